This design comes from an exercise in tuning for small area, a short achievable clock period and few clock cycles per item on the open sky130 flow, not from production work. RTL that was checked went through simulation tests only; none was proved equivalent to the original. The runs stand in the order in which they began. Some may have run side by side, so a run need not build on the results above it, and the first need not be the original design. The series may have gaps, and a smaller design here may also do less where the tests do not look. The RTL of runs 2 to 4 was laid out without a check of its function. Power and IR drop assume default switching activity.

==> flow/constraint.sdc <==
create_clock -name core_clock -period 6.0 [get_ports {CLK100MHZ}]
set_input_delay 1.2000 -clock core_clock [delete_from_list [all_inputs] [get_ports {CLK100MHZ}]]
set_output_delay 1.2000 -clock core_clock [all_outputs]
set_load 0.01 [all_outputs]
==> flow/config.mk <==
export PLATFORM = sky130hd
export DESIGN_NAME = mem_bank_responder
export DESIGN_NICKNAME = mem_bank_responder
export VERILOG_FILES = /design/flow/design.v
export SDC_FILE = /design/flow/constraint.sdc
export NUM_CORES = 4
export LEC_CHECK = 0
export CAP_MARGIN = 20
export CORE_MARGIN = 2
export CORE_UTILIZATION = 40
export PLACE_DENSITY = 0.6
export SLEW_MARGIN = 20
==> flow/run.sh <==
#!/bin/bash
# synth_recipe.tcl (not shown) runs the flow's synth.tcl, then flattens the netlist and writes it again
# the make line also repeats each setting of config.mk as NAME=value (left out here)
make -C /OpenROAD-flow-scripts/flow DESIGN_CONFIG=/design/flow/config.mk WORK_HOME=/design/flow/orfs CLKGATE_MAP_FILE= SYNTH_SCRIPT=/design/flow/synth_recipe.tcl finish
==> flow/design.v <==
module mem_bank_responder #(
   parameter int                DATA_W      = 16,
   parameter int                ADDR_W      = 8,
   parameter int                WAIT_CYCLES = 2,
   parameter logic [ADDR_W-1:0] PROT_LIMIT  = ADDR_W'(8'h40)
) (
   input  logic              CLK100MHZ,
   input  logic              RST,
   input  logic              mb_sel,
   input  logic [ADDR_W-1:0] pc_addr,
   input  logic [ADDR_W-1:0] mb_addr,
   input  logic              mb_read,
   input  logic              mb_write,
   input  logic [DATA_W-1:0] mb_wdata,
   output logic [DATA_W-1:0] mb_rdata,
   output logic              mb_ack,
   output logic              mb_busy,
   output logic              mb_err
);
   localparam int DEPTH = 1 << ADDR_W;
   localparam bit PROT_EN = 1'b0;
   localparam logic [2:0] S_IDLE   = 3'd0;
   localparam logic [2:0] S_WAIT   = 3'd1;
   localparam logic [2:0] S_ACCESS = 3'd2;
   localparam logic [2:0] S_RESP   = 3'd3;
   localparam logic [2:0] S_HOLD   = 3'd4;
   logic [2:0]        state;
   logic [3:0]        wait_cnt;
   logic              strobe_q;      
   logic              armed;         
   logic              req_read;      
   logic              req_write;
   logic              req_reject;
   logic [ADDR_W-1:0] req_addr;
   logic [DATA_W-1:0] req_wdata;
   logic [DATA_W-1:0] mem [DEPTH];
   logic              strobe_any;
   logic              req_edge;
   logic [ADDR_W-1:0] sel_addr;
   logic              reject_now;
   assign strobe_any = mb_read | mb_write;
   assign sel_addr   = mb_sel ? mb_addr : pc_addr;
   assign req_edge   = strobe_any & ~strobe_q & armed;
   assign reject_now = (mb_read & mb_write)
                     | (PROT_EN & mb_write & ~mb_read & (sel_addr < PROT_LIMIT));
   always_ff @(posedge CLK100MHZ) begin
      if (RST) begin
         state      <= S_IDLE;
         wait_cnt   <= '0;
         strobe_q   <= 1'b0;
         armed      <= 1'b0;
         req_read   <= 1'b0;
         req_write  <= 1'b0;
         req_reject <= 1'b0;
         req_addr   <= '0;
         req_wdata  <= '0;
         mb_rdata   <= '0;
         mb_ack     <= 1'b0;
         mb_busy    <= 1'b0;
         mb_err     <= 1'b0;
      end else begin
         strobe_q <= strobe_any;
         if (!strobe_any) begin
            armed <= 1'b1;
         end
         mb_ack <= 1'b0;
         mb_err <= 1'b0;
         case (state)
            S_IDLE: begin
               if (req_edge) begin
                  req_read   <= mb_read & ~reject_now;
                  req_write  <= mb_write & ~reject_now;
                  req_reject <= reject_now;
                  req_addr   <= sel_addr;
                  req_wdata  <= mb_wdata;
                  mb_busy    <= 1'b1;
                  if (WAIT_CYCLES == 0) begin
                     state <= S_ACCESS;
                  end else begin
                     wait_cnt <= 4'(WAIT_CYCLES);
                     state    <= S_WAIT;
                  end
               end
            end
            S_WAIT: begin
               if (wait_cnt <= 4'd1) begin
                  state <= S_ACCESS;
               end else begin
                  wait_cnt <= wait_cnt - 4'd1;
               end
            end
            S_ACCESS: begin
               if (req_read) begin
                  mb_rdata <= mem[req_addr];
               end
               state <= S_RESP;
            end
            S_RESP: begin
               mb_ack <= 1'b1;
               mb_err <= req_reject;
               state  <= S_HOLD;
            end
            S_HOLD: begin
               if (!strobe_any) begin
                  mb_busy <= 1'b0;
                  state   <= S_IDLE;
               end
            end
            default: begin
               mb_busy <= 1'b0;
               state   <= S_IDLE;
            end
         endcase
      end
   end
   always_ff @(posedge CLK100MHZ) begin
      if (state == S_ACCESS && req_write) begin
         mem[req_addr] <= req_wdata;
      end
   end
endmodule
==> run_results.csv, run 1 <==
group,metric,value,unit
detailed_routing,drtPass1Iterations,5,
detailed_routing,wirelength_met1,178000,µm
clock_network,clkLatencyLatePin,0.98,ns
sta,fmax,0.214,GHz
floorplan,die_y,636,µm
floorplan,core,399000,µm²
sta,layout_min_cycle_time,4.66,ns
global_routing,grt_usage,0.218,
synth,syn_area_per_cell,21.8,µm²
worst_setup_path,rr_endpoint,"mb_rdata[8]$_SDFFE_PP0P_",
synth,synthTopCellsByArea,"edfxtp_1 (77%), mux4_2 (14%), mux2i_1 (1.8%)",
synth,synth_top_cell_area_share,0.769,
detailed_routing,ant_nets,0,
clock_network,clk_pin_slew,0.06,ns
synth,yosysWarnings,1,
global_routing,grt_max_degree,176,
synth,synth-edff-count,4096,
run_status,status,"timing/DRC/antenna clean",
floorplan,dieArea,405000,µm²
clock_network,cts_num_sinks,4151,
detailed_routing,drtIter0Drc,11282,
detailed_routing,wl,448000,µm
floorplan,ios,56,
cells_and_area,syn2layout_area_growth,14.0,%
floorplan,start_util,0.401,
detailed_routing,drcViolationCount,0,
clock_network,cts_buffers,410,
pwr,power.density,339,nW/µm²
synth,async_flop_share,0,
clock_network,cts-root-buf,"clkbuf_16",
synth,yosysTopAreaCell,"edfxtp_1",
global_routing,grt_pass1_vias,79168,
sta,relSlewSlack,0.122,
placement,gp_congestion,0.884,
worst_setup_path,critPathMaxFanout,39,
worst_setup_path,path_class,"flop to flop",
cells_and_area,drive_gt1_frac,0.271,
sta,hold_viol,0,
cells_and_area,final_util,0.457,
worst_hold_path,min_to,"req_reject$_SDFFE_PP0P_",
worst_setup_path,critPathArrivalTime,5.55,ns
worst_hold_path,hold_depth,2,
worst_setup_path,crit_chain,"buf_4 -> nand2_1 -> nor2_4 -> a221oi_1 -> a21oi_1 -> nor2_1 -> a311oi_1",
worst_setup_path,cp_data_required_time,6.88,ns
job,drv_cap,0,
sta,tns,0,ns
pwr,power,0.0618,W
cells_and_area,layout_commonest_cell,"edfxtp_1",
worst_hold_path,hp-class,"flop to flop",
detailed_routing,wl_met3,41600,µm
sta,finClkSkew,0.0587,ns
clock_network,htree_levels,5,
sta,tightest_slew,1.32,ns
clock_network,cts_hold_buffers,0,
detailed_routing,viasPerCell,5.96,
cells_and_area,nNetsFinal,7864,
placement,placed_area,169000,µm²
clock_network,post-cts-setup-buffers,0,
floorplan,dieWidth,636,µm
worst_setup_path,end_kind,"flop",
detailed_routing,dr.max_layer_used,"met5",
global_routing,gr-total-overflow,0,
cells_and_area,fillers,32921,
placement,hpwl,276000,µm
detailed_routing,wl_per_cell,33.3,µm
clock_network,cts_tree,"built",
cells_and_area,final_cell_mix,"edfxtp_1 (4096), mux4_2 (971), clkbuf_16 (416), buf_4 (415), mux2i_1 (290)",
synth,synth.ff_latch_count,4151,
sta,setup_violations,0,
detailed_routing,vias,80060,
synth,syn_nets,7370,
pwr,irDropWorstVdd,0.273,mV
worst_setup_path,cp-start-kind,"flop",
placement,port_buffers,55,
sta,rsz0062_at_grt,"false",
worst_hold_path,hp-start,"req_reject$_SDFFE_PP0P_",
floorplan,rows,232,
clock_network,cts_resized,0,
pwr,p_leak,57.9,nW
worst_setup_path,reg2reg_from,"req_addr[5]$_SDFFE_PP0P_",
synth,syn_inst,7331,
global_routing,grt_first_pass_wirelength,627000,µm
sta,period_share,0.777,
worst_setup_path,rrSetupSlack,1.34,ns
synth,synthesis.area,160000,µm²
worst_setup_path,slowest_stage,"nor2_4",
clock_network,clockBufferDepth,4,
sta,final_max_slew_viol_count,0,
synth,yosysSeqAreaShare,0.776,
cells_and_area,final_area,182000,µm²
worst_setup_path,critPathMaxStageDelay,0.87,ns
detailed_routing,met2WireLength,209000,µm
synth,synth_cell_types,75,
synth,ys.flop_type,"edfxtp_1",
worst_setup_path,r2r_cells,7,
global_routing,antenna_found_initial,23,
area by class of cell:
type	instances	area, µm²	share of cell area
multi-input cells	2734	33600	0.184
clock inverters	254	2540	0.0139
diodes	7	17.5	0.0000960
well taps	5265	6590	0.0361
inverters	13	63.8	0.000350
clock buffers	505	10800	0.0593
repair buffers	515	4540	0.0249
flip-flops and latches	4151	124000	0.681
Yosys cell counts, types with 30 or more instances:
cell type	instances
a21oi_1	102
a22oi_1	65
a32oi_1	40
buf_2	110
buf_4	112
buf_6	60
clkbuf_1	122
dfxtp_1	55
edfxtp_1	4096
mux2_2	30
mux2i_1	290
mux4_2	971
nand2_1	260
nand3_1	48
nor2_1	380
nor3_1	37
o21ai_0	69
o22ai_1	94
stage by stage:
| step | setup WS (ns) | hold WS (ns) | cells |
|---|---|---|---|
| final | 1.34 | 0.455 | 13444 |
| after global routing | 1.40 | 0.483 | 13438 |
| after CTS | 1.40 | 0.458 | 13435 |
| after detailed placement | 1.43 | 0.449 | 12676 |
| after global placement | 0.868 | 0.434 | 12668 |
| after floorplan | 1.75 | 0.427 | 7331 |
per-layer routing:
| layer | global-route usage | vias up |
|---|---|---|
| li1 | - | 31862 |
| met1 | 0.306 | 43180 |
| met2 | 0.339 | 4288 |
| met3 | 0.0405 | 722 |
| met4 | 0.0804 | 8 |
| met5 | 0 | - |
where the power goes:
part | switching [W] | internal [W]
Combinational | 0.00272 | 0.00152
Clock | 0.0111 | 0.0145
Sequential | 0.000168 | 0.0318
logic make-up (layout without fill, tap and decap cells):
kind of cell | Yosys count | in the layout | synth area share
flops | 4151 | 4151 | 0.776
mux | 1302 | 1302 | 0.159
simple gates | 848 | 848 | 0.0231
compound gates | 578 | 578 | 0.0250
buf+inv | 446 | 1287 | 0.0171
xor+xnor | 4 | 4 | 0.000219
fa+ha+maj | 2 | 2 | 0.000156
other cells | 0 | 7 | 0
flip-flops by register name (all words and copies together) (netlist names), 3 cells and up:
| register | cells |
|---|---|
| mem | 4096 |
| mb_rdata | 16 |
| req_wdata | 16 |
| req_addr | 8 |
| wait_cnt | 4 |
| state | 3 |
critical path, delay by kind of cell (launching register included):
| kind | cells | cell delay, ns |
|---|---|---|
| AO/OA/AOI/OAI | 3 | 1.18 |
| buffers and inverters | 1 | 0.62 |
| flip-flops | 1 | 0.69 |
| AND/OR/NAND/NOR | 3 | 1.95 |
worst max path at each step:
stage	slack (ns)	to	startpoint	cells after the start
after floorplan	1.75	mem[0][0]$_DFFE_PP_	req_wdata[0]$_SDFFE_PP0P_	0
after global placement	0.87	mb_rdata[8]$_SDFFE_PP0P_	req_addr[1]$_SDFFE_PP0P_	8
after detailed placement	1.43	mb_rdata[8]$_SDFFE_PP0P_	req_addr[1]$_SDFFE_PP0P_	10
after CTS	1.40	mb_rdata[8]$_SDFFE_PP0P_	req_addr[1]$_SDFFE_PP0P_	10
after global routing	1.40	mb_rdata[8]$_SDFFE_PP0P_	req_addr[1]$_SDFFE_PP0P_	10
final	1.34	mb_rdata[8]$_SDFFE_PP0P_	req_addr[5]$_SDFFE_PP0P_	7
Testbench counts, summed over its fixed seeds: cycles 95,984, items 12,000.
==> run 2: changes to the inputs <==
==> flow/design.v (replaced) <==
module mem_bank_responder #(
   parameter int                DATA_W      = 16,
   parameter int                ADDR_W      = 8,
   parameter int                WAIT_CYCLES = 2,    
   parameter logic [ADDR_W-1:0] PROT_LIMIT  = ADDR_W'(8'h40)
) (
   input  logic              CLK100MHZ,
   input  logic              RST,
   input  logic              mb_sel,
   input  logic [ADDR_W-1:0] pc_addr,
   input  logic [ADDR_W-1:0] mb_addr,
   input  logic              mb_read,
   input  logic              mb_write,
   input  logic [DATA_W-1:0] mb_wdata,
   output logic [DATA_W-1:0] mb_rdata,
   output logic              mb_ack,
   output logic              mb_busy,
   output logic              mb_err
);
   localparam int DEPTH = 1 << ADDR_W;
   localparam int LO_W  = 4;                   
   localparam int HI_W  = ADDR_W - LO_W;       
   localparam int NGRP  = 1 << HI_W;
   localparam int GSZ   = 1 << LO_W;
   localparam bit PROT_EN = 1'b0;
   localparam int RING_B = 2;                    
   localparam int RING   = 1 << RING_B;
   localparam int NRING  = DEPTH / RING;
   localparam int AGE_W  = $clog2(RING + 2);
   localparam logic [AGE_W-1:0] AGE_OLD = AGE_W'(RING + 1);
   logic              strobe_q;      
   logic              armed;         
   logic              req_wait;      
   logic              ack_q;
   logic              busy_q;
   logic              err_q;
   logic [RING_B-1:0] rot;           
   logic              rot_init;      
   logic [RING_B-1:0] tgt_q [RING];  
   logic              sb_v    [2];
   logic [ADDR_W-1:0] sb_addr [2];
   logic [DATA_W-1:0] sb_data [2];
   logic              sb_ptr;        
   logic [ADDR_W-1:0] lw_addr;       
   logic [AGE_W-1:0]  lw_age;        
   logic [DATA_W-1:0] ring [NRING][RING];
   logic              strobe_any;
   logic              req_edge;
   logic              req_active;
   logic              req_ok;
   logic              accept;
   logic [ADDR_W-1:0] sel_addr;
   logic              reject_now;
   logic              store_now;
   logic              recent;
   logic              sb_c    [2];   
   logic [DATA_W-1:0] wbus;
   logic [RING-1:0]   pos_hit;       
   logic [GSZ-1:0]    lo_oh;
   logic [NGRP-1:0]   hi_oh;
   logic [DATA_W-1:0] rd_grp [NGRP];
   logic [DATA_W-1:0] rd_d;
   assign strobe_any = mb_read | mb_write;
   assign sel_addr   = mb_sel ? mb_addr : pc_addr;
   assign req_edge   = strobe_any & ~strobe_q & armed;
   assign req_active = req_edge | req_wait;
   assign reject_now = (mb_read & mb_write)
                     | (PROT_EN & mb_write & ~mb_read & (sel_addr < PROT_LIMIT));
   assign store_now  = mb_write & ~reject_now;
   assign recent = (lw_age <= AGE_W'(RING));
   always_comb begin
      if (reject_now)
         req_ok = 1'b1;
      else if (mb_write)
         req_ok = !(recent && lw_age != AGE_W'(RING)
                    && sel_addr[RING_B-1:0] == lw_addr[RING_B-1:0]);
      else
         req_ok = !(recent && sel_addr == lw_addr);
   end
   assign accept = req_active & req_ok;
   always_ff @(posedge CLK100MHZ) begin
      if (RST) begin
         strobe_q <= 1'b0;
         armed    <= 1'b0;
         req_wait <= 1'b0;
         ack_q    <= 1'b0;
         busy_q   <= 1'b0;
         err_q    <= 1'b0;
      end else begin
         strobe_q <= strobe_any;
         if (!strobe_any) begin
            armed <= 1'b1;
         end
         req_wait <= req_active & ~req_ok;
         ack_q    <= accept;
         busy_q   <= req_active;
         err_q    <= accept & reject_now;
      end
   end
   always_comb begin
      for (int k = 0; k < 2; k++)
         sb_c[k] = sb_v[k] && (sb_addr[k][RING_B-1:0] == ~rot);
      wbus = sb_c[0] ? sb_data[0] : sb_data[1];
   end
   always_ff @(posedge CLK100MHZ) begin
      if (!RST || rot_init) begin
         rot <= rot + 1'b1;
         for (int p = 0; p < RING; p++) tgt_q[p] <= RING_B'(p) - rot - 1'b1;
         for (int k = 0; k < 2; k++) begin
            if (sb_c[k]) sb_v[k] <= 1'b0;
         end
         if (lw_age != AGE_OLD) lw_age <= lw_age + 1'b1;
         if (!RST && accept && store_now) begin
            sb_v[sb_ptr]    <= 1'b1;
            sb_addr[sb_ptr] <= sel_addr;
            sb_data[sb_ptr] <= mb_wdata;
            sb_ptr          <= ~sb_ptr;
            lw_addr         <= sel_addr;
            lw_age          <= AGE_W'(1);
         end
      end else begin
         rot      <= '0;
         for (int p = 0; p < RING; p++) tgt_q[p] <= RING_B'(p);
         sb_v[0]  <= 1'b0;
         sb_v[1]  <= 1'b0;
         sb_ptr   <= 1'b0;
         lw_age   <= AGE_OLD;
         rot_init <= 1'b1;
      end
   end
   always_comb begin
      for (int p = 0; p < RING; p++) pos_hit[p] = (sel_addr[RING_B-1:0] == tgt_q[p]);
      for (int i = 0; i < GSZ; i++)
         lo_oh[i] = pos_hit[i % RING]
                  & (sel_addr[LO_W-1:RING_B] == (LO_W-RING_B)'(i / RING));
      for (int g = 0; g < NGRP; g++) hi_oh[g] = (sel_addr[ADDR_W-1:LO_W] == HI_W'(g));
      rd_d = '0;
      for (int g = 0; g < NGRP; g++) begin
         rd_grp[g] = '0;
         for (int i = 0; i < GSZ; i++) begin
            rd_grp[g] = rd_grp[g]
                      | ({DATA_W{lo_oh[i]}} & ring[(g*GSZ + i) / RING][i % RING]);
         end
         rd_d = rd_d | ({DATA_W{hi_oh[g]}} & rd_grp[g]);
      end
   end
   always_ff @(posedge CLK100MHZ) begin
      mb_rdata <= rd_d;
   end
   assign mb_ack  = ack_q;
   assign mb_busy = busy_q;
   assign mb_err  = err_q;
   always_ff @(posedge CLK100MHZ) begin
      for (int r = 0; r < NRING; r++) begin
         for (int p = 1; p < RING; p++) ring[r][p] <= ring[r][p-1];
         if ((sb_c[0] && sb_addr[0][ADDR_W-1:RING_B] == (ADDR_W-RING_B)'(r))
          || (sb_c[1] && sb_addr[1][ADDR_W-1:RING_B] == (ADDR_W-RING_B)'(r)))
            ring[r][0] <= wbus;
         else
            ring[r][0] <= ring[r][RING-1];
      end
   end
endmodule
--- a/flow/config.mk
+++ b/flow/config.mk
@@ -9,4 +9,6 @@
 export CORE_MARGIN = 2
-export CORE_UTILIZATION = 40
-export PLACE_DENSITY = 0.6
+export CORE_UTILIZATION = 55
+export PLACE_DENSITY = 0.7
+export SETUP_SLACK_MARGIN = 3.2
 export SLEW_MARGIN = 20
+export TNS_END_PERCENT = 100
==> run 2 against run 1 <==
Compared with the run above:
- clock-buffer cell count grew 48
- highest routed layer unchanged
- final area decreased by 20%
- hold slack worse by 0.17 ns
- utilization increased by 21 points
- global-route usage is 14 points higher
- critical path type is now primary input to flop
==> run_results.csv, run 2 <==
group,metric,value,unit
run_status,status,"timing/DRC/antenna clean",
worst_setup_path,critPathMaxFanout,6,
synth,yosysSeqAreaShare,0.695,
worst_setup_path,rr_endpoint,"mb_rdata[6]$_DFF_P_",
sta,relSlewSlack,0.369,
detailed_routing,drtIter0Drc,14371,
detailed_routing,ant_nets,0,
synth,ys.flop_type,"dfxtp_1",
cells_and_area,syn2layout_area_growth,20.3,%
sta,hold_slack,0.282,ns
sta,setup_violations,0,
worst_setup_path,path_class,"primary input to flop",
global_routing,gr-total-overflow,0,
synth,synth.most_common_cell,"dfxtp_1",
job,drv_cap,0,
worst_hold_path,hp-start,"ring[53][15]$_DFF_P_",
detailed_routing,wl,422000,µm
sta,final_max_slew_viol_count,0,
synth,synth.ff_latch_count,4186,
synth,synthTopCellsByArea,"dfxtp_1 (68%), a22oi_1 (8.7%), a21oi_1 (5.2%)",
worst_setup_path,rrSetupSlack,2.16,ns
clock_network,htree_levels,5,
placement,hpwl,236000,µm
global_routing,grt_pass1_vias,93305,
synth,syn_inst,10711,
worst_setup_path,end_kind,"flop",
floorplan,dieWidth,474,µm
sta,hold_viol,0,
cells_and_area,final_cell_mix,"dfxtp_1 (4111), a22oi_1 (1378), a21oi_1 (1249), nor2_1 (1131), clkbuf_16 (414)",
cells_and_area,top_regs,"ring x4096, sb_data x32",
detailed_routing,wl_per_cell,29.7,µm
synth,syn_nets,10751,
placement,port_buffers,55,
cells_and_area,final_cells,14211,
floorplan,dieArea,225000,µm²
cells_and_area,fillers,15601,
floorplan,start_util,0.553,
pwr,power_frac_clock,0.461,
worst_hold_path,hold_depth,0,
pwr,irDropWorstVdd,0.311,mV
worst_setup_path,critPathArrivalTime,4.80,ns
sta,tightest_slew,0.947,ns
synth,yosysWarnings,5,
clock_network,clockBufferDepth,4,
floorplan,ios,56,
synth,synthesis.area,121000,µm²
synth,synth_cell_types,60,
pwr,p_seq_frac,0.506,
synth,yosysTopAreaCell,"dfxtp_1",
worst_setup_path,r2r_cells,13,
worst_hold_path,min_to,"ring[54][15]$_DFF_P_",
clock_network,cts-root-buf,"clkbuf_16",
cells_and_area,regMostFlops,"ring",
clock_network,cts_hold_buffers,0,
clock_network,cts_num_sinks,4186,
worst_setup_path,cp_data_required_time,6.85,ns
cells_and_area,nNetsFinal,11089,
placement,gp_congestion,0.932,
detailed_routing,drcViolationCount,0,
pwr,p_leak,54.9,nW
sta,rsz0062_at_grt,"true",
clock_network,clk_pin_slew,0.06,ns
cells_and_area,largest_reg_flops,4096,
global_routing,antenna_found_initial,25,
pwr,switching_share,0.216,
clock_network,clkLatencyLatePin,1.02,ns
detailed_routing,viasPerCell,6.59,
pwr,pwr-share-comb,0.033,
placement,dp.cells,13281,
global_routing,grt_first_pass_wirelength,607000,µm
pwr,p_switching,0.0119,W
synth,async_flop_share,0,
global_routing,grt_usage,0.359,
worst_setup_path,reg2reg_from,"tgt_q[2][0]$_DFF_P_",
synth,synth-edff-count,58,
clock_network,cts_buffers,398,
worst_setup_path,cp-start-kind,"primary input",
floorplan,rows,172,
worst_hold_path,hp-class,"flop to flop",
cells_and_area,multi_input_area,35600,µm²
cells_and_area,seq_area,84400,µm²
detailed_routing,drtPass1Iterations,9,
sta,period_share,0.658,
floorplan,die_y,474,µm
pwr,internal-power,0.0434,W
synth,synth_common_cells,"dfxtp_1 (4128), a22oi_1 (1408), a21oi_1 (1250)",
global_routing,grt_max_degree,69,
synth,syn_area_per_cell,11.3,µm²
sta,layout_min_cycle_time,3.95,ns
detailed_routing,vias,93622,
clock_network,cts_tree,"built",
floorplan,core,220000,µm²
cells_and_area,layout_commonest_cell,"dfxtp_1",
sta,tns,0,ns
cells_and_area,drive_gt1_frac,0.149,
synth,synth_top_cell_area_share,0.681,
pwr,power.density,379,nW/µm²
sta,finClkSkew,0.0816,ns
sta,fmax,0.253,GHz
==> run 2: cell types whose count changed in the layout (fill, tap and decap cells not counted), moves of 289 or more <==
cell / before / now
dfxtp_1: 31 / 4111
edfxtp_1: 4096 / 58
a22oi_1: 65 / 1378
a21oi_1: 102 / 1249
mux4_2: 971 / 0
nor2_1: 282 / 1131
mux2i_1: 290 / 1
==> run 2: layout make-up <==
| cell class | count | area share |
|---|---|---|
| clock buffer | 553 | 0.0785 |
| antenna | 3 | 0.0000514 |
| tap | 2871 | 0.0246 |
| timing repair inverter | 1 | 0.0000514 |
| inverter | 15 | 0.000411 |
| multi-input combinational | 5675 | 0.244 |
| clock inverter | 135 | 0.0117 |
| sequential | 4186 | 0.578 |
| timing repair buffer | 772 | 0.0626 |
==> run 2: what timing repair did <==
item / in CTS / in global routing
pin swaps: 159 / 76
setup buffers: 150 / 42
resized for setup: 555 / 91
gates cloned: 34 / 13
endpoints found under the setup margin: 1124 / 636
==> run 2: worst max-delay path, cell delays in order <==
cell and delay, ns:
buf_12 0.11, mux2i_4 0.18, buf_12 0.15, xnor2_4 0.28, buf_12 0.17, buf_8 0.12
nor3_4 0.10, buf_12 0.16, a22oi_2 0.18, nand2_1 0.07, o31ai_1 0.27, buf_4 0.23
nand4_1 0.52, or4_4 0.66, or3_1 0.37
==> run 2: worst max-delay path by stage <==
| stage | depth (start not counted) | to | slack (ns) | startpoint |
|---|---|---|---|---|
| after global routing | 15 | mb_rdata[6]$_DFF_P_ | 2.14 | mb_sel |
| after CTS | 14 | mb_rdata[6]$_DFF_P_ | 2.25 | mb_sel |
| final | 15 | mb_rdata[6]$_DFF_P_ | 2.05 | mb_sel |
| after global placement | 10 | mb_rdata[6]$_DFF_P_ | 0.02 | mb_sel |
| after floorplan | 12 | mb_rdata[10]$_DFF_P_ | 1.95 | mb_sel |
| after detailed placement | 10 | mb_rdata[6]$_DFF_P_ | -0.09 | mb_sel |
==> run 2: logic make-up after synthesis <==
logic type               Yosys count  synth area share
adder cells (fa/ha/maj)            3          0.000309
AND/OR/NAND/NOR                 1952            0.0704
buffers and inverters            855            0.0280
XOR/XNOR                          23           0.00222
multiplexers                      24           0.00220
flip-flops                      4186             0.695
AO/OA/AOI/OAI                   3668             0.202
==> run 2: per-layer routing <==
metal | up-vias | track usage | wire, µm
met2 | 6735 | 0.553 | 186000
met1 | 45677 | 0.463 | 159000
met3 | 1414 | 0.0848 | 50200
met4 | 24 | 0.211 | 26700
li1 | 39772 | - | -
met5 | - | 0 | 170
==> run 2: power groups by stage <==
stage	clock network, W	registers, W	logic [W]
global placement	0	0.0286	0.00135
global route	0.0266	0.0280	0.00182
floorplan	0	0.0286	0.000622
finish	0.0255	0.0280	0.00184
detailed placement	0	0.0286	0.00137
CTS	0.0255	0.0280	0.00167
==> run 2: through the flow <==
step	area (µm²)	setup WS, ns	power (W)	utilization
2_1_floorplan	122000	1.95	0.0292	-
3_3_place_gp	128000	0.0183	0.0299	0.582
3_5_place_dp	128000	-0.0921	0.0300	0.582
4_1_cts	145000	2.25	0.0551	0.660
5_1_grt	146000	2.14	0.0564	0.665
6_report	146000	2.05	0.0553	0.665
==> run 3: changes to the inputs <==
--- a/flow/design.v
+++ b/flow/design.v
@@ -43,4 +43,4 @@
    logic              sb_ptr;        
+   logic [AGE_W-1:0]  lw_age;        
    logic [ADDR_W-1:0] lw_addr;       
-   logic [AGE_W-1:0]  lw_age;        
    logic [DATA_W-1:0] ring [NRING][RING];
@@ -69,3 +69,4 @@
    assign store_now  = mb_write & ~reject_now;
-   assign recent = (lw_age <= AGE_W'(RING));
+   assign lw_addr = sb_addr[~sb_ptr];
+   assign recent  = (lw_age <= AGE_W'(RING));
    always_comb begin
@@ -113,8 +114,5 @@
          if (!RST && accept && store_now) begin
-            sb_v[sb_ptr]    <= 1'b1;
-            sb_addr[sb_ptr] <= sel_addr;
-            sb_data[sb_ptr] <= mb_wdata;
-            sb_ptr          <= ~sb_ptr;
-            lw_addr         <= sel_addr;
-            lw_age          <= AGE_W'(1);
+            sb_v[sb_ptr] <= 1'b1;
+            sb_ptr       <= ~sb_ptr;
+            lw_age       <= AGE_W'(1);
          end
@@ -128,2 +126,10 @@
          rot_init <= 1'b1;
+      end
+   end
+   always_ff @(posedge CLK100MHZ) begin
+      for (int k = 0; k < 2; k++) begin
+         if (sb_ptr == 1'(k)) begin
+            sb_addr[k] <= sel_addr;
+            sb_data[k] <= mb_wdata;
+         end
       end
==> flow/flow/run.sh (new file) <==
#!/bin/bash
# Standard layout, with a few placement/CTS arguments added to config.mk.
set -e
cp standard.sh standard_copy.sh.txt
cp config.mk config_orig.mk.txt
cat >> config.mk <<'EOT'
export BUFFER_PORTS_ARGS = -buffer_cell sky130_fd_sc_hd__buf_4
export CTS_ARGS = -sink_clustering_enable -repair_clock_nets -dont_use_dummy_load
EOT
bash standard.sh > standard.log 2>&1
==> flow/standard.sh (new file) <==
#!/bin/bash
# synth_recipe.tcl (not shown) runs the flow's synth.tcl, then flattens the netlist and writes it again
# the make line also repeats each setting of config.mk as NAME=value (left out here)
make -C /OpenROAD-flow-scripts/flow DESIGN_CONFIG=/design/flow/config.mk WORK_HOME=/design/flow/orfs CLKGATE_MAP_FILE= SYNTH_SCRIPT=/design/flow/synth_recipe.tcl "${@:-finish}"
--- a/flow/config.mk
+++ b/flow/config.mk
@@ -14 +14,3 @@
 export TNS_END_PERCENT = 100
+export BUFFER_PORTS_ARGS = -buffer_cell sky130_fd_sc_hd__buf_4
+export CTS_ARGS = -sink_clustering_enable -repair_clock_nets -dont_use_dummy_load
removed: flow/run.sh
==> run 3 against run 2 <==
Compared with the run above:
- still clean on timing, DRC and antenna
- die area down 0.12%
- synthesized cell count about the same
- sequential cell count down 8
- critical path depth down 1
- utilization down 1.3 points
- routed wire length up 1.3%
- final area down 2.0%
- critical endpoint is now mb_rdata[14]$_DFF_P_
==> run_results.csv, run 3 <==
group,metric,value,unit
worst_setup_path,crit_chain,"buf_16 -> mux2i_4 -> buf_12 -> xnor2_4 -> buf_12 -> buf_8 -> nor3_2 -> buf_12 -> buf_16 -> a22oi_1 -> nand2_1 -> o31ai_4 -> nand4_1 -> or4_1",
detailed_routing,ant_nets,0,
sta,tightest_slew,1.21,ns
synth,synthTopCellsByArea,"dfxtp_1 (68%), a22oi_1 (8.7%), a21oi_1 (5.2%)",
detailed_routing,drtIter0Drc,14763,
run_status,status,"timing/DRC/antenna clean",
sta,relSlewSlack,0.190,
global_routing,grt_max_degree,65,
worst_setup_path,critPathArrivalTime,4.84,ns
synth,async_flop_share,0,
sta,layout_min_cycle_time,4.02,ns
pwr,power.density,362,nW/µm²
floorplan,ios,56,
synth,synth_cell_types,62,
worst_setup_path,cp_data_required_time,6.82,ns
sta,fmax,0.249,GHz
sta,setup_violations,0,
job,drv_cap,0,
worst_hold_path,hp-class,"flop to flop",
cells_and_area,nNetsFinal,11055,
worst_setup_path,end_kind,"flop",
floorplan,die_y,474,µm
synth,synth_compound_area_frac,0.203,
synth,syn_area_per_cell,11.3,µm²
floorplan,start_util,0.552,
clock_network,cts_tree,"built",
synth,syn_inst,10707,
clock_network,cts_num_sinks,4178,
sta,final_max_slew_viol_count,0,
detailed_routing,dr.max_layer_used,"met5",
worst_setup_path,path_buf_inv,6,
synth,yosysSeqAreaShare,0.694,
detailed_routing,wl,427000,µm
floorplan,dieArea,224000,µm²
detailed_routing,wirelength_met1,162000,µm
clock_network,cts-root-buf,"clkbuf_16",
synth,synth_xor_area_frac,0.00206,
clock_network,clockBufferDepth,4,
sta,hold_viol,0,
cells_and_area,largest_reg_flops,4096,
cells_and_area,final_cell_mix,"dfxtp_1 (4110), a22oi_1 (1381), a21oi_1 (1247), nor2_1 (1132), buf_4 (433)",
detailed_routing,met2WireLength,183000,µm
sta,rsz0062_at_grt,"true",
synth,synth_mux_area_frac,0.00286,
cells_and_area,drive_gt1_frac,0.136,
synth,ys.flop_type,"dfxtp_1",
cells_and_area,final_util,0.652,
synth,synth_fa_ha_area_frac,0.000310,
cells_and_area,top_regs,"ring x4096, sb_data x32",
pwr,p_leak,53.6,nW
worst_setup_path,slowest_stage,"or4_1",
clock_network,cts_buffers,399,
synth,yosysWarnings,7,
global_routing,grt_first_pass_wirelength,612000,µm
worst_setup_path,critPathMaxStageDelay,0.71,ns
cells_and_area,syn2layout_area_growth,18.1,%
clock_network,clk_pin_slew,0.07,ns
floorplan,rows,172,
global_routing,antenna_found_initial,30,
cells_and_area,final_cells,13890,
synth,synth_common_cells,"dfxtp_1 (4128), a22oi_1 (1408), a21oi_1 (1250)",
detailed_routing,viasPerCell,6.73,
detailed_routing,vias,93504,
detailed_routing,wl_met3,56600,µm
worst_setup_path,cp-start-kind,"primary input",
placement,hpwl,231000,µm
cells_and_area,layout_commonest_cell,"dfxtp_1",
synth,synth.most_common_cell,"dfxtp_1",
detailed_routing,drtPass1Iterations,10,
synth,syn_nets,10747,
synth,synth_top_cell_area_share,0.682,
worst_setup_path,path_class,"primary input to flop",
floorplan,dieWidth,474,µm
global_routing,grt_pass1_vias,92152,
floorplan,core,220000,µm²
global_routing,grt_usage,0.367,
worst_setup_path,cp_top_family,"simple AND/OR/NAND/NOR gates",
sta,period_share,0.671,
placement,gp_congestion,0.921,
sta,finClkSkew,0.0980,ns
synth,synthSimpleGateAreaFrac,0.0704,
detailed_routing,wl_per_cell,30.8,µm
cells_and_area,regMostFlops,"ring",
pwr,irDropWorstVdd,0.331,mV
placement,dp.cells,13203,
cells_and_area,final_area,143000,µm²
clock_network,htree_levels,5,
synth,synth_comb_area_leader,"compound AO/OA/AOI/OAI gates",
synth,yosysTopAreaCell,"dfxtp_1",
synth,synth-edff-count,50,
clock_network,cts_hold_buffers,0,
placement,placed_area,127000,µm²
detailed_routing,drcViolationCount,0,
synth,synthesis.area,121000,µm²
global_routing,gr-total-overflow,0,
placement,port_buffers,55,
worst_setup_path,cp_common_cell,"buf_12",
worst_setup_path,critPathMaxFanout,18,
clock_network,clkLatencyLatePin,1.00,ns
synth,synth.ff_latch_count,4178,
-- run 3: cell families after synthesis --
family	Yosys count
buffers and inverters	854
multiplexers	32
XOR/XNOR	23
AND/OR/NAND/NOR	1949
AO/OA/AOI/OAI	3668
flip-flops	4178
adder cells (fa/ha/maj)	3
-- run 3: worst paths after layout --
check        cells after the start  slack, ns                 start              endpoint
max                             14       1.98                mb_sel  mb_rdata[14]$_DFF_P_
min                              0       0.29  ring[70][11]$_DFF_P_  ring[71][11]$_DFF_P_
max reg2reg                     11       2.20   tgt_q[2][0]$_DFF_P_  mb_rdata[14]$_DFF_P_
min reg2reg                      0       0.29  ring[70][11]$_DFF_P_  ring[71][11]$_DFF_P_
-- run 3: per-stage QoR --
step / total power, W / hold WS, ns / setup TNS, ns / setup WS (ns)
6_report: 0.0518 / 0.292 / 0 / 1.98
5_1_grt: 0.0528 / 0.301 / 0 / 2.12
4_1_cts: 0.0515 / 0.293 / 0 / 2.27
3_5_place_dp: 0.0304 / 0.332 / -0.404 / -0.404
3_3_place_gp: 0.0304 / 0.326 / -0.414 / -0.414
2_1_floorplan: 0.0296 / 0.323 / 0 / 1.99
-- run 3: repair_timing --
item,4_1_cts,5_1_grt
cloned,53,2
pin swaps,142,58
endpoints found under the setup margin,1064,738
resized for setup,467,121
setup buffers,180,46
-- run 3: cell type report --
cell class / count / area (µm²)
repair buffers: 741 / 9150
flip-flops and latches: 4178 / 84200
fillers: 15824 / 76400
well taps: 2871 / 3590
multi-input cells: 5681 / 36100
inverters: 14 / 52.6
diodes: 6 / 15.0
clock buffers: 399 / 9980
-- run 3: per-layer routing --
metal,vias up,global-route usage
met2,7144,0.542
met4,28,0.212
met5,-,0
met3,1313,0.105
li1,39405,-
met1,45614,0.481
-- run 3: power breakdown --
| group | internal [W] | total (W) | switching, W |
|---|---|---|---|
| clock network | 0.0116 | 0.0213 | 0.00969 |
| registers | 0.0281 | 0.0283 | 0.000185 |
| logic | 0.000671 | 0.00218 | 0.00151 |
==> run 4: changes to the inputs <==
--- a/flow/design.v
+++ b/flow/design.v
@@ -24,2 +24,3 @@
    localparam int GSZ   = 1 << LO_W;
+   localparam int NPART = 2;
    localparam bit PROT_EN = 1'b0;
@@ -61,3 +62,4 @@
    logic [DATA_W-1:0] rd_grp [NGRP];
-   logic [DATA_W-1:0] rd_d;
+   logic [DATA_W-1:0] rd_part   [NPART];   
+   logic [DATA_W-1:0] rd_part_q [NPART];
    assign strobe_any = mb_read | mb_write;
@@ -142,3 +144,3 @@
       for (int g = 0; g < NGRP; g++) hi_oh[g] = (sel_addr[ADDR_W-1:LO_W] == HI_W'(g));
-      rd_d = '0;
+      for (int j = 0; j < NPART; j++) rd_part[j] = '0;
       for (int g = 0; g < NGRP; g++) begin
@@ -149,3 +151,4 @@
          end
-         rd_d = rd_d | ({DATA_W{hi_oh[g]}} & rd_grp[g]);
+         rd_part[g / (NGRP / NPART)] = rd_part[g / (NGRP / NPART)]
+                                     | ({DATA_W{hi_oh[g]}} & rd_grp[g]);
       end
@@ -153,3 +156,7 @@
    always_ff @(posedge CLK100MHZ) begin
-      mb_rdata <= rd_d;
+      for (int j = 0; j < NPART; j++) rd_part_q[j] <= rd_part[j];
+   end
+   always_comb begin
+      mb_rdata = '0;
+      for (int j = 0; j < NPART; j++) mb_rdata = mb_rdata | rd_part_q[j];
    end
==> flow/run.sh (new file) <==
#!/bin/bash
# synth_recipe.tcl (not shown) runs the flow's synth.tcl, then flattens the netlist and writes it again
# the make line also repeats each setting of config.mk as NAME=value (left out here)
make -C /OpenROAD-flow-scripts/flow DESIGN_CONFIG=/design/flow/config.mk WORK_HOME=/design/flow/orfs CLKGATE_MAP_FILE= SYNTH_SCRIPT=/design/flow/synth_recipe.tcl finish
==> flow/config.mk (replaced) <==
export PLATFORM = sky130hd
export DESIGN_NAME = mem_bank_responder
export DESIGN_NICKNAME = mem_bank_responder
export VERILOG_FILES = /design/flow/design.v
export SDC_FILE = /design/flow/constraint.sdc
export NUM_CORES = 4
export LEC_CHECK = 0
export CAP_MARGIN = 20
export CORE_MARGIN = 2
export CORE_UTILIZATION = 65
export PLACE_DENSITY = 0.75
export SETUP_SLACK_MARGIN = 3.0
export SLEW_MARGIN = 20
export TNS_END_PERCENT = 100
removed: flow/flow/run.sh
removed: flow/standard.sh
==> run 4 against run 3 <==
Compared with the run above:
- combinational power decreased by 9.2%
- fmax increased by 2.5%
- setup slack improved by 0.098 ns
- sequential share of layout area decreased by 1.3 points
- synthesized cell count decreased by 2.0%
- sequential power about the same
- global-route usage increased by 8.0 points
- area after synthesis decreased by 0.34%
- die area decreased by 16%
- utilization increased by 14 points
- highest routed layer unchanged
==> run_results.csv, run 4 <==
group,metric,value,unit
synth,synthTopCellsByArea,"dfxtp_1 (69%), a22oi_1 (9.9%), a21oi_1 (4.3%)",
global_routing,grt_usage,0.447,
pwr,irDropWorstVdd,0.434,mV
placement,hpwl,221000,µm
floorplan,rows,158,
worst_hold_path,hp-class,"flop to flop",
placement,gp_congestion,0.930,
sta,hold_viol,0,
clock_network,clockBufferDepth,4,
sta,period_share,0.654,
clock_network,cts_hold_buffers,0,
sta,relSlewSlack,0.234,
synth,synth.most_common_cell,"dfxtp_1",
sta,rsz0062_at_grt,"true",
synth,yosysSeqAreaShare,0.699,
floorplan,dieArea,189000,µm²
synth,synth_cell_types,60,
worst_setup_path,cp_data_required_time,6.87,ns
synth,synth-edff-count,50,
synth,synthesis.area,121000,µm²
clock_network,cts_num_sinks,4194,
global_routing,grt_pass1_vias,95208,
global_routing,grt_first_pass_wirelength,631000,µm
synth,yosysTopAreaCell,"dfxtp_1",
worst_setup_path,slowest_stage,"o31ai_4",
sta,layout_min_cycle_time,3.93,ns
sta,finClkSkew,0.0734,ns
synth,syn_area_per_cell,11.5,µm²
cells_and_area,layout_commonest_cell,"dfxtp_1",
cells_and_area,fillers,10146,
clock_network,htree_levels,5,
sta,hold_slack,0.309,ns
cells_and_area,top_regs,"ring x4096, rd_part_q x32, sb_data x32",
cells_and_area,largest_reg_flops,4096,
global_routing,gr-total-overflow,0,
worst_setup_path,end_kind,"flop",
detailed_routing,vias,97019,
worst_setup_path,rrSetupSlack,2.37,ns
synth,syn_nets,10533,
worst_setup_path,cp-start-kind,"primary input",
cells_and_area,syn2layout_area_growth,21.6,%
job,drv_cap,0,
global_routing,antenna_found_initial,34,
worst_setup_path,critPathMaxFanout,8,
pwr,p_leak,55.2,nW
sta,final_max_slew_viol_count,0,
detailed_routing,drcViolationCount,0,
pwr,power,0.0561,W
clock_network,cts_buffers,389,
detailed_routing,wl_per_cell,33.4,µm
detailed_routing,viasPerCell,7.15,
placement,port_buffers,55,
worst_setup_path,cp_common_cell,"buf_12",
cells_and_area,regMostFlops,"ring",
sta,layout_setup_ws,2.07,ns
floorplan,dieWidth,435,µm
synth,syn_inst,10493,
synth,ys.flop_type,"dfxtp_1",
detailed_routing,ant_nets,0,
worst_setup_path,path_class,"primary input to flop",
floorplan,ios,56,
worst_setup_path,critPathMaxStageDelay,0.66,ns
clock_network,clk_pin_slew,0.07,ns
clock_network,clkLatencyLatePin,1.03,ns
floorplan,start_util,0.653,
sta,fmax,0.255,GHz
cells_and_area,drive_gt1_frac,0.162,
global_routing,grt_max_degree,74,
clock_network,cts_tree,"built",
worst_setup_path,crit_chain,"buf_12 -> mux2i_4 -> buf_12 -> buf_12 -> xnor2_4 -> buf_12 -> nor3_4 -> buf_12 -> buf_12 -> buf_16 -> a222oi_1 -> nand3_1 -> o31ai_4 -> and4_4 -> o2111ai_2",
synth,async_flop_share,0,
detailed_routing,drtIter0Drc,17070,
cells_and_area,final_cell_mix,"dfxtp_1 (4120), a22oi_1 (1490), nor2_1 (1075), a21oi_1 (1042), clkbuf_16 (408)",
synth,synth.ff_latch_count,4194,
synth,synth_common_cells,"dfxtp_1 (4144), a22oi_1 (1600), nor2_1 (1118)",
placement,place_ws,0.223,ns
clock_network,cts-root-buf,"clkbuf_16",
pwr,power.density,382,nW/µm²
floorplan,core,185000,µm²
synth,yosysWarnings,9,
cells_and_area,nNetsFinal,10798,
sta,setup_violations,0,
worst_setup_path,critPathArrivalTime,4.79,ns
sta,tightest_slew,1.15,ns
detailed_routing,drtPass1Iterations,9,
synth,synth_top_cell_area_share,0.686,
detailed_routing,wl,453000,µm
run_status,status,"timing/DRC/antenna clean",
floorplan,die_y,435,µm
run 4: cell type report:
type                    instances  area (µm²)  area share
multi-input cells            5482       36600       0.249
inverters                      15        56.3    0.000383
well taps                    2480        3100      0.0211
diodes                         28        70.1    0.000477
flip-flops and latches       4194       84500       0.575
repair buffers                676        9280      0.0632
clock buffers                 577       11700      0.0799
clock inverters               114        1580      0.0108
run 4: routing by layer:
layer / global-route usage / vias up / routed length, µm / part of all wire
met4: 0.320 / 30 / 40100 / 0.088
met3: 0.142 / 2519 / 66400 / 0.15
li1: - / 38857 / - / -
met5: 0.00580 / - / 527 / 0.0012
met2: 0.654 / 8762 / 189000 / 0.42
met1: 0.559 / 46851 / 157000 / 0.35
run 4: kinds of logic (layout without fill, tap and decap cells):
group	Yosys count	in the layout	share of synthesized area
multiplexers	32	32	0.00287
adder cells (fa/ha/maj)	3	3	0.000311
flip-flops	4194	4194	0.699
other	0	28	0
buffers and inverters	820	1382	0.0279
AO/OA/AOI/OAI	3400	3400	0.192
XOR/XNOR	20	20	0.00188
AND/OR/NAND/NOR	2024	2027	0.0761
run 4: worst paths after layout:
check / cells after the start / from / endpoint
hold reg to reg: 0 / ring[76][15]$_DFF_P_ / ring[77][15]$_DFF_P_
setup / recovery: 15 / mb_sel / rd_part_q[0][14]$_DFF_P_
setup reg to reg: 11 / rot[0]$_DFF_P_ / rd_part_q[0][14]$_DFF_P_
hold / removal: 0 / ring[76][15]$_DFF_P_ / ring[77][15]$_DFF_P_
run 4: power breakdown:
group | leakage (nW) | total (W) | switching, W | internal, W
Combinational | 14.7 | 0.00198 | 0.00139 | 0.000598
Clock | 6.57 | 0.0258 | 0.0107 | 0.0151
Sequential | 33.9 | 0.0284 | 0.000195 | 0.0282
Total | 55.2 | 0.0561 | 0.0123 | 0.0439
run 4: metrics by stage:
step                setup TNS, ns  utilization  instances  instance area (µm²)
finish                          0        0.794      13566               147000
global route                    0        0.794      13541               147000
CTS                             0        0.787      13472               146000
detailed placement              0        0.680      12550               126000
global placement           -0.779        0.679      12539               126000
floorplan                       0            -      10493               121000
run 4: repair_timing:
action | in CTS | in global routing
cloned | 72 | 9
pin swaps | 263 | 160
endpoints found under the setup margin | 826 | 506
setup buffers | 159 | 56
gates resized for setup | 810 | 130
run 4: critical path, delay by kind of cell:
family	cells	cell delay, ns
compound gates	3	1.28
xor+xnor	1	0.34
buf+inv	7	1.01
mux	1	0.18
simple gates	3	0.75
==> run 5: changes to the inputs <==
==> flow/design.v (replaced) <==
module mem_bank_responder #(
   parameter int                DATA_W      = 16,
   parameter int                ADDR_W      = 8,
   parameter int                WAIT_CYCLES = 2,    
   parameter logic [ADDR_W-1:0] PROT_LIMIT  = ADDR_W'(8'h40)
) (
   input  logic              CLK100MHZ,
   input  logic              RST,
   input  logic              mb_sel,
   input  logic [ADDR_W-1:0] pc_addr,
   input  logic [ADDR_W-1:0] mb_addr,
   input  logic              mb_read,
   input  logic              mb_write,
   input  logic [DATA_W-1:0] mb_wdata,
   output logic [DATA_W-1:0] mb_rdata,
   output logic              mb_ack,
   output logic              mb_busy,
   output logic              mb_err
);
   localparam int DEPTH = 1 << ADDR_W;
   localparam int LO_W  = 4;                   
   localparam int HI_W  = ADDR_W - LO_W;       
   localparam int NGRP  = 1 << HI_W;
   localparam int GSZ   = 1 << LO_W;
   localparam bit PROT_EN = 1'b0;
   localparam int NPAIR = DEPTH / 2;
   logic              strobe_q;      
   logic              armed;         
   logic              ack_q;
   logic              err_q;
   logic              wr_q;          
   logic              wr2_q;         
   logic [ADDR_W-1:0] waddr_q;
   logic [DATA_W-1:0] wdata_q;
   logic              phase;         
   logic              phase_init;    
   logic [DATA_W-1:0] front [NPAIR];
   logic [DATA_W-1:0] back  [NPAIR];
   logic              strobe_any;
   logic              req_edge;
   logic [ADDR_W-1:0] sel_addr;
   logic [ADDR_W-1:0] phys_addr;     
   logic              reject_now;
   logic              commit;
   logic [GSZ-1:0]    lo_oh;
   logic [NGRP-1:0]   hi_oh;
   logic [DATA_W-1:0] rd_grp [NGRP];
   logic [DATA_W-1:0] rd_d;
   assign strobe_any = mb_read | mb_write;
   assign sel_addr   = mb_sel ? mb_addr : pc_addr;
   assign phys_addr  = {sel_addr[ADDR_W-1:1], sel_addr[0] ^ phase};
   assign req_edge   = strobe_any & ~strobe_q & armed;
   assign reject_now = (mb_read & mb_write)
                     | (PROT_EN & mb_write & ~mb_read & (sel_addr < PROT_LIMIT));
   always_ff @(posedge CLK100MHZ) begin
      if (RST) begin
         strobe_q <= 1'b0;
         armed    <= 1'b0;
         ack_q    <= 1'b0;
         err_q    <= 1'b0;
         wr_q     <= 1'b0;
         wr2_q    <= 1'b0;
      end else begin
         strobe_q <= strobe_any;
         if (!strobe_any) begin
            armed <= 1'b1;
         end
         ack_q <= req_edge;
         err_q <= req_edge & reject_now;
         wr_q  <= req_edge & mb_write & ~reject_now;
         wr2_q <= wr_q & ~commit;
      end
   end
   always_ff @(posedge CLK100MHZ) begin
      if (!RST || phase_init) begin
         phase <= ~phase;
      end else begin
         phase      <= 1'b0;
         phase_init <= 1'b1;
      end
   end
   always_comb begin
      for (int i = 0; i < GSZ; i++) lo_oh[i] = (phys_addr[LO_W-1:0] == LO_W'(i));
      for (int g = 0; g < NGRP; g++) hi_oh[g] = (phys_addr[ADDR_W-1:LO_W] == HI_W'(g));
      rd_d = '0;
      for (int g = 0; g < NGRP; g++) begin
         rd_grp[g] = '0;
         for (int i = 0; i < GSZ; i += 2) begin
            rd_grp[g] = rd_grp[g]
                      | ({DATA_W{lo_oh[i]}}   & front[(g*GSZ + i) / 2])
                      | ({DATA_W{lo_oh[i+1]}} & back[(g*GSZ + i) / 2]);
         end
         rd_d = rd_d | ({DATA_W{hi_oh[g]}} & rd_grp[g]);
      end
   end
   always_ff @(posedge CLK100MHZ) begin
      waddr_q  <= sel_addr;
      wdata_q  <= mb_wdata;
      mb_rdata <= rd_d;
   end
   assign mb_ack  = ack_q;
   assign mb_busy = ack_q;
   assign mb_err  = err_q;
   assign commit = (wr_q & (waddr_q[0] ^ phase)) | wr2_q;
   always_ff @(posedge CLK100MHZ) begin
      for (int k = 0; k < NPAIR; k++) begin
         back[k]  <= front[k];
         front[k] <= (commit && waddr_q[ADDR_W-1:1] == (ADDR_W-1)'(k)) ? wdata_q : back[k];
      end
   end
endmodule
--- a/flow/config.mk
+++ b/flow/config.mk
@@ -9,5 +9,5 @@
 export CORE_MARGIN = 2
-export CORE_UTILIZATION = 65
-export PLACE_DENSITY = 0.75
-export SETUP_SLACK_MARGIN = 3.0
+export CORE_UTILIZATION = 55
+export PLACE_DENSITY = 0.7
+export SETUP_SLACK_MARGIN = 3.2
 export SLEW_MARGIN = 20
==> run 5 against run 4 <==
Compared with the run above:
- still clean on timing, DRC and antenna
- die area up 30%
- hold slack got worse by 0.0048 ns
- fmax rose by 15%
- sequential cell count fell by 51
- non-clock buffer count up 29
- critical endpoint is now mb_rdata[6]$_DFF_P_
==> run_results.csv, run 5 <==
group,metric,value,unit
synth,yosysTopAreaCell,"dfxtp_1",
clock_network,clockBufferDepth,4,
worst_setup_path,cp_common_cell,"buf_4",
synth,synthTopCellsByArea,"dfxtp_1 (62%), mux2_2 (17%), a22o_1 (4.2%)",
worst_setup_path,r2r_cells,13,
worst_setup_path,path_buf_inv,8,
run_status,status,"timing/DRC/antenna clean",
worst_setup_path,cp_data_required_time,6.91,ns
synth,syn_nets,10149,
sta,finClkSkew,0.0912,ns
pwr,power.density,350,nW/µm²
sta,layout_setup_ws,2.57,ns
detailed_routing,drtIter0Drc,11252,
clock_network,htree_levels,5,
pwr,irDropWorstVdd,0.370,mV
worst_setup_path,critPathArrivalTime,4.34,ns
clock_network,clk_pin_slew,0.07,ns
synth,ys.flop_type,"dfxtp_1",
pwr,p_leak,63.2,nW
synth,yosysWarnings,4,
sta,layout_min_cycle_time,3.43,ns
synth,yosysSeqAreaShare,0.622,
worst_hold_path,hold_depth,0,
sta,setup_violations,0,
worst_setup_path,cp-start-kind,"primary input",
sta,tns,0,ns
worst_hold_path,hp-start,"front[37][3]$_DFF_P_",
detailed_routing,ant_nets,0,
clock_network,cts-root-buf,"clkbuf_16",
synth,async_flop_share,0,
worst_setup_path,path_depth,14,
cells_and_area,final_cell_mix,"dfxtp_1 (4110), mux2_2 (2049), a22o_1 (639), a22oi_1 (509), clkbuf_16 (429)",
synth,synth_cell_types,46,
synth,syn_inst,10112,
floorplan,dieWidth,497,µm
detailed_routing,drcViolationCount,0,
clock_network,cts_buffers,407,
detailed_routing,wl,452000,µm
detailed_routing,wl_per_cell,32.6,µm
worst_setup_path,cp_top_family,"buffers and inverters",
cells_and_area,nNetsFinal,10376,
worst_setup_path,critPathMaxFanout,11,
global_routing,gr-total-overflow,0,
sta,period_share,0.571,
detailed_routing,viasPerCell,6.67,
cells_and_area,layout_commonest_cell,"dfxtp_1",
global_routing,grt_first_pass_wirelength,645000,µm
worst_setup_path,path_class,"primary input to flop",
worst_hold_path,min_to,"back[37][3]$_DFF_P_",
sta,hold_viol,0,
floorplan,start_util,0.554,
placement,dp.cells,12903,
sta,fmax,0.292,GHz
global_routing,antenna_found_initial,21,
detailed_routing,vias,92382,
synth,synth_common_cells,"dfxtp_1 (4143), mux2_2 (2049), clkbuf_1 (672)",
worst_setup_path,end_kind,"flop",
synth,synth.most_common_cell,"dfxtp_1",
global_routing,grt_usage,0.353,
synth,synth.ff_latch_count,4143,
worst_setup_path,rrSetupSlack,2.59,ns
placement,hpwl,259000,µm
floorplan,rows,180,
worst_setup_path,crit_chain,"buf_2 -> buf_12 -> buf_4 -> mux2i_1 -> buf_4 -> inv_1 -> nor2_1 -> nand2_2 -> buf_4 -> a31oi_1 -> buf_4 -> nor4_2 -> buf_4 -> nand4_1",
clock_network,cts_num_sinks,4143,
sta,rsz0062_at_grt,"true",
cells_and_area,final_cells,13854,
placement,gp_congestion,0.910,
global_routing,grt_pass1_vias,93952,
floorplan,die_y,497,µm
placement,port_buffers,55,
cells_and_area,final_util,0.665,
floorplan,core,241000,µm²
global_routing,grt_max_degree,83,
worst_hold_path,hp-class,"flop to flop",
job,drv_cap,0,
worst_setup_path,rr_endpoint,"mb_rdata[9]$_DFF_P_",
synth,synthesis.area,133000,µm²
floorplan,dieArea,247000,µm²
cells_and_area,top_regs,"back x2048, front x2048",
worst_setup_path,slowest_stage,"nand2_2",
worst_setup_path,reg2reg_from,"phase$_DFF_P_",
clock_network,cts_hold_buffers,0,
clock_network,clkLatencyLatePin,1.02,ns
placement,place_ws,0.210,ns
clock_network,cts_tree,"built",
floorplan,ios,56,
synth,syn_area_per_cell,13.2,µm²
sta,tightest_slew,1.16,ns
sta,relSlewSlack,0.227,
cells_and_area,syn2layout_area_growth,20.2,%
synth,synth-edff-count,0,
detailed_routing,drtPass1Iterations,9,
cells_and_area,drive_gt1_frac,0.373,
worst_setup_path,critPathMaxStageDelay,0.53,ns
synth,synth_top_cell_area_share,0.622,
sta,final_max_slew_viol_count,0,
## run 5: stage by stage
stage	hold WS, ns	total power [W]	area [µm²]
after detailed placement	0.335	0.0297	140000
after global routing	0.304	0.0572	160000
after global placement	0.332	0.0297	139000
after CTS	0.293	0.0559	159000
after floorplan	0.330	0.0289	135000
final	0.304	0.0561	160000
## run 5: how the worst max path moves through the flow
stage                        from                   end  slack, ns
floorplan                  mb_sel   mb_rdata[0]$_DFF_P_       2.89
global placement       mb_addr[0]   mb_rdata[2]$_DFF_P_      -0.22
detailed placement     pc_addr[0]  mb_rdata[10]$_DFF_P_       0.21
CTS                 phase$_DFF_P_  mb_rdata[10]$_DFF_P_       2.70
global route        phase$_DFF_P_   mb_rdata[9]$_DFF_P_       2.59
finish                     mb_sel   mb_rdata[6]$_DFF_P_       2.57
## run 5: routing by layer
metal	part of all wire	vias to the layer above	track usage
met2	0.44	5254	0.546
li1	-	39065	-
met3	0.10	1336	0.0751
met1	0.39	46717	0.459
met4	0.060	10	0.197
met5	0.00017	-	0
## run 5: cells by family (layout without fill, tap and decap cells)
group                  count (synthesis)  after routing  share of synthesized area
AO/OA/AOI/OAI                       2443           2444                      0.151
XOR/XNOR                               5              5                   0.000441
buffers and inverters                904           1443                     0.0274
flip-flops                          4143           4143                      0.622
multiplexers                        2182           2182                      0.183
other                                  0             10                          0
AND/OR/NAND/NOR                      435            442                     0.0169
## run 5: repair_timing
| item | 4_1_cts | 5_1_grt |
|---|---|---|
| setup buffers | 123 | 38 |
| pin swaps | 153 | 90 |
| setup endpoints to repair | 2083 | 1336 |
| gates cloned | 33 | 15 |
| resized for setup | 695 | 166 |
## run 5: power breakdown
group          total [W]  internal (W)  switching, W  leakage (nW)
Combinational    0.00181      0.000480       0.00133          23.0
Sequential        0.0277        0.0275      0.000154          33.4
Clock             0.0266        0.0158        0.0108          6.89
Total             0.0561        0.0438        0.0123          63.2
## run 5: cell type report
| type | instances | area, µm² |
|---|---|---|
| sequential | 4143 | 83100 |
| fill | 16677 | 80700 |
| multi-input combinational | 5073 | 51000 |
| clock buffer | 577 | 11900 |
| timing repair buffer | 705 | 8280 |
| tap | 3185 | 3990 |
| clock inverter | 152 | 2030 |
| inverter | 9 | 33.8 |
| antenna | 10 | 25.0 |
Testbench counts for the RTL of run 5, summed over its fixed seeds: cycles 35,992, items 12,000.
==> run 6: changes to the inputs <==
==> flow/design.v (replaced) <==
module mem_bank_responder #(
   parameter int                DATA_W      = 16,
   parameter int                ADDR_W      = 8,
   parameter int                WAIT_CYCLES = 2,    
   parameter logic [ADDR_W-1:0] PROT_LIMIT  = ADDR_W'(8'h40)
) (
   input  logic              CLK100MHZ,
   input  logic              RST,
   input  logic              mb_sel,
   input  logic [ADDR_W-1:0] pc_addr,
   input  logic [ADDR_W-1:0] mb_addr,
   input  logic              mb_read,
   input  logic              mb_write,
   input  logic [DATA_W-1:0] mb_wdata,
   output logic [DATA_W-1:0] mb_rdata,
   output logic              mb_ack,
   output logic              mb_busy,
   output logic              mb_err
);
   localparam int DEPTH = 1 << ADDR_W;
   localparam int LO_W  = 4;                   
   localparam int HI_W  = ADDR_W - LO_W;       
   localparam int NGRP  = 1 << HI_W;
   localparam int GSZ   = 1 << LO_W;
   localparam int NPART = 4;
   localparam bit PROT_EN = 1'b0;
   localparam int RING_B = 2;                    
   localparam int RING   = 1 << RING_B;
   localparam int NRING  = DEPTH / RING;
   localparam int AGE_W  = 3;                    
   localparam logic [AGE_W-1:0] AGE_OLD = AGE_W'(RING + 1);
   logic              strobe_q;      
   logic              armed;         
   logic              req_wait;      
   logic              ack_q;
   logic              busy_q;
   logic              err_q;
   logic [RING_B-1:0] rot;           
   logic              rot_init;      
   logic [RING_B-1:0] tgt_q [RING];  
   logic              sb_v    [2];
   logic [ADDR_W-1:0] sb_addr [2];
   logic [DATA_W-1:0] sb_data [2];
   logic              sb_ptr;        
   logic [AGE_W-1:0]  lw_age;        
   logic [ADDR_W-1:0] lw_addr;       
   logic [DATA_W-1:0] ring [NRING][RING];
   logic              strobe_any;
   logic              req_edge;
   logic              req_active;
   logic              req_ok;
   logic              accept;
   logic [ADDR_W-1:0] sel_addr;
   logic              reject_now;
   logic              store_now;
   logic              recent;
   logic              sb_c    [2];   
   logic [DATA_W-1:0] wbus;
   logic [RING-1:0]   pos_hit;       
   logic [GSZ-1:0]    lo_oh;
   logic [NGRP-1:0]   hi_oh;
   logic [DATA_W-1:0] rd_grp [NGRP];
   logic [DATA_W-1:0] rd_part   [NPART];   
   logic [DATA_W-1:0] rd_part_n [NPART];   
   assign strobe_any = mb_read | mb_write;
   assign sel_addr   = mb_sel ? mb_addr : pc_addr;
   assign req_edge   = strobe_any & ~strobe_q & armed;
   assign req_active = req_edge | req_wait;
   assign reject_now = (mb_read & mb_write)
                     | (PROT_EN & mb_write & ~mb_read & (sel_addr < PROT_LIMIT));
   assign store_now  = mb_write & ~reject_now;
   assign lw_addr = sb_addr[~sb_ptr];
   assign recent  = (lw_age <= AGE_W'(RING));
   always_comb begin
      if (reject_now)
         req_ok = 1'b1;
      else if (mb_write)
         req_ok = !(recent && lw_age != AGE_W'(RING)
                    && sel_addr[RING_B-1:0] == lw_addr[RING_B-1:0]);
      else
         req_ok = !(recent && sel_addr == lw_addr);
   end
   assign accept = req_active & req_ok;
   always_ff @(posedge CLK100MHZ) begin
      if (RST) begin
         strobe_q <= 1'b0;
         armed    <= 1'b0;
         req_wait <= 1'b0;
         ack_q    <= 1'b0;
         busy_q   <= 1'b0;
         err_q    <= 1'b0;
      end else begin
         strobe_q <= strobe_any;
         if (!strobe_any) begin
            armed <= 1'b1;
         end
         req_wait <= req_active & ~req_ok;
         ack_q    <= accept;
         busy_q   <= req_active;
         err_q    <= accept & reject_now;
      end
   end
   always_comb begin
      for (int k = 0; k < 2; k++)
         sb_c[k] = sb_v[k] && (sb_addr[k][RING_B-1:0] == ~rot);
      wbus = sb_c[0] ? sb_data[0] : sb_data[1];
   end
   always_ff @(posedge CLK100MHZ) begin
      if (!RST || rot_init) begin
         rot <= rot + 1'b1;
         for (int p = 0; p < RING; p++) tgt_q[p] <= RING_B'(p) - rot - 1'b1;
         for (int k = 0; k < 2; k++) begin
            if (sb_c[k]) sb_v[k] <= 1'b0;
         end
         if (lw_age < AGE_OLD) lw_age <= lw_age + 1'b1;
         if (!RST && accept && store_now) begin
            sb_v[sb_ptr] <= 1'b1;
            sb_ptr       <= ~sb_ptr;
            lw_age       <= AGE_W'(1);
         end
      end else begin
         rot      <= '0;
         for (int p = 0; p < RING; p++) tgt_q[p] <= RING_B'(p);
         sb_v[0]  <= 1'b0;
         sb_v[1]  <= 1'b0;
         sb_ptr   <= 1'b0;
         lw_age   <= AGE_OLD;
         rot_init <= 1'b1;
      end
   end
   always_ff @(posedge CLK100MHZ) begin
      for (int k = 0; k < 2; k++) begin
         if (sb_ptr == 1'(k)) begin
            sb_addr[k] <= sel_addr;
            sb_data[k] <= mb_wdata;
         end
      end
   end
   always_comb begin
      for (int p = 0; p < RING; p++) pos_hit[p] = (sel_addr[RING_B-1:0] == tgt_q[p]);
      for (int i = 0; i < GSZ; i++)
         lo_oh[i] = pos_hit[i % RING]
                  & (sel_addr[LO_W-1:RING_B] == (LO_W-RING_B)'(i / RING));
      for (int g = 0; g < NGRP; g++) hi_oh[g] = (sel_addr[ADDR_W-1:LO_W] == HI_W'(g));
      for (int j = 0; j < NPART; j++) rd_part[j] = '0;
      for (int g = 0; g < NGRP; g++) begin
         rd_grp[g] = '0;
         for (int i = 0; i < GSZ; i++) begin
            rd_grp[g] = rd_grp[g]
                      | ({DATA_W{lo_oh[i]}} & ring[(g*GSZ + i) / RING][i % RING]);
         end
         rd_part[g / (NGRP / NPART)] = rd_part[g / (NGRP / NPART)]
                                     | ({DATA_W{hi_oh[g]}} & rd_grp[g]);
      end
   end
   always_ff @(posedge CLK100MHZ) begin
      for (int j = 0; j < NPART; j++) rd_part_n[j] <= ~rd_part[j];
   end
   always_comb begin
      mb_rdata = '1;
      for (int j = 0; j < NPART; j++) mb_rdata = mb_rdata & rd_part_n[j];
      mb_rdata = ~mb_rdata;
   end
   assign mb_ack  = ack_q;
   assign mb_busy = busy_q;
   assign mb_err  = err_q;
   always_ff @(posedge CLK100MHZ) begin
      for (int r = 0; r < NRING; r++) begin
         for (int p = 1; p < RING; p++) ring[r][p] <= ring[r][p-1];
         if ((sb_c[0] && sb_addr[0][ADDR_W-1:RING_B] == (ADDR_W-RING_B)'(r))
          || (sb_c[1] && sb_addr[1][ADDR_W-1:RING_B] == (ADDR_W-RING_B)'(r)))
            ring[r][0] <= wbus;
         else
            ring[r][0] <= ring[r][RING-1];
      end
   end
endmodule
==> flow/flow/run.sh (new file) <==
#!/bin/bash
set -euo pipefail
cat >> config.mk <<'EOT'
export BUFFER_PORTS_ARGS = -buffer_cell sky130_fd_sc_hd__buf_4
export CTS_ARGS = -sink_clustering_enable -repair_clock_nets -dont_use_dummy_load -buf_list sky130_fd_sc_hd__clkbuf_16 -sink_clustering_size 24 -sink_clustering_max_diameter 60
EOT
bash standard.sh > standard.log 2>&1
==> flow/standard.sh (new file) <==
#!/bin/bash
# synth_recipe.tcl (not shown) runs the flow's synth.tcl, then flattens the netlist and writes it again
# the make line also repeats each setting of config.mk as NAME=value (left out here)
make -C /OpenROAD-flow-scripts/flow DESIGN_CONFIG=/design/flow/config.mk WORK_HOME=/design/flow/orfs CLKGATE_MAP_FILE= SYNTH_SCRIPT=/design/flow/synth_recipe.tcl "${@:-finish}"
--- a/flow/config.mk
+++ b/flow/config.mk
@@ -10,5 +10,10 @@
 export CORE_UTILIZATION = 55
+export CTS_BUF_LIST = sky130_fd_sc_hd__clkbuf_16
+export CTS_CLUSTER_DIAMETER = 60
+export CTS_CLUSTER_SIZE = 24
 export PLACE_DENSITY = 0.7
-export SETUP_SLACK_MARGIN = 3.2
+export SETUP_SLACK_MARGIN = 3.0
 export SLEW_MARGIN = 20
 export TNS_END_PERCENT = 100
+export BUFFER_PORTS_ARGS = -buffer_cell sky130_fd_sc_hd__buf_4
+export CTS_ARGS = -sink_clustering_enable -repair_clock_nets -dont_use_dummy_load -buf_list sky130_fd_sc_hd__clkbuf_16 -sink_clustering_size 24 -sink_clustering_max_diameter 60
removed: flow/run.sh
==> run 6 against run 5 <==
Compared with the run above:
- register-to-register slack better by 0.44 ns
- first-iteration DRC count is 4.2% higher
- die area is 7.9% lower
- synthesized cell count is 4.7% higher
- final cell count is 4.1% lower
- non-clock buffer count is 309 lower
- critical endpoint is now rd_part_n[0][5]$_DFF_P_
- hold slack worse by 0.0068 ns
- combinational power is 3% higher
- largest cell class unchanged
- global-route usage is 2.8 points lower
==> run_results.csv, run 6 <==
group,metric,value,unit
synth,syn_area_per_cell,11.6,µm²
sta,layout_min_cycle_time,3.21,ns
pwr,irDropWorstVdd,0.243,mV
synth,synth_common_cells,"dfxtp_1 (4176), nor2_1 (1301), a21oi_1 (1026)",
synth,syn_nets,10630,
detailed_routing,vias,88233,
synth,ys.flop_type,"dfxtp_1",
global_routing,antenna_found_initial,14,
clock_network,htree_levels,4,
pwr,power.density,335,nW/µm²
synth,synth-edff-count,50,
global_routing,grt_usage,0.325,
worst_setup_path,path_class,"primary input to flop",
synth,synthesis.area,123000,µm²
clock_network,clk_pin_slew,0.09,ns
cells_and_area,nNetsFinal,10351,
cells_and_area,top_regs,"ring x4096, rd_part_n x64, sb_data x32",
placement,hpwl,210000,µm
clock_network,cts_buffers,206,
floorplan,start_util,0.553,
floorplan,ios,56,
floorplan,dieWidth,476,µm
synth,yosysTopAreaCell,"dfxtp_1",
clock_network,cts_tree,"built",
synth,yosysSeqAreaShare,0.693,
sta,relSlewSlack,0.315,
sta,final_max_slew_viol_count,0,
clock_network,cts_num_sinks,4226,
synth,synth_cell_types,48,
sta,fmax,0.311,GHz
synth,synth.most_common_cell,"dfxtp_1",
floorplan,core,222000,µm²
global_routing,grt_max_degree,125,
worst_setup_path,critPathMaxFanout,89,
sta,hold_viol,0,
run_status,status,"timing/DRC/antenna clean",
floorplan,die_y,476,µm
worst_setup_path,cp-start-kind,"primary input",
worst_hold_path,hp-class,"flop to flop",
sta,tightest_slew,1.03,ns
global_routing,grt_first_pass_wirelength,561000,µm
pwr,power,0.0450,W
job,drv_cap,0,
detailed_routing,drcViolationCount,0,
worst_setup_path,end_kind,"flop",
cells_and_area,drive_gt1_frac,0.0843,
sta,period_share,0.535,
worst_setup_path,cp_data_required_time,6.78,ns
sta,tns,0,ns
clock_network,clockBufferDepth,3,
sta,finClkSkew,0.0836,ns
synth,syn_inst,10591,
synth,synthTopCellsByArea,"dfxtp_1 (68%), a22oi_1 (6.3%), a21oi_1 (4.2%)",
detailed_routing,wl,388000,µm
sta,rsz0062_at_grt,"true",
detailed_routing,wl_per_cell,29.2,µm
placement,dp.cells,12988,
clock_network,cts-root-buf,"clkbuf_16",
worst_setup_path,reg2reg_from,"sb_addr[0][1]$_DFFE_PN_",
cells_and_area,largest_reg_flops,4096,
cells_and_area,syn2layout_area_growth,9.21,%
cells_and_area,final_cells,13292,
synth,async_flop_share,0,
cells_and_area,final_cell_mix,"dfxtp_1 (4134), nor2_1 (1295), a21oi_1 (1026), a22oi_1 (1024)",
placement,port_buffers,55,
clock_network,clkLatencyLatePin,0.91,ns
cells_and_area,regMostFlops,"ring",
global_routing,gr-total-overflow,0,
global_routing,grt_pass1_vias,85645,
synth,synth.ff_latch_count,4226,
synth,synth_top_cell_area_share,0.681,
detailed_routing,ant_nets,0,
detailed_routing,drtPass1Iterations,9,
detailed_routing,viasPerCell,6.64,
worst_setup_path,critPathArrivalTime,3.99,ns
worst_hold_path,hp-start,"ring[85][5]$_DFF_P_",
pwr,p_leak,46.4,nW
placement,gp_congestion,0.898,
floorplan,rows,173,
cells_and_area,layout_commonest_cell,"dfxtp_1",
worst_setup_path,startpoint,"mb_sel",
sta,setup_violations,0,
floorplan,dieArea,227000,µm²
detailed_routing,drtIter0Drc,11726,
synth,yosysWarnings,9,
## run 6: cell types whose count changed after synthesis, moves of 128 or more
cell      previous run  this run
a222oi_1           256         0
a22o_1             640       512
nor2_1              57      1301
o22ai_1              0       545
mux2_2            2049         3
o211a_1            128         0
a21oi_1            131      1026
buf_2              147       276
a22oi_1            512      1024
a221oi_1           384       512
## run 6: layout make-up
type | instances | area, µm²
inverter | 15 | 56.3
fill | 17594 | 88000
tap | 2975 | 3720
timing repair buffer | 396 | 4520
antenna | 7 | 17.5
multi-input combinational | 5467 | 35400
clock buffer | 206 | 5150
sequential | 4226 | 85200
## run 6: timing repair
item                                    4_1_cts  5_1_grt
hold buffers                                  0        0
pin swaps                                    29       40
endpoints found under the setup margin      754      692
setup buffers                                57       14
gates resized for setup                     144      117
gates cloned                                 12        8
## run 6: kinds of logic (layout without fill, tap and decap cells)
family / count (synthesis) / count (layout) / synth area share
mux: 34 / 34 / 0.00301
fa+ha+maj: 2 / 2 / 0.000204
compound gates: 3914 / 3914 / 0.222
buf+inv: 904 / 617 / 0.0311
simple gates: 1492 / 1498 / 0.0487
other cells: 0 / 7 / 0
flops: 4226 / 4226 / 0.693
xor+xnor: 19 / 19 / 0.00163
## run 6: power by group
| part | internal, W | switching [W] | total (W) |
|---|---|---|---|
| Combinational | 0.000426 | 0.00143 | 0.00186 |
| Sequential | 0.0284 | 0.000179 | 0.0285 |
| Clock | 0.00610 | 0.00848 | 0.0146 |
| Total | 0.0349 | 0.0101 | 0.0450 |
## run 6: path summary, 6_finish.rpt
check                                               end  slack [ns]  cells past startpoint
worst max-delay path            rd_part_n[0][5]$_DFF_P_        2.79                     12
worst min-delay path                ring[86][5]$_DFF_P_        0.30                      0
worst max register to register     ring[192][4]$_DFF_P_        3.03                      8
worst min register to register      ring[86][5]$_DFF_P_        0.30                      0
## run 6: worst max-delay path, stage by stage
cell and delay [ns]:
buf_12 0.14, mux2i_4 0.26, buf_12 0.15, xnor2_4 0.15, buf_6 0.15, buf_4 0.11, nor3_4 0.04, buf_4 0.14
buf_12 0.17, a221oi_1 0.55, a31oi_2 0.27, nor4_2 0.30
## run 6: metal layers
metal / vias up / global-route usage / wire, µm / part of all wire
met4: 14 / 0.152 / 19000 / 0.049
met5: - / 0 / 163 / 0.00042
met3: 927 / 0.0636 / 40000 / 0.10
met2: 5301 / 0.506 / 173000 / 0.45
met1: 43670 / 0.436 / 156000 / 0.40
li1: 38321 / - / - / -
## run 6: metrics by stage
step | hold WS, ns | cell area [µm²] | util | setup WS [ns]
6_report | 0.297 | 134000 | 0.604 | 2.79
2_1_floorplan | 0.326 | 123000 | - | 2.85
3_3_place_gp | 0.331 | 127000 | 0.570 | 1.38
4_1_cts | 0.295 | 133000 | 0.600 | 2.75
3_5_place_dp | 0.335 | 127000 | 0.570 | 1.36
5_1_grt | 0.288 | 134000 | 0.604 | 2.83
Testbench counts for the RTL of run 6, summed over its fixed seeds: cycles 36,215, items 12,000.
==> run 7: changes to the inputs <==
==> flow/run.sh (new file) <==
#!/bin/bash
# synth_recipe.tcl (not shown) runs the flow's synth.tcl, then flattens the netlist and writes it again
# the make line also repeats each setting of config.mk as NAME=value (left out here)
make -C /OpenROAD-flow-scripts/flow DESIGN_CONFIG=/design/flow/config.mk WORK_HOME=/design/flow/orfs CLKGATE_MAP_FILE= SYNTH_SCRIPT=/design/flow/synth_recipe.tcl finish
==> flow/config.mk (replaced) <==
export PLATFORM = sky130hd
export DESIGN_NAME = mem_bank_responder
export DESIGN_NICKNAME = mem_bank_responder
export VERILOG_FILES = /design/flow/design.v
export SDC_FILE = /design/flow/constraint.sdc
export NUM_CORES = 4
export LEC_CHECK = 0
export CAP_MARGIN = 20
export CORE_MARGIN = 2
export CORE_UTILIZATION = 55
export CTS_BUF_LIST = sky130_fd_sc_hd__clkbuf_16
export CTS_CLUSTER_DIAMETER = 50
export CTS_CLUSTER_SIZE = 20
export PLACE_DENSITY = 0.7
export SETUP_SLACK_MARGIN = 3.0
export SLEW_MARGIN = 20
export TNS_END_PERCENT = 100
removed: flow/flow/run.sh
removed: flow/standard.sh
==> run 7 against run 6 <==
Compared with the run above:
- area after synthesis stayed put
- via count is 2.0% higher
- total power is 12% higher
- register-to-register slack hardly changed
- clock skew is 0.044 ns lower
- final cell count is 2.6% higher
- global-route usage is 0.45 points higher
- sequential share of layout area is 2.3 points lower
- sequential cell count stayed put
- fmax hardly changed
- critical path type is now flop to output pin
==> run_results.csv, run 7 <==
group,metric,value,unit
synth,syn_nets,10630,
placement,hpwl,220000,µm
global_routing,grt_first_pass_wirelength,570000,µm
placement,port_buffers,55,
placement,place_ws,0.490,ns
synth,synth.ff_latch_count,4226,
clock_network,htree_levels,5,
sta,fmax,0.311,GHz
clock_network,clk_pin_slew,0.08,ns
synth,yosysTopAreaCell,"dfxtp_1",
sta,tightest_slew,0.856,ns
pwr,pwr-share-comb,0.039,
cells_and_area,layout_commonest_cell,"dfxtp_1",
detailed_routing,wl,393000,µm
sta,setup_violations,0,
synth,synthesis.area,123000,µm²
sta,rsz0062_at_grt,"true",
detailed_routing,vias,90029,
cells_and_area,fillers,16881,
floorplan,start_util,0.553,
detailed_routing,drtPass1Iterations,9,
global_routing,gr-total-overflow,0,
global_routing,met1_usage,0.427,
synth,synth_common_cells,"dfxtp_1 (4176), nor2_1 (1301), a21oi_1 (1026)",
worst_setup_path,cp-start-kind,"flop",
cells_and_area,syn2layout_area_growth,13.4,%
detailed_routing,wl_per_cell,28.8,µm
pwr,p_switching,0.0115,W
global_routing,grt_pass1_vias,88264,
floorplan,core,222000,µm²
pwr,p_leak,49.0,nW
synth,ys.flop_type,"dfxtp_1",
global_routing,use_met2,0.526,
run_status,status,"timing/DRC/antenna clean",
synth,yosysWarnings,9,
global_routing,grtUsageMet3,0.0622,
worst_setup_path,cp_data_required_time,4.80,ns
sta,layout_min_cycle_time,3.21,ns
sta,layout_setup_ws,2.79,ns
floorplan,ios,56,
cells_and_area,top_regs,"ring x4096, rd_part_n x64, sb_data x32",
synth,syn_area_per_cell,11.6,µm²
clock_network,cts_num_sinks,4226,
synth,synthTopCellsByArea,"dfxtp_1 (68%), a22oi_1 (6.3%), a21oi_1 (4.2%)",
clock_network,cts_buffers,299,
synth,syn_inst,10591,
synth,synth-edff-count,50,
job,drv_cap,0,
clock_network,cts_tree,"built",
clock_network,clockBufferDepth,4,
pwr,switching_share,0.229,
floorplan,die_y,476,µm
cells_and_area,final_cell_mix,"dfxtp_1 (4134), nor2_1 (1295), a21oi_1 (1026), a22oi_1 (1024)",
global_routing,antenna_found_initial,19,
global_routing,grt_usage,0.329,
sta,relSlewSlack,0.430,
pwr,power.density,362,nW/µm²
detailed_routing,drcViolationCount,0,
floorplan,dieWidth,476,µm
pwr,power_frac_clock,0.396,
synth,yosysSeqAreaShare,0.693,
worst_setup_path,critPathArrivalTime,2.01,ns
clock_network,cts-root-buf,"clkbuf_16",
cells_and_area,drive_gt1_frac,0.104,
sta,tns,0,ns
placement,dp.cells,13074,
floorplan,rows,173,
global_routing,grt_max_degree,88,
synth,synth_cell_types,48,
cells_and_area,final_cells,13635,
pwr,irDropWorstVdd,0.209,mV
worst_setup_path,critPathMaxFanout,1,
synth,synth.most_common_cell,"dfxtp_1",
clock_network,clkLatencyLatePin,0.96,ns
worst_setup_path,end_kind,"output pin",
detailed_routing,viasPerCell,6.60,
worst_setup_path,path_class,"flop to output pin",
floorplan,dieArea,227000,µm²
pwr,internal-power,0.0389,W
cells_and_area,nNetsFinal,10539,
detailed_routing,ant_nets,0,
global_routing,grt-busiest-layer,"met2",
synth,async_flop_share,0,
cells_and_area,largest_reg_flops,4096,
sta,hold_viol,0,
sta,final_max_slew_viol_count,0,
sta,finClkSkew,0.0398,ns
pwr,p_seq_frac,0.566,
sta,period_share,0.536,
detailed_routing,drtIter0Drc,11495,
placement,gp_congestion,0.904,
synth,synth_top_cell_area_share,0.681,
cells_and_area,regMostFlops,"ring",
worst_hold_path,hp-class,"flop to flop",
-- run 7: changes by cell type in the layout (fill, tap and decap cells not counted), sizes merged, moves of 4 or more --
cell	change
buf	+55
bufbuf	+4
bufinv	+13
clkbuf	+104
clkdlybuf4s50	+27
clkinv	+60
clkinvlp	+13
dlygate4sd2	+8
inv	+59
-- run 7: what timing repair did --
action | 4_1_cts | 5_1_grt
gates cloned | 13 | 6
setup buffers | 64 | 16
hold buffers | 0 | 0
endpoints found under the setup margin | 791 | 647
resized for setup | 261 | 94
pin swaps | 45 | 32
-- run 7: critical path, stage by stage (launching register included) --
cell and delay [ns]:
dfxtp_4 0.46, nand4_1 0.32, buf_2 0.25
-- run 7: per-stage QoR --
stage               utilization  total power [W]  hold slack [ns]  area (µm²)
floorplan                     -           0.0300            0.326      123000
global placement          0.575           0.0308            0.331      128000
detailed placement        0.575           0.0309            0.335      128000
CTS                       0.623           0.0503            0.322      138000
global route              0.627           0.0516            0.329      139000
finish                    0.627           0.0504            0.322      139000
-- run 7: routing by layer --
layer	wire length (µm)	vias to the layer above
li1	-	38898
met3	37100	1061
met5	101	-
met4	20100	16
met1	155000	44791
met2	180000	5263
-- run 7: power groups by stage --
stage | Clock, W | Sequential, W | Combinational, W
3_5_place_dp | 0 | 0.0292 | 0.00169
3_3_place_gp | 0 | 0.0292 | 0.00166
2_1_floorplan | 0 | 0.0291 | 0.000872
4_1_cts | 0.0200 | 0.0285 | 0.00183
5_1_grt | 0.0211 | 0.0285 | 0.00195
6_report | 0.0199 | 0.0285 | 0.00195
-- run 7: kinds of logic (layout without fill, tap and decap cells) --
kind of cell	Yosys count	count (layout)	synth area share
XOR/XNOR	19	19	0.00163
AO/OA/AOI/OAI	3914	3914	0.222
other	0	8	0
adder cells (fa/ha/maj)	2	2	0.000204
flip-flops	4226	4226	0.693
AND/OR/NAND/NOR	1492	1495	0.0487
multiplexers	34	34	0.00301
buffers and inverters	904	962	0.0311
-- run 7: final timing paths --
kind                                start                   to  slack (ns)  cells after the start
setup reg to reg           rot[1]$_DFF_P_  ring[64][0]$_DFF_P_        3.03                      8
setup / recovery  rd_part_n[0][7]$_DFF_P_          mb_rdata[7]        2.79                      2
hold / removal        ring[92][2]$_DFF_P_  ring[93][2]$_DFF_P_        0.32                      0
hold reg to reg       ring[92][2]$_DFF_P_  ring[93][2]$_DFF_P_        0.32                      0
-- run 7: cell type report --
cell class                      instances  area (µm²)  area share
Tap cell                             2975        3720      0.0267
Inverter                               15        56.3    0.000405
Antenna cell                            8        20.0    0.000144
Clock buffer                          308        7710      0.0554
Clock inverter                        145        1410      0.0102
Timing Repair Buffer                  494        5780      0.0416
Sequential cell                      4226       85200       0.612
Multi-Input combinational cell       5464       35300       0.253
==> run 8: changes to the inputs <==
==> flow/flow/run.sh (new file) <==
#!/bin/bash
set -euo pipefail
cat >> config.mk <<'EOT'
export BUFFER_PORTS_ARGS = -buffer_cell sky130_fd_sc_hd__buf_4
export CTS_ARGS = -sink_clustering_enable -repair_clock_nets -dont_use_dummy_load -buf_list sky130_fd_sc_hd__clkbuf_16 -sink_clustering_size 24 -sink_clustering_max_diameter 60
EOT
bash standard.sh > standard.log 2>&1
==> flow/standard.sh (new file) <==
#!/bin/bash
# synth_recipe.tcl (not shown) runs the flow's synth.tcl, then flattens the netlist and writes it again
# the make line also repeats each setting of config.mk as NAME=value (left out here)
make -C /OpenROAD-flow-scripts/flow DESIGN_CONFIG=/design/flow/config.mk WORK_HOME=/design/flow/orfs CLKGATE_MAP_FILE= SYNTH_SCRIPT=/design/flow/synth_recipe.tcl "${@:-finish}"
--- a/flow/config.mk
+++ b/flow/config.mk
@@ -11,7 +11,9 @@
 export CTS_BUF_LIST = sky130_fd_sc_hd__clkbuf_16
-export CTS_CLUSTER_DIAMETER = 50
-export CTS_CLUSTER_SIZE = 20
+export CTS_CLUSTER_DIAMETER = 60
+export CTS_CLUSTER_SIZE = 24
 export PLACE_DENSITY = 0.7
-export SETUP_SLACK_MARGIN = 3.0
+export SETUP_SLACK_MARGIN = 3.5
 export SLEW_MARGIN = 20
 export TNS_END_PERCENT = 100
+export BUFFER_PORTS_ARGS = -buffer_cell sky130_fd_sc_hd__buf_4
+export CTS_ARGS = -sink_clustering_enable -repair_clock_nets -dont_use_dummy_load -buf_list sky130_fd_sc_hd__clkbuf_16 -sink_clustering_size 24 -sink_clustering_max_diameter 60
removed: flow/run.sh
==> run 8 against run 7 <==
Compared with the run above:
- sequential share of layout area fell by 3.0 points
- fmax fell by 2.8%
- sequential power barely moved
- critical path depth did not move
- critical endpoint unchanged
- largest cell class unchanged
==> run_results.csv, run 8 <==
group,metric,value,unit
sta,period_share,0.551,
worst_hold_path,hp-class,"flop to flop",
pwr,pwr-share-comb,0.061,
sta,final_max_slew_viol_count,0,
cells_and_area,nNetsFinal,10799,
global_routing,gr-total-overflow,0,
detailed_routing,wl_per_cell,33.3,µm
clock_network,cts_num_sinks,4226,
clock_network,clk_pin_slew,0.09,ns
clock_network,cts_buffers,203,
cells_and_area,layout_commonest_cell,"dfxtp_1",
synth,synthesis.area,123000,µm²
global_routing,grt_first_pass_wirelength,638000,µm
worst_setup_path,cp-start-kind,"flop",
synth,synth-edff-count,50,
pwr,irDropWorstVdd,0.276,mV
global_routing,grt_usage,0.379,
worst_setup_path,critPathArrivalTime,2.11,ns
cells_and_area,drive_gt1_frac,0.168,
detailed_routing,vias,94888,
detailed_routing,wl,458000,µm
synth,synth_top_cell_area_share,0.681,
detailed_routing,wl_met3,57100,µm
floorplan,start_util,0.553,
sta,tns,0,ns
synth,synth_mux_area_frac,0.00301,
clock_network,cts-root-buf,"clkbuf_16",
pwr,internal-power,0.0353,W
detailed_routing,viasPerCell,6.90,
clock_network,clkLatencyLatePin,0.91,ns
synth,synth.ff_latch_count,4226,
pwr,power,0.0459,W
global_routing,antenna_found_initial,26,
global_routing,grt_pass1_vias,91609,
synth,yosysWarnings,9,
clock_network,cts_hold_buffers,0,
sta,layout_min_cycle_time,3.31,ns
floorplan,dieWidth,476,µm
clock_network,htree_levels,4,
synth,ys.flop_type,"dfxtp_1",
job,drv_cap,0,
sta,finClkSkew,0.0726,ns
sta,hold_viol,0,
placement,hpwl,221000,µm
pwr,switching_share,0.231,
global_routing,grt_max_degree,121,
sta,tightest_slew,0.814,ns
floorplan,dieArea,227000,µm²
run_status,status,"timing/DRC/antenna clean",
detailed_routing,drtPass1Iterations,14,
clock_network,cts_tree,"built",
pwr,p_leak,51.6,nW
worst_setup_path,path_class,"flop to output pin",
synth,syn_nets,10630,
synth,synth.most_common_cell,"dfxtp_1",
detailed_routing,ant_nets,0,
pwr,power.density,314,nW/µm²
synth,yosysTopAreaCell,"dfxtp_1",
synth,synth_compound_area_frac,0.222,
clock_network,clockBufferDepth,3,
sta,fmax,0.302,GHz
floorplan,ios,56,
pwr,power_frac_clock,0.317,
detailed_routing,dr.max_layer_used,"met5",
synth,synth_common_cells,"dfxtp_1 (4176), nor2_1 (1301), a21oi_1 (1026)",
synth,syn_area_per_cell,11.6,µm²
cells_and_area,syn2layout_area_growth,19.2,%
synth,yosysSeqAreaShare,0.693,
synth,synth_comb_area_leader,"compound AO/OA/AOI/OAI gates",
detailed_routing,drtIter0Drc,14964,
worst_setup_path,end_kind,"output pin",
placement,gp_congestion,0.905,
floorplan,core,222000,µm²
pwr,p_switching,0.0106,W
cells_and_area,final_cell_mix,"dfxtp_1 (4128), nor2_1 (1286), a21oi_1 (1024), a22oi_1 (1024), a22o_1 (507)",
synth,async_flop_share,0,
floorplan,die_y,476,µm
placement,port_buffers,55,
synth,synthTopCellsByArea,"dfxtp_1 (68%), a22oi_1 (6.3%), a21oi_1 (4.2%)",
worst_setup_path,critPathMaxFanout,1,
floorplan,rows,173,
synth,synth_xor_area_frac,0.00163,
worst_setup_path,cp_data_required_time,4.80,ns
cells_and_area,top_regs,"ring x4096, rd_part_n x64, sb_data x32",
synth,synthSimpleGateAreaFrac,0.0487,
detailed_routing,wirelength_met1,165000,µm
sta,setup_violations,0,
cells_and_area,largest_reg_flops,4096,
detailed_routing,drcViolationCount,0,
pwr,p_seq_frac,0.622,
sta,relSlewSlack,0.457,
detailed_routing,met2WireLength,196000,µm
synth,syn_inst,10591,
synth,synth_cell_types,48,
cells_and_area,regMostFlops,"ring",
synth,synth_fa_ha_area_frac,0.000204,
sta,rsz0062_at_grt,"true",
==> run 8: final timing paths <==
path                                               from                       to  slack, ns  depth (start not counted)
worst max-delay path            rd_part_n[0][7]$_DFF_P_              mb_rdata[7]       2.69                          2
worst min-delay path               ring[248][0]$_DFF_P_     ring[249][0]$_DFF_P_       0.31                          0
worst max register to register   lw_age[0]$_SDFFE_PP1P_  lw_age[2]$_SDFFCE_PP0P_       3.16                          9
worst min register to register     ring[248][0]$_DFF_P_     ring[249][0]$_DFF_P_       0.31                          0
==> run 8: final cells by class <==
type | count | area, µm²
flip-flops and latches | 4226 | 85200
fillers | 15577 | 75800
multi-input cells | 5467 | 39300
repair buffers | 847 | 12800
clock buffers | 203 | 5080
well taps | 2975 | 3720
inverters | 15 | 63.8
diodes | 13 | 32.5
==> run 8: repair_timing <==
item / CTS / global route
setup endpoints to repair: 1117 / 1109
gates resized for setup: 951 / 348
cloned: 125 / 7
pin swaps: 368 / 178
setup buffers: 270 / 72
==> run 8: layer usage <==
layer | GRT usage | vias up
met2 | 0.565 | 7361
li1 | - | 39318
met4 | 0.286 | 24
met5 | 0 | -
met1 | 0.474 | 46302
met3 | 0.0983 | 1883
==> run 8: critical path: stages, from the launching register on <==
cell,delay [ns]
dfxtp_4,0.49
nand4_1,0.42
buf_4,0.31
==> run 8: kinds of logic (layout without fill, tap and decap cells) <==
kind of cell	count (synthesis)	count (layout)
AO/OA/AOI/OAI	3914	3915
XOR/XNOR	19	19
multiplexers	34	34
AND/OR/NAND/NOR	1492	1497
flip-flops	4226	4226
buffers and inverters	904	1065
other	0	13
adder cells (fa/ha/maj)	2	2
==> run 8: power by group through the flow <==
stage / clock network [W] / registers [W] / logic, W
floorplan: 0 / 0.0291 / 0.000874
global placement: 0 / 0.0292 / 0.00167
detailed placement: 0 / 0.0292 / 0.00169
CTS: 0.0144 / 0.0285 / 0.00251
global route: 0.0154 / 0.0286 / 0.00276
finish: 0.0146 / 0.0286 / 0.00281
==> run 8: stage by stage <==
stage / utilization / cells / cell area (µm²) / setup slack [ns] / hold slack (ns)
floorplan: - / 10591 / 123000 / 2.85 / 0.326
global placement: 0.573 / 13053 / 127000 / 1.19 / 0.332
detailed placement: 0.574 / 13056 / 127000 / 1.17 / 0.335
CTS: 0.645 / 13654 / 143000 / 2.69 / 0.306
global route: 0.658 / 13736 / 146000 / 2.71 / 0.316
finish: 0.659 / 13746 / 146000 / 2.69 / 0.314
==> run 9: changes to the inputs <==
--- a/flow/config.mk
+++ b/flow/config.mk
@@ -9,3 +9,3 @@
 export CORE_MARGIN = 2
-export CORE_UTILIZATION = 55
+export CORE_UTILIZATION = 45
 export CTS_BUF_LIST = sky130_fd_sc_hd__clkbuf_16
@@ -13,3 +13,3 @@
 export CTS_CLUSTER_SIZE = 24
-export PLACE_DENSITY = 0.7
+export PLACE_DENSITY = 0.6
 export SETUP_SLACK_MARGIN = 3.5
==> run 9 against run 8 <==
Compared with the run above:
- global-route usage fell by 5.4 points
- area after synthesis did not move
- critical endpoint is now mb_rdata[4]
- clock power barely moved
- sequential cell count did not move
- highest routed layer unchanged
- largest power group unchanged
==> run_results.csv, run 9 <==
group,metric,value,unit
worst_setup_path,cp-start-kind,"flop",
placement,port_buffers,55,
sta,tns,0,ns
pwr,switching_share,0.233,
worst_setup_path,rrSetupSlack,3.35,ns
clock_network,cts_num_sinks,4226,
cells_and_area,regMostFlops,"ring",
synth,syn_area_per_cell,11.6,µm²
worst_setup_path,rr_endpoint,"rd_part_n[1][5]$_DFF_P_",
cells_and_area,drive_gt1_frac,0.166,
pwr,p_leak,51.7,nW
sta,layout_setup_ws,2.74,ns
floorplan,rows,191,
run_status,status,"timing/DRC/antenna clean",
clock_network,clockBufferDepth,3,
worst_hold_path,min_to,"ring[233][0]$_DFF_P_",
sta,relSlewSlack,0.476,
sta,final_max_slew_viol_count,0,
cells_and_area,final_cell_mix,"dfxtp_1 (4123), nor2_1 (1274), a21oi_1 (1025), a22oi_1 (1022), a22o_1 (509)",
pwr,irDropWorstVdd,0.321,mV
placement,place_ws,1.29,ns
worst_setup_path,end_kind,"output pin",
synth,synth_common_cells,"dfxtp_1 (4176), nor2_1 (1301), a21oi_1 (1026)",
cells_and_area,final_cells,14340,
global_routing,grt_pass1_vias,89592,
synth,synth_xor_area_frac,0.00163,
pwr,p_switching,0.0108,W
clock_network,cts-root-buf,"clkbuf_16",
floorplan,dieArea,277000,µm²
synth,ys.flop_type,"dfxtp_1",
global_routing,antenna_found_initial,26,
cells_and_area,largest_reg_flops,4096,
synth,async_flop_share,0,
synth,synthSimpleGateAreaFrac,0.0487,
pwr,power.density,315,nW/µm²
detailed_routing,drtIter0Drc,12209,
pwr,p_seq_frac,0.617,
synth,synth_top_cell_area_share,0.681,
detailed_routing,drcViolationCount,0,
worst_hold_path,hold_depth,0,
global_routing,gr-total-overflow,0,
pwr,internal-power,0.0355,W
synth,synthesis.area,123000,µm²
detailed_routing,wl_per_cell,32.9,µm
placement,dp.cells,13628,
cells_and_area,syn2layout_area_growth,19.8,%
worst_setup_path,cp_data_required_time,4.80,ns
synth,yosysSeqAreaShare,0.693,
floorplan,ios,56,
synth,syn_inst,10591,
detailed_routing,wl,472000,µm
pwr,power_frac_clock,0.321,
synth,synthTopCellsByArea,"dfxtp_1 (68%), a22oi_1 (6.3%), a21oi_1 (4.2%)",
synth,synth_cell_types,48,
global_routing,grt_usage,0.326,
worst_setup_path,critPathArrivalTime,2.06,ns
detailed_routing,drtPass1Iterations,12,
synth,synth.ff_latch_count,4226,
worst_hold_path,hp-class,"flop to flop",
floorplan,core,271000,µm²
clock_network,clk_pin_slew,0.09,ns
sta,layout_min_cycle_time,3.26,ns
clock_network,clkLatencyLatePin,0.90,ns
worst_setup_path,path_class,"flop to output pin",
sta,tightest_slew,0.786,ns
floorplan,dieWidth,526,µm
global_routing,grt_first_pass_wirelength,658000,µm
clock_network,cts_tree,"built",
placement,hpwl,224000,µm
sta,hold_viol,0,
synth,syn_nets,10630,
cells_and_area,layout_commonest_cell,"dfxtp_1",
clock_network,htree_levels,4,
worst_setup_path,r2r_cells,14,
synth,synth-edff-count,50,
detailed_routing,ant_nets,0,
sta,period_share,0.543,
detailed_routing,viasPerCell,6.45,
detailed_routing,vias,92544,
floorplan,die_y,526,µm
cells_and_area,top_regs,"ring x4096, rd_part_n x64, sb_data x32",
synth,synth_compound_area_frac,0.222,
synth,synth_comb_area_leader,"compound AO/OA/AOI/OAI gates",
synth,synth.most_common_cell,"dfxtp_1",
cells_and_area,fillers,22335,
sta,fmax,0.307,GHz
synth,yosysTopAreaCell,"dfxtp_1",
placement,gp_congestion,0.861,
synth,synth_mux_area_frac,0.00301,
worst_hold_path,hp-start,"ring[232][0]$_DFF_P_",
synth,synth_fa_ha_area_frac,0.000204,
floorplan,start_util,0.453,
clock_network,cts_buffers,208,
worst_setup_path,reg2reg_from,"rot[0]$_DFF_P_",
sta,finClkSkew,0.118,ns
pwr,pwr-share-comb,0.062,
worst_setup_path,critPathMaxFanout,1,
synth,yosysWarnings,9,
sta,setup_violations,0,
sta,rsz0062_at_grt,"true",
job,drv_cap,0,
cells_and_area,nNetsFinal,10803,
global_routing,grt_max_degree,113,
clock_network,cts_hold_buffers,0,
run 9: cell counts after synthesis:
Identical to the previous run, type by type.
run 9: through the flow:
stage | cell area [µm²] | hold WS (ns) | total power, W | util
finish | 147000 | 0.257 | 0.0462 | 0.543
global route | 147000 | 0.249 | 0.0473 | 0.542
CTS | 144000 | 0.255 | 0.0460 | 0.533
detailed placement | 128000 | 0.335 | 0.0309 | 0.473
global placement | 128000 | 0.332 | 0.0309 | 0.472
floorplan | 123000 | 0.326 | 0.0300 | -
run 9: cell type report:
cell class	instances	area, µm²	share of cell area
timing repair buffer	843	13100	0.0891
clock buffer	208	5200	0.0354
antenna	8	20.0	0.000136
inverter	15	58.8	0.000400
sequential	4226	85200	0.580
multi-input combinational	5470	38900	0.265
tap	3570	4470	0.0304
run 9: cells by family (layout without fill, tap and decap cells):
| logic type | Yosys count | count (layout) |
|---|---|---|
| other cells | 0 | 8 |
| flops | 4226 | 4226 |
| xor+xnor | 19 | 19 |
| buf+inv | 904 | 1066 |
| compound gates | 3914 | 3918 |
| fa+ha+maj | 2 | 2 |
| mux | 34 | 34 |
| simple gates | 1492 | 1497 |
run 9: how the worst max path moves through the flow:
stage | slack [ns] | startpoint | cells after the start | to
floorplan | 2.85 | mb_sel | 11 | rd_part_n[0][2]$_DFF_P_
global placement | 1.07 | mb_sel | 9 | rd_part_n[0][6]$_DFF_P_
detailed placement | 1.29 | mb_sel | 10 | rd_part_n[0][6]$_DFF_P_
CTS | 2.69 | rd_part_n[2][4]$_DFF_P_ | 2 | mb_rdata[4]
global route | 2.77 | rd_part_n[2][4]$_DFF_P_ | 2 | mb_rdata[4]
finish | 2.74 | rd_part_n[2][4]$_DFF_P_ | 2 | mb_rdata[4]
run 9: routing by layer:
metal	part of all wire	GRT usage
met1	0.39	0.420
met2	0.44	0.499
met3	0.10	0.0704
met4	0.070	0.200
met5	0.00019	0
run 9: repair_timing:
| item | in CTS | in global routing |
|---|---|---|
| hold endpoints to repair | 0 | 0 |
| setup endpoints to repair | 1117 | 944 |
| gates resized for setup | 917 | 347 |
| cloned | 138 | 10 |
| pin swaps | 385 | 236 |
| setup buffers | 294 | 54 |
run 9: worst max-delay path: stages (launching register included):
cell and delay, ns:
dfxtp_4 0.51, nand4_1 0.36, buf_4 0.28
run 9: power by group through the flow:
stage               clock network [W]  logic [W]  registers (W)
floorplan                           0   0.000874         0.0291
global placement                    0    0.00170         0.0292
detailed placement                  0    0.00172         0.0292
CTS                            0.0148    0.00264         0.0285
global route                   0.0159    0.00285         0.0286
finish                         0.0148    0.00287         0.0285
==> run 10: changes to the inputs <==
--- a/flow/design.v
+++ b/flow/design.v
@@ -29,2 +29,3 @@
    localparam int NRING  = DEPTH / RING;
+   localparam int GPP    = NGRP / RING;          
    localparam int AGE_W  = 3;                    
@@ -78,3 +79,3 @@
          req_ok = !(recent && lw_age != AGE_W'(RING)
-                    && sel_addr[RING_B-1:0] == lw_addr[RING_B-1:0]);
+                    && sel_addr[ADDR_W-1 -: RING_B] == lw_addr[ADDR_W-1 -: RING_B]);
       else
@@ -104,3 +105,3 @@
       for (int k = 0; k < 2; k++)
-         sb_c[k] = sb_v[k] && (sb_addr[k][RING_B-1:0] == ~rot);
+         sb_c[k] = sb_v[k] && (sb_addr[k][ADDR_W-1 -: RING_B] == ~rot);
       wbus = sb_c[0] ? sb_data[0] : sb_data[1];
@@ -139,7 +140,7 @@
    always_comb begin
-      for (int p = 0; p < RING; p++) pos_hit[p] = (sel_addr[RING_B-1:0] == tgt_q[p]);
-      for (int i = 0; i < GSZ; i++)
-         lo_oh[i] = pos_hit[i % RING]
-                  & (sel_addr[LO_W-1:RING_B] == (LO_W-RING_B)'(i / RING));
-      for (int g = 0; g < NGRP; g++) hi_oh[g] = (sel_addr[ADDR_W-1:LO_W] == HI_W'(g));
+      for (int p = 0; p < RING; p++) pos_hit[p] = (sel_addr[ADDR_W-1 -: RING_B] == tgt_q[p]);
+      for (int i = 0; i < GSZ; i++) lo_oh[i] = (sel_addr[LO_W-1:0] == LO_W'(i));
+      for (int g = 0; g < NGRP; g++)
+         hi_oh[g] = pos_hit[g / GPP]
+                  & (sel_addr[ADDR_W-RING_B-1:LO_W] == (HI_W-RING_B)'(g % GPP));
       for (int j = 0; j < NPART; j++) rd_part[j] = '0;
@@ -149,3 +150,3 @@
             rd_grp[g] = rd_grp[g]
-                      | ({DATA_W{lo_oh[i]}} & ring[(g*GSZ + i) / RING][i % RING]);
+                      | ({DATA_W{lo_oh[i]}} & ring[(g % GPP) * GSZ + i][g / GPP]);
          end
@@ -169,4 +170,4 @@
          for (int p = 1; p < RING; p++) ring[r][p] <= ring[r][p-1];
-         if ((sb_c[0] && sb_addr[0][ADDR_W-1:RING_B] == (ADDR_W-RING_B)'(r))
-          || (sb_c[1] && sb_addr[1][ADDR_W-1:RING_B] == (ADDR_W-RING_B)'(r)))
+         if ((sb_c[0] && sb_addr[0][ADDR_W-RING_B-1:0] == (ADDR_W-RING_B)'(r))
+          || (sb_c[1] && sb_addr[1][ADDR_W-RING_B-1:0] == (ADDR_W-RING_B)'(r)))
             ring[r][0] <= wbus;
--- a/flow/config.mk
+++ b/flow/config.mk
@@ -9,3 +9,3 @@
 export CORE_MARGIN = 2
-export CORE_UTILIZATION = 45
+export CORE_UTILIZATION = 55
 export CTS_BUF_LIST = sky130_fd_sc_hd__clkbuf_16
@@ -13,4 +13,4 @@
 export CTS_CLUSTER_SIZE = 24
-export PLACE_DENSITY = 0.6
-export SETUP_SLACK_MARGIN = 3.5
+export PLACE_DENSITY = 0.7
+export SETUP_SLACK_MARGIN = 3.0
 export SLEW_MARGIN = 20
==> run 10 against run 9 <==
Compared with the run above:
- still clean
- global-route usage rose by 15 points
- via count up 12%
- largest power group unchanged
- area after synthesis up 1.2%
- clock skew fell by 0.026 ns
- total power fell by 1.0%
- final cell count decreased by 2.3%
==> run_results.csv, run 10 <==
group,metric,value,unit
detailed_routing,met2WireLength,220000,µm
clock_network,clkLatencyLatePin,0.93,ns
detailed_routing,drtPass1Iterations,13,
synth,async_flop_share,0,
global_routing,grt_max_degree,74,
cells_and_area,final_cells,14004,
synth,yosysSeqAreaShare,0.685,
pwr,power.density,329,nW/µm²
synth,syn_area_per_cell,11.4,µm²
cells_and_area,drive_gt1_frac,0.111,
cells_and_area,regMostFlops,"ring",
clock_network,cts-root-buf,"clkbuf_16",
synth,yosysTopAreaCell,"dfxtp_1",
cells_and_area,layout_commonest_cell,"dfxtp_1",
detailed_routing,dr.max_layer_used,"met5",
placement,gp_congestion,1.04,
placement,port_buffers,55,
synth,synth-edff-count,50,
floorplan,core,225000,µm²
synth,synthesis.area,124000,µm²
worst_setup_path,path_class,"primary input to flop",
detailed_routing,drcViolationCount,0,
floorplan,dieWidth,479,µm
sta,period_share,0.536,
clock_network,cts_hold_buffers,0,
sta,final_max_slew_viol_count,0,
sta,layout_setup_ws,2.78,ns
detailed_routing,viasPerCell,7.40,
synth,ys.flop_type,"dfxtp_1",
synth,synth.ff_latch_count,4226,
sta,setup_violations,0,
global_routing,grt_pass1_vias,95106,
pwr,p_leak,50.6,nW
floorplan,rows,174,
detailed_routing,vias,103596,
clock_network,clockBufferDepth,3,
sta,fmax,0.311,GHz
floorplan,ios,56,
floorplan,die_y,479,µm
job,drv_cap,0,
synth,synth_top_cell_area_share,0.673,
placement,place_ws,0.871,ns
synth,synth_cell_types,86,
sta,rsz0062_at_grt,"true",
detailed_routing,wirelength_met1,195000,µm
clock_network,cts_num_sinks,4226,
clock_network,cts_tree,"built",
floorplan,start_util,0.553,
detailed_routing,wl,578000,µm
cells_and_area,final_cell_mix,"dfxtp_1 (4170), a21oi_1 (1192), nor2_1 (1068), a22oi_1 (1063), buf_4 (465)",
detailed_routing,wl_per_cell,41.3,µm
sta,layout_min_cycle_time,3.22,ns
cells_and_area,top_regs,"ring x4096, rd_part_n x64, sb_data x32",
sta,hold_viol,0,
placement,hpwl,349000,µm
detailed_routing,ant_nets,0,
worst_setup_path,end_kind,"flop",
floorplan,dieArea,230000,µm²
detailed_routing,drtIter0Drc,23930,
worst_setup_path,cp_data_required_time,6.85,ns
cells_and_area,nNetsFinal,10974,
pwr,irDropWorstVdd,0.341,mV
sta,relSlewSlack,0.0891,
synth,syn_nets,10920,
synth,synth.most_common_cell,"dfxtp_1",
cells_and_area,largest_reg_flops,4096,
global_routing,grt_first_pass_wirelength,768000,µm
clock_network,clk_pin_slew,0.10,ns
global_routing,antenna_found_initial,83,
synth,yosysWarnings,9,
placement,dp.cells,13458,
pwr,power,0.0458,W
run_status,status,"timing/DRC/antenna clean",
worst_setup_path,critPathMaxFanout,10,
sta,tightest_slew,1.36,ns
global_routing,grt_usage,0.480,
detailed_routing,wl_met3,102000,µm
synth,synthTopCellsByArea,"dfxtp_1 (67%), a22oi_1 (6.4%), a21oi_1 (4.8%)",
synth,synth_common_cells,"dfxtp_1 (4176), a21oi_1 (1194), nor2_1 (1113)",
sta,tns,0,ns
worst_setup_path,critPathArrivalTime,4.06,ns
worst_hold_path,hp-class,"flop to flop",
global_routing,gr-total-overflow,0,
clock_network,htree_levels,4,
worst_setup_path,cp-start-kind,"primary input",
clock_network,cts_buffers,208,
sta,finClkSkew,0.0926,ns
synth,syn_inst,10881,
cells_and_area,syn2layout_area_growth,12.1,%
## run 10: cell count changes after synthesis, moves of 269 or more
| cell | delta |
|---|---|
| a22o_1 | -271 |
| a222oi_1 | +269 |
| nand2_1 | +403 |
| o21ai_0 | +307 |
| a221oi_1 | -339 |
| o22ai_1 | -445 |
## run 10: kinds of logic after synthesis
group | count (synthesis) | share of synthesized area
fa+ha+maj | 2 | 0.000201
simple gates | 2037 | 0.0713
xor+xnor | 19 | 0.00134
compound gates | 3676 | 0.205
buf+inv | 862 | 0.0321
flops | 4226 | 0.685
mux | 59 | 0.00538
## run 10: routing by layer
layer  track usage  up-vias
met4         0.395       48
met3         0.222     3148
met5       0.00124        -
met2         0.639    11162
met1         0.589    49412
li1              -    39826
## run 10: critical path, stage by stage
cell      delay [ns]
buf_4           0.23
nor2b_2         0.57
a22o_4          0.30
buf_4           0.16
buf_4           0.28
buf_4           0.31
a22oi_1         0.14
o211ai_1        0.20
o31a_1          0.39
and4bb_1        0.26
## run 10: path summary, 6_finish.rpt
path	startpoint	endpoint	slack (ns)	cells after the start
max	pc_addr[2]	rd_part_n[3][14]$_DFF_P_	2.78	10
min	ring[110][4]$_DFF_P_	ring[111][4]$_DFF_P_	0.28	0
max reg2reg	rot[0]$_DFF_P_	ring[124][0]$_DFF_P_	2.87	8
min reg2reg	ring[110][4]$_DFF_P_	ring[111][4]$_DFF_P_	0.28	0
## run 10: final cells by class
cell class | instances | area, µm²
multi-input cells | 5799 | 37400
inverters | 17 | 81.3
flip-flops and latches | 4226 | 85100
clock buffers | 208 | 5200
well taps | 2992 | 3740
diodes | 79 | 198
repair buffers | 683 | 7560
fillers | 17615 | 85400
## run 10: stage by stage
step | hold WS (ns) | util | instance area [µm²]
6_report | 0.280 | 0.620 | 139000
5_1_grt | 0.290 | 0.619 | 139000
4_1_cts | 0.287 | 0.615 | 138000
3_5_place_dp | 0.331 | 0.579 | 130000
3_3_place_gp | 0.328 | 0.578 | 130000
2_1_floorplan | 0.324 | - | 125000
## run 10: where the power goes
part | internal [W] | switching (W) | total, W
Combinational | 0.000499 | 0.00182 | 0.00232
Sequential | 0.0284 | 0.000196 | 0.0286
Clock | 0.00615 | 0.00874 | 0.0149
Total | 0.0350 | 0.0108 | 0.0458
## run 10: timing repair
| action | 4_1_cts | 5_1_grt |
|---|---|---|
| cloned | 16 | 5 |
| endpoints found under the setup margin | 791 | 415 |
| resized for setup | 172 | 84 |
| setup buffers | 189 | 48 |
| pin swaps | 90 | 26 |
| hold endpoints to repair | 0 | 0 |
Testbench counts for the RTL of run 10, summed over its fixed seeds: cycles 36,252, items 12,000.
==> run 11: changes to the inputs <==
--- a/flow/config.mk
+++ b/flow/config.mk
@@ -16,3 +16,3 @@
 export SLEW_MARGIN = 20
-export TNS_END_PERCENT = 100
+export TNS_END_PERCENT = 20
 export BUFFER_PORTS_ARGS = -buffer_cell sky130_fd_sc_hd__buf_4
==> run 11 against run 10 <==
Compared with the run above:
- utilization is 0.084 points lower
- combinational power hardly changed
- sequential power hardly changed
- critical endpoint is now rd_part_n[1][5]$_DFF_P_
- via count is 0.24% lower
- critical path type unchanged
- hold slack worse by 0.0054 ns
- final cell count is 0.23% higher
- non-clock buffer count is 21 higher
- area after synthesis stayed put
- fmax is 6.6% lower
- synthesized cell count stayed put
- first-iteration DRC count is 0.13% higher
- register-to-register slack worse by 0.14 ns
==> run_results.csv, run 11 <==
group,metric,value,unit
detailed_routing,drtIter0Drc,23962,
global_routing,grt_max_degree,65,
clock_network,htree_levels,4,
sta,hold_viol,0,
synth,synth_compound_area_frac,0.205,
synth,synth.most_common_cell,"dfxtp_1",
worst_setup_path,slowest_stage,"nor2_4",
pwr,p_leak,50.6,nW
cells_and_area,layout_commonest_cell,"dfxtp_1",
synth,syn_area_per_cell,11.4,µm²
cells_and_area,final_util,0.619,
synth,yosysTopAreaCell,"dfxtp_1",
job,drv_cap,0,
clock_network,cts_num_sinks,4226,
worst_setup_path,cp-start-kind,"primary input",
synth,synth_top_cell_area_share,0.673,
worst_setup_path,critPathArrivalTime,4.27,ns
detailed_routing,viasPerCell,7.36,
synth,ys.flop_type,"dfxtp_1",
synth,synthesis.area,124000,µm²
floorplan,dieWidth,479,µm
cells_and_area,regMostFlops,"ring",
placement,dp.cells,13514,
synth,synth_xor_area_frac,0.00134,
global_routing,grt_usage,0.485,
synth,synth_cell_types,86,
worst_setup_path,startpoint,"mb_sel",
sta,hold_slack,0.275,ns
pwr,power.density,330,nW/µm²
floorplan,start_util,0.553,
cells_and_area,final_cell_mix,"dfxtp_1 (4174), a21oi_1 (1192), nor2_1 (1070), a22oi_1 (1058), buf_4 (520)",
sta,period_share,0.574,
pwr,irDropWorstVdd,0.290,mV
cells_and_area,drive_gt1_frac,0.112,
synth,yosysSeqAreaShare,0.685,
worst_setup_path,path_buf_inv,2,
sta,fmax,0.290,GHz
worst_hold_path,hp-start,"ring[224][8]$_DFF_P_",
floorplan,ios,56,
synth,synthSimpleGateAreaFrac,0.0713,
worst_setup_path,path_class,"primary input to flop",
sta,final_max_slew_viol_count,0,
floorplan,core,225000,µm²
clock_network,clkLatencyLatePin,0.95,ns
clock_network,cts_tree,"built",
global_routing,grt_first_pass_wirelength,776000,µm
worst_setup_path,crit_chain,"bufbuf_16 -> or3_4 -> nor2_4 -> buf_4 -> a222oi_1 -> o2111ai_1 -> o21ai_0 -> and4_1",
cells_and_area,syn2layout_area_growth,11.9,%
sta,layout_min_cycle_time,3.44,ns
cells_and_area,nNetsFinal,10997,
detailed_routing,drtPass1Iterations,13,
worst_setup_path,reg2reg_from,"sb_addr[0][6]$_DFFE_PN_",
cells_and_area,final_cells,14036,
synth,synth_fa_ha_area_frac,0.000201,
synth,synthTopCellsByArea,"dfxtp_1 (67%), a22oi_1 (6.4%), a21oi_1 (4.8%)",
worst_setup_path,cp_data_required_time,6.83,ns
sta,tightest_slew,1.29,ns
floorplan,dieArea,230000,µm²
worst_setup_path,critPathMaxStageDelay,0.67,ns
global_routing,gr-total-overflow,0,
sta,setup_violations,0,
synth,syn_inst,10881,
sta,relSlewSlack,0.135,
floorplan,rows,174,
global_routing,antenna_found_initial,93,
clock_network,cts-root-buf,"clkbuf_16",
synth,synth_common_cells,"dfxtp_1 (4176), a21oi_1 (1194), nor2_1 (1113)",
placement,port_buffers,55,
worst_setup_path,cp_top_family,"simple AND/OR/NAND/NOR gates",
synth,async_flop_share,0,
worst_hold_path,hp-class,"flop to flop",
detailed_routing,ant_nets,0,
clock_network,cts_buffers,211,
global_routing,grt_pass1_vias,95419,
clock_network,clockBufferDepth,3,
detailed_routing,wl_per_cell,41.2,µm
synth,syn_nets,10920,
placement,gp_congestion,1.04,
detailed_routing,drcViolationCount,0,
synth,synth.ff_latch_count,4226,
detailed_routing,vias,103344,
synth,synth_mux_area_frac,0.00538,
cells_and_area,largest_reg_flops,4096,
synth,synth_comb_area_leader,"compound AO/OA/AOI/OAI gates",
sta,rsz0062_at_grt,"true",
synth,yosysWarnings,9,
placement,hpwl,357000,µm
sta,finClkSkew,0.103,ns
worst_setup_path,end_kind,"flop",
sta,tns,0,ns
detailed_routing,wl,578000,µm
placement,place_ws,0.742,ns
run_status,status,"timing/DRC/antenna clean",
worst_setup_path,critPathMaxFanout,14,
cells_and_area,top_regs,"ring x4096, rd_part_n x64, sb_data x32",
sta,layout_setup_ws,2.56,ns
synth,synth-edff-count,50,
clock_network,clk_pin_slew,0.10,ns
floorplan,die_y,479,µm
## run 11: changes by cell type in the layout (fill, tap and decap cells not counted), sizes merged
cell    previous run  this run
bufinv             0         2
o21a              21        19
clkinv             1         0
bufbuf             9        10
buf              671       691
clkbuf           211       214
diode             79        88
## run 11: through the flow
| stage | area [µm²] | total power (W) |
|---|---|---|
| global route | 139000 | 0.0466 |
| global placement | 130000 | 0.0310 |
| detailed placement | 130000 | 0.0311 |
| CTS | 138000 | 0.0454 |
| finish | 139000 | 0.0459 |
| floorplan | 125000 | 0.0299 |
## run 11: area by class of cell
| class | count | area [µm²] |
|---|---|---|
| diodes | 88 | 220 |
| clock buffers | 211 | 5280 |
| fillers | 17703 | 85600 |
| inverters | 17 | 116 |
| multi-input cells | 5797 | 37200 |
| flip-flops and latches | 4226 | 85100 |
| well taps | 2992 | 3740 |
| repair buffers | 704 | 7460 |
| repair inverters | 1 | 8.76 |
## run 11: cell families after synthesis
logic type | count (synthesis)
and+or+nand+nor | 2037
DFF | 4226
xor gates and xnor gates | 19
muxes | 59
buffers and inverters | 862
adders and majority gates | 2
AOI/OAI and AO/OA | 3676
## run 11: final timing paths
path | endpoint | slack (ns) | cells after the start
hold reg to reg | ring[225][8]$_DFF_P_ | 0.27 | 0
setup / recovery | rd_part_n[1][5]$_DFF_P_ | 2.56 | 8
setup reg to reg | ring[32][11]$_DFF_P_ | 2.73 | 10
hold / removal | ring[225][8]$_DFF_P_ | 0.27 | 0
## run 11: layer usage
metal,up-vias,share of wire,routed length (µm),global-route usage
met1,49343,0.34,198000,0.599
met5,-,0.00068,396,0
met2,11125,0.38,219000,0.637
met3,2953,0.17,100000,0.224
met4,54,0.10,60500,0.410
li1,39869,-,-,-
## run 11: power by group
group / leakage, nW / total (W) / switching (W) / internal [W]
Sequential: 34.2 / 0.0286 / 0.000197 / 0.0284
Combinational: 13.8 / 0.00234 / 0.00182 / 0.000530
Clock: 2.60 / 0.0150 / 0.00877 / 0.00624
## run 11: what timing repair did
item                                    in CTS  in global routing
hold buffers                                 0                  0
gates cloned                                17                  3
pin swaps                                   60                 33
setup buffers                              138                 63
resized for setup                          197                 34
endpoints found under the setup margin     675                605
==> run 12: changes to the inputs <==
--- a/flow/design.v
+++ b/flow/design.v
@@ -24,3 +24,3 @@
    localparam int GSZ   = 1 << LO_W;
-   localparam int NPART = 4;
+   localparam int NPART = 2;
    localparam bit PROT_EN = 1'b0;
--- a/flow/config.mk
+++ b/flow/config.mk
@@ -16,3 +16,3 @@
 export SLEW_MARGIN = 20
-export TNS_END_PERCENT = 20
+export TNS_END_PERCENT = 100
 export BUFFER_PORTS_ARGS = -buffer_cell sky130_fd_sc_hd__buf_4
==> run 12 against run 11 <==
Compared with the run above:
- area after synthesis decreased by 2.2%
- register-to-register slack improved by 0.12 ns
- clock-buffer cell count decreased by 2
- highest routed layer unchanged
==> run_results.csv, run 12 <==
group,metric,value,unit
worst_hold_path,hold_depth,0,
pwr,power.density,325,nW/µm²
run_status,status,"timing/DRC/antenna clean",
worst_setup_path,reg2reg_from,"rot[0]$_DFF_P_",
detailed_routing,drcViolationCount,0,
floorplan,core,220000,µm²
sta,period_share,0.618,
synth,yosysTopAreaCell,"dfxtp_1",
detailed_routing,wl_per_cell,32.0,µm
worst_setup_path,path_class,"primary input to flop",
floorplan,rows,172,
worst_setup_path,rr_endpoint,"rd_part_n[1][10]$_DFF_P_",
worst_setup_path,crit_chain,"buf_16 -> buf_12 -> buf_4 -> nand3_4 -> o32ai_4 -> buf_12 -> buf_16 -> a22oi_2 -> o211ai_1 -> o21ai_4 -> nand4_1 -> a2111oi_2",
clock_network,cts_num_sinks,4194,
floorplan,start_util,0.553,
global_routing,antenna_found_initial,20,
sta,fmax,0.270,GHz
worst_hold_path,hp-class,"flop to flop",
synth,synthesis.area,122000,µm²
sta,tns,0,ns
clock_network,clk_pin_slew,0.09,ns
pwr,p_seq_frac,0.633,
sta,layout_min_cycle_time,3.71,ns
synth,syn_area_per_cell,11.7,µm²
clock_network,clkLatencyLatePin,0.93,ns
worst_setup_path,cp_data_required_time,6.77,ns
global_routing,grtUsageMet3,0.0991,
synth,async_flop_share,0,
placement,gp_congestion,0.968,
sta,hold_viol,0,
placement,port_buffers,55,
pwr,p_leak,49.7,nW
worst_setup_path,r2r_cells,8,
synth,synth.most_common_cell,"dfxtp_1",
cells_and_area,final_cell_mix,"dfxtp_1 (4138), a22oi_1 (1392), a21oi_1 (1091), nor2_1 (1059), buf_4 (411)",
placement,place_ws,0.326,ns
sta,relSlewSlack,0.188,
pwr,power,0.0446,W
floorplan,dieWidth,474,µm
synth,synth-edff-count,50,
floorplan,ios,56,
synth,synth_common_cells,"dfxtp_1 (4144), a22oi_1 (1432), a21oi_1 (1091)",
pwr,internal-power,0.0348,W
synth,synth_top_cell_area_share,0.683,
worst_setup_path,rrSetupSlack,2.85,ns
worst_hold_path,hp-start,"ring[57][2]$_DFF_P_",
pwr,irDropWorstVdd,0.276,mV
pwr,power_frac_clock,0.329,
floorplan,dieArea,225000,µm²
worst_setup_path,slowest_stage,"nand4_1",
worst_hold_path,min_to,"ring[58][2]$_DFF_P_",
worst_setup_path,path_buf_inv,5,
synth,synth.ff_latch_count,4194,
clock_network,cts_tree,"built",
synth,yosysSeqAreaShare,0.695,
worst_setup_path,cp_top_family,"compound AO/OA/AOI/OAI gates",
clock_network,cts_hold_buffers,0,
worst_setup_path,critPathArrivalTime,4.47,ns
synth,yosysWarnings,9,
global_routing,gr-total-overflow,0,
cells_and_area,layout_commonest_cell,"dfxtp_1",
global_routing,grt_max_degree,126,
floorplan,die_y,474,µm
cells_and_area,final_util,0.624,
sta,final_max_slew_viol_count,0,
cells_and_area,fillers,16741,
detailed_routing,drtPass1Iterations,11,
placement,hpwl,245000,µm
detailed_routing,vias,88981,
synth,synth_cell_types,63,
pwr,p_switching,0.00981,W
detailed_routing,wl,428000,µm
detailed_routing,viasPerCell,6.66,
synth,syn_inst,10345,
global_routing,grt_first_pass_wirelength,588000,µm
worst_setup_path,end_kind,"flop",
sta,hold_slack,0.278,ns
sta,rsz0062_at_grt,"true",
global_routing,use_met2,0.532,
pwr,pwr-share-comb,0.038,
global_routing,met1_usage,0.464,
cells_and_area,nNetsFinal,10431,
global_routing,grt_usage,0.358,
synth,synthTopCellsByArea,"dfxtp_1 (68%), a22oi_1 (8.8%), a21oi_1 (4.5%)",
worst_setup_path,cp-start-kind,"primary input",
cells_and_area,top_regs,"ring x4096, rd_part_n x32, sb_data x32",
cells_and_area,largest_reg_flops,4096,
sta,tightest_slew,1.19,ns
sta,setup_violations,0,
detailed_routing,drtIter0Drc,14922,
synth,syn_nets,10384,
pwr,switching_share,0.220,
worst_setup_path,critPathMaxFanout,50,
clock_network,clockBufferDepth,3,
clock_network,cts_buffers,209,
sta,finClkSkew,0.113,ns
clock_network,htree_levels,4,
global_routing,grt-busiest-layer,"met2",
detailed_routing,ant_nets,0,
cells_and_area,syn2layout_area_growth,12.8,%
synth,ys.flop_type,"dfxtp_1",
worst_setup_path,critPathMaxStageDelay,0.78,ns
sta,layout_setup_ws,2.29,ns
job,drv_cap,0,
clock_network,cts-root-buf,"clkbuf_16",
global_routing,grt_pass1_vias,84633,
cells_and_area,regMostFlops,"ring",
cells_and_area,drive_gt1_frac,0.127,
run 12: worst max-delay path by stage:
stage                 from                  endpoint  slack, ns  cells past startpoint
floorplan           mb_sel   rd_part_n[1][0]$_DFF_P_       2.88                     12
CTS                 mb_sel   rd_part_n[1][7]$_DFF_P_       2.63                     11
finish              mb_sel  rd_part_n[0][15]$_DFF_P_       2.29                     12
global route        mb_sel   rd_part_n[1][7]$_DFF_P_       2.39                     11
detailed placement  mb_sel   rd_part_n[1][7]$_DFF_P_       0.33                     11
global placement    mb_sel   rd_part_n[1][7]$_DFF_P_       0.46                     11
run 12: layout make-up:
type	instances	area (µm²)	share of cell area
Sequential cell	4194	84500	0.616
Timing Repair Buffer	639	7910	0.0577
Multi-Input combinational cell	5327	35600	0.260
Inverter	19	97.6	0.000712
Tap cell	2958	3700	0.0270
Timing Repair inverter	2	17.5	0.000128
Clock buffer	209	5230	0.0381
Antenna cell	15	37.5	0.000274
run 12: metal layers:
layer / wire, µm / vias up
met5: 63 / -
met4: 31100 / 10
met3: 53500 / 1229
met2: 182000 / 6240
met1: 162000 / 43675
li1: - / 37827
run 12: cells by family after synthesis:
group,after synthesis,share of synthesized area
multiplexers,246,0.0226
XOR/XNOR,18,0.00130
adder cells (fa/ha/maj),2,0.000206
flip-flops,4194,0.695
buffers and inverters,826,0.0292
AND/OR/NAND/NOR,1604,0.0571
AO/OA/AOI/OAI,3455,0.194
run 12: worst register-to-register path, delay by kind of cell (launching register included):
kind	cells	cell delay, ns
flip-flops	1	0.46
buffers and inverters	2	0.41
AND/OR/NAND/NOR	4	1.73
XOR/XNOR	1	0.31
AO/OA/AOI/OAI	1	0.11
run 12: through the flow:
step,area (µm²),instances
6_report,137000,13363
2_1_floorplan,122000,10345
5_1_grt,137000,13354
3_5_place_dp,126000,12850
3_3_place_gp,126000,12849
4_1_cts,135000,13257
run 12: power by group through the flow:
stage	clock network, W	registers [W]	logic [W]
6_report	0.0147	0.0282	0.00170
5_1_grt	0.0156	0.0282	0.00170
4_1_cts	0.0146	0.0282	0.00150
3_5_place_dp	0	0.0288	0.00115
3_3_place_gp	0	0.0288	0.00113
2_1_floorplan	0	0.0288	0.000665
run 12: repair_timing:
item,in CTS,in global routing
gates cloned,48,26
gates resized for setup,351,161
setup buffers,150,65
pin swaps,160,158
endpoints found under the setup margin,566,84
endpoints found under the hold margin,0,0
Testbench counts for the RTL of run 12, summed over its fixed seeds: cycles 36,252, items 12,000.
==> run 13: changes to the inputs <==
--- a/flow/design.v
+++ b/flow/design.v
@@ -24,3 +24,3 @@
    localparam int GSZ   = 1 << LO_W;
-   localparam int NPART = 2;
+   localparam int NPART = 4;
    localparam bit PROT_EN = 1'b0;
@@ -29,3 +29,2 @@
    localparam int NRING  = DEPTH / RING;
-   localparam int GPP    = NGRP / RING;          
    localparam int AGE_W  = 3;                    
@@ -79,3 +78,3 @@
          req_ok = !(recent && lw_age != AGE_W'(RING)
-                    && sel_addr[ADDR_W-1 -: RING_B] == lw_addr[ADDR_W-1 -: RING_B]);
+                    && sel_addr[RING_B-1:0] == lw_addr[RING_B-1:0]);
       else
@@ -105,3 +104,3 @@
       for (int k = 0; k < 2; k++)
-         sb_c[k] = sb_v[k] && (sb_addr[k][ADDR_W-1 -: RING_B] == ~rot);
+         sb_c[k] = sb_v[k] && (sb_addr[k][RING_B-1:0] == ~rot);
       wbus = sb_c[0] ? sb_data[0] : sb_data[1];
@@ -140,7 +139,7 @@
    always_comb begin
-      for (int p = 0; p < RING; p++) pos_hit[p] = (sel_addr[ADDR_W-1 -: RING_B] == tgt_q[p]);
-      for (int i = 0; i < GSZ; i++) lo_oh[i] = (sel_addr[LO_W-1:0] == LO_W'(i));
-      for (int g = 0; g < NGRP; g++)
-         hi_oh[g] = pos_hit[g / GPP]
-                  & (sel_addr[ADDR_W-RING_B-1:LO_W] == (HI_W-RING_B)'(g % GPP));
+      for (int p = 0; p < RING; p++) pos_hit[p] = (sel_addr[RING_B-1:0] == tgt_q[p]);
+      for (int i = 0; i < GSZ; i++)
+         lo_oh[i] = pos_hit[i % RING]
+                  & (sel_addr[LO_W-1:RING_B] == (LO_W-RING_B)'(i / RING));
+      for (int g = 0; g < NGRP; g++) hi_oh[g] = (sel_addr[ADDR_W-1:LO_W] == HI_W'(g));
       for (int j = 0; j < NPART; j++) rd_part[j] = '0;
@@ -150,3 +149,3 @@
             rd_grp[g] = rd_grp[g]
-                      | ({DATA_W{lo_oh[i]}} & ring[(g % GPP) * GSZ + i][g / GPP]);
+                      | ({DATA_W{lo_oh[i]}} & ring[(g*GSZ + i) / RING][i % RING]);
          end
@@ -170,4 +169,4 @@
          for (int p = 1; p < RING; p++) ring[r][p] <= ring[r][p-1];
-         if ((sb_c[0] && sb_addr[0][ADDR_W-RING_B-1:0] == (ADDR_W-RING_B)'(r))
-          || (sb_c[1] && sb_addr[1][ADDR_W-RING_B-1:0] == (ADDR_W-RING_B)'(r)))
+         if ((sb_c[0] && sb_addr[0][ADDR_W-1:RING_B] == (ADDR_W-RING_B)'(r))
+          || (sb_c[1] && sb_addr[1][ADDR_W-1:RING_B] == (ADDR_W-RING_B)'(r)))
             ring[r][0] <= wbus;
==> flow/flow/run.sh (replaced) <==
#!/bin/bash
set -euo pipefail
cat >> config.mk <<'EOT'
export BUFFER_PORTS_ARGS = -buffer_cell sky130_fd_sc_hd__buf_4
export CTS_ARGS = -sink_clustering_enable -repair_clock_nets -dont_use_dummy_load -buf_list sky130_fd_sc_hd__clkbuf_16 -sink_clustering_size 20 -sink_clustering_max_diameter 50
EOT
bash standard.sh > standard.log 2>&1
--- a/flow/config.mk
+++ b/flow/config.mk
@@ -11,4 +11,4 @@
 export CTS_BUF_LIST = sky130_fd_sc_hd__clkbuf_16
-export CTS_CLUSTER_DIAMETER = 60
-export CTS_CLUSTER_SIZE = 24
+export CTS_CLUSTER_DIAMETER = 50
+export CTS_CLUSTER_SIZE = 20
 export PLACE_DENSITY = 0.7
@@ -18,2 +18,2 @@
 export BUFFER_PORTS_ARGS = -buffer_cell sky130_fd_sc_hd__buf_4
-export CTS_ARGS = -sink_clustering_enable -repair_clock_nets -dont_use_dummy_load -buf_list sky130_fd_sc_hd__clkbuf_16 -sink_clustering_size 24 -sink_clustering_max_diameter 60
+export CTS_ARGS = -sink_clustering_enable -repair_clock_nets -dont_use_dummy_load -buf_list sky130_fd_sc_hd__clkbuf_16 -sink_clustering_size 20 -sink_clustering_max_diameter 50
==> run 13 against run 12 <==
Compared with the run above:
- setup slack improved by 0.47 ns
- combinational power grew 16%
- via count increased by 0.85%
- critical endpoint is now mb_rdata[11]
- largest power group unchanged
- highest routed layer unchanged
==> run_results.csv, run 13 <==
group,metric,value,unit
run_status,status,"timing/DRC/antenna clean",
sta,layout_setup_ws,2.76,ns
cells_and_area,nNetsFinal,10483,
worst_setup_path,path_buf_inv,1,
floorplan,core,222000,µm²
sta,rsz0062_at_grt,"true",
synth,syn_area_per_cell,11.6,µm²
global_routing,grt_first_pass_wirelength,574000,µm
cells_and_area,top_regs,"ring x4096, rd_part_n x64, sb_data x32",
floorplan,ios,56,
cells_and_area,fillers,17115,
detailed_routing,vias,89738,
worst_hold_path,hp-start,"ring[36][0]$_DFF_P_",
pwr,power_frac_clock,0.366,
sta,fmax,0.309,GHz
global_routing,grt_usage,0.334,
sta,tns,0,ns
placement,place_ws,1.36,ns
placement,hpwl,210000,µm
pwr,pwr-share-comb,0.041,
floorplan,dieWidth,476,µm
clock_network,clockBufferDepth,4,
synth,yosysTopAreaCell,"dfxtp_1",
global_routing,antenna_found_initial,25,
pwr,switching_share,0.222,
clock_network,cts_num_sinks,4226,
synth,yosysSeqAreaShare,0.693,
detailed_routing,drcViolationCount,0,
global_routing,gr-total-overflow,0,
worst_setup_path,crit_chain,"nand4_1 -> buf_4",
floorplan,die_y,476,µm
cells_and_area,regMostFlops,"ring",
synth,synthesis.area,123000,µm²
synth,async_flop_share,0,
cells_and_area,final_cell_mix,"dfxtp_1 (4131), nor2_1 (1295), a21oi_1 (1026), a22oi_1 (1024)",
clock_network,cts_buffers,291,
sta,tightest_slew,0.932,ns
sta,layout_min_cycle_time,3.24,ns
synth,synth_cell_types,48,
sta,setup_violations,0,
clock_network,clk_pin_slew,0.08,ns
synth,synth-edff-count,50,
pwr,p_leak,48.1,nW
global_routing,grt_pass1_vias,87241,
clock_network,clkLatencyLatePin,0.96,ns
synth,synth.ff_latch_count,4226,
cells_and_area,layout_commonest_cell,"dfxtp_1",
worst_setup_path,cp-start-kind,"flop",
pwr,internal-power,0.0374,W
synth,synth.most_common_cell,"dfxtp_1",
detailed_routing,viasPerCell,6.68,
sta,relSlewSlack,0.378,
synth,ys.flop_type,"dfxtp_1",
detailed_routing,wl_per_cell,29.9,µm
pwr,irDropWorstVdd,0.223,mV
synth,synth_top_cell_area_share,0.681,
worst_setup_path,startpoint,"rd_part_n[0][11]$_DFF_P_",
placement,port_buffers,55,
clock_network,htree_levels,5,
detailed_routing,ant_nets,0,
cells_and_area,syn2layout_area_growth,12.1,%
sta,final_max_slew_viol_count,0,
pwr,p_switching,0.0107,W
synth,syn_inst,10591,
floorplan,start_util,0.553,
clock_network,cts-root-buf,"clkbuf_16",
worst_setup_path,reg2reg_from,"rot[1]$_DFF_P_",
clock_network,cts_tree,"built",
worst_setup_path,end_kind,"output pin",
worst_setup_path,path_class,"flop to output pin",
job,drv_cap,0,
worst_setup_path,slowest_stage,"dfxtp_4",
worst_hold_path,hp-class,"flop to flop",
detailed_routing,drtIter0Drc,11794,
sta,period_share,0.540,
cells_and_area,final_util,0.619,
synth,synth_common_cells,"dfxtp_1 (4176), nor2_1 (1301), a21oi_1 (1026)",
placement,gp_congestion,0.898,
sta,hold_viol,0,
worst_setup_path,critPathMaxStageDelay,0.44,ns
detailed_routing,wl,401000,µm
worst_setup_path,cp_top_family,"flip-flops",
pwr,power.density,350,nW/µm²
detailed_routing,drtPass1Iterations,8,
cells_and_area,drive_gt1_frac,0.103,
worst_setup_path,cp_data_required_time,4.80,ns
synth,syn_nets,10630,
synth,yosysWarnings,9,
worst_setup_path,critPathMaxFanout,1,
sta,finClkSkew,0.0684,ns
synth,synthTopCellsByArea,"dfxtp_1 (68%), a22oi_1 (6.3%), a21oi_1 (4.2%)",
worst_setup_path,critPathArrivalTime,2.04,ns
pwr,p_seq_frac,0.593,
floorplan,rows,173,
global_routing,grt_max_degree,125,
floorplan,dieArea,227000,µm²
cells_and_area,largest_reg_flops,4096,
## run 13: per-stage QoR
stage / instance area, µm² / hold WS [ns] / cells / power, W
after floorplan: 123000 / 0.326 / 10591 / 0.0300
after global placement: 127000 / 0.331 / 12988 / 0.0308
after detailed placement: 127000 / 0.335 / 12988 / 0.0308
after CTS: 136000 / 0.314 / 13368 / 0.0480
after global routing: 138000 / 0.307 / 13420 / 0.0492
final: 138000 / 0.309 / 13428 / 0.0481
## run 13: routing by layer
metal	global-route usage	vias to the layer above	routed length (µm)
met5	0	-	222
met4	0.176	26	22500
met3	0.0732	1167	43900
met2	0.518	5742	177000
met1	0.439	44219	157000
li1	-	38584	-
## run 13: power groups by stage
stage	clock network (W)	logic, W	registers (W)
after floorplan	0	0.000872	0.0291
after global placement	0	0.00159	0.0292
after detailed placement	0	0.00161	0.0292
after CTS	0.0176	0.00181	0.0285
after global routing	0.0187	0.00197	0.0286
final	0.0176	0.00197	0.0285
## run 13: logic make-up after synthesis
family          count (synthesis)  synth area share
buf+inv                       904            0.0311
flops                        4226             0.693
compound gates               3914             0.222
mux                            34           0.00301
fa+ha+maj                       2          0.000204
simple gates                 1492            0.0487
xor+xnor                       19           0.00163
## run 13: worst reg2reg max path: cells and delay by family (launching register included)
family	cells	cell delay [ns]
XOR/XNOR	1	0.23
AO/OA/AOI/OAI	1	0.25
buffers and inverters	2	0.84
AND/OR/NAND/NOR	2	0.27
flip-flops	1	0.53
multiplexers	1	0.71
## run 13: area by class of cell
cell class | count | area, µm² | area share
timing repair buffer | 443 | 5400 | 0.0393
clock buffer | 291 | 7280 | 0.0529
antenna | 11 | 27.5 | 0.000200
multi-input combinational | 5467 | 35800 | 0.260
sequential | 4226 | 85200 | 0.620
inverter | 15 | 56.3 | 0.000409
tap | 2975 | 3720 | 0.0271
## run 13: what timing repair did
action / 4_1_cts / 5_1_grt
gates cloned: 27 / 13
hold buffers: 0 / 0
setup buffers: 62 / 36
pin swaps: 69 / 69
endpoints found under the setup margin: 743 / 642
gates resized for setup: 230 / 146
## run 13: worst paths after layout
check | endpoint | slack (ns) | cells after the start
min reg2reg | ring[37][0]$_DFF_P_ | 0.31 | 0
max | mb_rdata[11] | 2.76 | 2
min | ring[37][0]$_DFF_P_ | 0.31 | 0
max reg2reg | ring[200][14]$_DFF_P_ | 2.98 | 7
Testbench counts for the RTL of run 13, summed over its fixed seeds: cycles 36,215, items 12,000.
==> run 14: changes to the inputs <==
==> flow/flow/run.sh (replaced) <==
#!/bin/bash
set -euo pipefail
cat >> config.mk <<'EOT'
export BUFFER_PORTS_ARGS = -buffer_cell sky130_fd_sc_hd__buf_4
export CTS_ARGS = -sink_clustering_enable -repair_clock_nets -dont_use_dummy_load -buf_list sky130_fd_sc_hd__clkbuf_16 -sink_clustering_size 24 -sink_clustering_max_diameter 60
EOT
bash standard.sh > standard.log 2>&1
==> flow/config.mk (replaced) <==
export PLATFORM = sky130hd
export DESIGN_NAME = mem_bank_responder
export DESIGN_NICKNAME = mem_bank_responder
export VERILOG_FILES = /design/flow/design.v
export SDC_FILE = /design/flow/constraint.sdc
export NUM_CORES = 4
export LEC_CHECK = 0
export CAP_MARGIN = 20
export CORE_MARGIN = 2
export CORE_UTILIZATION = 55
export CTS_BUF_LIST = sky130_fd_sc_hd__clkbuf_16
export CTS_CLUSTER_DIAMETER = 60
export CTS_CLUSTER_SIZE = 24
export PLACE_DENSITY = 0.7
export SETUP_SLACK_MARGIN = 3.2
export SLEW_MARGIN = 20
export TNS_END_PERCENT = 100
export BUFFER_PORTS_ARGS = -buffer_cell sky130_fd_sc_hd__buf_4
export CTS_ARGS = -sink_clustering_enable -repair_clock_nets -dont_use_dummy_load -buf_list sky130_fd_sc_hd__clkbuf_16 -sink_clustering_size 24 -sink_clustering_max_diameter 60
==> run 14 against run 13 <==
Compared with the run above:
- still clean
- sequential share of layout area down 1.3 points
- clock power down 17%
- die area unchanged
- critical endpoint is now lw_age[2]$_SDFFCE_PP0P_
==> run_results.csv, run 14 <==
group,metric,value,unit
synth,synth_cell_types,48,
cells_and_area,layout_commonest_cell,"dfxtp_1",
floorplan,rows,173,
cells_and_area,largest_reg_flops,4096,
floorplan,ios,56,
sta,layout_setup_ws,2.74,ns
worst_setup_path,r2r_cells,7,
global_routing,grt_first_pass_wirelength,571000,µm
cells_and_area,top_regs,"ring x4096, rd_part_n x64, sb_data x32",
detailed_routing,drcViolationCount,0,
pwr,p_leak,49.1,nW
clock_network,clk_pin_slew,0.09,ns
worst_setup_path,critPathMaxFanout,6,
synth,ys.flop_type,"dfxtp_1",
worst_setup_path,end_kind,"flop",
floorplan,start_util,0.553,
detailed_routing,wl_per_cell,32.0,µm
detailed_routing,vias,92278,
synth,synthesis.area,123000,µm²
synth,yosysTopAreaCell,"dfxtp_1",
placement,dp.cells,12983,
synth,synth_top_cell_area_share,0.681,
cells_and_area,drive_gt1_frac,0.128,
cells_and_area,syn2layout_area_growth,14.4,%
cells_and_area,final_cell_mix,"dfxtp_1 (4131), nor2_1 (1291), a21oi_1 (1026), a22oi_1 (1017), o22ai_1 (512)",
synth,async_flop_share,0,
pwr,power,0.0455,W
worst_setup_path,critPathArrivalTime,3.90,ns
floorplan,die_y,476,µm
synth,syn_area_per_cell,11.6,µm²
detailed_routing,viasPerCell,6.83,
cells_and_area,multi_input_area,37400,µm²
synth,syn_nets,10630,
detailed_routing,drtIter0Drc,13982,
global_routing,antenna_found_initial,17,
synth,synth.ff_latch_count,4226,
clock_network,cts_tree,"built",
job,drv_cap,0,
clock_network,cts-root-buf,"clkbuf_16",
run_status,status,"timing/DRC/antenna clean",
sta,hold_viol,0,
global_routing,gr-total-overflow,0,
sta,tns,0,ns
placement,gp_congestion,0.894,
cells_and_area,final_util,0.632,
floorplan,core,222000,µm²
sta,period_share,0.543,
clock_network,cts_buffers,204,
cells_and_area,final_cells,13516,
sta,layout_min_cycle_time,3.26,ns
cells_and_area,fillers,16564,
synth,synth_common_cells,"dfxtp_1 (4176), nor2_1 (1301), a21oi_1 (1026)",
global_routing,grt_max_degree,124,
clock_network,cts_num_sinks,4226,
cells_and_area,seq_area,85200,µm²
worst_setup_path,crit_path_end,"lw_age[2]$_SDFFCE_PP0P_",
worst_setup_path,path_class,"primary input to flop",
detailed_routing,ant_nets,0,
clock_network,clkLatencyLatePin,0.90,ns
detailed_routing,drtPass1Iterations,9,
worst_hold_path,hp-class,"flop to flop",
sta,fmax,0.307,GHz
sta,rsz0062_at_grt,"true",
floorplan,dieWidth,476,µm
pwr,power.density,324,nW/µm²
synth,synth.most_common_cell,"dfxtp_1",
pwr,irDropWorstVdd,0.299,mV
synth,synth-edff-count,50,
placement,hpwl,211000,µm
synth,yosysWarnings,9,
synth,yosysSeqAreaShare,0.693,
cells_and_area,regMostFlops,"ring",
global_routing,grt_usage,0.333,
detailed_routing,wl,432000,µm
sta,finClkSkew,0.0792,ns
worst_setup_path,cp_data_required_time,6.64,ns
floorplan,dieArea,227000,µm²
sta,tightest_slew,0.941,ns
placement,place_ws,1.42,ns
global_routing,grt_pass1_vias,86506,
synth,syn_inst,10591,
sta,final_max_slew_viol_count,0,
sta,relSlewSlack,0.373,
worst_setup_path,startpoint,"mb_sel",
worst_setup_path,rrSetupSlack,2.96,ns
worst_setup_path,cp-start-kind,"primary input",
clock_network,htree_levels,4,
clock_network,cts_hold_buffers,0,
synth,synthTopCellsByArea,"dfxtp_1 (68%), a22oi_1 (6.3%), a21oi_1 (4.2%)",
worst_setup_path,reg2reg_from,"sb_ptr$_DFFE_PP_",
worst_setup_path,rr_endpoint,"lw_age[2]$_SDFFCE_PP0P_",
clock_network,clockBufferDepth,3,
placement,port_buffers,55,
cells_and_area,nNetsFinal,10565,
sta,setup_violations,0,
==> run 14: cell counts after synthesis <==
No cell type changed its count.
==> run 14: power by group <==
| group | total, W | switching, W | internal, W |
|---|---|---|---|
| registers | 0.0285 | 0.000187 | 0.0283 |
| logic | 0.00240 | 0.00171 | 0.000691 |
| clock network | 0.0146 | 0.00853 | 0.00605 |
| total | 0.0455 | 0.0104 | 0.0351 |
==> run 14: kinds of logic (layout without fill, tap and decap cells) <==
kind of cell,Yosys count,count (layout),share of synthesized area
compound gates,3914,3916,0.222
xor+xnor,19,19,0.00163
fa+ha+maj,2,2,0.000204
buf+inv,904,831,0.0311
flops,4226,4226,0.693
mux,34,34,0.00301
other cells,0,17,0
simple gates,1492,1496,0.0487
==> run 14: what timing repair did <==
action,CTS,global route
setup buffers,85,112
gates cloned,32,83
gates resized for setup,303,477
pin swaps,65,223
setup endpoints to repair,1002,236
==> run 14: how the worst min path moves through the flow <==
stage                     startpoint                    end  slack [ns]  cells after the start
6_report       ring[172][14]$_DFF_P_  ring[173][14]$_DFF_P_        0.30                      0
5_1_grt        ring[172][14]$_DFF_P_  ring[173][14]$_DFF_P_        0.30                      0
4_1_cts        ring[172][14]$_DFF_P_  ring[173][14]$_DFF_P_        0.29                      0
3_5_place_dp    ring[12][15]$_DFF_P_   ring[13][15]$_DFF_P_        0.34                      0
3_3_place_gp    ring[246][5]$_DFF_P_   ring[247][5]$_DFF_P_        0.33                      0
2_1_floorplan         rot[1]$_DFF_P_    tgt_q[2][1]$_DFF_P_        0.33                      0
==> run 14: metrics by stage <==
| step | instance area, µm² | hold slack, ns |
|---|---|---|
| floorplan | 123000 | 0.326 |
| global placement | 127000 | 0.332 |
| detailed placement | 127000 | 0.336 |
| CTS | 135000 | 0.289 |
| global route | 140000 | 0.302 |
| finish | 140000 | 0.302 |
==> run 14: cell type report <==
class / count / area share
multi-input combinational: 5467 / 0.266
tap: 2975 / 0.0265
inverter: 15 / 0.000401
timing repair buffer: 612 / 0.0631
antenna: 17 / 0.000303
clock buffer: 204 / 0.0364
sequential: 4226 / 0.607
==> run 14: per-layer routing <==
| layer | GRT usage | routed length [µm] |
|---|---|---|
| met2 | 0.524 | 188000 |
| met1 | 0.431 | 162000 |
| met3 | 0.0692 | 50800 |
| met5 | 0 | 69 |
| met4 | 0.178 | 31300 |
==> run 14: critical path, stage by stage <==
cell,delay (ns)
buf_16,0.11
buf_4,0.17
buf_4,0.14
mux2i_4,0.43
inv_2,0.14
xnor2_1,0.20
nor4b_4,0.67
o2bb2ai_1,0.26
a31oi_2,0.18
nand2b_1,0.22
o211ai_1,0.15
==> run 15: changes to the inputs <==
==> flow/flow/run.sh (replaced) <==
#!/bin/bash
set -euo pipefail
cat >> config.mk <<'EOT'
export BUFFER_PORTS_ARGS = -buffer_cell sky130_fd_sc_hd__buf_4
export CTS_ARGS = -sink_clustering_enable -repair_clock_nets -dont_use_dummy_load -buf_list sky130_fd_sc_hd__clkbuf_16 -sink_clustering_size 20 -sink_clustering_max_diameter 50
EOT
bash standard.sh > standard.log 2>&1
==> flow/config.mk (replaced) <==
export PLATFORM = sky130hd
export DESIGN_NAME = mem_bank_responder
export DESIGN_NICKNAME = mem_bank_responder
export VERILOG_FILES = /design/flow/design.v
export SDC_FILE = /design/flow/constraint.sdc
export NUM_CORES = 4
export LEC_CHECK = 0
export CAP_MARGIN = 20
export CORE_MARGIN = 2
export CORE_UTILIZATION = 50
export CTS_BUF_LIST = sky130_fd_sc_hd__clkbuf_16
export CTS_CLUSTER_DIAMETER = 50
export CTS_CLUSTER_SIZE = 20
export PLACE_DENSITY = 0.65
export SETUP_SLACK_MARGIN = 3.0
export SLEW_MARGIN = 20
export TNS_END_PERCENT = 100
export BUFFER_PORTS_ARGS = -buffer_cell sky130_fd_sc_hd__buf_4
export CTS_ARGS = -sink_clustering_enable -repair_clock_nets -dont_use_dummy_load -buf_list sky130_fd_sc_hd__clkbuf_16 -sink_clustering_size 20 -sink_clustering_max_diameter 50
==> run 15 against run 14 <==
Compared with the run above:
- die area increased by 9.9%
- setup slack gained 0.088 ns
- clock power up 21%
- largest cell class unchanged
- critical path type is now flop to output pin
- still clean on timing, DRC and antenna
- final cell count increased by 0.81%
==> run_results.csv, run 15 <==
group,metric,value,unit
run_status,status,"timing/DRC/antenna clean",
worst_setup_path,path_depth,2,
global_routing,grt_usage,0.304,
clock_network,clkLatencyLatePin,0.94,ns
clock_network,cts_num_sinks,4226,
worst_setup_path,rrSetupSlack,3.06,ns
worst_setup_path,rr_endpoint,"ring[48][14]$_DFF_P_",
synth,syn_nets,10630,
cells_and_area,regMostFlops,"ring",
detailed_routing,viasPerCell,6.52,
detailed_routing,drcViolationCount,0,
worst_setup_path,end_kind,"output pin",
clock_network,htree_levels,5,
worst_setup_path,critPathArrivalTime,1.97,ns
clock_network,clk_pin_slew,0.08,ns
placement,port_buffers,55,
worst_setup_path,slowest_stage,"dfxtp_4",
global_routing,grt_first_pass_wirelength,573000,µm
sta,final_max_slew_viol_count,0,
detailed_routing,wl_per_cell,29.5,µm
sta,layout_min_cycle_time,3.17,ns
global_routing,grt_pass1_vias,86059,
synth,synth_cell_types,48,
detailed_routing,drtIter0Drc,10887,
cells_and_area,drive_gt1_frac,0.0906,
clock_network,cts_buffers,288,
sta,tightest_slew,0.988,ns
clock_network,cts_hold_buffers,0,
synth,yosysWarnings,9,
detailed_routing,wl,402000,µm
synth,synth_top_cell_area_share,0.681,
worst_setup_path,r2r_cells,7,
worst_setup_path,startpoint,"rd_part_n[2][11]$_DFF_P_",
cells_and_area,layout_commonest_cell,"dfxtp_1",
clock_network,clockBufferDepth,4,
synth,synthTopCellsByArea,"dfxtp_1 (68%), a22oi_1 (6.3%), a21oi_1 (4.2%)",
worst_setup_path,cp-start-kind,"flop",
global_routing,grt_max_degree,113,
worst_hold_path,hp-class,"flop to flop",
synth,yosysTopAreaCell,"dfxtp_1",
pwr,power.density,351,nW/µm²
detailed_routing,drtPass1Iterations,6,
floorplan,die_y,499,µm
synth,synth_common_cells,"dfxtp_1 (4176), nor2_1 (1301), a21oi_1 (1026)",
sta,hold_viol,0,
worst_setup_path,path_class,"flop to output pin",
sta,finClkSkew,0.0825,ns
cells_and_area,fillers,19848,
sta,tns,0,ns
pwr,irDropWorstVdd,0.299,mV
worst_setup_path,critPathMaxFanout,1,
synth,synth-edff-count,50,
synth,syn_area_per_cell,11.6,µm²
floorplan,dieArea,249000,µm²
placement,gp_congestion,0.874,
sta,setup_violations,0,
cells_and_area,final_cell_mix,"dfxtp_1 (4127), nor2_1 (1296), a21oi_1 (1026), a22oi_1 (1024)",
sta,relSlewSlack,0.339,
cells_and_area,final_util,0.561,
worst_setup_path,crit_path_end,"mb_rdata[11]",
worst_setup_path,cp_top_family,"flip-flops",
synth,ys.flop_type,"dfxtp_1",
sta,rsz0062_at_grt,"true",
pwr,p_leak,47.7,nW
floorplan,dieWidth,499,µm
worst_setup_path,crit_chain,"nand4_1 -> buf_4",
synth,synth.most_common_cell,"dfxtp_1",
global_routing,gr-total-overflow,0,
synth,syn_inst,10591,
synth,yosysSeqAreaShare,0.693,
worst_setup_path,path_buf_inv,1,
sta,fmax,0.315,GHz
synth,synth.ff_latch_count,4226,
worst_setup_path,critPathMaxStageDelay,0.45,ns
floorplan,core,244000,µm²
pwr,power,0.0480,W
cells_and_area,top_regs,"ring x4096, rd_part_n x64, sb_data x32",
detailed_routing,ant_nets,0,
worst_setup_path,cp_data_required_time,4.80,ns
clock_network,cts-root-buf,"clkbuf_16",
detailed_routing,vias,88840,
synth,async_flop_share,0,
cells_and_area,seq_area,85200,µm²
cells_and_area,multi_input_area,35200,µm²
floorplan,rows,181,
clock_network,cts_tree,"built",
cells_and_area,largest_reg_flops,4096,
floorplan,start_util,0.504,
cells_and_area,nNetsFinal,10455,
job,drv_cap,0,
sta,period_share,0.529,
cells_and_area,syn2layout_area_growth,11.4,%
floorplan,ios,56,
worst_setup_path,reg2reg_from,"rot[0]$_DFF_P_",
synth,synthesis.area,123000,µm²
global_routing,antenna_found_initial,14,
placement,hpwl,212000,µm
[run 15: cell counts after synthesis]
Identical to the previous run, type by type.
[run 15: layout make-up]
class / count / area share
inverter: 15 / 0.000412
clock buffer: 288 / 0.0527
multi-input combinational: 5467 / 0.257
sequential: 4226 / 0.623
timing repair buffer: 418 / 0.0370
tap: 3202 / 0.0293
antenna: 10 / 0.000183
[run 15: logic make-up (layout without fill, tap and decap cells)]
kind of cell,after synthesis,count (layout),share of synthesized area
buffers and inverters,904,721,0.0311
other,0,10,0
flip-flops,4226,4226,0.693
AO/OA/AOI/OAI,3914,3914,0.222
XOR/XNOR,19,19,0.00163
multiplexers,34,34,0.00301
AND/OR/NAND/NOR,1492,1498,0.0487
adder cells (fa/ha/maj),2,2,0.000204
[run 15: power breakdown]
part           switching (W)  internal (W)  total [W]  leakage [nW]
clock                0.00903       0.00852     0.0176          3.55
sequential          0.000176        0.0283     0.0285          34.2
combinational        0.00146      0.000451    0.00191          9.97
[run 15: metrics by stage]
stage | hold slack [ns] | setup WS (ns) | instances | instance area, µm²
floorplan | 0.326 | 2.85 | 10591 | 123000
global placement | 0.331 | 1.39 | 13216 | 127000
detailed placement | 0.335 | 1.36 | 13217 | 127000
CTS | 0.286 | 2.72 | 13595 | 136000
global route | 0.288 | 2.79 | 13621 | 137000
finish | 0.293 | 2.83 | 13626 | 137000
[run 15: repair_timing]
item                       in CTS  in global routing
setup buffers                  77                 11
gates resized for setup       165                 76
pin swaps                      43                 41
setup endpoints to repair    1027                422
gates cloned                   13                 10
[run 15: worst min-delay path by stage]
stage,from,to,cells past startpoint
finish,ring[73][4]$_DFF_P_,ring[74][4]$_DFF_P_,0
global route,ring[73][4]$_DFF_P_,ring[74][4]$_DFF_P_,0
CTS,ring[73][4]$_DFF_P_,ring[74][4]$_DFF_P_,0
detailed placement,ring[248][12]$_DFF_P_,ring[249][12]$_DFF_P_,0
global placement,ring[70][7]$_DFF_P_,ring[71][7]$_DFF_P_,0
floorplan,rot[1]$_DFF_P_,tgt_q[2][1]$_DFF_P_,0
[run 15: metal layers]
layer	vias up	global-route usage	wire length, µm
met2	5094	0.479	180000
met5	-	0	76
met1	44203	0.409	165000
met4	10	0.132	18900
li1	38552	-	-
met3	981	0.0579	38300
==> run 16: changes to the inputs <==
--- a/flow/config.mk
+++ b/flow/config.mk
@@ -9,3 +9,3 @@
 export CORE_MARGIN = 2
-export CORE_UTILIZATION = 50
+export CORE_UTILIZATION = 45
 export CTS_BUF_LIST = sky130_fd_sc_hd__clkbuf_16
@@ -13,3 +13,3 @@
 export CTS_CLUSTER_SIZE = 20
-export PLACE_DENSITY = 0.65
+export PLACE_DENSITY = 0.6
 export SETUP_SLACK_MARGIN = 3.0
==> run 16 against run 15 <==
Compared with the run above:
- synthesized cell count unchanged
- critical path depth is the same
- non-clock buffer count increased by 1
- final area increased by 1.2%
- clock skew shrank 0.0063 ns
- global-route usage shrank 2.3 points
- sequential cell count is the same
- die area is 11% higher
- final cell count rose by 2.9%
- critical endpoint is now mb_rdata[6]
==> run_results.csv, run 16 <==
group,metric,value,unit
sta,rsz0062_at_grt,"true",
synth,ys.flop_type,"dfxtp_1",
sta,hold_viol,0,
worst_setup_path,rrSetupSlack,3.07,ns
global_routing,grtUsageMet3,0.0495,
cells_and_area,top_regs,"ring x4096, rd_part_n x64, sb_data x32",
global_routing,grt_max_degree,134,
worst_hold_path,min_to,"ring[73][6]$_DFF_P_",
detailed_routing,ant_nets,0,
clock_network,htree_levels,5,
pwr,power,0.0492,W
placement,dp.cells,13607,
global_routing,met1_usage,0.377,
worst_setup_path,rr_endpoint,"ring[168][11]$_DFF_P_",
synth,synth.ff_latch_count,4226,
cells_and_area,nNetsFinal,10489,
run_status,status,"timing/DRC/antenna clean",
clock_network,cts_num_sinks,4226,
global_routing,grt-busiest-layer,"met2",
cells_and_area,regMostFlops,"ring",
detailed_routing,drtIter0Drc,9873,
global_routing,antenna_found_initial,15,
synth,synth.most_common_cell,"dfxtp_1",
synth,synth-edff-count,50,
clock_network,cts_buffers,321,
worst_hold_path,hp-start,"ring[72][6]$_DFF_P_",
cells_and_area,syn2layout_area_growth,12.7,%
synth,synthesis.area,123000,µm²
cells_and_area,final_cell_mix,"dfxtp_1 (4133), nor2_1 (1298), a21oi_1 (1026), a22oi_1 (1024)",
floorplan,start_util,0.453,
clock_network,clk_pin_slew,0.09,ns
floorplan,die_y,526,µm
sta,setup_violations,0,
detailed_routing,vias,87975,
sta,final_max_slew_viol_count,0,
synth,synth_top_cell_area_share,0.681,
clock_network,cts_hold_buffers,0,
clock_network,clkLatencyLatePin,0.96,ns
global_routing,use_met2,0.447,
synth,synth_common_cells,"dfxtp_1 (4176), nor2_1 (1301), a21oi_1 (1026)",
worst_setup_path,reg2reg_from,"rot[0]$_DFF_P_",
floorplan,dieWidth,526,µm
floorplan,dieArea,277000,µm²
sta,period_share,0.530,
clock_network,cts-root-buf,"clkbuf_16",
sta,tns,0,ns
cells_and_area,largest_reg_flops,4096,
cells_and_area,drive_gt1_frac,0.0966,
synth,synthTopCellsByArea,"dfxtp_1 (68%), a22oi_1 (6.3%), a21oi_1 (4.2%)",
floorplan,core,271000,µm²
worst_setup_path,end_kind,"output pin",
sta,layout_min_cycle_time,3.18,ns
floorplan,ios,56,
synth,async_flop_share,0,
global_routing,grt_usage,0.282,
worst_setup_path,critPathMaxFanout,1,
global_routing,grt_first_pass_wirelength,587000,µm
synth,yosysSeqAreaShare,0.693,
detailed_routing,wl,408000,µm
floorplan,rows,191,
detailed_routing,viasPerCell,6.27,
worst_hold_path,hp-class,"flop to flop",
clock_network,clockBufferDepth,4,
placement,gp_congestion,0.869,
placement,hpwl,221000,µm
sta,tightest_slew,0.938,ns
worst_setup_path,cp_data_required_time,4.80,ns
cells_and_area,fillers,23330,
sta,fmax,0.315,GHz
detailed_routing,wl_per_cell,29.1,µm
detailed_routing,drcViolationCount,0,
cells_and_area,final_cells,14025,
cells_and_area,final_util,0.510,
worst_hold_path,hold_depth,0,
worst_setup_path,path_class,"flop to output pin",
detailed_routing,drtPass1Iterations,6,
job,drv_cap,0,
synth,yosysTopAreaCell,"dfxtp_1",
synth,syn_area_per_cell,11.6,µm²
synth,synth_cell_types,48,
pwr,power.density,355,nW/µm²
synth,syn_inst,10591,
sta,relSlewSlack,0.375,
placement,port_buffers,55,
cells_and_area,layout_commonest_cell,"dfxtp_1",
pwr,irDropWorstVdd,0.252,mV
global_routing,gr-total-overflow,0,
clock_network,cts_tree,"built",
global_routing,grt_pass1_vias,86154,
synth,yosysWarnings,9,
worst_setup_path,critPathArrivalTime,1.98,ns
sta,finClkSkew,0.0762,ns
synth,syn_nets,10630,
pwr,p_leak,48.1,nW
worst_setup_path,cp-start-kind,"flop",
worst_setup_path,r2r_cells,8,
==> run 16: cell count changes in the layout (fill, tap and decap cells not counted), sizes merged <==
cell and change:
or2 -2, buf +5, clkbuf +29, o22ai +2, diode -3
==> run 16: worst max path at each step <==
stage,cells after the start,endpoint,from
floorplan,11,rd_part_n[0][2]$_DFF_P_,mb_sel
global placement,9,rd_part_n[2][12]$_DFF_P_,mb_sel
detailed placement,9,rd_part_n[2][12]$_DFF_P_,mb_sel
CTS,2,mb_rdata[6],rd_part_n[2][6]$_DFF_P_
global route,2,mb_rdata[6],rd_part_n[2][6]$_DFF_P_
finish,2,mb_rdata[6],rd_part_n[2][6]$_DFF_P_
==> run 16: routing by layer <==
metal,share of wire,vias up
met1,0.42,44153
met3,0.083,850
met2,0.45,4382
li1,-,38578
met4,0.045,12
met5,0.00019,-
==> run 16: cell type report <==
type,count,area [µm²],area share
diodes,7,17.5,0.000127
clock buffers,321,8030,0.0581
inverters,15,56.3,0.000407
multi-input cells,5467,35500,0.257
flip-flops and latches,4226,85200,0.616
well taps,3570,4470,0.0323
repair buffers,419,5030,0.0363
==> run 16: cells by family (layout without fill, tap and decap cells) <==
group | Yosys count | count (layout) | synth area share
AO/OA/AOI/OAI | 3914 | 3916 | 0.222
XOR/XNOR | 19 | 19 | 0.00163
adder cells (fa/ha/maj) | 2 | 2 | 0.000204
buffers and inverters | 904 | 755 | 0.0311
flip-flops | 4226 | 4226 | 0.693
multiplexers | 34 | 34 | 0.00301
other | 0 | 7 | 0
AND/OR/NAND/NOR | 1492 | 1496 | 0.0487
==> run 16: critical path, cell delays in order, from the launching register on <==
cell     delay, ns
dfxtp_4       0.47
nand4_1       0.29
buf_4         0.25
==> run 16: metrics by stage <==
stage	area (µm²)	hold slack, ns	setup WS [ns]
floorplan	123000	0.326	2.85
global placement	128000	0.332	1.38
detailed placement	128000	0.335	1.29
CTS	138000	0.286	2.70
global route	138000	0.292	2.77
finish	138000	0.277	2.82
==> run 16: where the power goes <==
group	switching [W]	internal [W]	total (W)
combinational	0.00147	0.000451	0.00192
clock	0.00925	0.00945	0.0187
sequential	0.000178	0.0284	0.0285
total	0.0109	0.0383	0.0492
==> run 16: timing repair <==
action | CTS | global route
setup endpoints to repair | 823 | 453
gates cloned | 16 | 4
setup buffers | 67 | 3
gates resized for setup | 148 | 116
pin swaps | 31 | 30
==> run 17: changes to the inputs <==
--- a/flow/design.v
+++ b/flow/design.v
@@ -119,2 +119,3 @@
             lw_age       <= AGE_W'(1);
+            rot_init     <= 1'b1;
          end
--- a/flow/config.mk
+++ b/flow/config.mk
@@ -9,3 +9,3 @@
 export CORE_MARGIN = 2
-export CORE_UTILIZATION = 45
+export CORE_UTILIZATION = 50
 export CTS_BUF_LIST = sky130_fd_sc_hd__clkbuf_16
@@ -13,3 +13,3 @@
 export CTS_CLUSTER_SIZE = 20
-export PLACE_DENSITY = 0.6
+export PLACE_DENSITY = 0.65
 export SETUP_SLACK_MARGIN = 3.0
==> run 17 against run 16 <==
Compared with the run above:
- critical path type unchanged
- largest power group unchanged
- sequential share of layout area grew 0.71 points
- still clean on timing, DRC and antenna
- global-route usage increased by 2.3 points
- critical path depth did not move
- sequential power about the same
- sequential cell count is the same
==> run_results.csv, run 17 <==
group,metric,value,unit
run_status,status,"timing/DRC/antenna clean",
worst_setup_path,rrSetupSlack,3.06,ns
detailed_routing,wl_per_cell,29.5,µm
cells_and_area,final_cells,13626,
cells_and_area,regMostFlops,"ring",
sta,tns,0,ns
sta,setup_violations,0,
synth,synthTopCellsByArea,"dfxtp_1 (68%), a22oi_1 (6.3%), a21oi_1 (4.2%)",
sta,hold_viol,0,
sta,hold_slack,0.293,ns
placement,dp.cells,13217,
global_routing,antenna_found_initial,14,
synth,synth_comb_area_leader,"compound AO/OA/AOI/OAI gates",
synth,ys.flop_type,"dfxtp_1",
worst_setup_path,cp_data_required_time,4.80,ns
global_routing,grt_max_degree,113,
synth,synth.most_common_cell,"dfxtp_1",
pwr,power.density,351,nW/µm²
worst_hold_path,hp-class,"flop to flop",
synth,synth-edff-count,50,
worst_setup_path,cp-start-kind,"flop",
detailed_routing,drcViolationCount,0,
detailed_routing,viasPerCell,6.52,
placement,port_buffers,55,
synth,syn_nets,10630,
synth,synth_mux_area_frac,0.00301,
floorplan,dieArea,249000,µm²
detailed_routing,wl,402000,µm
synth,yosysSeqAreaShare,0.693,
worst_setup_path,path_class,"flop to output pin",
floorplan,ios,56,
clock_network,clockBufferDepth,4,
placement,place_ws,1.36,ns
synth,synth_compound_area_frac,0.222,
placement,hpwl,212000,µm
synth,synth_fa_ha_area_frac,0.000204,
synth,synth.ff_latch_count,4226,
synth,synthSimpleGateAreaFrac,0.0487,
pwr,p_leak,47.7,nW
cells_and_area,layout_commonest_cell,"dfxtp_1",
cells_and_area,top_regs,"ring x4096, rd_part_n x64, sb_data x32",
worst_setup_path,critPathArrivalTime,1.97,ns
sta,tightest_slew,0.988,ns
cells_and_area,nNetsFinal,10455,
clock_network,clk_pin_slew,0.08,ns
detailed_routing,ant_nets,0,
synth,syn_area_per_cell,11.6,µm²
clock_network,cts_buffers,288,
sta,layout_min_cycle_time,3.17,ns
sta,layout_setup_ws,2.83,ns
cells_and_area,largest_reg_flops,4096,
worst_setup_path,end_kind,"output pin",
global_routing,grt_first_pass_wirelength,573000,µm
global_routing,grt_usage,0.304,
sta,relSlewSlack,0.339,
sta,rsz0062_at_grt,"true",
pwr,power,0.0480,W
cells_and_area,fillers,19848,
cells_and_area,drive_gt1_frac,0.0906,
synth,syn_inst,10591,
floorplan,start_util,0.504,
synth,synthesis.area,123000,µm²
sta,fmax,0.315,GHz
synth,synth_top_cell_area_share,0.681,
clock_network,htree_levels,5,
cells_and_area,seq_area,85200,µm²
floorplan,core,244000,µm²
floorplan,dieWidth,499,µm
sta,finClkSkew,0.0825,ns
global_routing,gr-total-overflow,0,
detailed_routing,drtPass1Iterations,6,
synth,async_flop_share,0,
detailed_routing,vias,88840,
clock_network,cts-root-buf,"clkbuf_16",
clock_network,cts_tree,"built",
synth,synth_cell_types,48,
placement,gp_congestion,0.874,
detailed_routing,drtIter0Drc,10887,
synth,synth_common_cells,"dfxtp_1 (4176), nor2_1 (1301), a21oi_1 (1026)",
floorplan,rows,181,
clock_network,cts_num_sinks,4226,
worst_setup_path,critPathMaxFanout,1,
cells_and_area,syn2layout_area_growth,11.4,%
job,drv_cap,0,
global_routing,grt_pass1_vias,86059,
clock_network,clkLatencyLatePin,0.94,ns
pwr,irDropWorstVdd,0.299,mV
synth,yosysTopAreaCell,"dfxtp_1",
floorplan,die_y,499,µm
sta,period_share,0.529,
cells_and_area,final_cell_mix,"dfxtp_1 (4127), nor2_1 (1296), a21oi_1 (1026), a22oi_1 (1024)",
cells_and_area,multi_input_area,35200,µm²
sta,final_max_slew_viol_count,0,
synth,synth_xor_area_frac,0.00163,
synth,yosysWarnings,9,
-- run 17: cell count changes in the layout (fill, tap and decap cells not counted), sizes merged --
cell	before	now
o22ai	577	575
diode	7	10
buf	409	404
clkbuf	325	296
or2	13	15
-- run 17: logic make-up (layout without fill, tap and decap cells) --
logic type	Yosys count	after routing
compound gates	3914	3914
xor+xnor	19	19
fa+ha+maj	2	2
buf+inv	904	721
flops	4226	4226
mux	34	34
other cells	0	10
simple gates	1492	1498
-- run 17: power by group --
part,internal [W],leakage (nW),switching (W)
Combinational,0.000451,9.97,0.00146
Clock,0.00852,3.55,0.00903
Sequential,0.0283,34.2,0.000176
-- run 17: timing repair --
item                        CTS  global route
gates cloned                 13            10
pin swaps                    43            41
gates resized for setup     165            76
hold endpoints to repair      0             0
setup buffers                77            11
hold buffers                  0             0
setup endpoints to repair  1027           422
-- run 17: path summary, 6_finish.rpt --
path / from / to / cells after the start
worst max-delay path: rd_part_n[2][11]$_DFF_P_ / mb_rdata[11] / 2
worst min-delay path: ring[73][4]$_DFF_P_ / ring[74][4]$_DFF_P_ / 0
worst max register to register: rot[0]$_DFF_P_ / ring[48][14]$_DFF_P_ / 7
worst min register to register: ring[73][4]$_DFF_P_ / ring[74][4]$_DFF_P_ / 0
-- run 17: worst max-delay path: stages, from the launching register on --
cell and delay, ns:
dfxtp_4 0.45, nand4_1 0.32, buf_4 0.26
-- run 17: cell type report --
cell class | count | area share
sequential | 4226 | 0.623
multi-input combinational | 5467 | 0.257
clock buffer | 288 | 0.0527
timing repair buffer | 418 | 0.0370
tap | 3202 | 0.0293
inverter | 15 | 0.000412
antenna | 10 | 0.000183
-- run 17: layer usage --
metal  part of all wire  vias to the layer above  track usage
met5            0.00019                        -            0
met4              0.047                       10        0.132
met3              0.095                      981       0.0579
met2               0.45                     5094        0.479
met1               0.41                    44203        0.409
li1                   -                    38552            -
-- run 17: per-stage QoR --
step	instance area, µm²	util
floorplan	123000	-
global placement	127000	0.522
detailed placement	127000	0.522
CTS	136000	0.558
global route	137000	0.561
finish	137000	0.561
Testbench counts for the RTL of run 17, summed over its fixed seeds: cycles 36,215, items 12,000.
==> run 18: changes to the inputs <==
==> flow/flow/run.sh (replaced) <==
#!/bin/bash
set -euo pipefail
cat >> config.mk <<'EOT'
export BUFFER_PORTS_ARGS = -buffer_cell sky130_fd_sc_hd__buf_4
export CTS_ARGS = -sink_clustering_enable -repair_clock_nets -dont_use_dummy_load -buf_list sky130_fd_sc_hd__clkbuf_16 -sink_clustering_size 24 -sink_clustering_max_diameter 60
EOT
bash standard.sh > standard.log 2>&1
--- a/flow/config.mk
+++ b/flow/config.mk
@@ -11,4 +11,4 @@
 export CTS_BUF_LIST = sky130_fd_sc_hd__clkbuf_16
-export CTS_CLUSTER_DIAMETER = 50
-export CTS_CLUSTER_SIZE = 20
+export CTS_CLUSTER_DIAMETER = 60
+export CTS_CLUSTER_SIZE = 24
 export PLACE_DENSITY = 0.65
@@ -18,2 +18,2 @@
 export BUFFER_PORTS_ARGS = -buffer_cell sky130_fd_sc_hd__buf_4
-export CTS_ARGS = -sink_clustering_enable -repair_clock_nets -dont_use_dummy_load -buf_list sky130_fd_sc_hd__clkbuf_16 -sink_clustering_size 20 -sink_clustering_max_diameter 50
+export CTS_ARGS = -sink_clustering_enable -repair_clock_nets -dont_use_dummy_load -buf_list sky130_fd_sc_hd__clkbuf_16 -sink_clustering_size 24 -sink_clustering_max_diameter 60
==> run 18 against run 17 <==
Compared with the run above:
- first-iteration DRC count down 0.25%
- sequential share of layout area up 0.57 points
- combinational power up 4%
- register-to-register slack about the same
- global-route usage up 0.18 points
- non-clock buffer count up 24
- setup slack better by 0.0018 ns
- clock-buffer cell count down 82
- hold slack better by 0.0066 ns
- clock skew down 0.0070 ns
- highest routed layer unchanged
==> run_results.csv, run 18 <==
group,metric,value,unit
placement,place_ws,1.36,ns
pwr,power.density,333,nW/µm²
synth,synth_cell_types,48,
pwr,irDropWorstVdd,0.312,mV
synth,synth_fa_ha_area_frac,0.000204,
clock_network,htree_levels,4,
synth,yosysSeqAreaShare,0.693,
synth,yosysTopAreaCell,"dfxtp_1",
cells_and_area,fillers,19961,
worst_setup_path,cp_data_required_time,4.80,ns
synth,synth-edff-count,50,
worst_setup_path,critPathArrivalTime,1.97,ns
placement,gp_congestion,0.874,
pwr,p_leak,47.0,nW
floorplan,core,244000,µm²
global_routing,grt_first_pass_wirelength,575000,µm
detailed_routing,ant_nets,0,
worst_setup_path,slowest_stage,"dfxtp_4",
floorplan,ios,56,
worst_setup_path,cp_top_family,"flip-flops",
worst_setup_path,startpoint,"rd_part_n[2][11]$_DFF_P_",
sta,layout_setup_ws,2.83,ns
sta,finClkSkew,0.0755,ns
synth,syn_inst,10591,
sta,rsz0062_at_grt,"true",
sta,layout_min_cycle_time,3.17,ns
floorplan,dieWidth,499,µm
clock_network,clkLatencyLatePin,0.89,ns
sta,hold_viol,0,
worst_hold_path,hp-start,"ring[158][14]$_DFF_P_",
worst_setup_path,critPathMaxFanout,2,
synth,synthesis.area,123000,µm²
cells_and_area,largest_reg_flops,4096,
floorplan,rows,181,
detailed_routing,vias,88362,
synth,yosysWarnings,9,
worst_setup_path,cp-start-kind,"flop",
worst_setup_path,critPathMaxStageDelay,0.47,ns
worst_setup_path,crit_chain,"nand4_1 -> buf_4",
clock_network,cts-root-buf,"clkbuf_16",
worst_setup_path,end_kind,"output pin",
cells_and_area,top_regs,"ring x4096, rd_part_n x64, sb_data x32",
global_routing,grt_usage,0.306,
clock_network,cts_buffers,206,
detailed_routing,drtPass1Iterations,7,
synth,synth_top_cell_area_share,0.681,
placement,hpwl,212000,µm
detailed_routing,wl,406000,µm
synth,synth_compound_area_frac,0.222,
sta,tns,0,ns
clock_network,clk_pin_slew,0.09,ns
detailed_routing,drcViolationCount,0,
cells_and_area,nNetsFinal,10397,
sta,setup_violations,0,
synth,synth.most_common_cell,"dfxtp_1",
detailed_routing,wl_per_cell,29.9,µm
worst_hold_path,hp-class,"flop to flop",
global_routing,gr-total-overflow,0,
synth,synth.ff_latch_count,4226,
clock_network,cts_tree,"built",
floorplan,dieArea,249000,µm²
synth,syn_area_per_cell,11.6,µm²
cells_and_area,regMostFlops,"ring",
sta,relSlewSlack,0.330,
detailed_routing,drtIter0Drc,10860,
synth,ys.flop_type,"dfxtp_1",
placement,port_buffers,55,
pwr,power,0.0451,W
global_routing,grt_max_degree,113,
synth,synthSimpleGateAreaFrac,0.0487,
cells_and_area,drive_gt1_frac,0.0889,
synth,syn_nets,10630,
cells_and_area,layout_commonest_cell,"dfxtp_1",
worst_setup_path,reg2reg_from,"rot[0]$_DFF_P_",
synth,synth_comb_area_leader,"compound AO/OA/AOI/OAI gates",
run_status,status,"timing/DRC/antenna clean",
clock_network,cts_hold_buffers,0,
worst_setup_path,path_buf_inv,1,
floorplan,die_y,499,µm
clock_network,clockBufferDepth,3,
synth,synth_xor_area_frac,0.00163,
job,drv_cap,0,
global_routing,grt_pass1_vias,85484,
synth,async_flop_share,0,
sta,final_max_slew_viol_count,0,
synth,synthTopCellsByArea,"dfxtp_1 (68%), a22oi_1 (6.3%), a21oi_1 (4.2%)",
floorplan,start_util,0.504,
clock_network,cts_num_sinks,4226,
worst_setup_path,path_class,"flop to output pin",
detailed_routing,viasPerCell,6.51,
sta,tightest_slew,1.00,ns
cells_and_area,final_cell_mix,"dfxtp_1 (4130), nor2_1 (1296), a21oi_1 (1026), a22oi_1 (1024)",
sta,period_share,0.528,
sta,fmax,0.315,GHz
global_routing,antenna_found_initial,18,
synth,synth_common_cells,"dfxtp_1 (4176), nor2_1 (1301), a21oi_1 (1026)",
synth,synth_mux_area_frac,0.00301,
cells_and_area,syn2layout_area_growth,10.4,%
[run 18: final timing paths]
path              slack (ns)  depth (start not counted)                     to
hold / removal          0.30                          0  ring[159][14]$_DFF_P_
hold reg to reg         0.30                          0  ring[159][14]$_DFF_P_
setup / recovery        2.83                          2           mb_rdata[11]
setup reg to reg        3.05                          7     ring[0][3]$_DFF_P_
[run 18: cell type report]
cell class                 instances  area, µm²  area share
sequential                      4226      85200       0.629
multi-input combinational       5467      35400       0.262
clock buffer                     206       5150      0.0380
timing repair buffer             442       5580      0.0412
tap                             3202       4010      0.0296
antenna                           13       32.5    0.000240
inverter                          15       56.3    0.000416
[run 18: report_power, final]
group	internal, W	total (W)	switching [W]	leakage (nW)
sequential	0.0284	0.0285	0.000178	34.2
combinational	0.000488	0.00199	0.00150	10.3
clock	0.00610	0.0146	0.00851	2.54
[run 18: layer usage]
layer,GRT usage,routed length (µm),up-vias
li1,-,-,38428
met1,0.412,165000,44017
met2,0.484,182000,4971
met3,0.0563,40000,940
met4,0.130,18900,6
met5,0,42,-
[run 18: repair_timing]
item | CTS | global route
endpoints found under the setup margin | 1004 | 705
endpoints found under the hold margin | 0 | 0
setup buffers | 90 | 10
gates cloned | 18 | 17
pin swaps | 56 | 63
resized for setup | 176 | 121
[run 18: cells by family (layout without fill, tap and decap cells)]
family / Yosys count / in the layout
flip-flops: 4226 / 4226
AO/OA/AOI/OAI: 3914 / 3914
AND/OR/NAND/NOR: 1492 / 1498
buffers and inverters: 904 / 663
multiplexers: 34 / 34
XOR/XNOR: 19 / 19
adder cells (fa/ha/maj): 2 / 2
other: 0 / 13
[run 18: stage by stage]
step / std cells / hold WS, ns / utilization / area (µm²)
final: 13571 / 0.300 / 0.556 / 135000
after CTS: 13531 / 0.304 / 0.551 / 134000
after detailed placement: 13217 / 0.335 / 0.522 / 127000
after global placement: 13216 / 0.331 / 0.522 / 127000
after floorplan: 10591 / 0.326 / - / 123000
after global routing: 13561 / 0.298 / 0.556 / 135000
==> run 19: changes to the inputs <==
==> flow/flow/run.sh (replaced) <==
#!/bin/bash
set -euo pipefail
cat >> config.mk <<'EOT'
export BUFFER_PORTS_ARGS = -buffer_cell sky130_fd_sc_hd__buf_4
export CTS_ARGS = -sink_clustering_enable -repair_clock_nets -dont_use_dummy_load -buf_list sky130_fd_sc_hd__clkbuf_16 -sink_clustering_size 20 -sink_clustering_max_diameter 50
EOT
bash standard.sh > standard.log 2>&1
==> flow/config.mk (replaced) <==
export PLATFORM = sky130hd
export DESIGN_NAME = mem_bank_responder
export DESIGN_NICKNAME = mem_bank_responder
export VERILOG_FILES = /design/flow/design.v
export SDC_FILE = /design/flow/constraint.sdc
export NUM_CORES = 4
export LEC_CHECK = 0
export CAP_MARGIN = 10
export CORE_MARGIN = 2
export CORE_UTILIZATION = 50
export CTS_BUF_LIST = sky130_fd_sc_hd__clkbuf_16
export CTS_CLUSTER_DIAMETER = 50
export CTS_CLUSTER_SIZE = 20
export PLACE_DENSITY = 0.65
export SETUP_SLACK_MARGIN = 3.0
export SLEW_MARGIN = 10
export TNS_END_PERCENT = 100
export BUFFER_PORTS_ARGS = -buffer_cell sky130_fd_sc_hd__buf_4
export CTS_ARGS = -sink_clustering_enable -repair_clock_nets -dont_use_dummy_load -buf_list sky130_fd_sc_hd__clkbuf_16 -sink_clustering_size 20 -sink_clustering_max_diameter 50
==> run 19 against run 18 <==
Compared with the run above:
- critical path depth is the same
- combinational power barely moved
- die area unchanged
- largest cell class unchanged
- highest routed layer is now met4
- synthesized cell count stayed put
==> run_results.csv, run 19 <==
group,metric,value,unit
sta,fmax,0.309,GHz
worst_setup_path,critPathMaxFanout,1,
cells_and_area,largest_reg_flops,4096,
cells_and_area,seq_area,85200,µm²
synth,synthTopCellsByArea,"dfxtp_1 (68%), a22oi_1 (6.3%), a21oi_1 (4.2%)",
cells_and_area,syn2layout_area_growth,11.9,%
worst_setup_path,cp-start-kind,"flop",
global_routing,gr-total-overflow,0,
worst_setup_path,critPathArrivalTime,2.04,ns
clock_network,clockBufferDepth,4,
sta,finClkSkew,0.0841,ns
sta,final_max_slew_viol_count,0,
detailed_routing,drcViolationCount,0,
global_routing,antenna_found_initial,15,
placement,gp_congestion,0.874,
worst_setup_path,slowest_stage,"dfxtp_4",
floorplan,ios,56,
cells_and_area,final_util,0.564,
synth,synth_common_cells,"dfxtp_1 (4176), nor2_1 (1301), a21oi_1 (1026)",
floorplan,dieArea,249000,µm²
clock_network,clkLatencyLatePin,0.94,ns
synth,synth_cell_types,48,
cells_and_area,drive_gt1_frac,0.0938,
cells_and_area,fillers,19781,
synth,syn_inst,10591,
worst_setup_path,end_kind,"output pin",
cells_and_area,top_regs,"ring x4096, rd_part_n x64, sb_data x32",
clock_network,cts_tree,"built",
synth,yosysWarnings,9,
sta,relSlewSlack,0.180,
worst_setup_path,reg2reg_from,"rot[0]$_DFF_P_",
run_status,status,"timing/DRC/antenna clean",
worst_hold_path,hp-start,"ring[164][2]$_DFF_P_",
sta,hold_viol,0,
pwr,p_leak,48.0,nW
worst_setup_path,crit_chain,"nand4_1 -> buf_4",
worst_setup_path,critPathMaxStageDelay,0.46,ns
synth,syn_nets,10630,
synth,yosysSeqAreaShare,0.693,
sta,period_share,0.539,
cells_and_area,nNetsFinal,10482,
cells_and_area,layout_commonest_cell,"dfxtp_1",
synth,syn_area_per_cell,11.6,µm²
synth,async_flop_share,0,
detailed_routing,wl,407000,µm
detailed_routing,vias,89033,
synth,synth-edff-count,50,
sta,setup_violations,0,
floorplan,core,244000,µm²
sta,tightest_slew,1.23,ns
synth,synth.most_common_cell,"dfxtp_1",
worst_hold_path,hp-class,"flop to flop",
sta,rsz0062_at_grt,"true",
detailed_routing,viasPerCell,6.52,
floorplan,rows,181,
global_routing,grt_usage,0.303,
floorplan,die_y,499,µm
placement,hpwl,212000,µm
clock_network,cts_buffers,292,
synth,ys.flop_type,"dfxtp_1",
floorplan,start_util,0.504,
global_routing,grt_max_degree,113,
detailed_routing,ant_nets,0,
global_routing,grt_first_pass_wirelength,572000,µm
worst_setup_path,path_class,"flop to output pin",
sta,tns,0,ns
clock_network,clk_pin_slew,0.08,ns
synth,synth_top_cell_area_share,0.681,
pwr,irDropWorstVdd,0.261,mV
detailed_routing,wl_per_cell,29.8,µm
worst_setup_path,rr_endpoint,"ring[128][3]$_DFF_P_",
clock_network,cts_num_sinks,4226,
floorplan,dieWidth,499,µm
placement,port_buffers,55,
detailed_routing,drtIter0Drc,10907,
global_routing,grt_pass1_vias,86281,
pwr,power.density,351,nW/µm²
cells_and_area,final_cell_mix,"dfxtp_1 (4131), nor2_1 (1296), a21oi_1 (1026), a22oi_1 (1024)",
clock_network,htree_levels,5,
worst_setup_path,r2r_cells,8,
worst_setup_path,rrSetupSlack,3.07,ns
synth,synth.ff_latch_count,4226,
detailed_routing,drtPass1Iterations,6,
cells_and_area,regMostFlops,"ring",
worst_setup_path,cp_data_required_time,4.80,ns
cells_and_area,multi_input_area,35300,µm²
sta,layout_min_cycle_time,3.24,ns
worst_hold_path,hold_depth,0,
job,drv_cap,0,
synth,yosysTopAreaCell,"dfxtp_1",
synth,synthesis.area,123000,µm²
worst_hold_path,min_to,"ring[165][2]$_DFF_P_",
clock_network,cts-root-buf,"clkbuf_16",
==> run 19: cell counts after synthesis <==
No cell type changed its count.
==> run 19: metal layers <==
metal  share of wire  track usage
met4           0.045        0.139
met3           0.096       0.0545
met1            0.41        0.409
met5               0            0
met2            0.45        0.475
==> run 19: worst max path at each step <==
stage                             startpoint                       end  slack [ns]  cells after the start
floorplan                             mb_sel   rd_part_n[0][2]$_DFF_P_        2.85                     11
global placement                      mb_sel  rd_part_n[1][10]$_DFF_P_        1.39                     10
detailed placement                    mb_sel  rd_part_n[1][10]$_DFF_P_        1.38                     10
CTS                 rd_part_n[2][13]$_DFF_P_              mb_rdata[13]        2.71                      2
global route        rd_part_n[2][13]$_DFF_P_              mb_rdata[13]        2.77                      2
finish              rd_part_n[2][13]$_DFF_P_              mb_rdata[13]        2.76                      2
==> run 19: power breakdown <==
| part | switching, W | leakage, nW | total (W) | internal, W |
|---|---|---|---|---|
| registers | 0.000179 | 34.2 | 0.0285 | 0.0284 |
| clock network | 0.00908 | 3.60 | 0.0177 | 0.00863 |
| logic | 0.00151 | 10.2 | 0.00199 | 0.000487 |
| total | 0.0108 | 48.0 | 0.0482 | 0.0375 |
==> run 19: repair_timing <==
item                                     CTS  global route
setup buffers                             77            22
hold buffers                               0             0
endpoints found under the setup margin  1034           407
resized for setup                        139           140
pin swaps                                 37            40
cloned                                    11            25
==> run 19: kinds of logic (layout without fill, tap and decap cells) <==
group | Yosys count | in the layout | share of synthesized area
simple gates | 1492 | 1498 | 0.0487
mux | 34 | 34 | 0.00301
flops | 4226 | 4226 | 0.693
other cells | 0 | 12 | 0
compound gates | 3914 | 3914 | 0.222
fa+ha+maj | 2 | 2 | 0.000204
buf+inv | 904 | 748 | 0.0311
xor+xnor | 19 | 19 | 0.00163
==> run 19: through the flow <==
step | cells | power, W | area, µm² | setup WS, ns | hold slack [ns]
4_1_cts | 13596 | 0.0481 | 136000 | 2.71 | 0.309
6_report | 13655 | 0.0482 | 137000 | 2.76 | 0.308
3_5_place_dp | 13216 | 0.0308 | 127000 | 1.38 | 0.335
5_1_grt | 13645 | 0.0493 | 137000 | 2.77 | 0.305
3_3_place_gp | 13216 | 0.0308 | 127000 | 1.39 | 0.331
2_1_floorplan | 10591 | 0.0300 | 123000 | 2.85 | 0.326
==> run 19: layout make-up <==
| cell class | instances | area share |
|---|---|---|
| Clock buffer | 292 | 0.0532 |
| Multi-Input combinational cell | 5467 | 0.257 |
| Inverter | 15 | 0.000410 |
| Antenna cell | 12 | 0.000219 |
| Tap cell | 3202 | 0.0292 |
| Sequential cell | 4226 | 0.620 |
| Timing Repair Buffer | 441 | 0.0400 |
==> run 19: critical path, delay by kind of cell, from the launching register on <==
family	cells	cell delay [ns]
buffers and inverters	1	0.28
DFF	1	0.46
and+or+nand+nor	1	0.34
==> run 20: changes to the inputs <==
--- a/flow/config.mk
+++ b/flow/config.mk
@@ -7,3 +7,3 @@
 export LEC_CHECK = 0
-export CAP_MARGIN = 10
+export CAP_MARGIN = 20
 export CORE_MARGIN = 2
@@ -13,5 +13,5 @@
 export CTS_CLUSTER_SIZE = 20
-export PLACE_DENSITY = 0.65
+export PLACE_DENSITY = 0.6
 export SETUP_SLACK_MARGIN = 3.0
-export SLEW_MARGIN = 10
+export SLEW_MARGIN = 20
 export TNS_END_PERCENT = 100
==> run 20 against run 19 <==
Compared with the run above:
- still clean on timing, DRC and antenna
- hold slack lost 0.017 ns
- sequential cell count unchanged
- synthesized cell count stayed put
- register-to-register slack better by 0.04 ns
- routed wire length increased by 1.8%
- total power is 2.7% higher
- utilization rose by 0.59 points
- setup slack got worse by 0.052 ns
==> run_results.csv, run 20 <==
group,metric,value,unit
floorplan,dieWidth,499,µm
cells_and_area,fillers,19954,
synth,synth_common_cells,"dfxtp_1 (4176), nor2_1 (1301), a21oi_1 (1026)",
clock_network,clkLatencyLatePin,0.99,ns
global_routing,grt_first_pass_wirelength,585000,µm
detailed_routing,ant_nets,0,
global_routing,grt_usage,0.313,
worst_setup_path,critPathMaxFanout,1,
sta,fmax,0.304,GHz
synth,synthTopCellsByArea,"dfxtp_1 (68%), a22oi_1 (6.3%), a21oi_1 (4.2%)",
detailed_routing,drtPass1Iterations,7,
sta,hold_viol,0,
sta,rsz0062_at_grt,"true",
detailed_routing,vias,88208,
placement,gp_congestion,0.859,
clock_network,cts_hold_buffers,0,
worst_setup_path,critPathMaxStageDelay,0.45,ns
worst_hold_path,hp-class,"flop to flop",
synth,syn_inst,10591,
global_routing,antenna_found_initial,17,
worst_setup_path,reg2reg_from,"sb_addr[0][0]$_DFFE_PN_",
worst_setup_path,crit_chain,"nand4_1 -> buf_4",
job,drv_cap,0,
placement,placed_area,127000,µm²
synth,yosysSeqAreaShare,0.693,
worst_setup_path,slowest_stage,"dfxtp_4",
synth,async_flop_share,0,
cells_and_area,multi_input_area,35700,µm²
sta,final_max_slew_viol_count,0,
sta,tightest_slew,0.922,ns
cells_and_area,drive_gt1_frac,0.101,
synth,synthesis.area,123000,µm²
sta,relSlewSlack,0.383,
worst_setup_path,critPathArrivalTime,2.09,ns
synth,yosysTopAreaCell,"dfxtp_1",
worst_setup_path,cp_top_family,"flip-flops",
pwr,power.density,357,nW/µm²
sta,tns,0,ns
synth,synth_cell_types,48,
synth,syn_area_per_cell,11.6,µm²
floorplan,rows,181,
detailed_routing,drtIter0Drc,10086,
detailed_routing,viasPerCell,6.44,
sta,setup_violations,0,
clock_network,clk_pin_slew,0.08,ns
worst_setup_path,path_class,"flop to output pin",
pwr,power,0.0495,W
cells_and_area,syn2layout_area_growth,13.1,%
detailed_routing,drcViolationCount,0,
sta,period_share,0.548,
cells_and_area,layout_commonest_cell,"dfxtp_1",
synth,synth_top_cell_area_share,0.681,
clock_network,cts_num_sinks,4226,
synth,yosysWarnings,9,
placement,hpwl,220000,µm
pwr,p_leak,48.6,nW
run_status,status,"timing/DRC/antenna clean",
global_routing,grt_pass1_vias,86083,
cells_and_area,largest_reg_flops,4096,
cells_and_area,top_regs,"ring x4096, rd_part_n x64, sb_data x32",
sta,finClkSkew,0.0654,ns
sta,hold_slack,0.291,ns
synth,syn_nets,10630,
worst_setup_path,end_kind,"output pin",
worst_hold_path,hp-start,"ring[116][13]$_DFF_P_",
worst_setup_path,cp_data_required_time,4.80,ns
cells_and_area,final_area,139000,µm²
sta,layout_min_cycle_time,3.29,ns
detailed_routing,wl,414000,µm
worst_setup_path,path_buf_inv,1,
worst_setup_path,startpoint,"rd_part_n[2][9]$_DFF_P_",
placement,port_buffers,55,
clock_network,cts_buffers,328,
clock_network,cts_tree,"built",
clock_network,cts-root-buf,"clkbuf_16",
global_routing,grt_max_degree,122,
synth,synth-edff-count,50,
floorplan,start_util,0.504,
pwr,irDropWorstVdd,0.285,mV
floorplan,die_y,499,µm
cells_and_area,seq_area,85200,µm²
clock_network,clockBufferDepth,4,
clock_network,htree_levels,5,
floorplan,ios,56,
synth,synth.most_common_cell,"dfxtp_1",
worst_setup_path,cp-start-kind,"flop",
cells_and_area,final_cell_mix,"dfxtp_1 (4131), nor2_1 (1298), a21oi_1 (1026), a22oi_1 (1024)",
detailed_routing,wl_per_cell,30.2,µm
synth,synth.ff_latch_count,4226,
cells_and_area,regMostFlops,"ring",
global_routing,gr-total-overflow,0,
floorplan,dieArea,249000,µm²
floorplan,core,244000,µm²
synth,ys.flop_type,"dfxtp_1",
cells_and_area,nNetsFinal,10524,
==> run 20: cell counts after synthesis <==
No cell type changed its count.
==> run 20: final cells by class <==
class / count / area share
sequential: 4226 / 0.614
multi-input combinational: 5466 / 0.257
clock buffer: 328 / 0.0591
timing repair buffer: 448 / 0.0405
tap: 3202 / 0.0289
inverter: 15 / 0.000406
antenna: 7 / 0.000126
==> run 20: logic make-up after synthesis <==
kind of cell,after synthesis,share of synthesized area
buf+inv,904,0.0311
mux,34,0.00301
flops,4226,0.693
fa+ha+maj,2,0.000204
simple gates,1492,0.0487
xor+xnor,19,0.00163
compound gates,3914,0.222
==> run 20: power by group <==
group | leakage, nW | internal, W | switching, W
logic | 10.4 | 0.000487 | 0.00151
registers | 34.2 | 0.0284 | 0.000176
clock network | 4.04 | 0.00964 | 0.00936
total | 48.6 | 0.0385 | 0.0110
==> run 20: worst paths after layout <==
check / end / slack [ns] / cells past startpoint
worst min-delay path: ring[117][13]$_DFF_P_ / 0.29 / 0
worst max register to register: ring[224][9]$_DFF_P_ / 3.11 / 8
worst max-delay path: mb_rdata[9] / 2.71 / 2
worst min register to register: ring[117][13]$_DFF_P_ / 0.29 / 0
==> run 20: per-layer routing <==
layer,global-route usage,vias up,part of all wire
li1,-,38729,-
met1,0.418,44259,0.42
met2,0.505,4330,0.46
met3,0.0497,876,0.081
met4,0.129,14,0.044
met5,0,-,0.00023
==> run 20: timing repair <==
| item | CTS | global route |
|---|---|---|
| resized for setup | 196 | 175 |
| gates cloned | 15 | 21 |
| endpoints found under the setup margin | 1091 | 415 |
| pin swaps | 46 | 54 |
| setup buffers | 69 | 22 |
==> run 20: per-stage QoR <==
step	cells	worst slack (ns)	utilization
after floorplan	10591	2.85	-
final	13692	2.71	0.570
after CTS	13642	2.72	0.563
after global placement	13229	1.26	0.522
after global routing	13686	2.76	0.570
after detailed placement	13230	1.22	0.522

==> separate check: timing with driven ports <==
The results above use ideal ports. As a check the final layouts listed here were re-extracted and re-timed, cells and wires unchanged.
Step 1: set_driving_cell puts a clkbuf_16 on CLK100MHZ and a buf_2 on each other input, an assumption about the parent block.
Step 2, shift: input delay + t, output delay - t, t = (earliest + latest rising clock arrival at the registers) / 2. This alone moves slack from input paths to output paths.
Slacks: no drivers / after step 1 / after step 2; pairs: no drivers / after step 1.
run	shift t [ns]	setup WS [ns]	worst setup path at the end	slew at the worst register clock pin (ns)	cell pins on the clock port's net
run 1	1.069	1.337 / 1.337 / 1.337	register to register	0.07 / 0.07	1
run 2	1.063	2.051 / 2.092 / 1.029	input to register	0.07 / 0.07	1
run 3	1.050	1.977 / 1.955 / 0.905	input to register	0.07 / 0.07	1
run 4	1.085	2.074 / 2.122 / 1.038	input to register	0.07 / 0.07	1
run 5	1.081	2.573 / 2.570 / 1.489	input to register	0.07 / 0.07	1
run 6	0.965	2.787 / 2.742 / 1.851	input to register	0.10 / 0.10	1
run 7	1.033	2.785 / 2.693 / 2.004	input to register	0.08 / 0.08	1
run 8	0.969	2.691 / 2.599 / 1.797	input to register	0.10 / 0.10	1
run 9	0.943	2.745 / 2.645 / 1.953	input to register	0.10 / 0.10	1
run 10	0.987	2.784 / 2.670 / 1.683	input to register	0.10 / 0.10	1
run 11	0.994	2.556 / 2.478 / 1.485	input to register	0.10 / 0.10	1
run 12	0.961	2.294 / 2.060 / 1.099	input to register	0.10 / 0.10	1
run 13	1.029	2.763 / 2.671 / 1.846	input to register	0.08 / 0.08	1
run 14	0.961	2.740 / 2.693 / 1.765	input to register	0.10 / 0.10	1
run 15	0.996	2.828 / 2.733 / 1.968	input to register	0.08 / 0.08	1
run 16	1.024	2.822 / 2.727 / 1.893	input to register	0.09 / 0.09	1
run 17	0.996	2.828 / 2.733 / 1.968	input to register	0.08 / 0.08	1
run 18	0.954	2.830 / 2.737 / 1.940	input to register	0.10 / 0.10	1
run 19	1.005	2.764 / 2.665 / 1.889	input to register	0.09 / 0.09	1
run 20	1.035	2.712 / 2.620 / 1.920	input to register	0.08 / 0.08	1
After both steps setup and hold are still met in every run listed. The setup slack of run 12, which loses most, moves by -0.234 ns with the drivers and by -1.195 ns with both steps.
